This is an optimization exercise on Yosys and OpenROAD, whose aim is small area and a short achievable clock period, not a production implementation. RTL that was checked went through simulation tests only; none was proved equivalent to the original. Runs are listed by start time; runs that overlapped did not see each other's results, and the first one shown may already differ from the original design. Some runs may be left out. An edit can pass the tests and still lose a function that they never use. No functional check of the RTL was part of runs 2 to 5, 8 to 10, 13, 17, 18, 22 and 23.

--- flow/config.mk ---
export PLATFORM = sky130hd
export DESIGN_NAME = fifo_flags
export DESIGN_NICKNAME = fifo_flags
export VERILOG_FILES = /design/flow/design.v
export SDC_FILE = /design/flow/constraint.sdc
export NUM_CORES = 4
export LEC_CHECK = 0
export CAP_MARGIN = 20
export CORE_MARGIN = 2
export CORE_UTILIZATION = 40
export SETUP_SLACK_MARGIN = 1.5
export SLEW_MARGIN = 20
--- flow/design.v ---
package fifo_flags_pkg;
  localparam int DEFAULT_WIDTH = 8;
  localparam int DEFAULT_NUM   = 256;
  function automatic int cnt_bits(input int num);
    cnt_bits = $clog2(num + 1);
  endfunction
  function automatic int ptr_bits(input int num);
    ptr_bits = (num < 2) ? 1 : $clog2(num);
  endfunction
endpackage
module fifo_ptr_wrap #(
  parameter int NUM = fifo_flags_pkg::DEFAULT_NUM
) (
  input  logic                     clk,
  input  logic                     reset_n,
  input  logic                     inc,
  output logic [fifo_flags_pkg::ptr_bits(NUM)-1:0] ptr
);
  localparam int            PW   = fifo_flags_pkg::ptr_bits(NUM);
  localparam logic [PW-1:0] LAST = PW'(NUM - 1);
  always_ff @(posedge clk or negedge reset_n) begin
    if (!reset_n) begin
      ptr <= '0;
    end else if (inc) begin
      ptr <= (ptr == LAST) ? '0 : ptr + PW'(1);
    end
  end
endmodule
module fifo_flags #(
  parameter int WIDTH    = fifo_flags_pkg::DEFAULT_WIDTH,
  parameter int NUM      = fifo_flags_pkg::DEFAULT_NUM,
  parameter int AF_LEVEL = NUM - 4,
  parameter int AE_LEVEL = 4
) (
  input  logic                     clk,
  input  logic                     reset_n,
  input  logic [WIDTH-1:0]         write_data,
  input  logic                     write_strobe,
  input  logic                     read_strobe,
  output logic [WIDTH-1:0]         read_data,
  output logic                     data_available,
  output logic                     full,
  output logic                     almost_full,
  output logic                     almost_empty,
  output logic [fifo_flags_pkg::cnt_bits(NUM)-1:0] count,
  output logic                     overflow,
  output logic                     underflow,
  input  logic                     err_clear
);
  localparam int CW = fifo_flags_pkg::cnt_bits(NUM);
  localparam int PW = fifo_flags_pkg::ptr_bits(NUM);
  logic [WIDTH-1:0] mem [NUM];
  logic [PW-1:0]    write_ptr;
  logic [PW-1:0]    read_ptr;
  logic             empty;
  logic             wr_acc;
  logic             rd_acc;
  assign empty  = (count == '0);
  assign rd_acc = read_strobe & ~empty;
  assign wr_acc = write_strobe & (~full | rd_acc);
  fifo_ptr_wrap #(.NUM(NUM)) u_write_ptr (
    .clk     (clk),
    .reset_n (reset_n),
    .inc     (wr_acc),
    .ptr     (write_ptr)
  );
  fifo_ptr_wrap #(.NUM(NUM)) u_read_ptr (
    .clk     (clk),
    .reset_n (reset_n),
    .inc     (rd_acc),
    .ptr     (read_ptr)
  );
  always_ff @(posedge clk) begin
    if (wr_acc) begin
      mem[write_ptr] <= write_data;
    end
  end
  assign read_data = mem[read_ptr];
  always_ff @(posedge clk or negedge reset_n) begin
    if (!reset_n) begin
      count <= '0;
    end else begin
      case ({wr_acc, rd_acc})
        2'b10:   count <= count + CW'(1);
        2'b01:   count <= count - CW'(1);
        default: count <= count;
      endcase
    end
  end
  assign data_available = ~empty;
  assign full           = (count == CW'(NUM));
  assign almost_full    = (count >= CW'(AF_LEVEL));
  assign almost_empty   = (count <= CW'(AE_LEVEL));
  always_ff @(posedge clk or negedge reset_n) begin
    if (!reset_n) begin
      overflow  <= 1'b0;
      underflow <= 1'b0;
    end else if (err_clear) begin
      overflow  <= 1'b0;
      underflow <= 1'b0;
    end else begin
      if (write_strobe & ~wr_acc) overflow  <= 1'b1;
      if (read_strobe & ~rd_acc)  underflow <= 1'b1;
    end
  end
endmodule
--- flow/run.sh ---
#!/bin/bash
# synth_recipe.tcl (not shown) runs the flow's synth.tcl, then flattens the netlist and writes it again
# the make line also repeats each setting of config.mk as NAME=value (left out here)
make -C /OpenROAD-flow-scripts/flow DESIGN_CONFIG=/design/flow/config.mk WORK_HOME=/design/flow/orfs CLKGATE_MAP_FILE= SYNTH_SCRIPT=/design/flow/synth_recipe.tcl finish
--- flow/constraint.sdc ---
create_clock -name core_clock -period 5.5 [get_ports {clk}]
set_input_delay 1.1000 -clock core_clock [delete_from_list [all_inputs] [get_ports {clk}]]
set_output_delay 1.1000 -clock core_clock [all_outputs]
set_load 0.01 [all_outputs]
==> impl_metrics.env, run 1 <==
export IMPL_dieArea_mm2=0.207
export IMPL_fp_row_count=165
export IMPL_io_buffers=35
export IMPL_cts_buffer_depth=3
export IMPL_r2r_slack_ns=2.00
export IMPL_start_util_pct=40.2
export IMPL_crit_type="reg2out"
export IMPL_cp_start_kind="register"
export IMPL_grt_pass1_wl_um=313000
export IMPL_rsz0062_at_grt="yes"
export IMPL_holdCritPathClass="reg2reg"
export IMPL_synth_cell_area_mm2=0.0813
export IMPL_nets=4338
export IMPL_rr_endpoint="count[8]"
export IMPL_drc_errors=0
export IMPL_ys_seq_area_share_pct=76.5
export IMPL_drv_cap=0
export IMPL_cts_root_buf="clkbuf_16"
export IMPL_critPathCaptureType="primary output"
export IMPL_worst_path_buf_inv=8
export IMPL_layout_drive_gt1_share_pct=30.2
export IMPL_synth_edff_count=2048
export IMPL_synth_top_area_share_pct=75.6
export IMPL_status="no timing/DRC/antenna violations"
export IMPL_grt_pass1_vias=41600
export IMPL_cts_tree="done"
export IMPL_vias_per_cell=5.81
export IMPL_ys_seq_elements=2075
export IMPL_ys_warn_count=2
export IMPL_numClockSinks=2075
export IMPL_die_w_um=455
export IMPL_dp_hpwl_um=131000
export IMPL_max_freq_mhz=194
export IMPL_htreeDepth=4
export IMPL_post_synth_top_area_cell="edfxtp_1"
export IMPL_grt_overflow=0
export IMPL_crit_start="u_read_ptr.ptr[0]"
export IMPL_io_pins=36
export IMPL_slew_viol_final=0
export IMPL_clk_latency_ns=0.87
export IMPL_drt_iter0_drc=5491
export IMPL_finalSetupViolCount=0
export IMPL_fp_dieH_um=455
export IMPL_fin_crit_sh_pct=93.6
export IMPL_async_reset_ff_share_pct=1.30
export IMPL_area_delta_synth_final_pct=17.2
export IMPL_worst_path_stages=14
export IMPL_synthDistinctLibCells=80
export IMPL_crit_end="read_data[5]"
export IMPL_required_ns=4.40
export IMPL_cpLargestDelayFamily="buffers and inverters"
export IMPL_synth_avg_cell_area_um2=21.0
export IMPL_worst_r2r_path_depth=11
export IMPL_whs_ns=0.508
export IMPL_dr_total_vias=41600
export IMPL_drt_wl_total_um=221000
export IMPL_critPathMaxFanout=8
export IMPL_min_period_ns=5.15
export IMPL_drt_pass1_iter_count=5
export IMPL_cp_cell_sequence="buf_12 > buf_16 > buf_12 > buf_16 > buf_12 > buf_4 > mux4_2 > a22o_1 > a211oi_2 > a211o_1 > a311o_1 > o31ai_4 > buf_4 > buf_2"
export IMPL_numCtsBuffers=205
export IMPL_coreArea_mm2=0.202
export IMPL_path_clk_slew_ns=0.06
export IMPL_min_path_cells=2
export IMPL_routabilityCongestion=0.815
export IMPL_critical_path_max_stage_delay_ns=0.52
export IMPL_grt_max_degree=177
export IMPL_yosys_top_cells_count="edfxtp_1, mux4_2, nor2_1"
export IMPL_cp_data_arrival_time_ns=4.05
export IMPL_fin_worst_skew_ns=0.0499
export IMPL_antenna_found_initial=5
export IMPL_synth_ff_type="edfxtp_1"
export IMPL_yosysMostFrequentCell="edfxtp_1"
export IMPL_worstMarginPinSlew_ns=1.17
export IMPL_cpMaxStageDelayCell="dfrtp_4"
export IMPL_track_usage_pct=21.2
export IMPL_ant_nets=0
export IMPL_relSlewSlack_pct=22.2
export IMPL_cp_common_cell="buf_12"
export IMPL_ys_top_cells_by_area="edfxtp_1, mux4_2, mux4_1"
export IMPL_synth_cells=3866
export IMPL_r2r_start="count[8]"
export IMPL_hold_violations=0
export IMPL_wl_per_cell_um=30.8
## timing repair
item | CTS | global route
hold buffers | 0 | 0
resized for setup | 199 | 86
endpoints found under the setup margin | 14 | 10
setup buffers | 47 | 48
gates cloned | 13 | 3
pin swaps | 33 | 37
## metal layers
layer	GRT usage, %	vias up	wire length [um]
met4	6.72	2	6660
li1	-	17100	-
met3	4.13	317	17800
met2	33.3	1889	104000
met5	0	-	13
met1	30.1	22300	92100
## kinds of logic (layout without fill, tap and decap cells)
logic type / Yosys count / in the layout / share of synthesized area [%]
other: 0 / 5 / 0
AND/OR/NAND/NOR: 523 / 523 / 2.67
adder cells (fa/ha/maj): 13 / 13 / 0.209
buffers and inverters: 240 / 855 / 2.08
flip-flops: 2075 / 2075 / 76.5
AO/OA/AOI/OAI: 398 / 398 / 3.42
XOR/XNOR: 14 / 14 / 0.151
multiplexers: 603 / 603 / 15.0
## registers in the layout, summed over array words and instances (netlist names)
register         cells
count                9
underflow            1
u_read_ptr.ptr       8
u_write_ptr.ptr      8
overflow             1
mem               2048
## layout by cell type, fill, tap and decap left out, types with 10 or more instances in the layout
cell type / netlist / layout
clkbuf_8: 9 / 11
edfxtp_1: 2048 / 2048
clkbuf_16: 0 / 210
nand2_2: 4 / 23
a221oi_2: 0 / 14
a22oi_2: 0 / 23
a21oi_2: 0 / 10
a21oi_1: 76 / 64
o21ai_0: 54 / 38
o221ai_1: 18 / 18
o22ai_1: 32 / 21
a22o_1: 21 / 20
nor2b_1: 13 / 11
a221oi_1: 37 / 20
xnor2_1: 10 / 10
buf_6: 33 / 22
nand2_1: 121 / 101
mux2i_1: 100 / 93
mux2_2: 28 / 28
buf_4: 30 / 334
clkbuf_1: 78 / 55
nor3_1: 19 / 10
mux4_2: 427 / 435
clkdlybuf4s50_1: 0 / 17
nor2_1: 309 / 301
ha_1: 12 / 12
buf_12: 10 / 52
buf_16: 0 / 16
a22oi_1: 76 / 53
clkinv_1: 0 / 45
clkinv_2: 0 / 30
nand3_1: 18 / 17
bufinv_16: 0 / 15
o21ai_1: 5 / 12
dfrtp_1: 27 / 21
mux4_1: 48 / 40
inv_1: 10 / 10
## cell type report
class	instances	area, um2
flip-flops and latches	2075	62200
clock inverters	111	1090
multi-input cells	1551	18300
clock buffers	265	5430
inverters	11	43.8
diodes	5	12.5
well taps	2672	3340
fillers	16400	107000
repair buffers	468	4890
## worst min-delay path by stage
| stage | from | endpoint | slack (ns) |
|---|---|---|---|
| floorplan | u_write_ptr.ptr[5] | u_write_ptr.ptr[5] | 0.49 |
| global placement | underflow | underflow | 0.49 |
| detailed placement | underflow | underflow | 0.50 |
| CTS | underflow | underflow | 0.52 |
| global route | underflow | underflow | 0.56 |
| finish | underflow | underflow | 0.51 |
## tightest hold or removal path: cells and delay by family (launching register included)
kind            cells  cell delay, ns
compound gates      1            0.05
flops               1            0.35
simple gates        1            0.07
## stage by stage
stage	TNS [ns]	setup WS (ns)	cells	area, um2	util, %
finish	0	0.349	7158	95300	47.1
global route	0	0.300	7153	95300	47.1
CTS	0	0.242	7102	94500	46.8
detailed placement	-0.311	-0.311	6666	86400	42.7
global placement	-0.292	-0.292	6666	86400	42.7
floorplan	0	2.07	3866	81300	-
Power of run 1 is not shown: the default activity estimate is doubtful for this run.
==> run 2: changes to the inputs <==
--- a/flow/design.v
+++ b/flow/design.v
@@ -49,48 +49,76 @@
 );
   localparam int CW = fifo_flags_pkg::cnt_bits(NUM);
   localparam int PW = fifo_flags_pkg::ptr_bits(NUM);
-  logic [WIDTH-1:0] mem [NUM];
-  logic [PW-1:0]    write_ptr;
-  logic [PW-1:0]    read_ptr;
-  logic             empty;
-  logic             wr_acc;
-  logic             rd_acc;
-  assign empty  = (count == '0);
-  assign rd_acc = read_strobe & ~empty;
-  assign wr_acc = write_strobe & (~full | rd_acc);
-  fifo_ptr_wrap #(.NUM(NUM)) u_write_ptr (
-    .clk     (clk),
-    .reset_n (reset_n),
-    .inc     (wr_acc),
-    .ptr     (write_ptr)
-  );
-  fifo_ptr_wrap #(.NUM(NUM)) u_read_ptr (
-    .clk     (clk),
-    .reset_n (reset_n),
-    .inc     (rd_acc),
-    .ptr     (read_ptr)
-  );
+  localparam int SD = NUM - 1;   
+  logic [WIDTH-1:0] sr [SD];
+  logic [WIDTH-1:0] head;
+  logic [WIDTH-1:0] pend;
+  logic             pend_v;
+  logic [PW-1:0]    ra;
+  logic             sr_empty;    
+  logic c_0, c_1, c_full, c_m1, c_le_ae_m1, c_ae, c_ae_p1, c_af_m1, c_af, c_ge_af_p1;
+  assign c_0        = ~data_available;
+  assign c_1        = data_available & sr_empty & ~pend_v;
+  assign c_full     = full;
+  assign c_m1       = (count == CW'(NUM - 1));
+  assign c_le_ae_m1 = (count <= CW'(AE_LEVEL - 1));
+  assign c_ae       = (count == CW'(AE_LEVEL));
+  assign c_ae_p1    = (count == CW'(AE_LEVEL + 1));
+  assign c_af_m1    = (count == CW'(AF_LEVEL - 1));
+  assign c_af       = (count == CW'(AF_LEVEL));
+  assign c_ge_af_p1 = (count >= CW'(AF_LEVEL + 1));
+  logic rd_acc, wr_acc, inc, dec;
+  assign rd_acc = read_strobe & data_available;
+  assign wr_acc = write_strobe & (~full | read_strobe);
+  assign inc    = wr_acc & ~rd_acc;
+  assign dec    = rd_acc & ~wr_acc;
   always_ff @(posedge clk) begin
-    if (wr_acc) begin
-      mem[write_ptr] <= write_data;
+    pend <= write_data;
+    if (pend_v) begin
+      sr[0] <= pend;
+      for (int i = 1; i < SD; i++) sr[i] <= sr[i-1];
     end
   end
-  assign read_data = mem[read_ptr];
+  logic [WIDTH-1:0] sr_out;
+  assign sr_out = sr[ra];
+  always_ff @(posedge clk) begin
+    if ((c_0 & write_strobe) | (c_1 & read_strobe)) head <= write_data;
+    else if (read_strobe & ~sr_empty)                head <= sr_out;
+    else if (read_strobe & sr_empty & pend_v)        head <= pend;
+  end
+  assign read_data = head;
   always_ff @(posedge clk or negedge reset_n) begin
     if (!reset_n) begin
-      count <= '0;
+      pend_v   <= 1'b0;
+      ra       <= '1;
+      sr_empty <= 1'b1;
     end else begin
-      case ({wr_acc, rd_acc})
-        2'b10:   count <= count + CW'(1);
-        2'b01:   count <= count - CW'(1);
-        default: count <= count;
-      endcase
+      pend_v <= write_strobe & data_available & (~full | read_strobe) & ~(read_strobe & c_1);
+      if (pend_v & ~read_strobe) begin
+        ra       <= ra + PW'(1);
+        sr_empty <= 1'b0;
+      end else if (~pend_v & read_strobe & ~sr_empty) begin
+        ra       <= ra - PW'(1);
+        sr_empty <= (ra == '0);
+      end
     end
   end
-  assign data_available = ~empty;
-  assign full           = (count == CW'(NUM));
-  assign almost_full    = (count >= CW'(AF_LEVEL));
-  assign almost_empty   = (count <= CW'(AE_LEVEL));
+  always_ff @(posedge clk or negedge reset_n) begin
+    if (!reset_n) begin
+      count          <= '0;
+      data_available <= 1'b0;
+      full           <= 1'b0;
+      almost_full    <= 1'b0;
+      almost_empty   <= 1'b1;
+    end else begin
+      if (inc) count <= count + CW'(1);
+      else if (dec) count <= count - CW'(1);
+      data_available <= ~(~write_strobe & (c_0 | (c_1 & read_strobe)));
+      full           <= (c_full & ~dec) | (c_m1 & inc);
+      almost_full    <= c_ge_af_p1 | (c_af & ~dec) | (c_af_m1 & inc);
+      almost_empty   <= c_le_ae_m1 | (c_ae & ~inc) | (c_ae_p1 & dec);
+    end
+  end
   always_ff @(posedge clk or negedge reset_n) begin
     if (!reset_n) begin
       overflow  <= 1'b0;
==> run 2 against run 1 <==
Net effect: critical path type is now reg2reg; critical endpoint is now head[2]; flip-flop and latch count grew 6; synthesized cell count is 20% higher; final cell count is 12% higher; still clean on timing, DRC and antenna.
==> impl_metrics.env, run 2 <==
export IMPL_reg_top3="sr (2040), count (9)"
export IMPL_drt_iter0_drc=14700
export IMPL_required_ns=6.16
export IMPL_layout_drive_gt1_share_pct=19.5
export IMPL_ys_seq_elements=2081
export IMPL_drv_cap=0
export IMPL_grt_pass1_vias=53000
export IMPL_cts_tree="done"
export IMPL_routabilityCongestion=1.06
export IMPL_yosysMostFrequentCell="edfxtp_1"
export IMPL_synth_cell_area_mm2=0.0789
export IMPL_placed_area_mm2=0.0846
export IMPL_worst_slack_ns=1.07
export IMPL_cp_cell_sequence="inv_2 > ha_4 > buf_4 > and3_2 > a22oi_1 > o22ai_1 > nor4_1 > nand3_1 > nor4_4 > buf_4 > o211ai_1"
export IMPL_cts_buffer_depth=3
export IMPL_dieArea_mm2=0.201
export IMPL_wl_per_cell_um=51.5
export IMPL_cpMaxStageDelayCell="nor4_4"
export IMPL_synth_ff_type="edfxtp_1"
export IMPL_cp_common_cell="buf_4"
export IMPL_ant_nets=0
export IMPL_drc_errors=0
export IMPL_largest_register="sr"
export IMPL_crit_type="reg2reg"
export IMPL_r2r_slack_ns=1.07
export IMPL_fp_row_count=163
export IMPL_worstMarginPinSlew_ns=1.38
export IMPL_status="no timing/DRC/antenna violations"
export IMPL_holdCritPathClass="in2async"
export IMPL_tns_ns=0
export IMPL_final_cell_mix="edfxtp_1, a22oi_1, buf_4, clkbuf_16, a32oi_1"
export IMPL_nets=5140
export IMPL_cp_start_kind="register"
export IMPL_critPathCaptureType="register"
export IMPL_slew_viol_final=0
export IMPL_grt_overflow=0
export IMPL_grt_max_degree=194
export IMPL_die_w_um=448
export IMPL_synth_cells=4649
export IMPL_io_pins=36
export IMPL_fin_crit_sh_pct=80.5
export IMPL_numCtsBuffers=214
export IMPL_area_delta_synth_final_pct=20.0
export IMPL_htreeDepth=4
export IMPL_min_period_ns=4.43
export IMPL_finalSetupViolCount=0
export IMPL_ys_top_cells_by_area="edfxtp_1, a22oi_1, a32oi_1"
export IMPL_finalInstanceArea_mm2=0.0947
export IMPL_dr_total_vias=60200
export IMPL_io_buffers=35
export IMPL_fp_dieH_um=448
export IMPL_synth_top_area_share_pct=77.9
export IMPL_antenna_found_initial=73
export IMPL_largest_reg_flops=2040
export IMPL_max_freq_mhz=226
export IMPL_cp_data_arrival_time_ns=5.09
export IMPL_final_common_cell="edfxtp_1"
export IMPL_drt_pass1_iter_count=11
export IMPL_start_util_pct=40.1
export IMPL_vias_per_cell=7.52
export IMPL_synth_edff_count=2048
export IMPL_async_reset_ff_share_pct=1.20
export IMPL_track_usage_pct=40.1
export IMPL_cts_root_buf="clkbuf_16"
export IMPL_numClockSinks=2081
export IMPL_grt_pass1_wl_um=523000
export IMPL_coreArea_mm2=0.197
export IMPL_dp_slack_ns=0.169
export IMPL_critical_path_max_stage_delay_ns=0.69
export IMPL_clk_latency_ns=0.92
export IMPL_post_synth_top_area_cell="edfxtp_1"
export IMPL_yosys_top_cells_count="edfxtp_1, a22oi_1, nor2_1"
export IMPL_worst_path_buf_inv=3
export IMPL_ys_warn_count=2
export IMPL_synth_avg_cell_area_um2=17.0
export IMPL_cpLargestDelayFamily="simple AND/OR/NAND/NOR gates"
export IMPL_synthDistinctLibCells=79
export IMPL_drt_wl_total_um=412000
export IMPL_hold_violations=0
export IMPL_path_clk_slew_ns=0.06
export IMPL_ys_seq_area_share_pct=78.9
export IMPL_rsz0062_at_grt="yes"
export IMPL_relSlewSlack_pct=7.47
export IMPL_critPathMaxFanout=17
export IMPL_fin_worst_skew_ns=0.0672
export IMPL_dp_hpwl_um=273000
[run 2: cell types whose count changed in the layout (fill, tap and decap cells not counted), sizes merged, moves of 121 or more]
| cell | previous run | this run |
|---|---|---|
| nand3 | 18 | 155 |
| mux4 | 475 | 0 |
| nor2 | 309 | 188 |
| o22ai | 32 | 160 |
| a32oi | 0 | 179 |
| a22oi | 76 | 510 |
[run 2: cell type report]
cell class	count	area, um2
diodes	69	173
clock buffers	250	5540
clock inverters	139	1660
fillers	16600	102000
inverters	17	66.3
multi-input cells	2230	16100
flip-flops and latches	2081	62300
well taps	2640	3300
repair buffers	568	5550
[run 2: cells by family after synthesis]
logic type / Yosys count / synth area share [%]
AO/OA/AOI/OAI: 1330 / 12.7
XOR/XNOR: 15 / 0.166
adder cells (fa/ha/maj): 15 / 0.247
buffers and inverters: 347 / 1.97
flip-flops: 2081 / 78.9
multiplexers: 15 / 0.198
AND/OR/NAND/NOR: 846 / 5.79
[run 2: repair_timing]
item | CTS | global route
hold buffers | 0 | 0
setup buffers | 110 | 51
endpoints found under the hold margin | 0 | 0
cloned | 17 | 4
pin swaps | 26 | 24
endpoints found under the setup margin | 8 | 8
gates resized for setup | 137 | 47
[run 2: final timing paths]
path,from,to,cells past startpoint
hold / removal,reset_n,full,1
hold reg to reg,sr[200][2],sr[201][2],0
setup / recovery,ra[0],head[2],11
min in group core_clock,sr[200][2],sr[201][2],0
max in group asynchronous,reset_n,pend_v,1
setup reg to reg,ra[0],head[2],11
[run 2: worst reg2reg max path, delay by kind of cell, from the launching register on]
| family | cells | cell delay [ns] |
|---|---|---|
| and+or+nand+nor | 4 | 2.16 |
| AOI/OAI and AO/OA | 3 | 0.65 |
| DFF | 1 | 0.58 |
| adders and majority gates | 1 | 0.24 |
| buffers and inverters | 3 | 0.53 |
[run 2: through the flow]
stage	utilization (%)	hold WS [ns]	instances
2_1_floorplan	-	0.408	4649
3_3_place_gp	43.0	0.413	7347
3_5_place_dp	43.0	0.417	7351
4_1_cts	47.6	0.239	7867
5_1_grt	48.1	0.272	7941
6_report	48.1	0.260	7994
[run 2: metal layers]
layer  part of all wire, %  wire length [um]  vias up  global-route usage, %
li1                      -                 -    20700                      -
met1                    34            140000    30200                   50.1
met5                  0.14               596        -                  0.529
met3                    18             72600     1955                   20.7
met2                    39            160000     7165                   52.5
met4                   9.4             38700       56                   29.1
Power of run 2 is not shown: the default activity estimate is doubtful for this run.
==> run 3: changes to the inputs <==
--- a/flow/design.v
+++ b/flow/design.v
@@ -54,7 +54,10 @@
   logic [WIDTH-1:0] head;
   logic [WIDTH-1:0] pend;
   logic             pend_v;
-  logic [PW-1:0]    ra;
+  localparam int HW = 1 << (PW / 2);
+  localparam int LW = 1 << (PW - PW / 2);
+  logic [HW-1:0]    ra_hi;
+  logic [LW-1:0]    ra_lo;
   logic             sr_empty;    
   logic c_0, c_1, c_full, c_m1, c_le_ae_m1, c_ae, c_ae_p1, c_af_m1, c_af, c_ge_af_p1;
   assign c_0        = ~data_available;
@@ -79,8 +82,13 @@
       for (int i = 1; i < SD; i++) sr[i] <= sr[i-1];
     end
   end
+  logic [SD-1:0]    rsel;
   logic [WIDTH-1:0] sr_out;
-  assign sr_out = sr[ra];
+  always_comb begin
+    for (int i = 0; i < SD; i++) rsel[i] = ra_hi[i / LW] & ra_lo[i % LW];
+    sr_out = '0;
+    for (int i = 0; i < SD; i++) sr_out = sr_out | (sr[i] & {WIDTH{rsel[i]}});
+  end
   always_ff @(posedge clk) begin
     if ((c_0 & write_strobe) | (c_1 & read_strobe)) head <= write_data;
     else if (read_strobe & ~sr_empty)                head <= sr_out;
@@ -90,16 +98,19 @@
   always_ff @(posedge clk or negedge reset_n) begin
     if (!reset_n) begin
       pend_v   <= 1'b0;
-      ra       <= '1;
+      ra_hi    <= HW'(1) << (HW - 1);
+      ra_lo    <= LW'(1) << (LW - 1);
       sr_empty <= 1'b1;
     end else begin
       pend_v <= write_strobe & data_available & (~full | read_strobe) & ~(read_strobe & c_1);
       if (pend_v & ~read_strobe) begin
-        ra       <= ra + PW'(1);
+        ra_lo    <= {ra_lo[LW-2:0], ra_lo[LW-1]};
+        if (ra_lo[LW-1]) ra_hi <= {ra_hi[HW-2:0], ra_hi[HW-1]};
         sr_empty <= 1'b0;
       end else if (~pend_v & read_strobe & ~sr_empty) begin
-        ra       <= ra - PW'(1);
-        sr_empty <= (ra == '0);
+        ra_lo    <= {ra_lo[0], ra_lo[LW-1:1]};
+        if (ra_lo[0]) ra_hi <= {ra_hi[0], ra_hi[HW-1:1]};
+        sr_empty <= ra_hi[0] & ra_lo[0];
       end
     end
   end
--- a/flow/config.mk
+++ b/flow/config.mk
@@ -5,8 +5,9 @@
 export SDC_FILE = /design/flow/constraint.sdc
 export NUM_CORES = 4
 export LEC_CHECK = 0
+export ABC_CLOCK_PERIOD_IN_PS = 2000
 export CAP_MARGIN = 20
 export CORE_MARGIN = 2
 export CORE_UTILIZATION = 40
-export SETUP_SLACK_MARGIN = 1.5
+export SETUP_SLACK_MARGIN = 3.5
 export SLEW_MARGIN = 20
==> run 3 against run 2 <==
Net effect: still clean on timing, DRC and antenna; wire length decreased by 21%; final area hardly changed; via count is 7.1% lower; die area is essentially flat; worst hold slack improved by 0.13 ns; sequential share of layout area increased by 0.68 points; clock-buffer cell count grew 18; synthesized cell count up 2.2%; final cell count decreased by 1.5%; flip-flop and latch count up 24; global-route usage down 8.9 points; fmax rose by 43%; critical path type unchanged.
==> impl_metrics.env, run 3 <==
export IMPL_status="no timing/DRC/antenna violations"
export IMPL_ant_nets=0
export IMPL_path_clk_slew_ns=0.07
export IMPL_largest_reg_flops=2040
export IMPL_worst_slack_ns=2.40
export IMPL_yosys_top_cells_count="edfxtp_1, nand3_1, a22oi_1"
export IMPL_nets=5059
export IMPL_drt_pass1_iter_count=14
export IMPL_synth_simple_area_share_pct=7.55
export IMPL_area_delta_synth_final_pct=20.1
export IMPL_grt_busiest_layer="met2"
export IMPL_drv_cap=0
export IMPL_dr_total_vias=55900
export IMPL_tns_ns=0
export IMPL_start_util_pct=40.1
export IMPL_drt_wl_total_um=324000
export IMPL_critical_path_max_stage_delay_ns=0.59
export IMPL_yosysMostFrequentCell="edfxtp_1"
export IMPL_fin_worst_skew_ns=0.0424
export IMPL_fp_dieH_um=448
export IMPL_fp_row_count=163
export IMPL_dp_hpwl_um=174000
export IMPL_critPathCaptureType="register"
export IMPL_rsz0062_at_grt="yes"
export IMPL_cp_start_kind="register"
export IMPL_hold_violations=0
export IMPL_track_usage_pct=31.1
export IMPL_synth_avg_cell_area_um2=16.6
export IMPL_synth_edff_count=2048
export IMPL_synth_comb_area_leader="compound AO/OA/AOI/OAI gates"
export IMPL_holdCritPathClass="in2async"
export IMPL_vias_per_cell=7.10
export IMPL_cts_buffer_depth=3
export IMPL_ys_seq_elements=2105
export IMPL_globalRouteMet3Util_pct=13.0
export IMPL_post_synth_top_area_cell="edfxtp_1"
export IMPL_use_met2_pct=42.2
export IMPL_cp_common_cell="or4_1"
export IMPL_cts_tree="done"
export IMPL_layout_drive_gt1_share_pct=18.1
export IMPL_wl_per_cell_um=41.2
export IMPL_cpMaxStageDelayCell="dfrtp_4"
export IMPL_ys_top_cells_by_area="edfxtp_1, nand3_1, a22oi_1"
export IMPL_synth_top_area_share_pct=77.9
export IMPL_slew_viol_final=0
export IMPL_numClockSinks=2105
export IMPL_cts_hold_buf=0
export IMPL_final_cell_mix="edfxtp_1, nand3_1, a22oi_1, clkbuf_16"
export IMPL_grt_max_degree=176
export IMPL_finalSetupViolCount=0
export IMPL_grt_pass1_wl_um=428000
export IMPL_synth_compound_area_share_pct=10.3
export IMPL_io_buffers=35
export IMPL_required_ns=6.08
export IMPL_min_period_ns=3.10
export IMPL_worstMarginPinSlew_ns=0.835
export IMPL_drt_iter0_drc=13400
export IMPL_cpLargestDelayFamily="simple AND/OR/NAND/NOR gates"
export IMPL_io_pins=36
export IMPL_max_freq_mhz=322
export IMPL_cts_root_buf="clkbuf_16"
export IMPL_cp_cell_sequence="clkinv_2 > buf_4 > o21ai_0 > or4_1 > or4_1 > nor4_2 > a21oi_1"
export IMPL_final_common_cell="edfxtp_1"
export IMPL_ys_warn_count=2
export IMPL_ys_seq_area_share_pct=79.7
export IMPL_numCtsBuffers=209
export IMPL_fin_crit_sh_pct=56.4
export IMPL_critPathMaxFanout=13
export IMPL_clk_latency_ns=0.87
export IMPL_crit_type="reg2reg"
export IMPL_grt_pass1_vias=51100
export IMPL_relSlewSlack_pct=44.3
export IMPL_synth_xor_area_share_pct=0.0888
export IMPL_htreeDepth=4
export IMPL_final_core_util_pct=48.2
export IMPL_synth_cell_area_mm2=0.0789
export IMPL_reg_top3="sr (2040), ra_hi (16), ra_lo (16)"
export IMPL_dieArea_mm2=0.201
export IMPL_synthAdderAreaFrac_pct=0.168
export IMPL_grt_overflow=0
export IMPL_cp_data_arrival_time_ns=3.69
export IMPL_synth_ff_type="edfxtp_1"
export IMPL_synthDistinctLibCells=68
export IMPL_synth_mux_area_share_pct=0.179
export IMPL_worst_path_buf_inv=2
export IMPL_async_reset_ff_share_pct=2.33
export IMPL_met1_usage_pct=41.1
export IMPL_die_w_um=448
export IMPL_dp_slack_ns=1.15
export IMPL_coreArea_mm2=0.197
export IMPL_drc_errors=0
export IMPL_largest_register="sr"
export IMPL_synth_cells=4749
export IMPL_antenna_found_initial=20
export IMPL_whs_ns=0.385
export IMPL_routabilityCongestion=0.977
run 3: cell types whose count changed in the layout (fill, tap and decap cells not counted), moves of 51 or more:
cell     previous run  this run
a32oi_1           178        98
buf_4             421       199
o22ai_1           159        46
nor2_1            154        55
a22o_1             86       199
nand4_1            94       148
a22oi_1           498       291
nand3_1           151       641
diode_2            69        18
run 3: through the flow:
step	area, um2	cells
2_1_floorplan	79000	4749
5_1_grt	94800	7859
3_3_place_gp	82500	7182
4_1_cts	93700	7809
3_5_place_dp	82500	7182
6_report	94800	7872
run 3: final cells by class:
class                      count  area (um2)
fill                       16200      102000
sequential                  2105       63000
multi-input combinational   2233       15300
timing repair buffer         451        6160
clock buffer                 268        5580
tap                         2640        3300
clock inverter               121        1250
inverter                      36         200
antenna                       18        45.0
run 3: metal layers:
layer | share of wire [%] | routed length [um] | vias up
met2 | 40 | 131000 | 6373
li1 | - | - | 20300
met3 | 18 | 58900 | 1410
met1 | 34 | 110000 | 27800
met4 | 7.6 | 24500 | 28
met5 | 0.062 | 201 | -
run 3: logic make-up after synthesis:
| family | count (synthesis) |
|---|---|
| compound gates | 1051 |
| simple gates | 1149 |
| xor+xnor | 8 |
| flops | 2105 |
| mux | 14 |
| buf+inv | 412 |
| fa+ha+maj | 10 |
run 3: what timing repair did:
item                                     CTS  global route
pin swaps                                 53            69
setup buffers                            206            35
resized for setup                        378           120
cloned                                    32            10
endpoints found under the setup margin  2063           627
run 3: path summary, 6_finish.rpt:
| path | from | end | slack [ns] | depth (start not counted) |
|---|---|---|---|---|
| hold reg to reg | sr[61][7] | sr[62][7] | 0.42 | 0 |
| setup / recovery | ra_hi[8] | head[1] | 2.40 | 7 |
| setup reg to reg | ra_hi[8] | head[1] | 2.40 | 7 |
| min in group core_clock | sr[61][7] | sr[62][7] | 0.42 | 0 |
| max in group asynchronous | reset_n | ra_hi[0] | 4.54 | 2 |
| hold / removal | reset_n | ra_lo[6] | 0.39 | 2 |
Power of run 3 is not shown: the default activity estimate is doubtful for this run.
==> run 4: changes to the inputs <==
--- a/flow/design.v
+++ b/flow/design.v
@@ -8,23 +8,52 @@
     ptr_bits = (num < 2) ? 1 : $clog2(num);
   endfunction
 endpackage
-module fifo_ptr_wrap #(
-  parameter int NUM = fifo_flags_pkg::DEFAULT_NUM
-) (
-  input  logic                     clk,
-  input  logic                     reset_n,
-  input  logic                     inc,
-  output logic [fifo_flags_pkg::ptr_bits(NUM)-1:0] ptr
-);
-  localparam int            PW   = fifo_flags_pkg::ptr_bits(NUM);
-  localparam logic [PW-1:0] LAST = PW'(NUM - 1);
-  always_ff @(posedge clk or negedge reset_n) begin
-    if (!reset_n) begin
-      ptr <= '0;
-    end else if (inc) begin
-      ptr <= (ptr == LAST) ? '0 : ptr + PW'(1);
-    end
-  end
+module fifo_g_sel8 (
+  input  logic [7:0] s,
+  input  logic [7:0] d,
+  output logic       y
+);
+  assign y = |(s & d);
+endmodule
+module fifo_g_nand4 (
+  input  logic a, b, c, d,
+  output logic y
+);
+  assign y = ~(a & b & c & d);
+endmodule
+module fifo_g_oai21 (
+  input  logic a, b, c,
+  output logic y
+);
+  assign y = ~((a | b) & c);
+endmodule
+module fifo_g_nor4 (
+  input  logic a, b, c, d,
+  output logic y
+);
+  assign y = ~(a | b | c | d);
+endmodule
+module fifo_ptr_wrap (
+  input  logic [15:0] col_sel,
+  input  logic        row_sel,
+  input  logic [15:0] d,
+  output logic        qn
+);
+  logic [1:0] p;
+  for (genvar i = 0; i < 2; i++) begin : g_half
+    fifo_g_sel8 u_sel (.s(col_sel[8*i +: 8]), .d(d[8*i +: 8]), .y(p[i]));
+  end
+  fifo_g_oai21 u_row (.a(p[0]), .b(p[1]), .c(row_sel), .y(qn));
+endmodule
+module fifo_rows_nand (
+  input  logic [15:0] qn,
+  output logic        yn
+);
+  logic [3:0] o;
+  for (genvar i = 0; i < 4; i++) begin : g_quad
+    fifo_g_nand4 u_nand (.a(qn[4*i]), .b(qn[4*i+1]), .c(qn[4*i+2]), .d(qn[4*i+3]), .y(o[i]));
+  end
+  fifo_g_nor4 u_nor (.a(o[0]), .b(o[1]), .c(o[2]), .d(o[3]), .y(yn));
 endmodule
 module fifo_flags #(
   parameter int WIDTH    = fifo_flags_pkg::DEFAULT_WIDTH,
@@ -49,20 +78,19 @@
 );
   localparam int CW = fifo_flags_pkg::cnt_bits(NUM);
   localparam int PW = fifo_flags_pkg::ptr_bits(NUM);
-  localparam int SD = NUM - 1;   
+  localparam int SD = NUM - 1;             
+  localparam int HW = 1 << (PW / 2);       
+  localparam int LW = 1 << (PW - PW / 2);  
   logic [WIDTH-1:0] sr [SD];
   logic [WIDTH-1:0] head;
   logic [WIDTH-1:0] pend;
   logic             pend_v;
-  localparam int HW = 1 << (PW / 2);
-  localparam int LW = 1 << (PW - PW / 2);
   logic [HW-1:0]    ra_hi;
   logic [LW-1:0]    ra_lo;
   logic             sr_empty;    
-  logic c_0, c_1, c_full, c_m1, c_le_ae_m1, c_ae, c_ae_p1, c_af_m1, c_af, c_ge_af_p1;
+  logic c_0, c_1, c_m1, c_le_ae_m1, c_ae, c_ae_p1, c_af_m1, c_af, c_ge_af_p1;
   assign c_0        = ~data_available;
   assign c_1        = data_available & sr_empty & ~pend_v;
-  assign c_full     = full;
   assign c_m1       = (count == CW'(NUM - 1));
   assign c_le_ae_m1 = (count <= CW'(AE_LEVEL - 1));
   assign c_ae       = (count == CW'(AE_LEVEL));
@@ -70,6 +98,18 @@
   assign c_af_m1    = (count == CW'(AF_LEVEL - 1));
   assign c_af       = (count == CW'(AF_LEVEL));
   assign c_ge_af_p1 = (count >= CW'(AF_LEVEL + 1));
+  logic [CW-1:0] cnt_up, cnt_dn;
+  always_comb begin
+    logic all1, all0;
+    all1 = 1'b1;
+    all0 = 1'b1;
+    for (int i = 0; i < CW; i++) begin
+      cnt_up[i] = count[i] ^ all1;
+      cnt_dn[i] = count[i] ^ all0;
+      all1 = all1 & count[i];
+      all0 = all0 & ~count[i];
+    end
+  end
   logic rd_acc, wr_acc, inc, dec;
   assign rd_acc = read_strobe & data_available;
   assign wr_acc = write_strobe & (~full | read_strobe);
@@ -82,12 +122,31 @@
       for (int i = 1; i < SD; i++) sr[i] <= sr[i-1];
     end
   end
-  logic [SD-1:0]    rsel;
   logic [WIDTH-1:0] sr_out;
-  always_comb begin
-    for (int i = 0; i < SD; i++) rsel[i] = ra_hi[i / LW] & ra_lo[i % LW];
-    sr_out = '0;
-    for (int i = 0; i < SD; i++) sr_out = sr_out | (sr[i] & {WIDTH{rsel[i]}});
+  for (genvar b = 0; b < WIDTH; b++) begin : g_bit
+    logic [HW-1:0] row_qn;
+    for (genvar r = 0; r < HW; r++) begin : g_row
+      logic [LW-1:0] d;
+      for (genvar c = 0; c < LW; c++) begin : g_col
+        if (r * LW + c < SD) begin : g_used
+          assign d[c] = sr[r*LW+c][b];
+        end else begin : g_unused
+          assign d[c] = 1'b0;
+        end
+      end
+      fifo_ptr_wrap u_row (
+        .col_sel (ra_lo),
+        .row_sel (ra_hi[r]),
+        .d       (d),
+        .qn      (row_qn[r])
+      );
+    end
+    logic yn;
+    fifo_rows_nand u_rows (
+      .qn (row_qn),
+      .yn (yn)
+    );
+    assign sr_out[b] = ~yn;
   end
   always_ff @(posedge clk) begin
     if ((c_0 & write_strobe) | (c_1 & read_strobe)) head <= write_data;
@@ -122,10 +181,10 @@
       almost_full    <= 1'b0;
       almost_empty   <= 1'b1;
     end else begin
-      if (inc) count <= count + CW'(1);
-      else if (dec) count <= count - CW'(1);
+      if (inc) count <= cnt_up;
+      else if (dec) count <= cnt_dn;
       data_available <= ~(~write_strobe & (c_0 | (c_1 & read_strobe)));
-      full           <= (c_full & ~dec) | (c_m1 & inc);
+      full           <= (full & ~dec) | (c_m1 & inc);
       almost_full    <= c_ge_af_p1 | (c_af & ~dec) | (c_af_m1 & inc);
       almost_empty   <= c_le_ae_m1 | (c_ae & ~inc) | (c_ae_p1 & dec);
     end
--- a/flow/config.mk
+++ b/flow/config.mk
@@ -11,3 +11,4 @@
 export CORE_UTILIZATION = 40
 export SETUP_SLACK_MARGIN = 3.5
 export SLEW_MARGIN = 20
+export SYNTH_HIERARCHICAL = 1
==> run 4 against run 3 <==
Net effect: largest cell class unchanged; final cell count down 13%; highest routed layer unchanged; non-clock buffer count fell by 201; still clean on timing, DRC and antenna; clock skew is 0.0076 ns higher; via count is 25% lower; critical endpoint is now head[4].
==> impl_metrics.env, run 4 <==
export IMPL_hold_violations=0
export IMPL_post_synth_top_area_cell="edfxtp_1"
export IMPL_ff_latch_area_mm2=0.0630
export IMPL_ys_warn_count=8
export IMPL_cts_buffer_depth=3
export IMPL_numClockSinks=2105
export IMPL_critPathCaptureType="register"
export IMPL_async_reset_ff_share_pct=2.33
export IMPL_grt_pass1_wl_um=282000
export IMPL_critPathMaxFanout=18
export IMPL_crit_type="reg2reg"
export IMPL_yosys_top_cells_count="edfxtp_1, a22oi_1, nand4_1"
export IMPL_nets=4225
export IMPL_synth_ff_type="edfxtp_1"
export IMPL_worstMarginPinSlew_ns=1.20
export IMPL_cpMaxStageDelayCell="nor4_4"
export IMPL_path_clk_slew_ns=0.06
export IMPL_final_common_cell="edfxtp_1"
export IMPL_drt_pass1_iter_count=5
export IMPL_fin_crit_sh_pct=57.5
export IMPL_largest_reg_flops=2040
export IMPL_max_freq_mhz=316
export IMPL_relSlewSlack_pct=20.3
export IMPL_die_w_um=436
export IMPL_final_cell_mix="edfxtp_1, a22oi_1, nand4_1, clkbuf_16, o21ai_1"
export IMPL_min_period_ns=3.17
export IMPL_reg_top3="sr (2040), ra_hi (16), ra_lo (16)"
export IMPL_fp_row_count=158
export IMPL_holdCritPathClass="in2async"
export IMPL_status="no timing/DRC/antenna violations"
export IMPL_dr_total_vias=41800
export IMPL_cp_data_arrival_time_ns=3.74
export IMPL_synth_edff_count=2048
export IMPL_layout_drive_gt1_share_pct=14.6
export IMPL_slew_viol_final=0
export IMPL_finalNonFillerCells=6866
export IMPL_yosysMostFrequentCell="edfxtp_1"
export IMPL_final_core_util_pct=47.7
export IMPL_tns_ns=0
export IMPL_grt_max_degree=131
export IMPL_coreArea_mm2=0.185
export IMPL_numCtsBuffers=202
export IMPL_drt_wl_total_um=197000
export IMPL_ys_seq_elements=2105
export IMPL_synth_cell_area_mm2=0.0745
export IMPL_wl_per_cell_um=28.7
export IMPL_clk_latency_ns=0.82
export IMPL_start_util_pct=40.2
export IMPL_cpLargestDelayFamily="simple AND/OR/NAND/NOR gates"
export IMPL_drc_errors=0
export IMPL_vias_per_cell=6.09
export IMPL_io_buffers=35
export IMPL_drv_cap=0
export IMPL_antenna_found_initial=2
export IMPL_synth_avg_cell_area_um2=19.8
export IMPL_multi_input_area_mm2=0.0119
export IMPL_required_ns=6.07
export IMPL_fp_dieH_um=436
export IMPL_grt_pass1_vias=40800
export IMPL_rsz0062_at_grt="yes"
export IMPL_area_delta_synth_final_pct=18.6
export IMPL_ys_top_cells_by_area="edfxtp_1, a22oi_1, nand4_1"
export IMPL_fin_worst_skew_ns=0.0501
export IMPL_ys_seq_area_share_pct=84.4
export IMPL_ant_nets=0
export IMPL_io_pins=36
export IMPL_cp_common_cell="nand4_1"
export IMPL_cp_start_kind="register"
export IMPL_largest_register="sr"
export IMPL_cp_cell_sequence="buf_12 > buf_16 > a22oi_1 > nand4_1 > o21ai_2 > nand4_1 > nor4_4 > o21ai_1 > mux2_4"
export IMPL_synthDistinctLibCells=42
export IMPL_drt_iter0_drc=6162
export IMPL_routabilityCongestion=0.783
export IMPL_htreeDepth=4
export IMPL_finalSetupViolCount=0
export IMPL_cts_root_buf="clkbuf_16"
export IMPL_cts_tree="done"
export IMPL_track_usage_pct=19.9
export IMPL_grt_overflow=0
export IMPL_synth_top_area_share_pct=82.5
export IMPL_dp_hpwl_um=93800
export IMPL_critical_path_max_stage_delay_ns=0.65
export IMPL_n_fill_cell=15200
export IMPL_synth_cells=3764
export IMPL_place_inst=6345
export IMPL_dieArea_mm2=0.190
export IMPL_worst_path_buf_inv=2
[run 4: changes by cell type in the layout (fill, tap and decap cells not counted), sizes merged, moves of 68 or more]
cell | previous run | this run
a22oi | 306 | 1026
nand3 | 643 | 2
a22o | 199 | 0
buf | 410 | 219
nand4 | 148 | 289
a32oi | 108 | 1
o21ai | 76 | 171
nand2 | 130 | 40
a222oi | 86 | 0
a21oi | 78 | 10
[run 4: timing repair]
action / 4_1_cts / 5_1_grt
hold buffers: 0 / 0
endpoints found under the setup margin: 2077 / 158
setup buffers: 99 / 16
pin swaps: 46 / 70
cloned: 19 / 7
gates resized for setup: 259 / 81
[run 4: final cells by class]
type	instances	area share, %
clock inverter	132	1.45
timing repair buffer	250	4.29
sequential	2105	71.3
antenna	4	0.0113
clock buffer	244	5.97
multi-input combinational	1644	13.5
inverter	7	0.0297
tap	2480	3.51
[run 4: kinds of logic (layout without fill, tap and decap cells)]
kind of cell / after synthesis / after routing / synth area share [%]
AO/OA/AOI/OAI: 1216 / 1216 / 11.7
other: 1 / 12 / 0.00503
buffers and inverters: 22 / 633 / 0.154
adder cells (fa/ha/maj): 2 / 2 / 0.0336
flip-flops: 2105 / 2105 / 84.4
XOR/XNOR: 11 / 11 / 0.129
AND/OR/NAND/NOR: 367 / 367 / 3.01
multiplexers: 40 / 40 / 0.551
[run 4: stage by stage]
stage	setup WS, ns	hold WS, ns	area (um2)
6_report	2.33	0.403	88400
5_1_grt	2.37	0.407	88400
4_1_cts	2.37	0.386	87700
3_5_place_dp	1.47	0.433	78700
3_3_place_gp	1.46	0.428	78700
2_1_floorplan	-11.37	0.408	74600
[run 4: worst paths after layout]
path                                  from         end  slack (ns)  depth (start not counted)
worst max-delay path             ra_lo[14]     head[4]        2.33                          9
worst min-delay path               reset_n    count[5]        0.40                          2
worst max register to register   ra_lo[14]     head[4]        2.33                          9
worst min register to register  sr[225][6]  sr[226][6]        0.42                          0
max in group asynchronous          reset_n    ra_lo[8]        4.52                          2
min in group core_clock         sr[225][6]  sr[226][6]        0.42                          0
[run 4: modules after synthesis, one instance, submodules excluded, excerpt]
module / cells inside / flip-flops and latches
fifo_g_nor4: 1 / 0
fifo_g_sel8: 5 / 0
fifo_flags: 2316 / 2105
fifo_g_oai21: 1 / 0
fifo_g_nand4: 1 / 0
[run 4: worst reg2reg max path, stage by stage (launching register included)]
cell and delay [ns]:
dfrtp_4 0.51, buf_12 0.18, buf_16 0.18, a22oi_1 0.19, nand4_1 0.19, o21ai_2 0.20, nand4_1 0.40, nor4_4 0.65
o21ai_1 0.13, mux2_4 0.29
[run 4: layer usage]
metal / routed length, um / vias to the layer above / global-route usage (%) / share of wire (%)
met5: 13 / - / 0 / 0.0066
met4: 5170 / 2 / 6.24 / 2.6
met3: 20400 / 316 / 3.90 / 10
met2: 89200 / 2322 / 29.7 / 45
met1: 82000 / 21700 / 29.5 / 42
li1: - / 17400 / - / -
Power of run 4 is not shown: the default activity estimate is doubtful for this run.
==> run 5: changes to the inputs <==
--- a/flow/config.mk
+++ b/flow/config.mk
@@ -9,6 +9,7 @@
 export CAP_MARGIN = 20
 export CORE_MARGIN = 2
 export CORE_UTILIZATION = 40
+export CTS_BUF_LIST = sky130_fd_sc_hd__clkbuf_4 sky130_fd_sc_hd__clkbuf_8
 export SETUP_SLACK_MARGIN = 3.5
 export SLEW_MARGIN = 20
 export SYNTH_HIERARCHICAL = 1
==> run 5 against run 4 <==
Net effect: wire length up 2.2%; final cell count rose by 3.2%; worst hold slack lost 0.21 ns; still clean on timing, DRC and antenna; largest cell class unchanged.
==> impl_metrics.env, run 5 <==
export IMPL_status="no timing/DRC/antenna violations"
export IMPL_r2r_start="ra_lo[14]"
export IMPL_relSlewSlack_pct=23.7
export IMPL_finalSetupViolCount=0
export IMPL_die_w_um=436
export IMPL_finalInstanceArea_mm2=0.0884
export IMPL_io_buffers=35
export IMPL_reg_top3="sr (2040), ra_hi (16), ra_lo (16)"
export IMPL_cts_root_buf="clkbuf_8"
export IMPL_ys_seq_area_share_pct=84.4
export IMPL_fin_crit_sh_pct=57.2
export IMPL_critPathCaptureType="register"
export IMPL_crit_start="ra_lo[14]"
export IMPL_synth_cells=3764
export IMPL_min_period_ns=3.15
export IMPL_ys_warn_count=8
export IMPL_drc_errors=0
export IMPL_slew_viol_final=0
export IMPL_yosysMostFrequentCell="edfxtp_1"
export IMPL_io_pins=36
export IMPL_synth_top_area_share_pct=82.5
export IMPL_wl_per_cell_um=28.4
export IMPL_largest_reg_flops=2040
export IMPL_antenna_found_initial=7
export IMPL_grt_pass1_wl_um=289000
export IMPL_holdCritPathClass="in2async"
export IMPL_cp_start_kind="register"
export IMPL_required_ns=6.24
export IMPL_synth_avg_cell_area_um2=19.8
export IMPL_nets=4375
export IMPL_numClockSinks=2105
export IMPL_hold_violations=0
export IMPL_worst_r2r_path_depth=9
export IMPL_vias_per_cell=6.06
export IMPL_fp_row_count=158
export IMPL_path_clk_slew_ns=0.06
export IMPL_drv_cap=0
export IMPL_multi_input_area_mm2=0.0120
export IMPL_synthDistinctLibCells=42
export IMPL_numCtsBuffers=346
export IMPL_critPathMaxFanout=22
export IMPL_grt_pass1_vias=42400
export IMPL_layout_drive_gt1_share_pct=18.9
export IMPL_ys_top_cells_by_area="edfxtp_1, a22oi_1, nand4_1"
export IMPL_ff_latch_area_mm2=0.0630
export IMPL_tns_ns=0
export IMPL_yosys_top_cells_count="edfxtp_1, a22oi_1, nand4_1"
export IMPL_grt_max_degree=131
export IMPL_area_delta_synth_final_pct=18.6
export IMPL_fp_dieH_um=436
export IMPL_max_freq_mhz=318
export IMPL_dieArea_mm2=0.190
export IMPL_synth_cell_area_mm2=0.0745
export IMPL_drt_iter0_drc=6117
export IMPL_drt_wl_total_um=201000
export IMPL_track_usage_pct=20.4
export IMPL_grt_overflow=0
export IMPL_htreeDepth=5
export IMPL_routabilityCongestion=0.783
export IMPL_post_synth_top_area_cell="edfxtp_1"
export IMPL_dr_total_vias=42900
export IMPL_rsz0062_at_grt="yes"
export IMPL_cts_tree="done"
export IMPL_drt_pass1_iter_count=6
export IMPL_cts_buffer_depth=4
export IMPL_dp_hpwl_um=93800
export IMPL_placed_area_mm2=0.0787
export IMPL_fin_worst_skew_ns=0.0995
export IMPL_crit_type="reg2reg"
export IMPL_coreArea_mm2=0.185
export IMPL_cp_data_arrival_time_ns=3.89
export IMPL_n_fill_cell=15300
export IMPL_ant_nets=0
export IMPL_largest_register="sr"
export IMPL_worstMarginPinSlew_ns=1.15
export IMPL_start_util_pct=40.2
export IMPL_ys_seq_elements=2105
export IMPL_async_reset_ff_share_pct=2.33
export IMPL_final_cell_mix="edfxtp_1, a22oi_1, clkbuf_8, nand4_1, o21ai_1"
export IMPL_synth_ff_type="edfxtp_1"
export IMPL_synth_edff_count=2048
export IMPL_clk_latency_ns=1.02
export IMPL_final_common_cell="edfxtp_1"
run 5: cell counts after synthesis:
Identical to the previous run, type by type.
run 5: path summary, 6_finish.rpt:
kind                       slack, ns         end
hold / removal                  0.19    count[5]
setup / recovery                2.35     head[7]
hold reg to reg                 0.40  sr[249][2]
min in group core_clock         0.40  sr[249][2]
max in group asynchronous       4.72    ra_lo[8]
setup reg to reg                2.35     head[7]
run 5: cell type report:
cell class,count,share of cell area [%]
clock inverters,123,0.766
flip-flops and latches,2105,71.2
repair buffers,253,4.37
well taps,2480,3.51
diodes,7,0.0198
inverters,7,0.0297
multi-input cells,1647,13.5
clock buffers,467,6.55
run 5: stage by stage:
step                      std cells  hold WS [ns]  utilization, %  setup WS, ns
after global routing           7086         0.202            47.7          2.33
after CTS                      7063         0.138            47.4          2.29
after global placement         6345         0.428            42.5          1.46
after floorplan                3771         0.408               -        -11.37
final                          7089         0.191            47.7          2.35
after detailed placement       6345         0.433            42.5          1.47
run 5: critical path, stage by stage (launching register included):
cell	delay, ns
dfrtp_4	0.51
buf_8	0.21
bufbuf_16	0.35
a22oi_1	0.18
nand4_1	0.12
o21ai_1	0.20
nand4_1	0.44
nor4_4	0.40
o21ai_0	0.14
mux2_4	0.28
run 5: cells by family (layout without fill, tap and decap cells):
logic type / after synthesis / in the layout / share of synthesized area [%]
adders and majority gates: 2 / 2 / 0.0336
buffers and inverters: 22 / 850 / 0.154
other: 1 / 15 / 0.00503
muxes: 40 / 40 / 0.551
xor gates and xnor gates: 11 / 11 / 0.129
AOI/OAI and AO/OA: 1216 / 1219 / 11.7
DFF: 2105 / 2105 / 84.4
and+or+nand+nor: 367 / 367 / 3.01
run 5: repair_timing:
action / 4_1_cts / 5_1_grt
hold buffers: 0 / 0
gates resized for setup: 249 / 90
setup buffers: 105 / 11
cloned: 23 / 8
pin swaps: 42 / 43
setup endpoints to repair: 2077 / 412
run 5: metal layers:
layer	wire (um)	vias up	track usage (%)	part of all wire (%)
met5	23	-	0	0.011
met4	5870	4	7.10	2.9
met3	21500	432	4.73	11
met2	90300	2581	30.1	45
met1	83400	22200	29.7	41
li1	-	17800	-	-
run 5: Yosys stat by module (local to each module, per instance), excerpt:
module | cells | flops+latches | area (um2) | copies in the design
fifo_flags | 2316 | 2105 | 64300 | 1
fifo_g_nand4 | 1 | 0 | 6.26 | 32
fifo_g_nor4 | 1 | 0 | 12.5 | 8
fifo_g_oai21 | 1 | 0 | 5.00 | 128
fifo_g_sel8 | 5 | 0 | 36.3 | 256
Power of run 5 is not shown: the default activity estimate is doubtful for this run.
==> run 6: changes to the inputs <==
--- a/flow/design.v
+++ b/flow/design.v
@@ -27,11 +27,17 @@
 );
   assign y = ~((a | b) & c);
 endmodule
-module fifo_g_nor4 (
-  input  logic a, b, c, d,
-  output logic y
-);
-  assign y = ~(a | b | c | d);
+module fifo_g_nor2 (
+  input  logic a, b,
+  output logic y
+);
+  assign y = ~(a | b);
+endmodule
+module fifo_g_nand2 (
+  input  logic a, b,
+  output logic y
+);
+  assign y = ~(a & b);
 endmodule
 module fifo_ptr_wrap (
   input  logic [15:0] col_sel,
@@ -47,13 +53,17 @@
 endmodule
 module fifo_rows_nand (
   input  logic [15:0] qn,
-  output logic        yn
+  output logic        y
 );
   logic [3:0] o;
+  logic [1:0] on;
   for (genvar i = 0; i < 4; i++) begin : g_quad
     fifo_g_nand4 u_nand (.a(qn[4*i]), .b(qn[4*i+1]), .c(qn[4*i+2]), .d(qn[4*i+3]), .y(o[i]));
   end
-  fifo_g_nor4 u_nor (.a(o[0]), .b(o[1]), .c(o[2]), .d(o[3]), .y(yn));
+  for (genvar i = 0; i < 2; i++) begin : g_half
+    fifo_g_nor2 u_nor (.a(o[2*i]), .b(o[2*i+1]), .y(on[i]));
+  end
+  fifo_g_nand2 u_out (.a(on[0]), .b(on[1]), .y(y));
 endmodule
 module fifo_flags #(
   parameter int WIDTH    = fifo_flags_pkg::DEFAULT_WIDTH,
@@ -141,12 +151,10 @@
         .qn      (row_qn[r])
       );
     end
-    logic yn;
     fifo_rows_nand u_rows (
       .qn (row_qn),
-      .yn (yn)
+      .y  (sr_out[b])
     );
-    assign sr_out[b] = ~yn;
   end
   always_ff @(posedge clk) begin
     if ((c_0 & write_strobe) | (c_1 & read_strobe)) head <= write_data;
--- a/flow/config.mk
+++ b/flow/config.mk
@@ -8,8 +8,10 @@
 export ABC_CLOCK_PERIOD_IN_PS = 2000
 export CAP_MARGIN = 20
 export CORE_MARGIN = 2
-export CORE_UTILIZATION = 40
-export CTS_BUF_LIST = sky130_fd_sc_hd__clkbuf_4 sky130_fd_sc_hd__clkbuf_8
-export SETUP_SLACK_MARGIN = 3.5
+export CORE_UTILIZATION = 60
+export CTS_CLUSTER_DIAMETER = 100
+export CTS_CLUSTER_SIZE = 30
+export SETUP_SLACK_MARGIN = 3.2
 export SLEW_MARGIN = 20
 export SYNTH_HIERARCHICAL = 1
+export TNS_END_PERCENT = 5
==> run 6 against run 5 <==
Net effect: final cell count is 18% lower; wire length is 0.16% lower; setup slack gained 0.33 ns; fmax increased by 12%; first-iteration DRC count up 7.9%; final area is 5.5% lower; via count down 2.6%; worst hold slack gained 0.24 ns; clock-buffer cell count shrank 351.
==> impl_metrics.env, run 6 <==
export IMPL_status="no timing/DRC/antenna violations"
export IMPL_critPathMaxFanout=8
export IMPL_fin_crit_sh_pct=51.2
export IMPL_fin_worst_skew_ns=0.0323
export IMPL_whs_ns=0.435
export IMPL_drt_iter0_drc=6599
export IMPL_ys_seq_elements=2105
export IMPL_critPathCaptureType="register"
export IMPL_synth_cell_area_mm2=0.0745
export IMPL_cts_tree="done"
export IMPL_ys_seq_area_share_pct=84.4
export IMPL_reg_top3="sr (2040), ra_hi (16), ra_lo (16)"
export IMPL_largest_reg_flops=2040
export IMPL_worst_path_buf_inv=2
export IMPL_cpLargestDelayFamily="simple AND/OR/NAND/NOR gates"
export IMPL_synth_top_area_share_pct=82.6
export IMPL_tns_ns=0
export IMPL_cp_data_arrival_time_ns=3.27
export IMPL_final_cell_mix="edfxtp_1, a22oi_1, nand4_1, o21ai_1, buf_4"
export IMPL_worst_r2r_path_depth=10
export IMPL_finalInstanceArea_mm2=0.0835
export IMPL_dp_hpwl_um=96200
export IMPL_required_ns=5.95
export IMPL_area_delta_synth_final_pct=12.1
export IMPL_io_buffers=35
export IMPL_synth_cells=3780
export IMPL_cpMaxStageDelayCell="dfrtp_4"
export IMPL_wl_per_cell_um=34.6
export IMPL_relSlewSlack_pct=24.0
export IMPL_placed_area_mm2=0.0778
export IMPL_path_clk_slew_ns=0.12
export IMPL_synthDistinctLibCells=42
export IMPL_nets=4139
export IMPL_slew_viol_final=0
export IMPL_holdPathEnd="sr[90][6]"
export IMPL_htreeDepth=3
export IMPL_layout_drive_gt1_share_pct=11.5
export IMPL_numClockSinks=2105
export IMPL_min_path_cells=0
export IMPL_io_pins=36
export IMPL_finalSetupViolCount=0
export IMPL_r2r_start="ra_lo[1]"
export IMPL_grt_overflow=0
export IMPL_drv_cap=0
export IMPL_crit_type="reg2reg"
export IMPL_n_fill_cell=7938
export IMPL_routabilityCongestion=0.811
export IMPL_final_common_cell="edfxtp_1"
export IMPL_drt_pass1_iter_count=6
export IMPL_drc_errors=0
export IMPL_cts_hold_buf=0
export IMPL_ys_warn_count=8
export IMPL_antenna_found_initial=8
export IMPL_grt_pass1_wl_um=288000
export IMPL_vias_per_cell=7.21
export IMPL_yosys_top_cells_count="edfxtp_1, a22oi_1, nand4_1"
export IMPL_synth_edff_count=2048
export IMPL_dr_total_vias=41800
export IMPL_rr_endpoint="head[6]"
export IMPL_track_usage_pct=31.4
export IMPL_cp_start_kind="register"
export IMPL_worstMarginPinSlew_ns=1.14
export IMPL_rsz0062_at_grt="yes"
export IMPL_clk_latency_ns=0.71
export IMPL_start_util_pct=60.3
export IMPL_r2r_slack_ns=2.68
export IMPL_ys_top_cells_by_area="edfxtp_1, a22oi_1, nand4_1"
export IMPL_synth_ff_type="edfxtp_1"
export IMPL_dieArea_mm2=0.127
export IMPL_min_from="sr[89][6]"
export IMPL_yosysMostFrequentCell="edfxtp_1"
export IMPL_critical_path_max_stage_delay_ns=0.59
export IMPL_synth_avg_cell_area_um2=19.7
export IMPL_max_freq_mhz=355
export IMPL_die_w_um=356
export IMPL_cts_root_buf="clkbuf_16"
export IMPL_fp_row_count=129
export IMPL_numCtsBuffers=80
export IMPL_ant_nets=0
export IMPL_drt_wl_total_um=201000
export IMPL_grt_pass1_vias=41200
export IMPL_min_period_ns=2.82
export IMPL_final_core_util_pct=67.6
export IMPL_async_reset_ff_share_pct=2.33
export IMPL_coreArea_mm2=0.123
export IMPL_largest_register="sr"
export IMPL_grt_max_degree=192
export IMPL_holdCritPathClass="reg2reg"
export IMPL_cp_cell_sequence="buf_12 > buf_12 > a22oi_2 > nand4_1 > o21ai_2 > nand4_1 > nor2_4 > nand2_4 > mux2i_1 > o21ai_1"
export IMPL_hold_violations=0
export IMPL_post_synth_top_area_cell="edfxtp_1"
export IMPL_fp_dieH_um=356
export IMPL_ff_latch_area_mm2=0.0630
export IMPL_cts_buffer_depth=3
export IMPL_multi_input_area_mm2=0.0119
-- run 6: cell types whose count changed in the layout (fill, tap and decap cells not counted), sizes merged, moves of 15 or more --
cell	before	now
bufbuf	12	28
clkbuf	476	117
clkinv	109	1
nor2	10	25
-- run 6: repair_timing --
item | 4_1_cts | 5_1_grt
setup endpoints to repair | 1162 | 1438
setup buffers | 112 | 8
gates resized for setup | 307 | 44
cloned | 32 | 1
pin swaps | 97 | 55
-- run 6: per-module statistics from Yosys, one instance, submodules excluded, excerpt --
module	cells inside	area, um2	flops+latches
fifo_g_oai21	1	5.00	0
fifo_g_sel8	5	36.3	0
fifo_g_nor2	1	3.75	0
fifo_flags	2316	64300	2105
fifo_g_nand4	1	6.26	0
fifo_g_nand2	1	3.75	0
-- run 6: cells by family (layout without fill, tap and decap cells) --
kind of cell / Yosys count / count (layout) / synth area share, %
xor gates and xnor gates: 11 / 11 / 0.129
and+or+nand+nor: 382 / 382 / 2.99
AOI/OAI and AO/OA: 1216 / 1216 / 11.7
DFF: 2105 / 2105 / 84.4
buffers and inverters: 23 / 397 / 0.185
adders and majority gates: 2 / 2 / 0.0336
other: 1 / 11 / 0.00503
muxes: 40 / 40 / 0.537
-- run 6: metrics by stage --
stage	instances	setup slack, ns
global placement	5526	1.68
CTS	5789	2.80
detailed placement	5526	1.63
global route	5800	2.63
floorplan	3787	-11.28
finish	5801	2.68
-- run 6: worst max path at each step --
stage,end,cells after the start,slack [ns],start
after floorplan,ra_lo[11],5,-11.28,pend_v
after global routing,head[6],9,2.63,ra_lo[0]
after detailed placement,count[5],8,1.63,read_strobe
after global placement,count[5],8,1.68,read_strobe
final,head[6],10,2.68,ra_lo[1]
after CTS,head[2],10,2.80,ra_lo[0]
-- run 6: cell type report --
type,count,share of cell area [%]
timing repair buffer,271,5.06
clock buffer,116,2.69
multi-input combinational,1659,14.3
antenna,3,0.00899
clock inverter,3,0.0569
sequential,2105,75.4
inverter,7,0.0315
tap,1637,2.45
-- run 6: metal layers --
layer | vias to the layer above | GRT usage (%) | routed length [um]
met5 | - | 0 | 23
met4 | 4 | 10.3 | 7540
met3 | 385 | 5.97 | 22300
met2 | 2680 | 49.4 | 94500
met1 | 21700 | 45.1 | 76300
li1 | 17100 | - | -
Power of run 6 is not shown: the default activity estimate is doubtful for this run.
==> run 7: changes to the inputs <==
--- a/flow/config.mk
+++ b/flow/config.mk
@@ -8,7 +8,7 @@
 export ABC_CLOCK_PERIOD_IN_PS = 2000
 export CAP_MARGIN = 20
 export CORE_MARGIN = 2
-export CORE_UTILIZATION = 60
+export CORE_UTILIZATION = 40
 export CTS_CLUSTER_DIAMETER = 100
 export CTS_CLUSTER_SIZE = 30
 export SETUP_SLACK_MARGIN = 3.2
==> run 7 against run 6 <==
Net effect: register-to-register slack improved by 0.13 ns; non-clock buffer count down 25; setup slack gained 0.13 ns; wire length shrank 4.1%; still clean; largest cell class unchanged.
==> impl_metrics.env, run 7 <==
export IMPL_area_delta_synth_final_pct=12.9
export IMPL_dieArea_mm2=0.190
export IMPL_use_met2_pct=28.7
export IMPL_post_synth_top_area_cell="edfxtp_1"
export IMPL_synth_avg_cell_area_um2=19.7
export IMPL_drc_errors=0
export IMPL_relSlewSlack_pct=23.1
export IMPL_rsz0062_at_grt="yes"
export IMPL_numCtsBuffers=80
export IMPL_fp_dieH_um=436
export IMPL_place_inst=6348
export IMPL_min_period_ns=2.69
export IMPL_largest_register="sr"
export IMPL_dp_hpwl_um=86400
export IMPL_reg_top3="sr (2040), ra_hi (16), ra_lo (16)"
export IMPL_required_ns=5.97
export IMPL_synth_cell_area_mm2=0.0745
export IMPL_ff_latch_area_mm2=0.0630
export IMPL_drt_iter0_drc=6188
export IMPL_status="no timing/DRC/antenna violations"
export IMPL_max_freq_mhz=372
export IMPL_n_fill_cell=15700
export IMPL_fp_row_count=158
export IMPL_worst_slack_ns=2.81
export IMPL_htreeDepth=3
export IMPL_drt_wl_total_um=192000
export IMPL_ant_nets=0
export IMPL_cts_buffer_depth=3
export IMPL_cts_tree="done"
export IMPL_start_util_pct=40.2
export IMPL_fin_worst_skew_ns=0.0359
export IMPL_synth_ff_type="edfxtp_1"
export IMPL_finalNonFillerCells=6628
export IMPL_path_clk_slew_ns=0.12
export IMPL_clk_latency_ns=0.74
export IMPL_slew_viol_final=0
export IMPL_grt_overflow=0
export IMPL_final_cell_mix="edfxtp_1, a22oi_1, nand4_1, o21ai_1, clkbuf_16"
export IMPL_synth_top_area_share_pct=82.6
export IMPL_ys_seq_area_share_pct=84.4
export IMPL_track_usage_pct=19.0
export IMPL_worstMarginPinSlew_ns=1.15
export IMPL_critPathCaptureType="register"
export IMPL_synthDistinctLibCells=42
export IMPL_yosysMostFrequentCell="edfxtp_1"
export IMPL_numClockSinks=2105
export IMPL_io_buffers=35
export IMPL_critPathMaxFanout=40
export IMPL_final_core_util_pct=45.4
export IMPL_drv_cap=0
export IMPL_hold_violations=0
export IMPL_globalRouteMet3Util_pct=4.08
export IMPL_routabilityCongestion=0.739
export IMPL_met1_usage_pct=28.3
export IMPL_grt_max_degree=189
export IMPL_multi_input_area_mm2=0.0119
export IMPL_drt_pass1_iter_count=6
export IMPL_synth_edff_count=2048
export IMPL_async_reset_ff_share_pct=2.33
export IMPL_nets=4115
export IMPL_grt_pass1_wl_um=268000
export IMPL_finalSetupViolCount=0
export IMPL_holdCritPathClass="reg2reg"
export IMPL_grt_busiest_layer="met2"
export IMPL_io_pins=36
export IMPL_layout_drive_gt1_share_pct=10.4
export IMPL_largest_reg_flops=2040
export IMPL_cts_root_buf="clkbuf_16"
export IMPL_cp_start_kind="register"
export IMPL_synth_cells=3780
export IMPL_antenna_found_initial=3
export IMPL_ys_seq_elements=2105
export IMPL_grt_pass1_vias=38600
export IMPL_tns_ns=0
export IMPL_wl_per_cell_um=29.0
export IMPL_dp_slack_ns=1.85
export IMPL_fin_crit_sh_pct=48.8
export IMPL_dr_total_vias=41200
export IMPL_final_common_cell="edfxtp_1"
export IMPL_ys_top_cells_by_area="edfxtp_1, a22oi_1, nand4_1"
export IMPL_cp_data_arrival_time_ns=3.16
export IMPL_die_w_um=436
export IMPL_yosys_top_cells_count="edfxtp_1, a22oi_1, nand4_1"
export IMPL_coreArea_mm2=0.185
export IMPL_ys_warn_count=8
export IMPL_vias_per_cell=6.21
export IMPL_crit_type="reg2reg"
==> run 7: changes by cell type in the layout (fill, tap and decap cells not counted), sizes merged, moves of 2 or more <==
| cell | delta |
|---|---|
| dlygate4sd2 | +5 |
| clkbuf | +24 |
| diode | -2 |
| bufinv | +2 |
| bufbuf | -25 |
| buf | -21 |
==> run 7: metal layers <==
metal	vias up	wire [um]
met3	214	20800
met1	21600	79500
met5	-	11
li1	17000	-
met2	2314	88000
met4	2	4070
==> run 7: final cells by class <==
class                           count  share of cell area, %
Clock inverter                      6                  0.122
Sequential cell                  2105                   74.9
Antenna cell                        1                0.00298
Clock buffer                      123                   2.67
Tap cell                         2480                   3.69
Inverter                            7                 0.0313
Multi-Input combinational cell   1660                   14.1
Timing Repair Buffer              246                   4.47
==> run 7: kinds of logic after synthesis <==
| group | count (synthesis) | share of synthesized area (%) |
|---|---|---|
| DFF | 2105 | 84.4 |
| and+or+nand+nor | 382 | 2.99 |
| other | 1 | 0.00503 |
| adders and majority gates | 2 | 0.0336 |
| muxes | 40 | 0.537 |
| buffers and inverters | 23 | 0.185 |
| AOI/OAI and AO/OA | 1216 | 11.7 |
| xor gates and xnor gates | 11 | 0.129 |
==> run 7: worst paths after layout <==
path	slack, ns	depth (start not counted)	from	endpoint
max reg2reg	2.81	10	ra_lo[5]	head[2]
min	0.45	0	sr[8][7]	sr[9][7]
min reg2reg	0.45	0	sr[8][7]	sr[9][7]
max in group asynchronous	4.49	2	reset_n	ra_lo[10]
min in group asynchronous	0.48	2	reset_n	count[6]
max	2.81	10	ra_lo[5]	head[2]
==> run 7: repair_timing <==
action                     in CTS  in global routing
setup endpoints to repair    1807               1418
hold buffers                    0                  0
cloned                         13                 17
pin swaps                      29                 80
resized for setup             207                 86
setup buffers                  91                 29
==> run 7: stage by stage <==
stage,area [um2],hold WS [ns]
after global placement,78700,0.427
after CTS,83000,0.444
after floorplan,74600,0.408
after detailed placement,78700,0.433
after global routing,84100,0.462
final,84100,0.446
==> run 7: Yosys stat by module (local to each module, per instance), excerpt <==
module	cells	flops+latches
fifo_g_nand2	1	0
fifo_g_sel8	5	0
fifo_g_oai21	1	0
fifo_g_nand4	1	0
fifo_g_nor2	1	0
fifo_flags	2316	2105
==> run 7: critical path, cell delays in order (launching register included) <==
cell and delay [ns]:
dfrtp_4 0.59, buf_4 0.18, buf_12 0.17, a22oi_1 0.26, nand4_1 0.15, o21ai_2 0.18
nand4_1 0.24, nor2_2 0.20, nand2_2 0.11, mux2i_1 0.17, o21ai_1 0.07
Power of run 7 is not shown: the default activity estimate is doubtful for this run.
==> run 8: changes to the inputs <==
--- a/flow/design.v
+++ b/flow/design.v
@@ -21,12 +21,6 @@
 );
   assign y = ~(a & b & c & d);
 endmodule
-module fifo_g_oai21 (
-  input  logic a, b, c,
-  output logic y
-);
-  assign y = ~((a | b) & c);
-endmodule
 module fifo_g_nor2 (
   input  logic a, b,
   output logic y
@@ -40,30 +34,31 @@
   assign y = ~(a & b);
 endmodule
 module fifo_ptr_wrap (
-  input  logic [15:0] col_sel,
-  input  logic        row_sel,
-  input  logic [15:0] d,
-  output logic        qn
-);
-  logic [1:0] p;
-  for (genvar i = 0; i < 2; i++) begin : g_half
-    fifo_g_sel8 u_sel (.s(col_sel[8*i +: 8]), .d(d[8*i +: 8]), .y(p[i]));
-  end
-  fifo_g_oai21 u_row (.a(p[0]), .b(p[1]), .c(row_sel), .y(qn));
-endmodule
-module fifo_rows_nand (
-  input  logic [15:0] qn,
-  output logic        y
-);
-  logic [3:0] o;
-  logic [1:0] on;
-  for (genvar i = 0; i < 4; i++) begin : g_quad
-    fifo_g_nand4 u_nand (.a(qn[4*i]), .b(qn[4*i+1]), .c(qn[4*i+2]), .d(qn[4*i+3]), .y(o[i]));
-  end
-  for (genvar i = 0; i < 2; i++) begin : g_half
-    fifo_g_nor2 u_nor (.a(o[2*i]), .b(o[2*i+1]), .y(on[i]));
-  end
-  fifo_g_nand2 u_out (.a(on[0]), .b(on[1]), .y(y));
+  input  logic [255:0] sel,
+  input  logic [255:0] d,
+  output logic         yn
+);
+  logic [31:0] p;    
+  logic [15:0] q;    
+  logic [7:0]  r;    
+  logic [3:0]  s;    
+  logic [1:0]  t;    
+  for (genvar i = 0; i < 32; i++) begin : g_p
+    fifo_g_sel8 u (.s(sel[8*i +: 8]), .d(d[8*i +: 8]), .y(p[i]));
+  end
+  for (genvar i = 0; i < 16; i++) begin : g_q
+    fifo_g_nor2 u (.a(p[2*i]), .b(p[2*i+1]), .y(q[i]));
+  end
+  for (genvar i = 0; i < 8; i++) begin : g_r
+    fifo_g_nand2 u (.a(q[2*i]), .b(q[2*i+1]), .y(r[i]));
+  end
+  for (genvar i = 0; i < 4; i++) begin : g_s
+    fifo_g_nor2 u (.a(r[2*i]), .b(r[2*i+1]), .y(s[i]));
+  end
+  for (genvar i = 0; i < 2; i++) begin : g_t
+    fifo_g_nand2 u (.a(s[2*i]), .b(s[2*i+1]), .y(t[i]));
+  end
+  fifo_g_nor2 u_y (.a(t[0]), .b(t[1]), .y(yn));
 endmodule
 module fifo_flags #(
   parameter int WIDTH    = fifo_flags_pkg::DEFAULT_WIDTH,
@@ -95,8 +90,8 @@
   logic [WIDTH-1:0] head;
   logic [WIDTH-1:0] pend;
   logic             pend_v;
-  logic [HW-1:0]    ra_hi;
-  logic [LW-1:0]    ra_lo;
+  logic [HW-1:0]    ra_hi_n;
+  logic [LW-1:0]    ra_lo_n;
   logic             sr_empty;    
   logic c_0, c_1, c_m1, c_le_ae_m1, c_ae, c_ae_p1, c_af_m1, c_af, c_ge_af_p1;
   assign c_0        = ~data_available;
@@ -132,29 +127,23 @@
       for (int i = 1; i < SD; i++) sr[i] <= sr[i-1];
     end
   end
+  logic [HW*LW-1:0] rsel;
   logic [WIDTH-1:0] sr_out;
+  for (genvar i = 0; i < HW * LW; i++) begin : g_sel
+    fifo_g_nor2 u_dec (.a(ra_hi_n[i / LW]), .b(ra_lo_n[i % LW]), .y(rsel[i]));
+  end
   for (genvar b = 0; b < WIDTH; b++) begin : g_bit
-    logic [HW-1:0] row_qn;
-    for (genvar r = 0; r < HW; r++) begin : g_row
-      logic [LW-1:0] d;
-      for (genvar c = 0; c < LW; c++) begin : g_col
-        if (r * LW + c < SD) begin : g_used
-          assign d[c] = sr[r*LW+c][b];
-        end else begin : g_unused
-          assign d[c] = 1'b0;
-        end
+    logic [HW*LW-1:0] d;
+    logic             yn;
+    for (genvar i = 0; i < HW * LW; i++) begin : g_ent
+      if (i < SD) begin : g_used
+        assign d[i] = sr[i][b];
+      end else begin : g_unused
+        assign d[i] = 1'b0;
       end
-      fifo_ptr_wrap u_row (
-        .col_sel (ra_lo),
-        .row_sel (ra_hi[r]),
-        .d       (d),
-        .qn      (row_qn[r])
-      );
-    end
-    fifo_rows_nand u_rows (
-      .qn (row_qn),
-      .y  (sr_out[b])
-    );
+    end
+    fifo_ptr_wrap u_rd (.sel(rsel), .d(d), .yn(yn));
+    assign sr_out[b] = ~yn;
   end
   always_ff @(posedge clk) begin
     if ((c_0 & write_strobe) | (c_1 & read_strobe)) head <= write_data;
@@ -165,19 +154,19 @@
   always_ff @(posedge clk or negedge reset_n) begin
     if (!reset_n) begin
       pend_v   <= 1'b0;
-      ra_hi    <= HW'(1) << (HW - 1);
-      ra_lo    <= LW'(1) << (LW - 1);
+      ra_hi_n  <= ~(HW'(1) << (HW - 1));
+      ra_lo_n  <= ~(LW'(1) << (LW - 1));
       sr_empty <= 1'b1;
     end else begin
       pend_v <= write_strobe & data_available & (~full | read_strobe) & ~(read_strobe & c_1);
       if (pend_v & ~read_strobe) begin
-        ra_lo    <= {ra_lo[LW-2:0], ra_lo[LW-1]};
-        if (ra_lo[LW-1]) ra_hi <= {ra_hi[HW-2:0], ra_hi[HW-1]};
+        ra_lo_n  <= {ra_lo_n[LW-2:0], ra_lo_n[LW-1]};
+        if (!ra_lo_n[LW-1]) ra_hi_n <= {ra_hi_n[HW-2:0], ra_hi_n[HW-1]};
         sr_empty <= 1'b0;
       end else if (~pend_v & read_strobe & ~sr_empty) begin
-        ra_lo    <= {ra_lo[0], ra_lo[LW-1:1]};
-        if (ra_lo[0]) ra_hi <= {ra_hi[0], ra_hi[HW-1:1]};
-        sr_empty <= ra_hi[0] & ra_lo[0];
+        ra_lo_n  <= {ra_lo_n[0], ra_lo_n[LW-1:1]};
+        if (!ra_lo_n[0]) ra_hi_n <= {ra_hi_n[0], ra_hi_n[HW-1:1]};
+        sr_empty <= ~ra_hi_n[0] & ~ra_lo_n[0];
       end
     end
   end
==> run 8 against run 7 <==
Net effect: first-iteration DRC count fell by 14%; die area rose by 1.2%; clock skew up 0.0046 ns; global-route usage shrank 1.3 points; register-to-register slack worse by 0.02 ns; clock-buffer cell count is 9 lower; sequential share of layout area decreased by 0.89 points; critical endpoint is now head[6].
==> impl_metrics.env, run 8 <==
export IMPL_status="no timing/DRC/antenna violations"
export IMPL_reg_top3="sr (2040), ra_hi_n (16), ra_lo_n (16)"
export IMPL_nets=4432
export IMPL_ant_nets=0
export IMPL_antenna_found_initial=2
export IMPL_ys_warn_count=8
export IMPL_final_cell_mix="edfxtp_1, a22oi_1, nand4_1, nor2_2, nor2_1"
export IMPL_cts_buffer_depth=3
export IMPL_critPathMaxFanout=8
export IMPL_critPathCaptureType="register"
export IMPL_grt_overflow=0
export IMPL_holdCritPathClass="reg2reg"
export IMPL_critical_path_max_stage_delay_ns=0.71
export IMPL_async_reset_ff_share_pct=2.33
export IMPL_diodes=0
export IMPL_drt_pass1_iter_count=6
export IMPL_io_buffers=35
export IMPL_synth_cell_area_mm2=0.0754
export IMPL_yosys_top_cells_count="edfxtp_1, a22oi_1, nor2_1"
export IMPL_drt_wl_total_um=176000
export IMPL_crit_type="reg2reg"
export IMPL_cts_hold_buf=0
export IMPL_drv_cap=0
export IMPL_worst_path_buf_inv=2
export IMPL_ys_top_cells_by_area="edfxtp_1, a22oi_1, nor2_1"
export IMPL_max_freq_mhz=369
export IMPL_die_w_um=438
export IMPL_synth_edff_count=2048
export IMPL_fin_worst_skew_ns=0.0405
export IMPL_post_synth_top_area_cell="edfxtp_1"
export IMPL_io_pins=36
export IMPL_synth_cells=4114
export IMPL_routabilityCongestion=0.816
export IMPL_synth_top_area_share_pct=81.6
export IMPL_cpLargestDelayFamily="simple AND/OR/NAND/NOR gates"
export IMPL_yosysMostFrequentCell="edfxtp_1"
export IMPL_min_period_ns=2.71
export IMPL_dr_total_vias=40500
export IMPL_area_delta_synth_final_pct=13.1
export IMPL_final_common_cell="edfxtp_1"
export IMPL_placed_area_mm2=0.0792
export IMPL_worstMarginPinSlew_ns=1.12
export IMPL_fp_dieH_um=438
export IMPL_synth_ff_type="edfxtp_1"
export IMPL_fp_row_count=159
export IMPL_largest_reg_flops=2040
export IMPL_grt_max_degree=199
export IMPL_ys_seq_elements=2105
export IMPL_clk_latency_ns=0.75
export IMPL_grt_pass1_wl_um=258000
export IMPL_coreArea_mm2=0.187
export IMPL_slew_viol_final=0
export IMPL_required_ns=5.97
export IMPL_cts_tree="done"
export IMPL_numClockSinks=2105
export IMPL_htreeDepth=3
export IMPL_cts_root_buf="clkbuf_16"
export IMPL_synthDistinctLibCells=36
export IMPL_cpMaxStageDelayCell="dfstp_4"
export IMPL_start_util_pct=40.2
export IMPL_ys_seq_area_share_pct=83.5
export IMPL_cp_start_kind="register"
export IMPL_relSlewSlack_pct=25.0
export IMPL_tns_ns=0
export IMPL_largest_register="sr"
export IMPL_cp_cell_sequence="buf_12 > buf_12 > nor2_4 > a22oi_1 > nand4_1 > nor2_1 > nand2_1 > nor2_2 > nand2_1 > nor2_4 > nor2_2 > a21oi_2 > a21oi_1"
export IMPL_fin_crit_sh_pct=49.3
export IMPL_vias_per_cell=5.83
export IMPL_path_clk_slew_ns=0.12
export IMPL_track_usage_pct=17.7
export IMPL_dieArea_mm2=0.192
export IMPL_worst_slack_ns=2.79
export IMPL_finalSetupViolCount=0
export IMPL_hold_violations=0
export IMPL_cp_data_arrival_time_ns=3.18
export IMPL_grt_pass1_vias=39300
export IMPL_wl_per_cell_um=25.4
export IMPL_layout_drive_gt1_share_pct=17.0
export IMPL_finalInstanceArea_mm2=0.0852
export IMPL_rsz0062_at_grt="yes"
export IMPL_drc_errors=0
export IMPL_drt_iter0_drc=5297
export IMPL_dp_slack_ns=1.46
export IMPL_whs_ns=0.440
export IMPL_synth_avg_cell_area_um2=18.3
export IMPL_numCtsBuffers=81
export IMPL_dp_hpwl_um=108000
run 8: logic make-up after synthesis:
logic type                 count (synthesis)  share of synthesized area [%]
AOI/OAI and AO/OA                       1090                           10.7
and+or+nand+nor                          861                           5.25
DFF                                     2105                           83.5
xor gates and xnor gates                  11                          0.128
adders and majority gates                  2                         0.0332
buffers and inverters                     25                          0.139
other                                      1                        0.00498
muxes                                     19                          0.252
run 8: path summary, 6_finish.rpt:
kind / startpoint / end / slack, ns / cells past startpoint
max: ra_lo_n[13] / head[6] / 2.79 / 13
min: sr[25][6] / sr[26][6] / 0.44 / 0
max reg2reg: ra_lo_n[13] / head[6] / 2.79 / 13
min reg2reg: sr[25][6] / sr[26][6] / 0.44 / 0
max in group asynchronous: reset_n / pend_v / 4.49 / 2
min in group asynchronous: reset_n / ra_lo_n[15] / 0.49 / 2
run 8: per-layer routing:
metal	track usage, %	routed length (um)	vias to the layer above
met1	26.5	76600	21000
met5	0	0	-
met4	4.91	5070	0
li1	-	-	17800
met2	26.9	81900	1523
met3	2.66	12900	209
run 8: through the flow:
stage | utilization, % | cells
after floorplan | - | 4121
after global placement | 42.3 | 6666
after detailed placement | 42.3 | 6666
after CTS | 45.1 | 6913
after global routing | 45.5 | 6950
final | 45.5 | 6950
run 8: worst reg2reg max path, stage by stage, from the launching register on:
cell     delay [ns]
dfstp_4        0.71
buf_12         0.17
buf_12         0.13
nor2_4         0.09
a22oi_1        0.20
nand4_1        0.18
nor2_1         0.26
nand2_1        0.10
nor2_2         0.13
nand2_1        0.10
nor2_4         0.12
nor2_2         0.07
a21oi_2        0.13
a21oi_1        0.08
run 8: modules after synthesis (local to each module, per instance), excerpt:
module / cells inside / flip-flops and latches
fifo_g_nand2: 1 / 0
fifo_flags: 2330 / 2105
fifo_g_sel8: 5 / 0
fifo_g_nor2: 1 / 0
run 8: cell type report:
type | instances | area (um2)
well taps | 2495 | 3120
repair buffers | 232 | 2820
multi-input cells | 1991 | 13900
clock buffers | 114 | 2170
clock inverters | 7 | 97.6
flip-flops and latches | 2105 | 63100
inverters | 6 | 22.5
fillers | 16000 | 102000
run 8: repair_timing:
| action | CTS | global route |
|---|---|---|
| pin swaps | 179 | 53 |
| endpoints found under the setup margin | 1516 | 1536 |
| gates cloned | 6 | 2 |
| setup buffers | 120 | 35 |
| gates resized for setup | 623 | 82 |
Power of run 8 is not shown: the default activity estimate is doubtful for this run.
==> run 9: changes to the inputs <==
--- a/flow/design.v
+++ b/flow/design.v
@@ -15,12 +15,6 @@
 );
   assign y = |(s & d);
 endmodule
-module fifo_g_nand4 (
-  input  logic a, b, c, d,
-  output logic y
-);
-  assign y = ~(a & b & c & d);
-endmodule
 module fifo_g_nor2 (
   input  logic a, b,
   output logic y
@@ -32,6 +26,18 @@
   output logic y
 );
   assign y = ~(a & b);
+endmodule
+module fifo_g_and2 (
+  input  logic a, b,
+  output logic y
+);
+  assign y = a & b;
+endmodule
+module fifo_g_mux2i (
+  input  logic a0, a1, s,
+  output logic y
+);
+  assign y = ~(s ? a1 : a0);
 endmodule
 module fifo_ptr_wrap (
   input  logic [255:0] sel,
@@ -59,6 +65,33 @@
     fifo_g_nand2 u (.a(s[2*i]), .b(s[2*i+1]), .y(t[i]));
   end
   fifo_g_nor2 u_y (.a(t[0]), .b(t[1]), .y(yn));
+endmodule
+module fifo_cnt_next #(
+  parameter int CW       = 9,
+  parameter int NUM      = 256,
+  parameter int AF_LEVEL = 252,
+  parameter int AE_LEVEL = 4
+) (
+  input  logic [CW-1:0] count,
+  output logic [CW-1:0] up,
+  output logic [CW-1:0] dn,
+  output logic          c_m1,        
+  output logic          c_le_ae_m1,  
+  output logic          c_ae,        
+  output logic          c_ae_p1,     
+  output logic          c_af_m1,     
+  output logic          c_af,        
+  output logic          c_ge_af_p1   
+);
+  assign up         = count + CW'(1);
+  assign dn         = count - CW'(1);
+  assign c_m1       = (count == CW'(NUM - 1));
+  assign c_le_ae_m1 = (count <= CW'(AE_LEVEL - 1));
+  assign c_ae       = (count == CW'(AE_LEVEL));
+  assign c_ae_p1    = (count == CW'(AE_LEVEL + 1));
+  assign c_af_m1    = (count == CW'(AF_LEVEL - 1));
+  assign c_af       = (count == CW'(AF_LEVEL));
+  assign c_ge_af_p1 = (count >= CW'(AF_LEVEL + 1));
 endmodule
 module fifo_flags #(
   parameter int WIDTH    = fifo_flags_pkg::DEFAULT_WIDTH,
@@ -90,31 +123,26 @@
   logic [WIDTH-1:0] head;
   logic [WIDTH-1:0] pend;
   logic             pend_v;
-  logic [HW-1:0]    ra_hi_n;
-  logic [LW-1:0]    ra_lo_n;
+  logic [HW-1:0]    ra_hi;
+  logic [LW-1:0]    ra_lo;
   logic             sr_empty;    
-  logic c_0, c_1, c_m1, c_le_ae_m1, c_ae, c_ae_p1, c_af_m1, c_af, c_ge_af_p1;
-  assign c_0        = ~data_available;
-  assign c_1        = data_available & sr_empty & ~pend_v;
-  assign c_m1       = (count == CW'(NUM - 1));
-  assign c_le_ae_m1 = (count <= CW'(AE_LEVEL - 1));
-  assign c_ae       = (count == CW'(AE_LEVEL));
-  assign c_ae_p1    = (count == CW'(AE_LEVEL + 1));
-  assign c_af_m1    = (count == CW'(AF_LEVEL - 1));
-  assign c_af       = (count == CW'(AF_LEVEL));
-  assign c_ge_af_p1 = (count >= CW'(AF_LEVEL + 1));
   logic [CW-1:0] cnt_up, cnt_dn;
-  always_comb begin
-    logic all1, all0;
-    all1 = 1'b1;
-    all0 = 1'b1;
-    for (int i = 0; i < CW; i++) begin
-      cnt_up[i] = count[i] ^ all1;
-      cnt_dn[i] = count[i] ^ all0;
-      all1 = all1 & count[i];
-      all0 = all0 & ~count[i];
-    end
-  end
+  logic c_m1, c_le_ae_m1, c_ae, c_ae_p1, c_af_m1, c_af, c_ge_af_p1;
+  fifo_cnt_next #(.CW(CW), .NUM(NUM), .AF_LEVEL(AF_LEVEL), .AE_LEVEL(AE_LEVEL)) u_cnt (
+    .count      (count),
+    .up         (cnt_up),
+    .dn         (cnt_dn),
+    .c_m1       (c_m1),
+    .c_le_ae_m1 (c_le_ae_m1),
+    .c_ae       (c_ae),
+    .c_ae_p1    (c_ae_p1),
+    .c_af_m1    (c_af_m1),
+    .c_af       (c_af),
+    .c_ge_af_p1 (c_ge_af_p1)
+  );
+  logic c_0, c_1;
+  assign c_0 = ~data_available;
+  assign c_1 = data_available & sr_empty & ~pend_v;
   logic rd_acc, wr_acc, inc, dec;
   assign rd_acc = read_strobe & data_available;
   assign wr_acc = write_strobe & (~full | read_strobe);
@@ -128,13 +156,12 @@
     end
   end
   logic [HW*LW-1:0] rsel;
-  logic [WIDTH-1:0] sr_out;
+  logic [WIDTH-1:0] sr_out_n;
   for (genvar i = 0; i < HW * LW; i++) begin : g_sel
-    fifo_g_nor2 u_dec (.a(ra_hi_n[i / LW]), .b(ra_lo_n[i % LW]), .y(rsel[i]));
+    fifo_g_and2 u_dec (.a(ra_hi[i / LW]), .b(ra_lo[i % LW]), .y(rsel[i]));
   end
   for (genvar b = 0; b < WIDTH; b++) begin : g_bit
     logic [HW*LW-1:0] d;
-    logic             yn;
     for (genvar i = 0; i < HW * LW; i++) begin : g_ent
       if (i < SD) begin : g_used
         assign d[i] = sr[i][b];
@@ -142,31 +169,38 @@
         assign d[i] = 1'b0;
       end
     end
-    fifo_ptr_wrap u_rd (.sel(rsel), .d(d), .yn(yn));
-    assign sr_out[b] = ~yn;
+    fifo_ptr_wrap u_rd (.sel(rsel), .d(d), .yn(sr_out_n[b]));
+  end
+  logic             ld_wd, ld_sr, ld_p, head_en;
+  logic [WIDTH-1:0] alt_n, head_d;
+  assign ld_wd   = (c_0 & write_strobe) | (c_1 & read_strobe);
+  assign ld_sr   = read_strobe & ~sr_empty;
+  assign ld_p    = read_strobe & sr_empty & pend_v;
+  assign head_en = ld_wd | ld_sr | ld_p;
+  assign alt_n   = ~(ld_wd ? write_data : pend);
+  for (genvar b = 0; b < WIDTH; b++) begin : g_head
+    fifo_g_mux2i u_mux (.a0(alt_n[b]), .a1(sr_out_n[b]), .s(ld_sr), .y(head_d[b]));
   end
   always_ff @(posedge clk) begin
-    if ((c_0 & write_strobe) | (c_1 & read_strobe)) head <= write_data;
-    else if (read_strobe & ~sr_empty)                head <= sr_out;
-    else if (read_strobe & sr_empty & pend_v)        head <= pend;
+    if (head_en) head <= head_d;
   end
   assign read_data = head;
   always_ff @(posedge clk or negedge reset_n) begin
     if (!reset_n) begin
       pend_v   <= 1'b0;
-      ra_hi_n  <= ~(HW'(1) << (HW - 1));
-      ra_lo_n  <= ~(LW'(1) << (LW - 1));
+      ra_hi    <= HW'(1) << (HW - 1);
+      ra_lo    <= LW'(1) << (LW - 1);
       sr_empty <= 1'b1;
     end else begin
       pend_v <= write_strobe & data_available & (~full | read_strobe) & ~(read_strobe & c_1);
       if (pend_v & ~read_strobe) begin
-        ra_lo_n  <= {ra_lo_n[LW-2:0], ra_lo_n[LW-1]};
-        if (!ra_lo_n[LW-1]) ra_hi_n <= {ra_hi_n[HW-2:0], ra_hi_n[HW-1]};
+        ra_lo    <= {ra_lo[LW-2:0], ra_lo[LW-1]};
+        if (ra_lo[LW-1]) ra_hi <= {ra_hi[HW-2:0], ra_hi[HW-1]};
         sr_empty <= 1'b0;
       end else if (~pend_v & read_strobe & ~sr_empty) begin
-        ra_lo_n  <= {ra_lo_n[0], ra_lo_n[LW-1:1]};
-        if (!ra_lo_n[0]) ra_hi_n <= {ra_hi_n[0], ra_hi_n[HW-1:1]};
-        sr_empty <= ~ra_hi_n[0] & ~ra_lo_n[0];
+        ra_lo    <= {ra_lo[0], ra_lo[LW-1:1]};
+        if (ra_lo[0]) ra_hi <= {ra_hi[0], ra_hi[HW-1:1]};
+        sr_empty <= ra_hi[0] & ra_lo[0];
       end
     end
   end
==> run 9 against run 8 <==
Net effect: clock skew grew 0.0080 ns; wire length is 0.38% lower; synthesized cell count fell by 0.17%; highest routed layer is now met5; register-to-register slack gained 0.14 ns; die area is 1.5% higher; largest cell class unchanged; non-clock buffer count decreased by 89; utilization down 0.88 points; setup slack gained 0.017 ns; sequential share of layout area up 0.26 points.
==> impl_metrics.env, run 9 <==
export IMPL_ys_seq_elements=2105
export IMPL_fp_row_count=160
export IMPL_cpLargestDelayFamily="flip-flops"
export IMPL_cpMaxStageDelayCell="edfxtp_1"
export IMPL_area_delta_synth_final_pct=10.8
export IMPL_min_period_ns=2.69
export IMPL_vias_per_cell=5.84
export IMPL_drt_wl_total_um=176000
export IMPL_wl_per_cell_um=25.5
export IMPL_dieArea_mm2=0.195
export IMPL_drt_pass1_iter_count=6
export IMPL_grt_overflow=0
export IMPL_r2r_start="pend_v"
export IMPL_final_common_cell="edfxtp_1"
export IMPL_layout_drive_gt1_share_pct=15.3
export IMPL_largest_register="sr"
export IMPL_path_clk_slew_ns=0.12
export IMPL_fp_dieH_um=441
export IMPL_fin_worst_skew_ns=0.0485
export IMPL_worstMarginPinSlew_ns=1.02
export IMPL_ant_nets=0
export IMPL_tns_ns=0
export IMPL_reg_top3="sr (2040), ra_hi (16), ra_lo (16)"
export IMPL_drv_cap=0
export IMPL_drt_iter0_drc=5352
export IMPL_critical_path_max_stage_delay_ns=0.64
export IMPL_multi_input_area_mm2=0.0145
export IMPL_nets=4345
export IMPL_track_usage_pct=17.5
export IMPL_synth_avg_cell_area_um2=18.6
export IMPL_die_w_um=441
export IMPL_synth_ff_type="edfxtp_1"
export IMPL_ff_latch_area_mm2=0.0630
export IMPL_post_synth_top_area_cell="edfxtp_1"
export IMPL_holdCritPathClass="reg2reg"
export IMPL_synth_edff_count=2048
export IMPL_cts_root_buf="clkbuf_16"
export IMPL_finalSetupViolCount=0
export IMPL_cts_buffer_depth=3
export IMPL_n_fill_cell=16400
export IMPL_dr_total_vias=40200
export IMPL_io_pins=36
export IMPL_ys_warn_count=8
export IMPL_largest_reg_flops=2040
export IMPL_yosysMostFrequentCell="edfxtp_1"
export IMPL_yosys_top_cells_count="edfxtp_1, a22oi_1, and2_1, nand4_1, nor2_1"
export IMPL_finalInstanceArea_mm2=0.0848
export IMPL_min_from="sr[20][7]"
export IMPL_cp_cell_sequence="buf_2"
export IMPL_ys_seq_area_share_pct=82.2
export IMPL_routabilityCongestion=0.814
export IMPL_hold_violations=0
export IMPL_slew_viol_final=0
export IMPL_rsz0062_at_grt="yes"
export IMPL_htreeDepth=3
export IMPL_synth_cells=4107
export IMPL_required_ns=4.40
export IMPL_coreArea_mm2=0.190
export IMPL_numClockSinks=2105
export IMPL_relSlewSlack_pct=32.0
export IMPL_synthDistinctLibCells=42
export IMPL_ys_top_cells_by_area="edfxtp_1, a22oi_1, and2_1"
export IMPL_cts_tree="done"
export IMPL_dp_hpwl_um=109000
export IMPL_cts_hold_buf=0
export IMPL_synth_top_area_share_pct=80.3
export IMPL_final_cell_mix="edfxtp_1, a22oi_1, nand4_1, and2_4, clkbuf_16"
export IMPL_synth_cell_area_mm2=0.0765
export IMPL_grt_max_degree=197
export IMPL_crit_type="reg2out"
export IMPL_max_freq_mhz=371
export IMPL_status="no timing/DRC/antenna violations"
export IMPL_placed_area_mm2=0.0803
export IMPL_drc_errors=0
export IMPL_clk_latency_ns=0.73
export IMPL_cp_data_arrival_time_ns=1.59
export IMPL_critPathCaptureType="primary output"
export IMPL_grt_pass1_wl_um=258000
export IMPL_grt_pass1_vias=39100
export IMPL_numCtsBuffers=82
export IMPL_io_buffers=35
export IMPL_cp_start_kind="register"
export IMPL_critPathMaxFanout=1
export IMPL_start_util_pct=40.2
export IMPL_antenna_found_initial=10
export IMPL_worst_path_buf_inv=1
export IMPL_fin_crit_sh_pct=49.0
export IMPL_async_reset_ff_share_pct=2.33
export IMPL_crit_start="head[5]"
==> run 9: cell type report <==
cell class              count  share of cell area, %
clock inverters             7                  0.136
well taps                2511                   3.70
diodes                     12                 0.0354
clock buffers             111                   2.65
repair buffers            143                   2.02
flip-flops and latches   2105                   74.3
inverters                  13                 0.0575
multi-input cells        1981                   17.1
==> run 9: modules after synthesis (local to each module, per instance), excerpt <==
| module | flops+latches | area [um2] |
|---|---|---|
| fifo_g_nand2 | 0 | 3.75 |
| fifo_g_sel8 | 0 | 36.3 |
| fifo_g_and2 | 0 | 6.26 |
| fifo_g_mux2i | 0 | 10.0 |
| fifo_g_nor2 | 0 | 3.75 |
| fifo_flags | 2105 | 64200 |
==> run 9: routing by layer <==
layer / wire, um / GRT usage, % / vias up / share of wire, %
met2: 81900 / 27.0 / 1479 / 47
met5: 11 / 0 / - / 0.0063
met1: 77300 / 26.3 / 20800 / 44
li1: - / - / 17700 / -
met4: 4160 / 4.19 / 2 / 2.4
met3: 12400 / 2.51 / 182 / 7.0
==> run 9: logic make-up (layout without fill, tap and decap cells) <==
group / Yosys count / count (layout) / synth area share [%]
compound gates: 1052 / 1052 / 10.3
xor+xnor: 13 / 13 / 0.149
fa+ha+maj: 6 / 6 / 0.0981
buf+inv: 29 / 274 / 0.229
flops: 2105 / 2105 / 82.2
mux: 88 / 88 / 1.30
other cells: 1 / 20 / 0.00490
simple gates: 813 / 814 / 5.77
==> run 9: path summary, 6_finish.rpt <==
path / endpoint / slack, ns / cells past startpoint
max: read_data[5] / 2.81 / 1
min: sr[21][7] / 0.43 / 0
max reg2reg: sr[16][6] / 2.93 / 2
min reg2reg: sr[21][7] / 0.43 / 0
max in group asynchronous: ra_hi[0] / 4.44 / 2
min in group asynchronous: count[5] / 0.48 / 2
==> run 9: through the flow <==
stage,hold WS (ns),util [%],worst slack [ns],cells
2_1_floorplan,0.408,-,-9.94,4114
3_3_place_gp,0.427,42.2,1.80,6670
3_5_place_dp,0.433,42.2,1.77,6670
4_1_cts,0.420,44.5,2.71,6869
5_1_grt,0.431,44.6,2.77,6876
6_report,0.431,44.6,2.81,6883
==> run 9: timing repair <==
action                     4_1_cts  5_1_grt
gates resized for setup        619        4
pin swaps                      132        0
setup buffers                   80        0
hold endpoints to repair         0        0
cloned                           1        2
setup endpoints to repair     1413     1405
Power of run 9 is not shown: the default activity estimate is doubtful for this run.
==> run 10: changes to the inputs <==
--- a/flow/config.mk
+++ b/flow/config.mk
@@ -8,7 +8,7 @@
 export ABC_CLOCK_PERIOD_IN_PS = 2000
 export CAP_MARGIN = 20
 export CORE_MARGIN = 2
-export CORE_UTILIZATION = 40
+export CORE_UTILIZATION = 50
 export CTS_CLUSTER_DIAMETER = 100
 export CTS_CLUSTER_SIZE = 30
 export SETUP_SLACK_MARGIN = 3.2
==> run 10 against run 9 <==
Net effect: utilization up 11 points; register-to-register slack about the same; largest cell class unchanged; fmax up 4.4%; setup slack better by 0.11 ns; critical path type is now reg2reg; clock skew up 0.018 ns; still clean; area after synthesis unchanged; clock-buffer cell count up 12; critical endpoint is now sr[12][2]; synthesized cell count unchanged.
==> impl_metrics.env, run 10 <==
export IMPL_final_common_cell="edfxtp_1"
export IMPL_wl_per_cell_um=27.4
export IMPL_synth_simple_area_share_pct=5.77
export IMPL_synth_edff_count=2048
export IMPL_ys_seq_area_share_pct=82.2
export IMPL_critPathMaxFanout=154
export IMPL_worst_path_buf_inv=2
export IMPL_layout_drive_gt1_share_pct=17.1
export IMPL_numCtsBuffers=81
export IMPL_dp_slack_ns=1.68
export IMPL_async_reset_ff_share_pct=2.33
export IMPL_htreeDepth=3
export IMPL_cpLargestDelayFamily="buffers and inverters"
export IMPL_rr_endpoint="sr[12][2]"
export IMPL_die_w_um=395
export IMPL_drt_wl_total_um=177000
export IMPL_ys_seq_elements=2105
export IMPL_vias_per_cell=6.34
export IMPL_clk_latency_ns=0.73
export IMPL_synth_ff_type="edfxtp_1"
export IMPL_cp_data_arrival_time_ns=2.93
export IMPL_path_clk_slew_ns=0.11
export IMPL_routabilityCongestion=0.810
export IMPL_grt_max_degree=170
export IMPL_cpMaxStageDelayCell="dfrtp_4"
export IMPL_coreArea_mm2=0.152
export IMPL_min_from="sr[247][4]"
export IMPL_synthAdderAreaFrac_pct=0.0981
export IMPL_grt_pass1_wl_um=260000
export IMPL_holdPathEnd="sr[248][4]"
export IMPL_ant_nets=0
export IMPL_fp_dieH_um=395
export IMPL_cp_start_kind="register"
export IMPL_synth_comb_area_leader="compound AO/OA/AOI/OAI gates"
export IMPL_largest_register="sr"
export IMPL_rsz0062_at_grt="yes"
export IMPL_final_core_util_pct=55.8
export IMPL_worstMarginPinSlew_ns=0.932
export IMPL_dp_hpwl_um=107000
export IMPL_min_path_cells=0
export IMPL_drv_cap=0
export IMPL_grt_overflow=0
export IMPL_dieArea_mm2=0.156
export IMPL_hold_violations=0
export IMPL_r2r_slack_ns=2.92
export IMPL_worst_r2r_path_depth=2
export IMPL_io_pins=36
export IMPL_cts_buffer_depth=3
export IMPL_fp_row_count=143
export IMPL_grt_pass1_vias=39700
export IMPL_min_period_ns=2.58
export IMPL_cts_root_buf="clkbuf_16"
export IMPL_r2r_start="pend_v"
export IMPL_synth_avg_cell_area_um2=18.6
export IMPL_crit_type="reg2reg"
export IMPL_drt_pass1_iter_count=6
export IMPL_drc_errors=0
export IMPL_status="no timing/DRC/antenna violations"
export IMPL_io_buffers=35
export IMPL_area_delta_synth_final_pct=10.8
export IMPL_synth_cells=4107
export IMPL_holdCritPathClass="reg2reg"
export IMPL_max_freq_mhz=388
export IMPL_synth_cell_area_mm2=0.0765
export IMPL_slew_viol_final=0
export IMPL_cp_cell_sequence="buf_12 > buf_16"
export IMPL_dr_total_vias=40900
export IMPL_yosys_top_cells_count="edfxtp_1, a22oi_1, and2_1, nand4_1, nor2_1"
export IMPL_synth_xor_area_share_pct=0.149
export IMPL_cts_tree="done"
export IMPL_track_usage_pct=22.1
export IMPL_crit_start="pend_v"
export IMPL_whs_ns=0.440
export IMPL_post_synth_top_area_cell="edfxtp_1"
export IMPL_fin_crit_sh_pct=46.9
export IMPL_critical_path_max_stage_delay_ns=0.83
export IMPL_critPathCaptureType="register"
export IMPL_synth_top_area_share_pct=80.3
export IMPL_ys_warn_count=8
export IMPL_synth_compound_area_share_pct=10.3
export IMPL_ys_top_cells_by_area="edfxtp_1, a22oi_1, and2_1"
export IMPL_worst_slack_ns=2.92
export IMPL_final_cell_mix="edfxtp_1, a22oi_1, nand4_1, and2_4"
export IMPL_yosysMostFrequentCell="edfxtp_1"
export IMPL_numClockSinks=2105
export IMPL_fin_worst_skew_ns=0.0661
export IMPL_relSlewSlack_pct=37.9
export IMPL_drt_iter0_drc=5191
export IMPL_synth_mux_area_share_pct=1.30
export IMPL_synthDistinctLibCells=42
export IMPL_required_ns=5.85
export IMPL_nets=4382
export IMPL_start_util_pct=50.4
export IMPL_reg_top3="sr (2040), ra_hi (16), ra_lo (16)"
export IMPL_finalSetupViolCount=0
export IMPL_tns_ns=0
export IMPL_largest_reg_flops=2040
export IMPL_antenna_found_initial=5
[run 10: metal layers]
metal	share of wire [%]	global-route usage (%)	up-vias	routed length (um)
met5	0.0074	0	-	13
met4	2.1	5.32	2	3690
met3	7.5	2.73	183	13300
met2	46	33.5	1660	81900
met1	44	34.5	21300	77800
li1	-	-	17700	-
[run 10: worst max path at each step]
| stage | endpoint | cells past startpoint |
|---|---|---|
| floorplan | ra_hi[0] | 5 |
| global placement | ra_lo[4] | 4 |
| detailed placement | ra_lo[5] | 4 |
| CTS | sr[200][7] | 2 |
| global route | head[6] | 10 |
| finish | sr[12][2] | 2 |
[run 10: modules after synthesis, one instance, submodules excluded, a selection]
| module | times used | cell area, um2 | cells | flip-flops and latches |
|---|---|---|---|---|
| fifo_flags | 1 | 64200 | 2255 | 2105 |
| fifo_g_and2 | 256 | 6.26 | 1 | 0 |
| fifo_g_mux2i | 8 | 10.0 | 1 | 0 |
| fifo_g_nand2 | 80 | 3.75 | 1 | 0 |
| fifo_g_nor2 | 168 | 3.75 | 1 | 0 |
| fifo_g_sel8 | 256 | 36.3 | 5 | 0 |
[run 10: final cells by class]
| cell class | instances | area, um2 |
|---|---|---|
| flip-flops and latches | 2105 | 63000 |
| repair buffers | 181 | 2200 |
| diodes | 1 | 2.50 |
| clock buffers | 123 | 2210 |
| well taps | 2030 | 2540 |
| fillers | 11600 | 67100 |
| multi-input cells | 1981 | 14700 |
| inverters | 13 | 48.8 |
| clock inverters | 8 | 100 |
[run 10: logic make-up (layout without fill, tap and decap cells)]
kind of cell / count (synthesis) / in the layout
AOI/OAI and AO/OA: 1052 / 1052
xor gates and xnor gates: 13 / 13
DFF: 2105 / 2105
adders and majority gates: 6 / 6
muxes: 88 / 88
and+or+nand+nor: 813 / 814
other: 1 / 9
buffers and inverters: 29 / 325
[run 10: worst register-to-register path, cell delays in order (launching register included)]
cell	delay [ns]
dfrtp_4	0.83
buf_12	0.51
buf_16	0.64
[run 10: per-stage QoR]
stage,instance area (um2),instances
floorplan,76600,4114
global placement,79700,6195
detailed placement,79700,6195
CTS,84500,6434
global route,84800,6441
finish,84800,6442
[run 10: repair_timing]
item                       in CTS  in global routing
hold buffers                    0                  0
gates resized for setup       700                 41
setup endpoints to repair    1211                943
setup buffers                 103                  5
cloned                          5                  2
pin swaps                     142                 19
Power of run 10 is not shown: the default activity estimate is doubtful for this run.
==> run 11: changes to the inputs <==
--- a/flow/design.v
+++ b/flow/design.v
@@ -92,6 +92,24 @@
   assign c_af_m1    = (count == CW'(AF_LEVEL - 1));
   assign c_af       = (count == CW'(AF_LEVEL));
   assign c_ge_af_p1 = (count >= CW'(AF_LEVEL + 1));
+endmodule
+module fifo_pv_next (
+  input  logic write_strobe,
+  input  logic read_strobe,
+  input  logic data_available,
+  input  logic full,
+  input  logic c_1,
+  output logic pv_next
+);
+  assign pv_next = write_strobe & data_available & (~full | read_strobe) & ~(read_strobe & c_1);
+endmodule
+module fifo_head_next (
+  input  logic sr_n,
+  input  logic alt,
+  input  logic ld_sr,
+  output logic y
+);
+  assign y = ld_sr ? ~sr_n : alt;
 endmodule
 module fifo_flags #(
   parameter int WIDTH    = fifo_flags_pkg::DEFAULT_WIDTH,
@@ -123,6 +141,9 @@
   logic [WIDTH-1:0] head;
   logic [WIDTH-1:0] pend;
   logic             pend_v;
+  localparam int NEN = 2 * WIDTH;           
+  localparam int SEG = (SD + 1) / 2;        
+  logic [NEN-1:0]   sr_en;
   logic [HW-1:0]    ra_hi;
   logic [LW-1:0]    ra_lo;
   logic             sr_empty;    
@@ -150,9 +171,11 @@
   assign dec    = rd_acc & ~wr_acc;
   always_ff @(posedge clk) begin
     pend <= write_data;
-    if (pend_v) begin
-      sr[0] <= pend;
-      for (int i = 1; i < SD; i++) sr[i] <= sr[i-1];
+    for (int b = 0; b < WIDTH; b++) begin
+      if (sr_en[2*b]) sr[0][b] <= pend[b];
+      for (int i = 1; i < SD; i++) begin
+        if (sr_en[2*b + i / SEG]) sr[i][b] <= sr[i-1][b];
+      end
     end
   end
   logic [HW*LW-1:0] rsel;
@@ -171,28 +194,40 @@
     end
     fifo_ptr_wrap u_rd (.sel(rsel), .d(d), .yn(sr_out_n[b]));
   end
-  logic             ld_wd, ld_sr, ld_p, head_en;
-  logic [WIDTH-1:0] alt_n, head_d;
+  logic             ld_wd, ld_sr, ld_p;
+  logic [WIDTH-1:0] alt, head_d;
   assign ld_wd   = (c_0 & write_strobe) | (c_1 & read_strobe);
   assign ld_sr   = read_strobe & ~sr_empty;
   assign ld_p    = read_strobe & sr_empty & pend_v;
-  assign head_en = ld_wd | ld_sr | ld_p;
-  assign alt_n   = ~(ld_wd ? write_data : pend);
+  assign alt     = ld_wd ? write_data : (ld_p ? pend : head);
   for (genvar b = 0; b < WIDTH; b++) begin : g_head
-    fifo_g_mux2i u_mux (.a0(alt_n[b]), .a1(sr_out_n[b]), .s(ld_sr), .y(head_d[b]));
+    fifo_head_next u_mux (.sr_n(sr_out_n[b]), .alt(alt[b]), .ld_sr(ld_sr), .y(head_d[b]));
   end
   always_ff @(posedge clk) begin
-    if (head_en) head <= head_d;
+    head <= head_d;
   end
   assign read_data = head;
+  logic [NEN:0] pv_next;
+  for (genvar k = 0; k <= NEN; k++) begin : g_pv
+    fifo_pv_next u_pv (
+      .write_strobe   (write_strobe),
+      .read_strobe    (read_strobe),
+      .data_available (data_available),
+      .full           (full),
+      .c_1            (c_1),
+      .pv_next        (pv_next[k])
+    );
+  end
   always_ff @(posedge clk or negedge reset_n) begin
     if (!reset_n) begin
       pend_v   <= 1'b0;
+      sr_en    <= '0;
       ra_hi    <= HW'(1) << (HW - 1);
       ra_lo    <= LW'(1) << (LW - 1);
       sr_empty <= 1'b1;
     end else begin
-      pend_v <= write_strobe & data_available & (~full | read_strobe) & ~(read_strobe & c_1);
+      pend_v <= pv_next[NEN];
+      sr_en  <= pv_next[NEN-1:0];
       if (pend_v & ~read_strobe) begin
         ra_lo    <= {ra_lo[LW-2:0], ra_lo[LW-1]};
         if (ra_lo[LW-1]) ra_hi <= {ra_hi[HW-2:0], ra_hi[HW-1]};
--- a/flow/config.mk
+++ b/flow/config.mk
@@ -8,7 +8,7 @@
 export ABC_CLOCK_PERIOD_IN_PS = 2000
 export CAP_MARGIN = 20
 export CORE_MARGIN = 2
-export CORE_UTILIZATION = 50
+export CORE_UTILIZATION = 60
 export CTS_CLUSTER_DIAMETER = 100
 export CTS_CLUSTER_SIZE = 30
 export SETUP_SLACK_MARGIN = 3.2
==> run 11 against run 10 <==
Net effect: critical path depth rose by 8; clock skew fell by 0.044 ns; via count rose by 2.1%; worst hold slack improved by 0.0077 ns; first-iteration DRC count rose by 5.2%; die area fell by 16%; clock-buffer cell count fell by 18; final cell count fell by 5.8%; critical endpoint is now head[6].
==> impl_metrics.env, run 11 <==
export IMPL_relSlewSlack_pct=28.1
export IMPL_worstMarginPinSlew_ns=1.08
export IMPL_post_synth_top_area_cell="edfxtp_1"
export IMPL_area_delta_synth_final_pct=8.09
export IMPL_max_freq_mhz=401
export IMPL_cts_hold_buf=0
export IMPL_drt_iter0_drc=5459
export IMPL_clk_latency_ns=0.71
export IMPL_cp_start_kind="register"
export IMPL_ys_warn_count=8
export IMPL_layout_drive_gt1_share_pct=12.9
export IMPL_slew_viol_final=0
export IMPL_ant_nets=0
export IMPL_yosysMostFrequentCell="edfxtp_1"
export IMPL_io_pins=36
export IMPL_vias_per_cell=6.87
export IMPL_n_fill_cell=8747
export IMPL_crit_type="reg2reg"
export IMPL_final_common_cell="edfxtp_1"
export IMPL_numCtsBuffers=80
export IMPL_use_met2_pct=42.9
export IMPL_ys_top_cells_by_area="edfxtp_1, a22oi_1, and2_1"
export IMPL_holdPathEnd="sr[71][2]"
export IMPL_r2r_start="ra_lo[7]"
export IMPL_cp_data_arrival_time_ns=3.08
export IMPL_met1_usage_pct=43.5
export IMPL_io_buffers=35
export IMPL_synthDistinctLibCells=46
export IMPL_start_util_pct=60.5
export IMPL_grt_pass1_vias=40400
export IMPL_fp_dieH_um=363
export IMPL_dp_hpwl_um=118000
export IMPL_fp_row_count=131
export IMPL_synth_cell_area_mm2=0.0772
export IMPL_critPathMaxFanout=8
export IMPL_synth_cells=4179
export IMPL_finalSetupViolCount=0
export IMPL_routabilityCongestion=0.842
export IMPL_min_from="sr[70][2]"
export IMPL_status="no timing/DRC/antenna violations"
export IMPL_worst_r2r_path_depth=10
export IMPL_required_ns=6.09
export IMPL_drv_cap=0
export IMPL_fin_worst_skew_ns=0.0221
export IMPL_nets=4392
export IMPL_cts_tree="done"
export IMPL_ys_seq_elements=2121
export IMPL_path_clk_slew_ns=0.12
export IMPL_final_cell_mix="edfxtp_1, a22oi_1, nand4_1, and2_1, nor2_1"
export IMPL_die_w_um=363
export IMPL_synth_ff_type="edfxtp_1"
export IMPL_synth_top_area_share_pct=79.3
export IMPL_holdCritPathClass="reg2reg"
export IMPL_wl_per_cell_um=30.8
export IMPL_grt_busiest_layer="met1"
export IMPL_drt_pass1_iter_count=6
export IMPL_track_usage_pct=28.2
export IMPL_cts_root_buf="clkbuf_16"
export IMPL_place_inst=5907
export IMPL_yosys_top_cells_count="edfxtp_1, a22oi_1, and2_1, nand4_1, nor2_1"
export IMPL_critPathCaptureType="register"
export IMPL_min_path_cells=0
export IMPL_rr_endpoint="head[6]"
export IMPL_drt_wl_total_um=187000
export IMPL_rsz0062_at_grt="yes"
export IMPL_finalNonFillerCells=6068
export IMPL_hold_violations=0
export IMPL_grt_overflow=0
export IMPL_grt_pass1_wl_um=273000
export IMPL_synth_edff_count=2040
export IMPL_fin_crit_sh_pct=45.3
export IMPL_ys_seq_area_share_pct=81.9
export IMPL_async_reset_ff_share_pct=3.06
export IMPL_numClockSinks=2121
export IMPL_synth_avg_cell_area_um2=18.5
export IMPL_dr_total_vias=41700
export IMPL_dieArea_mm2=0.132
export IMPL_largest_reg_flops=2040
export IMPL_globalRouteMet3Util_pct=4.27
export IMPL_tns_ns=0
export IMPL_drc_errors=0
export IMPL_cts_buffer_depth=3
export IMPL_grt_max_degree=129
export IMPL_antenna_found_initial=5
export IMPL_coreArea_mm2=0.128
export IMPL_r2r_slack_ns=3.01
export IMPL_largest_register="sr"
export IMPL_min_period_ns=2.49
export IMPL_htreeDepth=3
[run 11: worst max-delay path by stage]
stage,start,end,slack [ns],depth (start not counted)
4_1_cts,almost_empty,almost_empty,3.02,1
2_1_floorplan,sr_en[1],sr[128][0],2.15,0
6_report,ra_lo[7],head[6],3.01,10
3_5_place_dp,read_strobe,ra_hi[3],1.81,4
5_1_grt,ra_lo[9],head[6],2.96,10
3_3_place_gp,read_strobe,ra_hi[0],1.86,4
[run 11: critical path, stage by stage, from the launching register on]
cell,delay (ns)
dfrtp_4,0.56
buf_8,0.18
and2_1,0.29
a22oi_1,0.22
nand4_1,0.19
nor2_1,0.28
nand2_1,0.12
nor2_2,0.19
nand2_1,0.07
nor2_1,0.16
mux2i_1,0.09
[run 11: timing repair]
item / 4_1_cts / 5_1_grt
resized for setup: 475 / 0
cloned: 0 / 0
setup buffers: 45 / 1
hold endpoints to repair: 0 / 0
endpoints found under the setup margin: 202 / 104
pin swaps: 46 / 0
[run 11: metrics by stage]
stage | instance area (um2) | worst slack [ns] | hold slack (ns) | utilization, %
6_report | 83500 | 3.01 | 0.448 | 65.4
5_1_grt | 83400 | 2.96 | 0.456 | 65.4
4_1_cts | 83400 | 3.02 | 0.451 | 65.3
3_5_place_dp | 80000 | 1.81 | 0.432 | 62.6
3_3_place_gp | 80000 | 1.86 | 0.427 | 62.6
2_1_floorplan | 77200 | 2.15 | 0.404 | -
[run 11: final cells by class]
| type | count | area (um2) | share of cell area (%) |
|---|---|---|---|
| well taps | 1662 | 2080 | 2.49 |
| multi-input cells | 2023 | 14500 | 17.4 |
| flip-flops and latches | 2121 | 63300 | 75.9 |
| clock buffers | 105 | 2160 | 2.59 |
| clock inverters | 5 | 40.0 | 0.0480 |
| repair buffers | 125 | 1240 | 1.49 |
| diodes | 5 | 12.5 | 0.0150 |
| inverters | 22 | 82.6 | 0.0990 |
[run 11: Yosys stat by module (local to each module, per instance), a selection]
module          flops+latches  cells  times used  area [um2]
fifo_g_and2                 0      1         256        6.26
fifo_flags               2121   2284           1       64600
fifo_head_next              0      2           8        13.8
fifo_g_nor2                 0      1         168        3.75
fifo_g_nand2                0      1          80        3.75
fifo_g_sel8                 0      5         256        36.3
fifo_pv_next                0      2          17        16.3
[run 11: logic make-up (layout without fill, tap and decap cells)]
kind of cell | after synthesis | after routing | share of synthesized area (%)
DFF | 2121 | 2121 | 81.9
AOI/OAI and AO/OA | 1074 | 1074 | 10.4
and+or+nand+nor | 833 | 833 | 5.89
muxes | 90 | 90 | 1.30
buffers and inverters | 42 | 257 | 0.267
xor gates and xnor gates | 12 | 12 | 0.136
adders and majority gates | 6 | 6 | 0.0972
other | 1 | 13 | 0.00486
[run 11: metal layers]
metal	part of all wire (%)	up-vias
met5	0	-
met4	2.3	0
met3	8.1	205
met2	46	1928
met1	43	21700
li1	-	17800
Power of run 11 is not shown: the default activity estimate is doubtful for this run.
==> run 12: changes to the inputs <==
--- a/flow/config.mk
+++ b/flow/config.mk
@@ -8,7 +8,7 @@
 export ABC_CLOCK_PERIOD_IN_PS = 2000
 export CAP_MARGIN = 20
 export CORE_MARGIN = 2
-export CORE_UTILIZATION = 60
+export CORE_UTILIZATION = 50
 export CTS_CLUSTER_DIAMETER = 100
 export CTS_CLUSTER_SIZE = 30
 export SETUP_SLACK_MARGIN = 3.2
==> run 12 against run 11 <==
Net effect: synthesized cell count is the same; first-iteration DRC count fell by 9.0%; flip-flop and latch count unchanged; via count shrank 1.5%; utilization shrank 10 points; area after synthesis did not move; critical endpoint is now head[7]; clock-buffer cell count rose by 10; wire length down 2.2%.
==> impl_metrics.env, run 12 <==
export IMPL_synth_compound_area_share_pct=10.4
export IMPL_final_common_cell="edfxtp_1"
export IMPL_largest_register="sr"
export IMPL_wl_per_cell_um=28.2
export IMPL_synth_simple_area_share_pct=5.89
export IMPL_fp_row_count=144
export IMPL_fp_dieH_um=397
export IMPL_htreeDepth=3
export IMPL_use_met2_pct=34.9
export IMPL_cpMaxStageDelayCell="dfrtp_4"
export IMPL_synth_xor_area_share_pct=0.136
export IMPL_drv_cap=0
export IMPL_cp_start_kind="register"
export IMPL_ys_warn_count=8
export IMPL_critPathCaptureType="register"
export IMPL_layout_drive_gt1_share_pct=16.4
export IMPL_synthAdderAreaFrac_pct=0.0972
export IMPL_cts_tree="done"
export IMPL_path_clk_slew_ns=0.12
export IMPL_io_pins=36
export IMPL_required_ns=6.11
export IMPL_numClockSinks=2121
export IMPL_fin_worst_skew_ns=0.0295
export IMPL_ys_top_cells_by_area="edfxtp_1, a22oi_1, and2_1"
export IMPL_routabilityCongestion=0.842
export IMPL_synth_cells=4179
export IMPL_largest_reg_flops=2040
export IMPL_worst_slack_ns=3.04
export IMPL_coreArea_mm2=0.154
export IMPL_worstMarginPinSlew_ns=1.11
export IMPL_async_reset_ff_share_pct=3.06
export IMPL_ys_seq_elements=2121
export IMPL_cts_buffer_depth=3
export IMPL_dr_total_vias=41100
export IMPL_synth_avg_cell_area_um2=18.5
export IMPL_synth_comb_area_leader="compound AO/OA/AOI/OAI gates"
export IMPL_dieArea_mm2=0.158
export IMPL_cp_data_arrival_time_ns=3.07
export IMPL_slew_viol_final=0
export IMPL_final_cell_mix="edfxtp_1, a22oi_1, nand4_1, and2_2"
export IMPL_dp_hpwl_um=116000
export IMPL_track_usage_pct=22.8
export IMPL_cpLargestDelayFamily="simple AND/OR/NAND/NOR gates"
export IMPL_hold_violations=0
export IMPL_worst_path_buf_inv=2
export IMPL_finalSetupViolCount=0
export IMPL_cts_root_buf="clkbuf_16"
export IMPL_met1_usage_pct=34.2
export IMPL_globalRouteMet3Util_pct=3.86
export IMPL_holdCritPathClass="reg2reg"
export IMPL_grt_busiest_layer="met2"
export IMPL_drc_errors=0
export IMPL_vias_per_cell=6.33
export IMPL_synthDistinctLibCells=46
export IMPL_start_util_pct=50.2
export IMPL_yosys_top_cells_count="edfxtp_1, a22oi_1, and2_1, nand4_1, nor2_1"
export IMPL_tns_ns=0
export IMPL_grt_pass1_wl_um=268000
export IMPL_critical_path_max_stage_delay_ns=0.59
export IMPL_critPathMaxFanout=8
export IMPL_grt_max_degree=79
export IMPL_synth_mux_area_share_pct=1.30
export IMPL_grt_overflow=0
export IMPL_drt_pass1_iter_count=5
export IMPL_die_w_um=397
export IMPL_fin_crit_sh_pct=44.8
export IMPL_area_delta_synth_final_pct=10.1
export IMPL_dp_slack_ns=1.99
export IMPL_drt_iter0_drc=4970
export IMPL_synth_ff_type="edfxtp_1"
export IMPL_cp_cell_sequence="buf_12 > buf_16 > and2_4 > a22oi_2 > nand4_1 > nor2_2 > nand2_1 > nor2_2 > nand2_1 > nor2_4 > mux2i_1"
export IMPL_ant_nets=0
export IMPL_ys_seq_area_share_pct=81.9
export IMPL_max_freq_mhz=406
export IMPL_numCtsBuffers=81
export IMPL_drt_wl_total_um=183000
export IMPL_antenna_found_initial=8
export IMPL_synth_edff_count=2040
export IMPL_synth_cell_area_mm2=0.0772
export IMPL_clk_latency_ns=0.73
export IMPL_min_period_ns=2.46
export IMPL_post_synth_top_area_cell="edfxtp_1"
export IMPL_nets=4420
export IMPL_grt_pass1_vias=40200
export IMPL_synth_top_area_share_pct=79.3
export IMPL_status="no timing/DRC/antenna violations"
export IMPL_relSlewSlack_pct=26.0
export IMPL_rsz0062_at_grt="yes"
export IMPL_io_buffers=35
export IMPL_crit_type="reg2reg"
export IMPL_yosysMostFrequentCell="edfxtp_1"
==> run 12: cell counts after synthesis <==
Identical to the previous run, type by type.
==> run 12: layer usage <==
layer,up-vias,part of all wire (%)
met5,-,0.015
met4,4,2.4
met3,215,7.5
met2,1659,46
met1,21300,44
li1,17900,-
==> run 12: what timing repair did <==
item / in CTS / in global routing
setup buffers: 61 / 11
resized for setup: 537 / 150
endpoints found under the setup margin: 276 / 338
pin swaps: 86 / 74
cloned: 3 / 0
hold buffers: 0 / 0
==> run 12: through the flow <==
| stage | utilization (%) | area [um2] | instances | hold slack (ns) |
|---|---|---|---|---|
| after floorplan | - | 77200 | 4186 | 0.404 |
| after global placement | 52.3 | 80400 | 6287 | 0.409 |
| after detailed placement | 52.3 | 80400 | 6287 | 0.416 |
| after CTS | 55.0 | 84500 | 6472 | 0.440 |
| after global routing | 55.3 | 85000 | 6483 | 0.456 |
| final | 55.3 | 85000 | 6485 | 0.435 |
==> run 12: logic make-up after synthesis <==
logic type,Yosys count
flops,2121
compound gates,1074
simple gates,833
mux,90
buf+inv,42
xor+xnor,12
fa+ha+maj,6
other cells,1
==> run 12: worst paths after layout <==
check	start	endpoint	slack, ns	depth (start not counted)
min reg2reg	sr[18][2]	sr[19][2]	0.44	0
max in group asynchronous	reset_n	ra_lo[0]	4.29	1
min	sr[18][2]	sr[19][2]	0.44	0
max	ra_lo[14]	head[7]	3.04	11
max reg2reg	ra_lo[14]	head[7]	3.04	11
min in group asynchronous	reset_n	count[1]	0.46	1
==> run 12: Yosys stat by module, one instance, submodules excluded, excerpt <==
module          area (um2)  cells  copies in the design
fifo_g_nand2          3.75      1                    80
fifo_g_sel8           36.3      5                   256
fifo_pv_next          16.3      2                    17
fifo_g_and2           6.26      1                   256
fifo_g_nor2           3.75      1                   168
fifo_head_next        13.8      2                     8
fifo_flags           64600   2284                     1
==> run 12: layout make-up <==
cell class | count | area [um2]
antenna | 2 | 5.00
clock buffer | 115 | 2240
clock inverter | 6 | 67.6
fill | 11800 | 68700
inverter | 22 | 82.6
multi-input combinational | 2023 | 15000
sequential | 2121 | 63400
tap | 2044 | 2560
timing repair buffer | 152 | 1640
Power of run 12 is not shown: the default activity estimate is doubtful for this run.
==> run 13: changes to the inputs <==
--- a/flow/design.v
+++ b/flow/design.v
@@ -27,12 +27,6 @@
 );
   assign y = ~(a & b);
 endmodule
-module fifo_g_and2 (
-  input  logic a, b,
-  output logic y
-);
-  assign y = a & b;
-endmodule
 module fifo_g_mux2i (
   input  logic a0, a1, s,
   output logic y
@@ -66,6 +60,20 @@
   end
   fifo_g_nor2 u_y (.a(t[0]), .b(t[1]), .y(yn));
 endmodule
+module fifo_head_next (
+  input  logic sr_n,
+  input  logic alt,
+  input  logic ld_sr,
+  output logic y
+);
+  assign y = ld_sr ? ~sr_n : alt;
+endmodule
+module fifo_g_mux4 (
+  input  logic a0, a1, a2, a3, s0, s1,
+  output logic y
+);
+  assign y = s1 ? (s0 ? a3 : a2) : (s0 ? a1 : a0);
+endmodule
 module fifo_cnt_next #(
   parameter int CW       = 9,
   parameter int NUM      = 256,
@@ -73,43 +81,48 @@
   parameter int AE_LEVEL = 4
 ) (
   input  logic [CW-1:0] count,
-  output logic [CW-1:0] up,
-  output logic [CW-1:0] dn,
-  output logic          c_m1,        
-  output logic          c_le_ae_m1,  
-  output logic          c_ae,        
-  output logic          c_ae_p1,     
-  output logic          c_af_m1,     
-  output logic          c_af,        
-  output logic          c_ge_af_p1   
-);
-  assign up         = count + CW'(1);
-  assign dn         = count - CW'(1);
-  assign c_m1       = (count == CW'(NUM - 1));
-  assign c_le_ae_m1 = (count <= CW'(AE_LEVEL - 1));
-  assign c_ae       = (count == CW'(AE_LEVEL));
-  assign c_ae_p1    = (count == CW'(AE_LEVEL + 1));
-  assign c_af_m1    = (count == CW'(AF_LEVEL - 1));
-  assign c_af       = (count == CW'(AF_LEVEL));
-  assign c_ge_af_p1 = (count >= CW'(AF_LEVEL + 1));
-endmodule
-module fifo_pv_next (
-  input  logic write_strobe,
-  input  logic read_strobe,
-  input  logic data_available,
-  input  logic full,
-  input  logic c_1,
-  output logic pv_next
-);
-  assign pv_next = write_strobe & data_available & (~full | read_strobe) & ~(read_strobe & c_1);
-endmodule
-module fifo_head_next (
-  input  logic sr_n,
-  input  logic alt,
-  input  logic ld_sr,
-  output logic y
-);
-  assign y = ld_sr ? ~sr_n : alt;
+  input  logic          data_available,
+  input  logic          full,
+  input  logic          almost_full,
+  input  logic          almost_empty,
+  input  logic          c_1,             
+  output logic [CW+3:0] v00,
+  output logic [CW+3:0] v01,
+  output logic [CW+3:0] v10,
+  output logic [CW+3:0] v11
+);
+  logic          c_0;
+  logic [CW-1:0] up, dn;
+  assign c_0 = ~data_available;
+  assign up  = count + CW'(1);
+  assign dn  = count - CW'(1);
+  assign v00 = {almost_empty, almost_full, full, data_available, count};
+  assign v11 = {almost_empty, almost_full, full, 1'b1, c_0 ? up : count};
+  assign v10 = {(count <= CW'(AE_LEVEL - 1)), (count >= CW'(AF_LEVEL - 1)),
+                full | (count == CW'(NUM - 1)), 1'b1, full ? count : up};
+  assign v01 = {(count <= CW'(AE_LEVEL + 1)), (count >= CW'(AF_LEVEL + 1)),
+                1'b0, ~c_0 & ~c_1, c_0 ? count : dn};
+endmodule
+module fifo_ra_next #(
+  parameter int HW = 16,
+  parameter int LW = 16
+) (
+  input  logic [HW-1:0]     ra_hi,
+  input  logic [LW-1:0]     ra_lo,
+  input  logic              sr_empty,
+  input  logic              pend_v,
+  output logic [HW+LW:0]    y0,
+  output logic [HW+LW:0]    y1
+);
+  logic up, dn;
+  assign up = pend_v;                   
+  assign dn = ~pend_v & ~sr_empty;      
+  assign y0 = up ? {1'b0, ra_lo[LW-1] ? {ra_hi[HW-2:0], ra_hi[HW-1]} : ra_hi,
+                    ra_lo[LW-2:0], ra_lo[LW-1]}
+                 : {sr_empty, ra_hi, ra_lo};
+  assign y1 = dn ? {ra_hi[0] & ra_lo[0], ra_lo[0] ? {ra_hi[0], ra_hi[HW-1:1]} : ra_hi,
+                    ra_lo[0], ra_lo[LW-1:1]}
+                 : {sr_empty, ra_hi, ra_lo};
 endmodule
 module fifo_flags #(
   parameter int WIDTH    = fifo_flags_pkg::DEFAULT_WIDTH,
@@ -147,28 +160,12 @@
   logic [HW-1:0]    ra_hi;
   logic [LW-1:0]    ra_lo;
   logic             sr_empty;    
-  logic [CW-1:0] cnt_up, cnt_dn;
-  logic c_m1, c_le_ae_m1, c_ae, c_ae_p1, c_af_m1, c_af, c_ge_af_p1;
-  fifo_cnt_next #(.CW(CW), .NUM(NUM), .AF_LEVEL(AF_LEVEL), .AE_LEVEL(AE_LEVEL)) u_cnt (
-    .count      (count),
-    .up         (cnt_up),
-    .dn         (cnt_dn),
-    .c_m1       (c_m1),
-    .c_le_ae_m1 (c_le_ae_m1),
-    .c_ae       (c_ae),
-    .c_ae_p1    (c_ae_p1),
-    .c_af_m1    (c_af_m1),
-    .c_af       (c_af),
-    .c_ge_af_p1 (c_ge_af_p1)
-  );
   logic c_0, c_1;
   assign c_0 = ~data_available;
   assign c_1 = data_available & sr_empty & ~pend_v;
-  logic rd_acc, wr_acc, inc, dec;
+  logic rd_acc, wr_acc;
   assign rd_acc = read_strobe & data_available;
   assign wr_acc = write_strobe & (~full | read_strobe);
-  assign inc    = wr_acc & ~rd_acc;
-  assign dec    = rd_acc & ~wr_acc;
   always_ff @(posedge clk) begin
     pend <= write_data;
     for (int b = 0; b < WIDTH; b++) begin
@@ -180,8 +177,12 @@
   end
   logic [HW*LW-1:0] rsel;
   logic [WIDTH-1:0] sr_out_n;
+  logic [HW-1:0] ra_hi_n;
+  logic [LW-1:0] ra_lo_n;
+  assign ra_hi_n = ~ra_hi;
+  assign ra_lo_n = ~ra_lo;
   for (genvar i = 0; i < HW * LW; i++) begin : g_sel
-    fifo_g_and2 u_dec (.a(ra_hi[i / LW]), .b(ra_lo[i % LW]), .y(rsel[i]));
+    fifo_g_nor2 u_dec (.a(ra_hi_n[i / LW]), .b(ra_lo_n[i % LW]), .y(rsel[i]));
   end
   for (genvar b = 0; b < WIDTH; b++) begin : g_bit
     logic [HW*LW-1:0] d;
@@ -208,15 +209,25 @@
   end
   assign read_data = head;
   logic [NEN:0] pv_next;
+  logic         pv_r1, pv_r0;
+  assign pv_r1 = data_available & ~c_1;    
+  assign pv_r0 = data_available & ~full;   
   for (genvar k = 0; k <= NEN; k++) begin : g_pv
-    fifo_pv_next u_pv (
-      .write_strobe   (write_strobe),
-      .read_strobe    (read_strobe),
-      .data_available (data_available),
-      .full           (full),
-      .c_1            (c_1),
-      .pv_next        (pv_next[k])
-    );
+    logic pv_sel;
+    fifo_g_mux2i u_pv (.a0(~pv_r0), .a1(~pv_r1), .s(read_strobe), .y(pv_sel));
+    assign pv_next[k] = write_strobe & pv_sel;
+  end
+  logic [HW+LW:0] ra_y0, ra_y1, ra_d;
+  fifo_ra_next #(.HW(HW), .LW(LW)) u_ra (
+    .ra_hi    (ra_hi),
+    .ra_lo    (ra_lo),
+    .sr_empty (sr_empty),
+    .pend_v   (pend_v),
+    .y0       (ra_y0),
+    .y1       (ra_y1)
+  );
+  for (genvar i = 0; i <= HW + LW; i++) begin : g_ra
+    fifo_g_mux2i u_mux (.a0(~ra_y0[i]), .a1(~ra_y1[i]), .s(read_strobe), .y(ra_d[i]));
   end
   always_ff @(posedge clk or negedge reset_n) begin
     if (!reset_n) begin
@@ -228,16 +239,25 @@
     end else begin
       pend_v <= pv_next[NEN];
       sr_en  <= pv_next[NEN-1:0];
-      if (pend_v & ~read_strobe) begin
-        ra_lo    <= {ra_lo[LW-2:0], ra_lo[LW-1]};
-        if (ra_lo[LW-1]) ra_hi <= {ra_hi[HW-2:0], ra_hi[HW-1]};
-        sr_empty <= 1'b0;
-      end else if (~pend_v & read_strobe & ~sr_empty) begin
-        ra_lo    <= {ra_lo[0], ra_lo[LW-1:1]};
-        if (ra_lo[0]) ra_hi <= {ra_hi[0], ra_hi[HW-1:1]};
-        sr_empty <= ra_hi[0] & ra_lo[0];
-      end
-    end
+      {sr_empty, ra_hi, ra_lo} <= ra_d;
+    end
+  end
+  logic [CW+3:0] st_v00, st_v01, st_v10, st_v11, st_d;
+  fifo_cnt_next #(.CW(CW), .NUM(NUM), .AF_LEVEL(AF_LEVEL), .AE_LEVEL(AE_LEVEL)) u_cnt (
+    .count          (count),
+    .data_available (data_available),
+    .full           (full),
+    .almost_full    (almost_full),
+    .almost_empty   (almost_empty),
+    .c_1            (c_1),
+    .v00            (st_v00),
+    .v01            (st_v01),
+    .v10            (st_v10),
+    .v11            (st_v11)
+  );
+  for (genvar i = 0; i < CW + 4; i++) begin : g_st
+    fifo_g_mux4 u_mux (.a0(st_v00[i]), .a1(st_v01[i]), .a2(st_v10[i]), .a3(st_v11[i]),
+                       .s0(read_strobe), .s1(write_strobe), .y(st_d[i]));
   end
   always_ff @(posedge clk or negedge reset_n) begin
     if (!reset_n) begin
@@ -247,12 +267,7 @@
       almost_full    <= 1'b0;
       almost_empty   <= 1'b1;
     end else begin
-      if (inc) count <= cnt_up;
-      else if (dec) count <= cnt_dn;
-      data_available <= ~(~write_strobe & (c_0 | (c_1 & read_strobe)));
-      full           <= (full & ~dec) | (c_m1 & inc);
-      almost_full    <= c_ge_af_p1 | (c_af & ~dec) | (c_af_m1 & inc);
-      almost_empty   <= c_le_ae_m1 | (c_ae & ~inc) | (c_ae_p1 & dec);
+      {almost_empty, almost_full, full, data_available, count} <= st_d;
     end
   end
   always_ff @(posedge clk or negedge reset_n) begin
==> run 13 against run 12 <==
Net effect: still clean; fmax down 2.0%; final cell count up 3.2%; clock-buffer cell count up 16; critical path depth down 10; via count up 3.6%; register-to-register slack better by 0.02 ns; sequential share of layout area down 2.2 points; non-clock buffer count up 69; clock skew up 0.016 ns; wire length up 4.2%; die area up 0.68%; critical path type is now reg2out; largest cell class unchanged.
==> impl_metrics.env, run 13 <==
export IMPL_finalSetupViolCount=0
export IMPL_synth_edff_count=2040
export IMPL_grt_overflow=0
export IMPL_rsz0062_at_grt="yes"
export IMPL_tns_ns=0
export IMPL_fp_dieH_um=398
export IMPL_ys_seq_area_share_pct=81.3
export IMPL_required_ns=4.40
export IMPL_numClockSinks=2121
export IMPL_ys_warn_count=8
export IMPL_dieArea_mm2=0.159
export IMPL_synth_top_area_share_pct=78.8
export IMPL_path_clk_slew_ns=0.11
export IMPL_holdCritPathClass="reg2reg"
export IMPL_ant_nets=0
export IMPL_dp_hpwl_um=122000
export IMPL_grt_max_degree=128
export IMPL_drc_errors=0
export IMPL_place_inst=6430
export IMPL_nets=4613
export IMPL_max_freq_mhz=398
export IMPL_yosys_top_cells_count="edfxtp_1, a22oi_1, nor2_1"
export IMPL_io_pins=36
export IMPL_relSlewSlack_pct=31.3
export IMPL_wl_per_cell_um=28.4
export IMPL_synth_ff_type="edfxtp_1"
export IMPL_final_common_cell="edfxtp_1"
export IMPL_critPathCaptureType="primary output"
export IMPL_largest_reg_flops=2040
export IMPL_yosysMostFrequentCell="edfxtp_1"
export IMPL_drt_pass1_iter_count=6
export IMPL_ys_top_cells_by_area="edfxtp_1, a22oi_1, nor2_1"
export IMPL_clk_latency_ns=0.74
export IMPL_cp_cell_sequence="clkdlybuf4s15_2"
export IMPL_critical_path_max_stage_delay_ns=0.44
export IMPL_slew_viol_final=0
export IMPL_fin_crit_sh_pct=45.7
export IMPL_routabilityCongestion=0.837
export IMPL_dr_total_vias=42600
export IMPL_largest_register="sr"
export IMPL_post_synth_top_area_cell="edfxtp_1"
export IMPL_grt_pass1_wl_um=274000
export IMPL_status="no timing/DRC/antenna violations"
export IMPL_final_cell_mix="edfxtp_1, a22oi_1, nand4_1, nor2_2, nor2_4"
export IMPL_fp_row_count=144
export IMPL_critPathMaxFanout=2
export IMPL_cts_tree="done"
export IMPL_track_usage_pct=23.3
export IMPL_cts_hold_buf=0
export IMPL_antenna_found_initial=4
export IMPL_area_delta_synth_final_pct=12.6
export IMPL_cp_data_arrival_time_ns=1.41
export IMPL_vias_per_cell=6.36
export IMPL_cpMaxStageDelayCell="dfrtp_2"
export IMPL_crit_type="reg2out"
export IMPL_worst_path_buf_inv=1
export IMPL_drv_cap=0
export IMPL_cts_buffer_depth=3
export IMPL_ys_seq_elements=2121
export IMPL_worstMarginPinSlew_ns=1.03
export IMPL_diodes=0
export IMPL_htreeDepth=3
export IMPL_start_util_pct=50.4
export IMPL_synth_cells=4318
export IMPL_grt_pass1_vias=41000
export IMPL_io_buffers=35
export IMPL_layout_drive_gt1_share_pct=19.4
export IMPL_cpLargestDelayFamily="flip-flops"
export IMPL_final_core_util_pct=56.7
export IMPL_min_period_ns=2.51
export IMPL_cp_start_kind="register"
export IMPL_numCtsBuffers=81
export IMPL_cts_root_buf="clkbuf_16"
export IMPL_drt_wl_total_um=190000
export IMPL_synth_avg_cell_area_um2=18.0
export IMPL_synth_cell_area_mm2=0.0777
export IMPL_hold_violations=0
export IMPL_drt_iter0_drc=5173
export IMPL_fin_worst_skew_ns=0.0450
export IMPL_synthDistinctLibCells=48
export IMPL_finalNonFillerCells=6694
export IMPL_die_w_um=398
export IMPL_async_reset_ff_share_pct=3.06
export IMPL_coreArea_mm2=0.154
[run 13: cell type report]
type / instances / area (um2)
Inverter: 116 / 582
Sequential cell: 2121 / 63300
Timing Repair Buffer: 221 / 2680
Clock buffer: 131 / 2320
Tap cell: 2044 / 2560
Fill cell: 11800 / 66700
Clock inverter: 6 / 88.8
Multi-Input combinational cell: 2055 / 15900
[run 13: metal layers]
metal | track usage [%] | vias to the layer above | wire [um]
met4 | 6.89 | 0 | 5240
met3 | 3.76 | 223 | 14000
met5 | 0 | - | 0
met2 | 36.0 | 1788 | 90000
li1 | - | 18400 | -
met1 | 34.5 | 22200 | 81200
[run 13: Yosys stat by module (local to each module, per instance), excerpt]
module	cells	times used
fifo_g_mux2i	1	50
fifo_g_nor2	1	424
fifo_g_mux4	1	13
fifo_head_next	2	8
fifo_g_sel8	5	256
fifo_g_nand2	1	80
fifo_flags	2268	1
[run 13: final timing paths]
check                           start    endpoint  slack (ns)  cells past startpoint
hold reg to reg            sr[104][5]  sr[105][5]        0.44                      0
max in group asynchronous     reset_n   ra_lo[12]        4.30                      1
hold / removal             sr[104][5]  sr[105][5]        0.44                      0
setup / recovery             count[7]    count[7]        2.99                      1
setup reg to reg            ra_hi[13]     head[5]        3.06                     12
min in group asynchronous     reset_n    count[8]        0.48                      1
[run 13: logic make-up (layout without fill, tap and decap cells)]
group | after synthesis | count (layout) | synth area share [%]
flip-flops | 2121 | 2121 | 81.3
AO/OA/AOI/OAI | 1033 | 1033 | 9.98
AND/OR/NAND/NOR | 833 | 833 | 5.07
multiplexers | 154 | 154 | 2.45
buffers and inverters | 150 | 474 | 0.874
XOR/XNOR | 20 | 20 | 0.225
adder cells (fa/ha/maj) | 4 | 4 | 0.0644
other | 3 | 11 | 0.0145
[run 13: timing repair]
action                                  CTS  global route
cloned                                    1             3
setup buffers                            55            67
pin swaps                                 0           127
gates resized for setup                 487           328
endpoints found under the setup margin   90           155
[run 13: per-stage QoR]
stage	setup slack (ns)	hold WS [ns]	area, um2
final	2.99	0.444	87500
after global routing	2.93	0.460	87500
after CTS	2.93	0.440	85400
after detailed placement	1.66	0.412	81000
after global placement	1.57	0.416	81000
after floorplan	2.15	0.401	77800
Power of run 13 is not shown: the default activity estimate is doubtful for this run.
==> run 14: changes to the inputs <==
==> flow/design.v: back to that of run 11 <==
==> flow/flow/run.sh (new file) <==
#!/bin/bash
# Standard layout, with two changes to how ORFS sizes cells:
#  - port buffers are made with buf_4 instead of the library's smallest buffer (a delay cell),
#  - timing repair may change a cell to any of its function, not only to the same footprint.
# make's full output goes to flow_make.log in this folder; ORFS's per-step logs are under orfs/logs.
set -euo pipefail
bash standard.sh MATCH_CELL_FOOTPRINT=0 "BUFFER_PORTS_ARGS=-buffer_cell sky130_fd_sc_hd__buf_4" finish > flow_make.log 2>&1
==> flow/standard.sh (new file) <==
#!/bin/bash
# synth_recipe.tcl (not shown) runs the flow's synth.tcl, then flattens the netlist and writes it again
# the make line also repeats each setting of config.mk as NAME=value (left out here)
make -C /OpenROAD-flow-scripts/flow DESIGN_CONFIG=/design/flow/config.mk WORK_HOME=/design/flow/orfs CLKGATE_MAP_FILE= SYNTH_SCRIPT=/design/flow/synth_recipe.tcl "${@:-finish}"
removed: flow/run.sh
==> run 14 against run 13 <==
Net effect: critical path depth is 6 higher; clock skew is 0.00063 ns higher; synthesized cell count is 3.2% lower; flip-flop and latch count stayed put; global-route usage is 0.40 points higher; clock-buffer cell count is 8 lower; die area is 0.68% lower; final cell count is 3.1% lower; wire length is 0.46% higher; first-iteration DRC count hardly changed; setup slack better by 0.011 ns; worst hold slack worse by 0.0035 ns; critical endpoint is now head[3]; largest cell class unchanged; highest routed layer is now met5.
==> impl_metrics.env, run 14 <==
export IMPL_cts_buffer_depth=3
export IMPL_holdCritPathClass="in2async"
export IMPL_drt_wl_total_um=191000
export IMPL_tns_ns=0
export IMPL_track_usage_pct=23.7
export IMPL_wl_per_cell_um=29.5
export IMPL_fp_dieH_um=397
export IMPL_cp_data_arrival_time_ns=3.09
export IMPL_largest_register="sr"
export IMPL_io_pins=36
export IMPL_numCtsBuffers=80
export IMPL_drt_pass1_iter_count=6
export IMPL_start_util_pct=50.2
export IMPL_status="no timing/DRC/antenna violations"
export IMPL_path_clk_slew_ns=0.12
export IMPL_critPathCaptureType="register"
export IMPL_grt_pass1_wl_um=276000
export IMPL_drt_iter0_drc=5170
export IMPL_cp_start_kind="input port"
export IMPL_cpMaxStageDelayCell="a32oi_4"
export IMPL_clk_latency_ns=0.74
export IMPL_antenna_found_initial=5
export IMPL_io_buffers=35
export IMPL_final_cell_mix="edfxtp_1, a22oi_1, nand4_1, and2_4, and2_2"
export IMPL_critical_path_max_stage_delay_ns=0.63
export IMPL_cts_tree="done"
export IMPL_drc_errors=0
export IMPL_worstMarginPinSlew_ns=1.11
export IMPL_dieArea_mm2=0.158
export IMPL_dp_hpwl_um=118000
export IMPL_final_common_cell="edfxtp_1"
export IMPL_rsz0062_at_grt="yes"
export IMPL_whs_ns=0.440
export IMPL_drv_cap=0
export IMPL_fin_worst_skew_ns=0.0456
export IMPL_critPathMaxFanout=30
export IMPL_max_freq_mhz=400
export IMPL_numClockSinks=2121
export IMPL_dr_total_vias=41600
export IMPL_ant_nets=0
export IMPL_cp_cell_sequence="buf_4 > nand2_1 > inv_1 > a32oi_4 > mux2_2 > inv_1 > mux2i_1"
export IMPL_routabilityCongestion=0.845
export IMPL_coreArea_mm2=0.154
export IMPL_ys_seq_elements=2121
export IMPL_finalSetupViolCount=0
export IMPL_ys_warn_count=8
export IMPL_ys_seq_area_share_pct=81.9
export IMPL_ys_top_cells_by_area="edfxtp_1, a22oi_1, and2_1"
export IMPL_min_period_ns=2.50
export IMPL_slew_viol_final=0
export IMPL_synth_avg_cell_area_um2=18.5
export IMPL_placed_area_mm2=0.0803
export IMPL_grt_overflow=0
export IMPL_htreeDepth=3
export IMPL_nets=4414
export IMPL_vias_per_cell=6.41
export IMPL_synth_top_area_share_pct=79.3
export IMPL_final_core_util_pct=55.3
export IMPL_grt_max_degree=103
export IMPL_synth_edff_count=2040
export IMPL_fp_row_count=144
export IMPL_required_ns=6.09
export IMPL_synth_cell_area_mm2=0.0772
export IMPL_async_reset_ff_share_pct=3.06
export IMPL_post_synth_top_area_cell="edfxtp_1"
export IMPL_fin_crit_sh_pct=45.5
export IMPL_largest_reg_flops=2040
export IMPL_layout_drive_gt1_share_pct=17.1
export IMPL_cts_root_buf="clkbuf_16"
export IMPL_finalInstanceArea_mm2=0.0850
export IMPL_area_delta_synth_final_pct=10.1
export IMPL_die_w_um=397
export IMPL_grt_pass1_vias=40200
export IMPL_cp_common_cell="inv_1"
export IMPL_yosys_top_cells_count="edfxtp_1, a22oi_1, and2_1, nand4_1, nor2_1"
export IMPL_synth_cells=4179
export IMPL_synth_ff_type="edfxtp_1"
export IMPL_synthDistinctLibCells=46
export IMPL_relSlewSlack_pct=26.2
export IMPL_hold_violations=0
export IMPL_crit_type="in2reg"
export IMPL_yosysMostFrequentCell="edfxtp_1"
## run 14: cell types whose count changed after synthesis, sizes merged, moves of 6 or more
| cell | change |
|---|---|
| a21o | +12 |
| a22o | +14 |
| and2 | +240 |
| and3 | +18 |
| buf | -14 |
| inv | -94 |
| mux2 | -29 |
| mux2i | -22 |
| mux4 | -13 |
| nand2 | +15 |
| nor2 | -259 |
| nor2b | -6 |
| o21ai | +15 |
| xnor2 | -9 |
## run 14: critical path: cells and delay by family
family / cells / cell delay (ns)
compound gates: 1 / 0.63
buf+inv: 3 / 0.61
mux: 2 / 0.56
simple gates: 1 / 0.13
## run 14: final cells by class
cell class / count / area, um2
diodes: 4 / 10.0
clock buffers: 123 / 2230
clock inverters: 5 / 40.0
fillers: 11800 / 68700
inverters: 22 / 82.6
multi-input cells: 2023 / 15100
flip-flops and latches: 2121 / 63400
well taps: 2044 / 2560
repair buffers: 147 / 1670
## run 14: routing by layer
metal  GRT usage, %  vias to the layer above  share of wire (%)
li1               -                    17900                  -
met1           35.7                    21400                 42
met2           36.5                     1983                 47
met3           3.17                      251                8.0
met4           6.97                        2                3.1
met5              0                        -             0.0068
## run 14: modules after synthesis, one instance, submodules excluded, a selection
| module | times used | area (um2) | cells inside | flip-flops and latches |
|---|---|---|---|---|
| fifo_g_sel8 | 256 | 36.3 | 5 | 0 |
| fifo_pv_next | 17 | 16.3 | 2 | 0 |
| fifo_g_nor2 | 168 | 3.75 | 1 | 0 |
| fifo_head_next | 8 | 13.8 | 2 | 0 |
| fifo_g_and2 | 256 | 6.26 | 1 | 0 |
| fifo_flags | 1 | 64600 | 2284 | 2121 |
| fifo_g_nand2 | 80 | 3.75 | 1 | 0 |
## run 14: stage by stage
| step | std cells | setup slack (ns) |
|---|---|---|
| after floorplan | 4186 | 2.15 |
| after global placement | 6279 | 2.00 |
| after detailed placement | 6279 | 1.99 |
| after CTS | 6472 | 2.99 |
| after global routing | 6485 | 2.97 |
| final | 6489 | 3.00 |
## run 14: cell families (layout without fill, tap and decap cells)
group	count (synthesis)	count (layout)	synth area share [%]
xor+xnor	12	12	0.136
mux	90	90	1.30
buf+inv	42	297	0.267
simple gates	833	833	5.89
flops	2121	2121	81.9
fa+ha+maj	6	6	0.0972
other cells	1	12	0.00486
compound gates	1074	1074	10.4
## run 14: what timing repair did
action | CTS | global route
cloned | 0 | 0
pin swaps | 87 | 74
hold buffers | 0 | 0
gates resized for setup | 522 | 159
setup buffers | 65 | 12
endpoints found under the setup margin | 266 | 213
## run 14: final timing paths
kind / from / end / slack, ns / depth (start not counted)
hold / removal: reset_n / overflow / 0.44 / 1
min in group core_clock: sr[125][6] / sr[126][6] / 0.44 / 0
hold reg to reg: sr[125][6] / sr[126][6] / 0.44 / 0
max in group asynchronous: reset_n / ra_hi[13] / 4.36 / 1
setup reg to reg: data_available / head[3] / 3.06 / 7
setup / recovery: read_strobe / head[3] / 3.00 / 7
Power of run 14 is not shown: the default activity estimate is doubtful for this run.
==> run 15: changes to the inputs <==
==> flow/run.sh (new file) <==
#!/bin/bash
# synth_recipe.tcl (not shown) runs the flow's synth.tcl, then flattens the netlist and writes it again
# the make line also repeats each setting of config.mk as NAME=value (left out here)
make -C /OpenROAD-flow-scripts/flow DESIGN_CONFIG=/design/flow/config.mk WORK_HOME=/design/flow/orfs CLKGATE_MAP_FILE= SYNTH_SCRIPT=/design/flow/synth_recipe.tcl finish
--- a/flow/config.mk
+++ b/flow/config.mk
@@ -8,7 +8,7 @@
 export ABC_CLOCK_PERIOD_IN_PS = 2000
 export CAP_MARGIN = 20
 export CORE_MARGIN = 2
-export CORE_UTILIZATION = 50
+export CORE_UTILIZATION = 55
 export CTS_CLUSTER_DIAMETER = 100
 export CTS_CLUSTER_SIZE = 30
 export SETUP_SLACK_MARGIN = 3.2
removed: flow/flow/run.sh
removed: flow/standard.sh
==> run 15 against run 14 <==
Net effect: area after synthesis stayed put; non-clock buffer count is 2 lower; final cell count decreased by 2.9%; final area shrank 1.1%; clock skew shrank 0.024 ns; largest cell class unchanged; first-iteration DRC count increased by 4.4%; still clean on timing, DRC and antenna; worst hold slack better by 0.0071 ns.
==> impl_metrics.env, run 15 <==
export IMPL_numClockSinks=2121
export IMPL_status="no timing/DRC/antenna violations"
export IMPL_routabilityCongestion=0.851
export IMPL_cpMaxStageDelayCell="dfrtp_4"
export IMPL_worst_path_stages=10
export IMPL_dp_hpwl_um=118000
export IMPL_fin_crit_sh_pct=45.3
export IMPL_die_w_um=379
export IMPL_critPathMaxFanout=8
export IMPL_worst_r2r_path_depth=10
export IMPL_synth_top_area_share_pct=79.3
export IMPL_required_ns=6.11
export IMPL_critPathCaptureType="register"
export IMPL_worstMarginPinSlew_ns=0.970
export IMPL_start_util_pct=55.4
export IMPL_ys_seq_area_share_pct=81.9
export IMPL_max_freq_mhz=402
export IMPL_finalSetupViolCount=0
export IMPL_synth_cells=4179
export IMPL_rsz0062_at_grt="yes"
export IMPL_antenna_found_initial=6
export IMPL_async_reset_ff_share_pct=3.06
export IMPL_cpLargestDelayFamily="simple AND/OR/NAND/NOR gates"
export IMPL_cp_cell_sequence="buf_12 > and2_2 > a22oi_2 > nand4_1 > nor2_1 > nand2_1 > nor2_4 > nand2_4 > nor2_4 > mux2i_1"
export IMPL_fp_dieH_um=379
export IMPL_multi_input_area_mm2=0.0146
export IMPL_wl_per_cell_um=29.5
export IMPL_dr_total_vias=41400
export IMPL_track_usage_pct=25.6
export IMPL_largest_reg_flops=2040
export IMPL_clk_latency_ns=0.73
export IMPL_cp_data_arrival_time_ns=3.10
export IMPL_synth_ff_type="edfxtp_1"
export IMPL_numCtsBuffers=80
export IMPL_final_cell_mix="edfxtp_1, a22oi_1, nand4_1, and2_1, nor2_1"
export IMPL_critical_path_max_stage_delay_ns=0.56
export IMPL_min_period_ns=2.49
export IMPL_htreeDepth=3
export IMPL_yosys_top_cells_count="edfxtp_1, a22oi_1, and2_1, nand4_1, nor2_1"
export IMPL_ff_latch_area_mm2=0.0634
export IMPL_slew_viol_final=0
export IMPL_synth_avg_cell_area_um2=18.5
export IMPL_synth_cell_area_mm2=0.0772
export IMPL_synthDistinctLibCells=46
export IMPL_drt_wl_total_um=186000
export IMPL_synth_edff_count=2040
export IMPL_fp_row_count=137
export IMPL_worst_path_buf_inv=1
export IMPL_largest_register="sr"
export IMPL_final_common_cell="edfxtp_1"
export IMPL_coreArea_mm2=0.139
export IMPL_cp_common_cell="nor2_4"
export IMPL_crit_type="reg2reg"
export IMPL_area_delta_synth_final_pct=8.90
export IMPL_path_clk_slew_ns=0.12
export IMPL_fin_worst_skew_ns=0.0213
export IMPL_ys_warn_count=8
export IMPL_yosysMostFrequentCell="edfxtp_1"
export IMPL_grt_pass1_wl_um=270000
export IMPL_io_buffers=35
export IMPL_drt_pass1_iter_count=6
export IMPL_hold_violations=0
export IMPL_drc_errors=0
export IMPL_post_synth_top_area_cell="edfxtp_1"
export IMPL_cts_buffer_depth=3
export IMPL_ys_top_cells_by_area="edfxtp_1, a22oi_1, and2_1"
export IMPL_vias_per_cell=6.56
export IMPL_nets=4412
export IMPL_grt_max_degree=129
export IMPL_drv_cap=0
export IMPL_holdCritPathClass="reg2reg"
export IMPL_min_path_cells=0
export IMPL_cts_hold_buf=0
export IMPL_drt_iter0_drc=5398
export IMPL_dieArea_mm2=0.143
export IMPL_cts_tree="done"
export IMPL_cts_root_buf="clkbuf_16"
export IMPL_grt_pass1_vias=39900
export IMPL_layout_drive_gt1_share_pct=13.5
export IMPL_ys_seq_elements=2121
export IMPL_io_pins=36
export IMPL_tns_ns=0
export IMPL_ant_nets=0
export IMPL_relSlewSlack_pct=35.3
export IMPL_grt_overflow=0
export IMPL_n_fill_cell=10200
export IMPL_cp_start_kind="register"
## run 15: per-layer routing
metal | vias to the layer above | GRT usage (%) | wire, um
met1 | 21400 | 39.1 | 79700
met3 | 235 | 3.52 | 14300
met2 | 1856 | 38.8 | 86000
li1 | 17900 | - | -
met5 | - | 0 | 13
met4 | 2 | 7.52 | 5670
## run 15: what timing repair did
item / in CTS / in global routing
pin swaps: 42 / 27
setup buffers: 60 / 8
setup endpoints to repair: 129 / 57
resized for setup: 379 / 107
## run 15: path summary, 6_finish.rpt
check,endpoint,slack [ns],start
setup reg to reg,head[1],3.01,ra_lo[14]
min in group asynchronous,count[3],0.46,reset_n
setup / recovery,head[1],3.01,ra_lo[14]
hold / removal,sr[43][1],0.45,sr[42][1]
max in group asynchronous,ra_lo[5],4.40,reset_n
hold reg to reg,sr[43][1],0.45,sr[42][1]
## run 15: cells by family (layout without fill, tap and decap cells)
family | Yosys count | in the layout | share of synthesized area [%]
other | 1 | 12 | 0.00486
AND/OR/NAND/NOR | 833 | 833 | 5.89
AO/OA/AOI/OAI | 1074 | 1074 | 10.4
adder cells (fa/ha/maj) | 6 | 6 | 0.0972
buffers and inverters | 42 | 280 | 0.267
XOR/XNOR | 12 | 12 | 0.136
multiplexers | 90 | 90 | 1.30
flip-flops | 2121 | 2121 | 81.9
## run 15: Yosys stat by module (local to each module, per instance), excerpt
module	flops+latches	copies in the design
fifo_flags	2121	1
fifo_g_and2	0	256
fifo_g_nand2	0	80
fifo_g_nor2	0	168
fifo_g_sel8	0	256
fifo_head_next	0	8
fifo_pv_next	0	17
## run 15: layout make-up
cell class | count | area share, %
antenna | 4 | 0.0119
clock buffer | 110 | 2.64
clock inverter | 3 | 0.0313
inverter | 22 | 0.0982
multi-input combinational | 2023 | 17.3
sequential | 2121 | 75.4
tap | 1876 | 2.79
timing repair buffer | 145 | 1.73
## run 15: stage by stage
| step | hold WS [ns] | setup WS (ns) | std cells | utilization [%] | instance area (um2) |
|---|---|---|---|---|---|
| after floorplan | 0.404 | 2.15 | 4186 | - | 77200 |
| after global placement | 0.428 | 1.86 | 6117 | 57.5 | 80200 |
| after detailed placement | 0.433 | 1.83 | 6117 | 57.5 | 80200 |
| after CTS | 0.445 | 2.96 | 6290 | 60.1 | 83700 |
| after global routing | 0.456 | 2.95 | 6300 | 60.3 | 84100 |
| final | 0.447 | 3.01 | 6304 | 60.3 | 84100 |
Power of run 15 is not shown: the default activity estimate is doubtful for this run.
==> run 16: changes to the inputs <==
--- a/flow/config.mk
+++ b/flow/config.mk
@@ -8,10 +8,10 @@
 export ABC_CLOCK_PERIOD_IN_PS = 2000
 export CAP_MARGIN = 20
 export CORE_MARGIN = 2
-export CORE_UTILIZATION = 55
+export CORE_UTILIZATION = 50
 export CTS_CLUSTER_DIAMETER = 100
 export CTS_CLUSTER_SIZE = 30
-export SETUP_SLACK_MARGIN = 3.2
+export SETUP_SLACK_MARGIN = 3.0
 export SLEW_MARGIN = 20
 export SYNTH_HIERARCHICAL = 1
 export TNS_END_PERCENT = 5
==> run 16 against run 15 <==
Net effect: still clean on timing, DRC and antenna; final cell count increased by 2.4%; sequential share of layout area increased by 0.23 points; setup slack got worse by 0.11 ns; register-to-register slack got worse by 0.11 ns; area after synthesis unchanged; wire length decreased by 2.5%.
==> impl_metrics.env, run 16 <==
export IMPL_cp_cell_sequence="buf_4 > and2_1 > a22oi_1 > nand4_1 > nor2_1 > nand2_1 > nor2_4 > nand2_1 > nor2_4 > mux2i_1"
export IMPL_synth_top_area_share_pct=79.3
export IMPL_grt_max_degree=79
export IMPL_drt_iter0_drc=5085
export IMPL_critPathMaxFanout=11
export IMPL_final_cell_mix="edfxtp_1, a22oi_1, nand4_1, and2_1, nor2_1"
export IMPL_grt_pass1_wl_um=265000
export IMPL_synth_cell_area_mm2=0.0772
export IMPL_holdCritPathClass="reg2reg"
export IMPL_required_ns=6.11
export IMPL_largest_reg_flops=2040
export IMPL_drt_wl_total_um=181000
export IMPL_drc_errors=0
export IMPL_htreeDepth=3
export IMPL_fp_dieH_um=397
export IMPL_drv_cap=0
export IMPL_routabilityCongestion=0.842
export IMPL_critical_path_max_stage_delay_ns=0.51
export IMPL_slew_viol_final=0
export IMPL_track_usage_pct=22.4
export IMPL_numClockSinks=2121
export IMPL_synth_edff_count=2040
export IMPL_finalInstanceArea_mm2=0.0838
export IMPL_grt_overflow=0
export IMPL_clk_latency_ns=0.73
export IMPL_ys_seq_elements=2121
export IMPL_post_synth_top_area_cell="edfxtp_1"
export IMPL_io_buffers=35
export IMPL_fin_crit_sh_pct=47.3
export IMPL_synth_cells=4179
export IMPL_ys_top_cells_by_area="edfxtp_1, a22oi_1, and2_1"
export IMPL_die_w_um=397
export IMPL_cts_hold_buf=0
export IMPL_hold_violations=0
export IMPL_synth_ff_type="edfxtp_1"
export IMPL_placed_area_mm2=0.0804
export IMPL_antenna_found_initial=11
export IMPL_ys_warn_count=8
export IMPL_vias_per_cell=6.33
export IMPL_cp_start_kind="register"
export IMPL_critPathCaptureType="register"
export IMPL_yosysMostFrequentCell="edfxtp_1"
export IMPL_fp_row_count=144
export IMPL_tns_ns=0
export IMPL_rsz0062_at_grt="yes"
export IMPL_synth_avg_cell_area_um2=18.5
export IMPL_cpLargestDelayFamily="simple AND/OR/NAND/NOR gates"
export IMPL_coreArea_mm2=0.154
export IMPL_max_freq_mhz=385
export IMPL_crit_type="reg2reg"
export IMPL_dp_hpwl_um=116000
export IMPL_cpMaxStageDelayCell="dfrtp_2"
export IMPL_worstMarginPinSlew_ns=1.11
export IMPL_numCtsBuffers=81
export IMPL_cp_data_arrival_time_ns=3.20
export IMPL_cts_tree="done"
export IMPL_synthDistinctLibCells=46
export IMPL_cts_buffer_depth=3
export IMPL_ant_nets=0
export IMPL_cts_root_buf="clkbuf_16"
export IMPL_wl_per_cell_um=28.0
export IMPL_io_pins=36
export IMPL_fin_worst_skew_ns=0.0300
export IMPL_dieArea_mm2=0.158
export IMPL_start_util_pct=50.2
export IMPL_grt_pass1_vias=40000
export IMPL_area_delta_synth_final_pct=8.55
export IMPL_finalSetupViolCount=0
export IMPL_final_common_cell="edfxtp_1"
export IMPL_nets=4391
export IMPL_place_inst=6287
export IMPL_final_core_util_pct=54.5
export IMPL_worst_path_buf_inv=1
export IMPL_largest_register="sr"
export IMPL_finalNonFillerCells=6457
export IMPL_relSlewSlack_pct=26.0
export IMPL_ys_seq_area_share_pct=81.9
export IMPL_async_reset_ff_share_pct=3.06
export IMPL_min_period_ns=2.60
export IMPL_drt_pass1_iter_count=5
export IMPL_path_clk_slew_ns=0.12
export IMPL_layout_drive_gt1_share_pct=10.1
export IMPL_status="no timing/DRC/antenna violations"
export IMPL_yosys_top_cells_count="edfxtp_1, a22oi_1, and2_1, nand4_1, nor2_1"
export IMPL_dr_total_vias=40900
-- run 16: final timing paths --
kind,start,endpoint,slack [ns],depth (start not counted)
min in group asynchronous,reset_n,count[0],0.46,1
max in group asynchronous,reset_n,ra_lo[3],4.29,1
min,sr[18][2],sr[19][2],0.44,0
max,ra_lo[4],head[1],2.90,10
max reg2reg,ra_lo[4],head[1],2.90,10
min reg2reg,sr[18][2],sr[19][2],0.44,0
-- run 16: cells by family after synthesis --
kind of cell             Yosys count  synth area share [%]
flip-flops                      2121                  81.9
AO/OA/AOI/OAI                   1074                  10.4
AND/OR/NAND/NOR                  833                  5.89
multiplexers                      90                  1.30
buffers and inverters             42                 0.267
XOR/XNOR                          12                 0.136
adder cells (fa/ha/maj)            6                0.0972
other                              1               0.00486
-- run 16: repair_timing --
item / in CTS / in global routing
resized for setup: 138 / 121
setup buffers: 30 / 16
hold endpoints to repair: 0 / 0
pin swaps: 2 / 14
endpoints found under the setup margin: 57 / 42
-- run 16: stage by stage --
| step | hold slack, ns | setup WS [ns] |
|---|---|---|
| after detailed placement | 0.416 | 1.99 |
| final | 0.437 | 2.90 |
| after floorplan | 0.404 | 2.15 |
| after CTS | 0.440 | 2.82 |
| after global routing | 0.456 | 2.88 |
| after global placement | 0.409 | 2.04 |
-- run 16: Yosys stat by module, one instance, submodules excluded, excerpt --
module,times used,area (um2),flip-flops and latches
fifo_flags,1,64600,2121
fifo_g_and2,256,6.26,0
fifo_g_nand2,80,3.75,0
fifo_g_nor2,168,3.75,0
fifo_g_sel8,256,36.3,0
fifo_head_next,8,13.8,0
fifo_pv_next,17,16.3,0
-- run 16: layer usage --
metal / global-route usage [%] / up-vias / part of all wire [%]
met3: 3.50 / 211 / 7.7
met5: 0 / - / 0.018
met1: 33.9 / 21100 / 43
li1: - / 17800 / -
met4: 5.62 / 4 / 2.3
met2: 34.4 / 1716 / 46
-- run 16: layout make-up --
class                           count  area, um2
Sequential cell                  2121      63400
Multi-Input combinational cell   2023      14200
Fill cell                       11900      69900
Tap cell                         2044       2560
Clock inverter                      6       67.6
Clock buffer                      115       2240
Inverter                           22       82.6
Timing Repair Buffer              123       1250
Antenna cell                        3       7.51
Power of run 16 is not shown: the default activity estimate is doubtful for this run.
==> run 17: changes to the inputs <==
--- a/flow/design.v
+++ b/flow/design.v
@@ -93,15 +93,15 @@
   assign c_af       = (count == CW'(AF_LEVEL));
   assign c_ge_af_p1 = (count >= CW'(AF_LEVEL + 1));
 endmodule
-module fifo_pv_next (
+module fifo_wr_sr (
   input  logic write_strobe,
   input  logic read_strobe,
   input  logic data_available,
   input  logic full,
   input  logic c_1,
-  output logic pv_next
-);
-  assign pv_next = write_strobe & data_available & (~full | read_strobe) & ~(read_strobe & c_1);
+  output logic en
+);
+  assign en = write_strobe & data_available & (read_strobe ? ~c_1 : ~full);
 endmodule
 module fifo_head_next (
   input  logic sr_n,
@@ -139,8 +139,6 @@
   localparam int LW = 1 << (PW - PW / 2);  
   logic [WIDTH-1:0] sr [SD];
   logic [WIDTH-1:0] head;
-  logic [WIDTH-1:0] pend;
-  logic             pend_v;
   localparam int NEN = 2 * WIDTH;           
   localparam int SEG = (SD + 1) / 2;        
   logic [NEN-1:0]   sr_en;
@@ -163,16 +161,15 @@
   );
   logic c_0, c_1;
   assign c_0 = ~data_available;
-  assign c_1 = data_available & sr_empty & ~pend_v;
+  assign c_1 = data_available & sr_empty;
   logic rd_acc, wr_acc, inc, dec;
   assign rd_acc = read_strobe & data_available;
   assign wr_acc = write_strobe & (~full | read_strobe);
   assign inc    = wr_acc & ~rd_acc;
   assign dec    = rd_acc & ~wr_acc;
   always_ff @(posedge clk) begin
-    pend <= write_data;
     for (int b = 0; b < WIDTH; b++) begin
-      if (sr_en[2*b]) sr[0][b] <= pend[b];
+      if (sr_en[2*b]) sr[0][b] <= write_data[b];
       for (int i = 1; i < SD; i++) begin
         if (sr_en[2*b + i / SEG]) sr[i][b] <= sr[i-1][b];
       end
@@ -194,12 +191,11 @@
     end
     fifo_ptr_wrap u_rd (.sel(rsel), .d(d), .yn(sr_out_n[b]));
   end
-  logic             ld_wd, ld_sr, ld_p;
+  logic             ld_wd, ld_sr;
   logic [WIDTH-1:0] alt, head_d;
   assign ld_wd   = (c_0 & write_strobe) | (c_1 & read_strobe);
   assign ld_sr   = read_strobe & ~sr_empty;
-  assign ld_p    = read_strobe & sr_empty & pend_v;
-  assign alt     = ld_wd ? write_data : (ld_p ? pend : head);
+  assign alt     = ld_wd ? write_data : head;
   for (genvar b = 0; b < WIDTH; b++) begin : g_head
     fifo_head_next u_mux (.sr_n(sr_out_n[b]), .alt(alt[b]), .ld_sr(ld_sr), .y(head_d[b]));
   end
@@ -207,32 +203,27 @@
     head <= head_d;
   end
   assign read_data = head;
-  logic [NEN:0] pv_next;
-  for (genvar k = 0; k <= NEN; k++) begin : g_pv
-    fifo_pv_next u_pv (
+  for (genvar k = 0; k < NEN; k++) begin : g_en
+    fifo_wr_sr u_en (
       .write_strobe   (write_strobe),
       .read_strobe    (read_strobe),
       .data_available (data_available),
       .full           (full),
       .c_1            (c_1),
-      .pv_next        (pv_next[k])
+      .en             (sr_en[k])
     );
   end
   always_ff @(posedge clk or negedge reset_n) begin
     if (!reset_n) begin
-      pend_v   <= 1'b0;
-      sr_en    <= '0;
       ra_hi    <= HW'(1) << (HW - 1);
       ra_lo    <= LW'(1) << (LW - 1);
       sr_empty <= 1'b1;
     end else begin
-      pend_v <= pv_next[NEN];
-      sr_en  <= pv_next[NEN-1:0];
-      if (pend_v & ~read_strobe) begin
+      if (~read_strobe & write_strobe & data_available & ~full) begin
         ra_lo    <= {ra_lo[LW-2:0], ra_lo[LW-1]};
         if (ra_lo[LW-1]) ra_hi <= {ra_hi[HW-2:0], ra_hi[HW-1]};
         sr_empty <= 1'b0;
-      end else if (~pend_v & read_strobe & ~sr_empty) begin
+      end else if (read_strobe & ~write_strobe & ~sr_empty) begin
         ra_lo    <= {ra_lo[0], ra_lo[LW-1:1]};
         if (ra_lo[0]) ra_hi <= {ra_hi[0], ra_hi[HW-1:1]};
         sr_empty <= ra_hi[0] & ra_lo[0];
--- a/flow/config.mk
+++ b/flow/config.mk
@@ -11,7 +11,7 @@
 export CORE_UTILIZATION = 50
 export CTS_CLUSTER_DIAMETER = 100
 export CTS_CLUSTER_SIZE = 30
-export SETUP_SLACK_MARGIN = 3.0
+export SETUP_SLACK_MARGIN = 3.2
 export SLEW_MARGIN = 20
 export SYNTH_HIERARCHICAL = 1
 export TNS_END_PERCENT = 5
==> run 17 against run 16 <==
Net effect: critical endpoint is now sr[28][3]; sequential share of layout area fell by 1.2 points; final area grew 0.56%; register-to-register slack better by 0.06 ns; utilization increased by 0.95 points; clock skew up 0.025 ns.
==> impl_metrics.env, run 17 <==
export IMPL_largest_register="sr"
export IMPL_antenna_found_initial=6
export IMPL_synth_ff_type="edfxtp_1"
export IMPL_synth_cell_area_mm2=0.0764
export IMPL_routabilityCongestion=0.854
export IMPL_holdCritPathClass="reg2reg"
export IMPL_fp_dieH_um=395
export IMPL_crit_type="reg2reg"
export IMPL_met1_usage_pct=35.3
export IMPL_grt_overflow=0
export IMPL_cpLargestDelayFamily="simple AND/OR/NAND/NOR gates"
export IMPL_synth_cells=4169
export IMPL_fin_crit_sh_pct=46.2
export IMPL_cp_data_arrival_time_ns=2.89
export IMPL_numCtsBuffers=80
export IMPL_ys_seq_elements=2096
export IMPL_ys_seq_area_share_pct=82.0
export IMPL_drt_pass1_iter_count=6
export IMPL_yosys_top_cells_count="edfxtp_1, a22oi_1, and2_1, nand4_1, nor2_1"
export IMPL_dr_total_vias=41600
export IMPL_layout_drive_gt1_share_pct=14.3
export IMPL_area_delta_synth_final_pct=10.3
export IMPL_final_cell_mix="edfxtp_1, a22oi_1, nand4_1, nor2_1, and2_2"
export IMPL_grt_pass1_wl_um=275000
export IMPL_clk_latency_ns=0.74
export IMPL_globalRouteMet3Util_pct=3.82
export IMPL_r2r_start="data_available"
export IMPL_io_buffers=35
export IMPL_max_freq_mhz=394
export IMPL_cp_cell_sequence="buf_12 > and2_2 > mux2i_1 > and3_4 > buf_16"
export IMPL_hold_violations=0
export IMPL_grt_max_degree=128
export IMPL_synth_edff_count=2040
export IMPL_ys_warn_count=8
export IMPL_reg_top3="sr (2040), ra_hi (16), ra_lo (16)"
export IMPL_worst_slack_ns=2.96
export IMPL_min_period_ns=2.54
export IMPL_yosysMostFrequentCell="edfxtp_1"
export IMPL_grt_pass1_vias=40500
export IMPL_io_pins=36
export IMPL_slew_viol_final=0
export IMPL_critPathCaptureType="register"
export IMPL_async_reset_ff_share_pct=2.29
export IMPL_rsz0062_at_grt="yes"
export IMPL_synth_avg_cell_area_um2=18.3
export IMPL_dp_hpwl_um=118000
export IMPL_largest_reg_flops=2040
export IMPL_cpMaxStageDelayCell="dfrtp_2"
export IMPL_dp_slack_ns=1.49
export IMPL_dieArea_mm2=0.156
export IMPL_htreeDepth=3
export IMPL_wl_per_cell_um=28.9
export IMPL_drt_wl_total_um=188000
export IMPL_post_synth_top_area_cell="edfxtp_1"
export IMPL_vias_per_cell=6.38
export IMPL_drv_cap=0
export IMPL_cts_tree="done"
export IMPL_start_util_pct=50.3
export IMPL_synthDistinctLibCells=49
export IMPL_cts_buffer_depth=3
export IMPL_ys_top_cells_by_area="edfxtp_1, a22oi_1, and2_1"
export IMPL_worstMarginPinSlew_ns=0.964
export IMPL_critPathMaxFanout=73
export IMPL_use_met2_pct=36.7
export IMPL_worst_path_buf_inv=2
export IMPL_status="no timing/DRC/antenna violations"
export IMPL_nets=4458
export IMPL_ant_nets=0
export IMPL_fin_worst_skew_ns=0.0551
export IMPL_tns_ns=0
export IMPL_fp_row_count=143
export IMPL_drt_iter0_drc=5404
export IMPL_relSlewSlack_pct=35.4
export IMPL_grt_busiest_layer="met2"
export IMPL_required_ns=5.86
export IMPL_drc_errors=0
export IMPL_crit_start="data_available"
export IMPL_cts_root_buf="clkbuf_16"
export IMPL_n_fill_cell=11700
export IMPL_path_clk_slew_ns=0.12
export IMPL_die_w_um=395
export IMPL_final_common_cell="edfxtp_1"
export IMPL_synth_top_area_share_pct=80.2
export IMPL_critical_path_max_stage_delay_ns=0.44
export IMPL_cp_start_kind="register"
export IMPL_coreArea_mm2=0.152
export IMPL_track_usage_pct=23.7
export IMPL_numClockSinks=2096
export IMPL_finalSetupViolCount=0
export IMPL_min_from="sr[221][5]"
-- run 17: layout make-up --
type	count	area [um2]	share of cell area (%)
Antenna cell	2	5.00	0.00594
Clock buffer	124	2250	2.67
Clock inverter	6	90.1	0.107
Inverter	22	82.6	0.0980
Multi-Input combinational cell	2049	14500	17.2
Sequential cell	2096	62700	74.4
Tap cell	2030	2540	3.01
Timing Repair Buffer	190	2120	2.52
-- run 17: per-stage QoR --
step / util (%) / hold slack [ns] / cell area, um2 / cells
2_1_floorplan: - / 0.427 / 76500 / 4176
3_3_place_gp: 52.6 / 0.427 / 80000 / 6282
3_5_place_dp: 52.6 / 0.433 / 80000 / 6282
4_1_cts: 55.3 / 0.441 / 84000 / 6499
5_1_grt: 55.5 / 0.443 / 84300 / 6517
6_report: 55.5 / 0.437 / 84300 / 6519
-- run 17: final timing paths --
kind | end | slack, ns | depth (start not counted)
min reg2reg | sr[222][5] | 0.44 | 0
max reg2reg | sr[28][3] | 2.96 | 5
max | sr[28][3] | 2.96 | 5
min in group asynchronous | full | 0.47 | 2
min | sr[222][5] | 0.44 | 0
max in group asynchronous | ra_hi[1] | 4.43 | 2
-- run 17: worst register-to-register path, stage by stage, from the launching register on --
cell and delay, ns:
dfrtp_2 0.44, buf_12 0.14, and2_2 0.38, mux2i_1 0.34, and3_4 0.42, buf_16 0.36
-- run 17: modules after synthesis (local to each module, per instance), excerpt --
module / cells / copies in the design
fifo_flags: 2276 / 1
fifo_g_and2: 1 / 256
fifo_g_nand2: 1 / 80
fifo_g_nor2: 1 / 168
fifo_g_sel8: 5 / 256
fifo_head_next: 2 / 8
fifo_wr_sr: 2 / 16
-- run 17: logic make-up after synthesis --
family | synth area share, %
DFF | 82.0
AOI/OAI and AO/OA | 10.7
and+or+nand+nor | 6.24
xor gates and xnor gates | 0.138
muxes | 0.550
adders and majority gates | 0.0983
buffers and inverters | 0.285
other | 0.00491
-- run 17: repair_timing --
action | 4_1_cts | 5_1_grt
hold buffers | 0 | 0
pin swaps | 64 | 2
gates resized for setup | 528 | 23
endpoints found under the hold margin | 0 | 0
setup buffers | 79 | 13
setup endpoints to repair | 2116 | 1583
gates cloned | 8 | 5
-- run 17: metal layers --
layer	vias up	share of wire, %	wire (um)
li1	18000	-	-
met1	21500	43	80200
met2	1854	47	87700
met3	229	8.3	15600
met4	4	2.6	4870
met5	-	0.015	28
Power of run 17 is not shown: the default activity estimate is doubtful for this run.
==> run 18: changes to the inputs <==
--- a/flow/config.mk
+++ b/flow/config.mk
@@ -11,7 +11,7 @@
 export CORE_UTILIZATION = 50
 export CTS_CLUSTER_DIAMETER = 100
 export CTS_CLUSTER_SIZE = 30
-export SETUP_SLACK_MARGIN = 3.2
+export SETUP_SLACK_MARGIN = 3.4
 export SLEW_MARGIN = 20
 export SYNTH_HIERARCHICAL = 1
 export TNS_END_PERCENT = 5
==> run 18 against run 17 <==
Net effect: still clean; flip-flop and latch count stayed put; critical path depth stayed put; first-iteration DRC count is 2.0% higher; wire length is 0.34% higher; critical path type unchanged; highest routed layer unchanged.
==> impl_metrics.env, run 18 <==
export IMPL_status="no timing/DRC/antenna violations"
export IMPL_numCtsBuffers=80
export IMPL_cpLargestDelayFamily="simple AND/OR/NAND/NOR gates"
export IMPL_largest_reg_flops=2040
export IMPL_nets=4461
export IMPL_io_pins=36
export IMPL_cts_buffer_depth=3
export IMPL_synthDistinctLibCells=49
export IMPL_holdPathEnd="sr[222][5]"
export IMPL_drv_cap=0
export IMPL_cts_root_buf="clkbuf_16"
export IMPL_grt_overflow=0
export IMPL_async_reset_ff_share_pct=2.29
export IMPL_drc_errors=0
export IMPL_io_buffers=35
export IMPL_area_delta_synth_final_pct=10.5
export IMPL_worst_r2r_path_depth=5
export IMPL_rr_endpoint="sr[28][3]"
export IMPL_fin_crit_sh_pct=47.1
export IMPL_wl_per_cell_um=29.0
export IMPL_cpMaxStageDelayCell="dfrtp_2"
export IMPL_globalRouteMet3Util_pct=3.84
export IMPL_cp_start_kind="register"
export IMPL_ys_seq_elements=2096
export IMPL_ys_warn_count=8
export IMPL_dp_hpwl_um=118000
export IMPL_synth_cells=4169
export IMPL_min_from="sr[221][5]"
export IMPL_cp_data_arrival_time_ns=2.94
export IMPL_grt_pass1_vias=40500
export IMPL_holdCritPathClass="reg2reg"
export IMPL_yosysMostFrequentCell="edfxtp_1"
export IMPL_track_usage_pct=23.7
export IMPL_drt_pass1_iter_count=5
export IMPL_crit_type="reg2reg"
export IMPL_grt_pass1_wl_um=275000
export IMPL_post_synth_top_area_cell="edfxtp_1"
export IMPL_min_path_cells=0
export IMPL_final_common_cell="edfxtp_1"
export IMPL_relSlewSlack_pct=33.8
export IMPL_vias_per_cell=6.40
export IMPL_fin_worst_skew_ns=0.0580
export IMPL_synth_edff_count=2040
export IMPL_layout_drive_gt1_share_pct=14.7
export IMPL_start_util_pct=50.3
export IMPL_htreeDepth=3
export IMPL_grt_busiest_layer="met2"
export IMPL_final_core_util_pct=55.5
export IMPL_r2r_start="data_available"
export IMPL_hold_violations=0
export IMPL_clk_latency_ns=0.74
export IMPL_ys_top_cells_by_area="edfxtp_1, a22oi_1, and2_1"
export IMPL_r2r_slack_ns=2.91
export IMPL_synth_top_area_share_pct=80.2
export IMPL_reg_top3="sr (2040), ra_hi (16), ra_lo (16)"
export IMPL_cts_tree="done"
export IMPL_drt_wl_total_um=189000
export IMPL_min_period_ns=2.59
export IMPL_fp_row_count=143
export IMPL_die_w_um=395
export IMPL_synth_cell_area_mm2=0.0764
export IMPL_ys_seq_area_share_pct=82.0
export IMPL_numClockSinks=2096
export IMPL_largest_register="sr"
export IMPL_drt_iter0_drc=5511
export IMPL_finalSetupViolCount=0
export IMPL_critPathMaxFanout=73
export IMPL_yosys_top_cells_count="edfxtp_1, a22oi_1, and2_1, nand4_1, nor2_1"
export IMPL_cts_hold_buf=0
export IMPL_synth_avg_cell_area_um2=18.3
export IMPL_critPathCaptureType="register"
export IMPL_tns_ns=0
export IMPL_path_clk_slew_ns=0.12
export IMPL_ant_nets=0
export IMPL_worst_path_buf_inv=2
export IMPL_use_met2_pct=36.7
export IMPL_antenna_found_initial=6
export IMPL_coreArea_mm2=0.152
export IMPL_required_ns=5.85
export IMPL_dieArea_mm2=0.156
export IMPL_routabilityCongestion=0.854
export IMPL_synth_ff_type="edfxtp_1"
export IMPL_slew_viol_final=0
export IMPL_rsz0062_at_grt="yes"
export IMPL_cp_cell_sequence="buf_12 > and2_2 > mux2i_1 > and3_4 > buf_16"
export IMPL_fp_dieH_um=395
export IMPL_grt_max_degree=128
export IMPL_met1_usage_pct=35.4
export IMPL_max_freq_mhz=386
export IMPL_dr_total_vias=41700
export IMPL_final_cell_mix="edfxtp_1, a22oi_1, nand4_1, nor2_1, and2_2"
export IMPL_critical_path_max_stage_delay_ns=0.44
export IMPL_worstMarginPinSlew_ns=0.988
==> run 18: area by class of cell <==
cell class	instances	area, um2
diodes	6	15.0
clock buffers	124	2250
clock inverters	6	90.1
fillers	11700	67500
inverters	22	82.6
multi-input cells	2049	14500
flip-flops and latches	2096	62700
well taps	2030	2540
repair buffers	193	2160
==> run 18: Yosys stat by module (local to each module, per instance), excerpt <==
module	times used	area (um2)
fifo_g_nand2	80	3.75
fifo_g_and2	256	6.26
fifo_head_next	8	13.8
fifo_flags	1	63800
fifo_g_nor2	168	3.75
fifo_g_sel8	256	36.3
fifo_wr_sr	16	16.3
==> run 18: worst max-delay path by stage <==
stage              startpoint             end  slack, ns  cells after the start
3_3_place_gp     write_strobe      sr[132][7]       1.56                      4
5_1_grt        data_available       sr[28][3]       2.90                      5
4_1_cts        data_available  data_available       2.90                      2
2_1_floorplan     read_strobe        sr[0][0]       2.80                      2
6_report       data_available       sr[28][3]       2.91                      5
3_5_place_dp     write_strobe      sr[129][7]       1.49                      4
==> run 18: logic make-up after synthesis <==
logic type               synth area share, %
multiplexers                           0.550
buffers and inverters                  0.285
AND/OR/NAND/NOR                         6.24
AO/OA/AOI/OAI                           10.7
flip-flops                              82.0
adder cells (fa/ha/maj)               0.0983
other                                0.00491
XOR/XNOR                               0.138
==> run 18: routing by layer <==
layer / routed length, um / share of wire (%)
met1: 81100 / 43
met2: 87700 / 46
met3: 15200 / 8.0
met4: 4950 / 2.6
met5: 27 / 0.014
==> run 18: worst reg2reg max path, delay by kind of cell (launching register included) <==
family                 cells  cell delay, ns
and+or+nand+nor            2            0.81
muxes                      1            0.37
buffers and inverters      2            0.50
DFF                        1            0.44
==> run 18: timing repair <==
item                                    4_1_cts  5_1_grt
setup buffers                                77       17
endpoints found under the setup margin     2116     2044
pin swaps                                    74        2
hold endpoints to repair                      0        0
cloned                                        9        5
gates resized for setup                     558       23
==> run 18: metrics by stage <==
| step | worst slack, ns | instances | area, um2 | hold WS [ns] |
|---|---|---|---|---|
| final | 2.91 | 6526 | 84400 | 0.434 |
| after global routing | 2.90 | 6520 | 84400 | 0.443 |
| after CTS | 2.90 | 6498 | 84100 | 0.441 |
| after detailed placement | 1.49 | 6282 | 80000 | 0.433 |
| after global placement | 1.56 | 6282 | 80000 | 0.427 |
| after floorplan | 2.80 | 4176 | 76500 | 0.427 |
Power of run 18 is not shown: the default activity estimate is doubtful for this run.
==> run 19: changes to the inputs <==
==> flow/design.v: back to that of run 11 <==
--- a/flow/config.mk
+++ b/flow/config.mk
@@ -9,9 +9,9 @@
 export CAP_MARGIN = 20
 export CORE_MARGIN = 2
 export CORE_UTILIZATION = 50
-export CTS_CLUSTER_DIAMETER = 100
+export CTS_CLUSTER_DIAMETER = 150
 export CTS_CLUSTER_SIZE = 30
-export SETUP_SLACK_MARGIN = 3.4
+export SETUP_SLACK_MARGIN = 3.2
 export SLEW_MARGIN = 20
 export SYNTH_HIERARCHICAL = 1
 export TNS_END_PERCENT = 5
==> run 19 against run 18 <==
Net effect: still clean; fmax is 5.2% higher; setup slack better by 0.13 ns; clock-buffer cell count is 6 lower; die area is 1.1% higher; global-route usage is 1.0 points lower; clock skew is 0.033 ns lower; non-clock buffer count is 49 lower; utilization is 0.41 points lower; flip-flop and latch count is 25 higher; area after synthesis is 1.1% higher; first-iteration DRC count is 10% lower; wire length is 3.4% lower; largest cell class unchanged; highest routed layer is now met4.
==> impl_metrics.env, run 19 <==
export IMPL_finalSetupViolCount=0
export IMPL_clk_latency_ns=0.73
export IMPL_cpMaxStageDelayCell="dfxtp_1"
export IMPL_numCtsBuffers=80
export IMPL_io_pins=36
export IMPL_ant_nets=0
export IMPL_ys_seq_area_share_pct=81.9
export IMPL_track_usage_pct=22.7
export IMPL_cp_start_kind="register"
export IMPL_nets=4411
export IMPL_wl_per_cell_um=28.2
export IMPL_tns_ns=0
export IMPL_dp_slack_ns=1.99
export IMPL_crit_type="reg2out"
export IMPL_ys_seq_elements=2121
export IMPL_slew_viol_final=0
export IMPL_fp_row_count=144
export IMPL_numClockSinks=2121
export IMPL_worst_path_buf_inv=1
export IMPL_cp_data_arrival_time_ns=1.36
export IMPL_whs_ns=0.440
export IMPL_hold_violations=0
export IMPL_final_common_cell="edfxtp_1"
export IMPL_dr_total_vias=41200
export IMPL_final_cell_mix="edfxtp_1, a22oi_1, nand4_1, and2_1, clkbuf_16"
export IMPL_critPathCaptureType="primary output"
export IMPL_async_reset_ff_share_pct=3.06
export IMPL_synth_cells=4179
export IMPL_vias_per_cell=6.36
export IMPL_critical_path_max_stage_delay_ns=0.39
export IMPL_critPathMaxFanout=2
export IMPL_synth_cell_area_mm2=0.0772
export IMPL_required_ns=4.40
export IMPL_synth_ff_type="edfxtp_1"
export IMPL_post_synth_top_area_cell="edfxtp_1"
export IMPL_grt_pass1_vias=40200
export IMPL_coreArea_mm2=0.154
export IMPL_largest_reg_flops=2040
export IMPL_cpLargestDelayFamily="flip-flops"
export IMPL_largest_register="sr"
export IMPL_cts_buffer_depth=3
export IMPL_fin_worst_skew_ns=0.0254
export IMPL_cts_hold_buf=0
export IMPL_path_clk_slew_ns=0.11
export IMPL_fin_crit_sh_pct=44.8
export IMPL_io_buffers=35
export IMPL_area_delta_synth_final_pct=9.75
export IMPL_relSlewSlack_pct=25.8
export IMPL_htreeDepth=3
export IMPL_max_freq_mhz=406
export IMPL_synth_edff_count=2040
export IMPL_routabilityCongestion=0.842
export IMPL_status="no timing/DRC/antenna violations"
export IMPL_drt_wl_total_um=183000
export IMPL_grt_max_degree=79
export IMPL_start_util_pct=50.2
export IMPL_grt_pass1_wl_um=268000
export IMPL_drv_cap=0
export IMPL_worst_slack_ns=3.04
export IMPL_ys_warn_count=8
export IMPL_die_w_um=397
export IMPL_layout_drive_gt1_share_pct=15.3
export IMPL_worstMarginPinSlew_ns=1.11
export IMPL_antenna_found_initial=7
export IMPL_synthDistinctLibCells=46
export IMPL_yosys_top_cells_count="edfxtp_1, a22oi_1, and2_1, nand4_1, nor2_1"
export IMPL_dp_hpwl_um=116000
export IMPL_dieArea_mm2=0.158
export IMPL_fp_dieH_um=397
export IMPL_synth_top_area_share_pct=79.3
export IMPL_yosysMostFrequentCell="edfxtp_1"
export IMPL_drc_errors=0
export IMPL_holdCritPathClass="reg2reg"
export IMPL_synth_avg_cell_area_um2=18.5
export IMPL_cp_cell_sequence="clkdlybuf4s15_2"
export IMPL_drt_pass1_iter_count=6
export IMPL_drt_iter0_drc=4943
export IMPL_min_period_ns=2.46
export IMPL_grt_overflow=0
export IMPL_cts_tree="done"
export IMPL_cts_root_buf="clkbuf_16"
export IMPL_rsz0062_at_grt="yes"
export IMPL_ys_top_cells_by_area="edfxtp_1, a22oi_1, and2_1"
==> run 19: final cells by class <==
cell class,count,area [um2]
diodes,5,12.5
flip-flops and latches,2121,63400
inverters,22,82.6
fillers,11900,69000
repair buffers,144,1550
multi-input cells,2023,14900
well taps,2044,2560
clock inverters,3,28.8
clock buffers,118,2250
==> run 19: repair_timing <==
item | CTS | global route
gates resized for setup | 556 | 69
setup buffers | 59 | 5
gates cloned | 3 | 0
setup endpoints to repair | 276 | 338
pin swaps | 87 | 43
==> run 19: metrics by stage <==
stage	area (um2)	std cells	utilization [%]
6_report	84700	6480	55.1
5_1_grt	84700	6478	55.1
4_1_cts	84500	6470	55.0
3_5_place_dp	80400	6287	52.3
3_3_place_gp	80400	6287	52.3
2_1_floorplan	77200	4186	-
==> run 19: kinds of logic after synthesis <==
group | count (synthesis) | share of synthesized area (%)
fa+ha+maj | 6 | 0.0972
mux | 90 | 1.30
xor+xnor | 12 | 0.136
compound gates | 1074 | 10.4
simple gates | 833 | 5.89
flops | 2121 | 81.9
other cells | 1 | 0.00486
buf+inv | 42 | 0.267
==> run 19: final timing paths <==
| path | from | endpoint | slack (ns) | depth (start not counted) |
|---|---|---|---|---|
| setup / recovery | head[1] | read_data[1] | 3.04 | 1 |
| hold / removal | pend[7] | sr[0][7] | 0.44 | 0 |
| setup reg to reg | ra_lo[13] | head[6] | 3.05 | 11 |
| hold reg to reg | pend[7] | sr[0][7] | 0.44 | 0 |
| max in group asynchronous | reset_n | ra_lo[0] | 4.30 | 1 |
| min in group asynchronous | reset_n | count[1] | 0.46 | 1 |
==> run 19: per-module statistics from Yosys (local to each module, per instance), excerpt <==
| module | cells | cell area [um2] |
|---|---|---|
| fifo_head_next | 2 | 13.8 |
| fifo_g_nor2 | 1 | 3.75 |
| fifo_g_and2 | 1 | 6.26 |
| fifo_pv_next | 2 | 16.3 |
| fifo_flags | 2284 | 64600 |
| fifo_g_nand2 | 1 | 3.75 |
| fifo_g_sel8 | 5 | 36.3 |
==> run 19: routing by layer <==
layer | global-route usage, % | share of wire [%]
met3 | 3.78 | 7.8
met1 | 34.2 | 43
met2 | 35.2 | 47
met5 | 0 | 0
met4 | 4.96 | 2.3
Power of run 19 is not shown: the default activity estimate is doubtful for this run.
==> run 20: changes to the inputs <==
--- a/flow/config.mk
+++ b/flow/config.mk
@@ -9,8 +9,8 @@
 export CAP_MARGIN = 20
 export CORE_MARGIN = 2
 export CORE_UTILIZATION = 50
-export CTS_CLUSTER_DIAMETER = 150
-export CTS_CLUSTER_SIZE = 30
+export CTS_CLUSTER_DIAMETER = 60
+export CTS_CLUSTER_SIZE = 24
 export SETUP_SLACK_MARGIN = 3.2
 export SLEW_MARGIN = 20
 export SYNTH_HIERARCHICAL = 1
==> run 20 against run 19 <==
Net effect: via count increased by 1.4%; clock skew increased by 0.0086 ns; highest routed layer unchanged; largest cell class unchanged; global-route usage increased by 0.30 points; critical path depth unchanged; sequential share of layout area decreased by 2.4 points; register-to-register slack about the same; non-clock buffer count increased by 5; still clean on timing, DRC and antenna; area after synthesis unchanged.
==> impl_metrics.env, run 20 <==
export IMPL_drc_errors=0
export IMPL_largest_reg_flops=2040
export IMPL_place_inst=6287
export IMPL_cpLargestDelayFamily="flip-flops"
export IMPL_async_reset_ff_share_pct=3.06
export IMPL_synthAdderAreaFrac_pct=0.0972
export IMPL_cts_root_buf="clkbuf_16"
export IMPL_synthDistinctLibCells=46
export IMPL_drt_pass1_iter_count=6
export IMPL_grt_pass1_wl_um=271000
export IMPL_io_pins=36
export IMPL_relSlewSlack_pct=25.2
export IMPL_fp_dieH_um=397
export IMPL_cp_start_kind="register"
export IMPL_drv_cap=0
export IMPL_synth_edff_count=2040
export IMPL_final_core_util_pct=57.0
export IMPL_min_period_ns=2.49
export IMPL_synth_xor_area_share_pct=0.136
export IMPL_fp_row_count=144
export IMPL_synth_mux_area_share_pct=1.30
export IMPL_die_w_um=397
export IMPL_synth_cells=4179
export IMPL_yosysMostFrequentCell="edfxtp_1"
export IMPL_cp_cell_sequence="clkdlybuf4s15_2"
export IMPL_cp_data_arrival_time_ns=1.39
export IMPL_grt_max_degree=79
export IMPL_synth_ff_type="edfxtp_1"
export IMPL_numClockSinks=2121
export IMPL_yosys_top_cells_count="edfxtp_1, a22oi_1, and2_1, nand4_1, nor2_1"
export IMPL_track_usage_pct=23.0
export IMPL_synth_simple_area_share_pct=5.89
export IMPL_worst_slack_ns=3.01
export IMPL_wl_per_cell_um=27.9
export IMPL_dp_hpwl_um=116000
export IMPL_required_ns=4.40
export IMPL_antenna_found_initial=6
export IMPL_routabilityCongestion=0.842
export IMPL_crit_type="reg2out"
export IMPL_cpMaxStageDelayCell="dfxtp_2"
export IMPL_fin_crit_sh_pct=45.3
export IMPL_dieArea_mm2=0.158
export IMPL_fin_worst_skew_ns=0.0340
export IMPL_cts_hold_buf=0
export IMPL_synth_avg_cell_area_um2=18.5
export IMPL_hold_violations=0
export IMPL_max_freq_mhz=401
export IMPL_ys_warn_count=8
export IMPL_critical_path_max_stage_delay_ns=0.38
export IMPL_worstMarginPinSlew_ns=1.12
export IMPL_cts_buffer_depth=3
export IMPL_final_common_cell="edfxtp_1"
export IMPL_finalSetupViolCount=0
export IMPL_dp_slack_ns=1.99
export IMPL_io_buffers=35
export IMPL_grt_pass1_vias=40700
export IMPL_path_clk_slew_ns=0.09
export IMPL_largest_register="sr"
export IMPL_htreeDepth=4
export IMPL_coreArea_mm2=0.154
export IMPL_rsz0062_at_grt="yes"
export IMPL_area_delta_synth_final_pct=13.4
export IMPL_finalNonFillerCells=6608
export IMPL_clk_latency_ns=0.79
export IMPL_ant_nets=0
export IMPL_ys_seq_area_share_pct=81.9
export IMPL_final_cell_mix="edfxtp_1, a22oi_1, nand4_1, clkbuf_16, and2_4"
export IMPL_r2r_slack_ns=3.06
export IMPL_tns_ns=0
export IMPL_post_synth_top_area_cell="edfxtp_1"
export IMPL_drt_wl_total_um=185000
export IMPL_synth_cell_area_mm2=0.0772
export IMPL_synth_top_area_share_pct=79.3
export IMPL_status="no timing/DRC/antenna violations"
export IMPL_holdCritPathClass="reg2reg"
export IMPL_critPathMaxFanout=2
export IMPL_layout_drive_gt1_share_pct=19.5
export IMPL_cts_tree="done"
export IMPL_critPathCaptureType="primary output"
export IMPL_nets=4472
export IMPL_numCtsBuffers=136
export IMPL_ys_top_cells_by_area="edfxtp_1, a22oi_1, and2_1"
export IMPL_drt_iter0_drc=4775
export IMPL_synth_compound_area_share_pct=10.4
export IMPL_ys_seq_elements=2121
export IMPL_vias_per_cell=6.32
export IMPL_worst_path_buf_inv=1
export IMPL_n_fill_cell=11500
export IMPL_start_util_pct=50.2
export IMPL_grt_overflow=0
export IMPL_dr_total_vias=41800
export IMPL_slew_viol_final=0
export IMPL_synth_comb_area_leader="compound AO/OA/AOI/OAI gates"
==> run 20: Yosys stat by module (local to each module, per instance), a selection <==
module | copies in the design | cell area (um2)
fifo_g_sel8 | 256 | 36.3
fifo_g_nor2 | 168 | 3.75
fifo_g_and2 | 256 | 6.26
fifo_g_nand2 | 80 | 3.75
fifo_pv_next | 17 | 16.3
fifo_flags | 1 | 64600
fifo_head_next | 8 | 13.8
==> run 20: worst paths after layout <==
path	cells past startpoint	start	end
worst max-delay path	1	head[2]	read_data[2]
worst max register to register	10	ra_lo[10]	head[6]
worst min register to register	0	sr[158][6]	sr[159][6]
min in group asynchronous	1	reset_n	underflow
max in group asynchronous	1	reset_n	ra_hi[9]
worst min-delay path	0	sr[158][6]	sr[159][6]
==> run 20: layout make-up <==
cell class	count	area, um2	share of cell area [%]
antenna	7	17.5	0.0200
clock buffer	151	3630	4.14
clock inverter	91	1040	1.18
inverter	22	82.6	0.0943
multi-input combinational	2023	15100	17.2
sequential	2121	63400	72.4
tap	2044	2560	2.92
timing repair buffer	149	1780	2.03
==> run 20: what timing repair did <==
item | CTS | global route
gates resized for setup | 543 | 193
setup buffers | 65 | 3
endpoints found under the hold margin | 0 | 0
endpoints found under the setup margin | 276 | 337
gates cloned | 3 | 1
pin swaps | 82 | 81
==> run 20: logic make-up after synthesis <==
group / after synthesis
xor+xnor: 12
buf+inv: 42
flops: 2121
other cells: 1
simple gates: 833
compound gates: 1074
mux: 90
fa+ha+maj: 6
==> run 20: routing by layer <==
| metal | track usage (%) | routed length (um) |
|---|---|---|
| met1 | 34.4 | 79500 |
| met4 | 6.30 | 4750 |
| met2 | 35.1 | 85600 |
| met5 | 0 | 0 |
| met3 | 4.19 | 14700 |
==> run 20: per-stage QoR <==
stage	hold WS [ns]	cell area, um2
after floorplan	0.404	77200
after global placement	0.409	80400
after detailed placement	0.416	80400
after CTS	0.434	86900
after global routing	0.446	87500
final	0.435	87500
Power of run 20 is not shown: the default activity estimate is doubtful for this run.
==> run 21: changes to the inputs <==
--- a/flow/config.mk
+++ b/flow/config.mk
@@ -9,9 +9,9 @@
 export CAP_MARGIN = 20
 export CORE_MARGIN = 2
 export CORE_UTILIZATION = 50
-export CTS_CLUSTER_DIAMETER = 60
-export CTS_CLUSTER_SIZE = 24
-export SETUP_SLACK_MARGIN = 3.2
+export CTS_CLUSTER_DIAMETER = 100
+export CTS_CLUSTER_SIZE = 30
+export SETUP_SLACK_MARGIN = 3.3
 export SLEW_MARGIN = 20
 export SYNTH_HIERARCHICAL = 1
 export TNS_END_PERCENT = 5
==> run 21 against run 20 <==
Net effect: worst hold slack better by 0.0021 ns; clock-buffer cell count fell by 36; critical endpoint is now head[0]; die area stayed put; highest routed layer is now met5; critical path depth grew 10; area after synthesis is the same; utilization decreased by 1.6 points; sequential share of layout area increased by 2.1 points.
==> impl_metrics.env, run 21 <==
export IMPL_status="no timing/DRC/antenna violations"
export IMPL_fp_row_count=144
export IMPL_path_clk_slew_ns=0.12
export IMPL_hold_violations=0
export IMPL_async_reset_ff_share_pct=3.06
export IMPL_io_buffers=35
export IMPL_grt_overflow=0
export IMPL_drc_errors=0
export IMPL_ys_warn_count=8
export IMPL_drt_pass1_iter_count=5
export IMPL_relSlewSlack_pct=26.1
export IMPL_fin_crit_sh_pct=44.7
export IMPL_yosysMostFrequentCell="edfxtp_1"
export IMPL_critPathMaxFanout=10
export IMPL_grt_max_degree=79
export IMPL_worstMarginPinSlew_ns=1.11
export IMPL_dr_total_vias=41100
export IMPL_wl_per_cell_um=28.3
export IMPL_finalSetupViolCount=0
export IMPL_die_w_um=397
export IMPL_vias_per_cell=6.34
export IMPL_routabilityCongestion=0.842
export IMPL_largest_reg_flops=2040
export IMPL_coreArea_mm2=0.154
export IMPL_synth_cell_area_mm2=0.0772
export IMPL_track_usage_pct=22.8
export IMPL_synth_cells=4179
export IMPL_largest_register="sr"
export IMPL_drt_iter0_drc=4770
export IMPL_final_common_cell="edfxtp_1"
export IMPL_numClockSinks=2121
export IMPL_area_delta_synth_final_pct=10.2
export IMPL_ys_top_cells_by_area="edfxtp_1, a22oi_1, and2_1"
export IMPL_ys_seq_area_share_pct=81.9
export IMPL_tns_ns=0
export IMPL_htreeDepth=3
export IMPL_drt_wl_total_um=183000
export IMPL_grt_pass1_wl_um=268000
export IMPL_cts_buffer_depth=3
export IMPL_slew_viol_final=0
export IMPL_antenna_found_initial=8
export IMPL_cp_start_kind="register"
export IMPL_final_cell_mix="edfxtp_1, a22oi_1, nand4_1, and2_1, and2_2"
export IMPL_max_freq_mhz=407
export IMPL_cts_hold_buf=0
export IMPL_critPathCaptureType="register"
export IMPL_clk_latency_ns=0.73
export IMPL_globalRouteMet3Util_pct=3.90
export IMPL_cp_cell_sequence="buf_8 > buf_4 > and2_4 > a22oi_1 > nand4_1 > nor2_1 > nand2_1 > nor2_4 > nand2_1 > nor2_4 > mux2i_1"
export IMPL_use_met2_pct=34.9
export IMPL_synth_top_area_share_pct=79.3
export IMPL_rsz0062_at_grt="yes"
export IMPL_required_ns=6.10
export IMPL_synth_avg_cell_area_um2=18.5
export IMPL_ant_nets=0
export IMPL_yosys_top_cells_count="edfxtp_1, a22oi_1, and2_1, nand4_1, nor2_1"
export IMPL_numCtsBuffers=81
export IMPL_dieArea_mm2=0.158
export IMPL_holdCritPathClass="reg2reg"
export IMPL_ys_seq_elements=2121
export IMPL_cts_root_buf="clkbuf_16"
export IMPL_met1_usage_pct=34.2
export IMPL_start_util_pct=50.2
export IMPL_layout_drive_gt1_share_pct=16.3
export IMPL_critical_path_max_stage_delay_ns=0.52
export IMPL_synth_ff_type="edfxtp_1"
export IMPL_cts_tree="done"
export IMPL_cp_data_arrival_time_ns=3.06
export IMPL_post_synth_top_area_cell="edfxtp_1"
export IMPL_synth_edff_count=2040
export IMPL_fp_dieH_um=397
export IMPL_synthDistinctLibCells=46
export IMPL_cpMaxStageDelayCell="dfrtp_4"
export IMPL_grt_busiest_layer="met2"
export IMPL_dp_hpwl_um=116000
export IMPL_fin_worst_skew_ns=0.0280
export IMPL_crit_type="reg2reg"
export IMPL_nets=4422
export IMPL_drv_cap=0
export IMPL_io_pins=36
export IMPL_min_period_ns=2.46
export IMPL_grt_pass1_vias=40200
==> run 21: cell counts after synthesis <==
Identical to the previous run, type by type.
==> run 21: logic make-up (layout without fill, tap and decap cells) <==
logic type,Yosys count,count (layout),share of synthesized area (%)
flops,2121,2121,81.9
compound gates,1074,1074,10.4
simple gates,833,833,5.89
mux,90,90,1.30
buf+inv,42,297,0.267
xor+xnor,12,12,0.136
fa+ha+maj,6,6,0.0972
other cells,1,11,0.00486
==> run 21: final timing paths <==
kind / start / to / slack, ns / cells after the start
worst max-delay path: ra_lo[8] / head[0] / 3.04 / 11
worst min-delay path: sr[18][2] / sr[19][2] / 0.44 / 0
worst max register to register: ra_lo[8] / head[0] / 3.04 / 11
worst min register to register: sr[18][2] / sr[19][2] / 0.44 / 0
max in group asynchronous: reset_n / ra_lo[6] / 4.29 / 1
min in group asynchronous: reset_n / overflow / 0.47 / 1
==> run 21: metrics by stage <==
step | util [%] | cell area (um2) | hold slack (ns) | cells | setup WS (ns)
floorplan | - | 77200 | 0.404 | 4186 | 2.15
global route | 55.3 | 85000 | 0.456 | 6485 | 2.97
CTS | 55.1 | 84700 | 0.440 | 6473 | 3.00
finish | 55.3 | 85100 | 0.437 | 6488 | 3.04
detailed placement | 52.3 | 80400 | 0.416 | 6287 | 1.99
global placement | 52.3 | 80400 | 0.409 | 6287 | 2.04
==> run 21: timing repair <==
item                       CTS  global route
pin swaps                  124            73
gates cloned                 3             0
setup endpoints to repair  386           530
resized for setup          582           115
setup buffers               62            12
==> run 21: final cells by class <==
class,count,area (um2)
diodes,3,7.51
clock buffers,115,2240
clock inverters,6,67.6
fillers,11800,68600
inverters,22,82.6
multi-input cells,2023,15000
flip-flops and latches,2121,63400
well taps,2044,2560
repair buffers,154,1720
==> run 21: modules after synthesis (local to each module, per instance), excerpt <==
module	flip-flops and latches	copies in the design	cell area, um2	cells inside
fifo_g_sel8	0	256	36.3	5
fifo_flags	2121	1	64600	2284
fifo_g_nor2	0	168	3.75	1
fifo_pv_next	0	17	16.3	2
fifo_head_next	0	8	13.8	2
fifo_g_nand2	0	80	3.75	1
fifo_g_and2	0	256	6.26	1
==> run 21: worst max-delay path, delay by kind of cell (launching register included) <==
kind / cells / cell delay (ns)
simple gates: 7 / 1.13
flops: 1 / 0.52
buf+inv: 2 / 0.37
compound gates: 1 / 0.20
mux: 1 / 0.10
==> run 21: routing by layer <==
layer	up-vias	wire length [um]	share of wire (%)
met5	-	30	0.016
met4	4	4480	2.4
met3	217	13300	7.2
met2	1641	85200	46
met1	21400	80400	44
li1	17900	-	-
Power of run 21 is not shown: the default activity estimate is doubtful for this run.
==> run 22: changes to the inputs <==
--- a/flow/design.v
+++ b/flow/design.v
@@ -93,15 +93,14 @@
   assign c_af       = (count == CW'(AF_LEVEL));
   assign c_ge_af_p1 = (count >= CW'(AF_LEVEL + 1));
 endmodule
-module fifo_pv_next (
+module fifo_wr_sr (
   input  logic write_strobe,
   input  logic read_strobe,
-  input  logic data_available,
-  input  logic full,
-  input  logic c_1,
-  output logic pv_next
-);
-  assign pv_next = write_strobe & data_available & (~full | read_strobe) & ~(read_strobe & c_1);
+  input  logic en_r1,
+  input  logic en_r0,
+  output logic en
+);
+  assign en = write_strobe & (read_strobe ? en_r1 : en_r0);
 endmodule
 module fifo_head_next (
   input  logic sr_n,
@@ -139,8 +138,6 @@
   localparam int LW = 1 << (PW - PW / 2);  
   logic [WIDTH-1:0] sr [SD];
   logic [WIDTH-1:0] head;
-  logic [WIDTH-1:0] pend;
-  logic             pend_v;
   localparam int NEN = 2 * WIDTH;           
   localparam int SEG = (SD + 1) / 2;        
   logic [NEN-1:0]   sr_en;
@@ -163,16 +160,15 @@
   );
   logic c_0, c_1;
   assign c_0 = ~data_available;
-  assign c_1 = data_available & sr_empty & ~pend_v;
+  assign c_1 = data_available & sr_empty;
   logic rd_acc, wr_acc, inc, dec;
   assign rd_acc = read_strobe & data_available;
   assign wr_acc = write_strobe & (~full | read_strobe);
   assign inc    = wr_acc & ~rd_acc;
   assign dec    = rd_acc & ~wr_acc;
   always_ff @(posedge clk) begin
-    pend <= write_data;
     for (int b = 0; b < WIDTH; b++) begin
-      if (sr_en[2*b]) sr[0][b] <= pend[b];
+      if (sr_en[2*b]) sr[0][b] <= write_data[b];
       for (int i = 1; i < SD; i++) begin
         if (sr_en[2*b + i / SEG]) sr[i][b] <= sr[i-1][b];
       end
@@ -194,12 +190,11 @@
     end
     fifo_ptr_wrap u_rd (.sel(rsel), .d(d), .yn(sr_out_n[b]));
   end
-  logic             ld_wd, ld_sr, ld_p;
+  logic             ld_wd, ld_sr;
   logic [WIDTH-1:0] alt, head_d;
   assign ld_wd   = (c_0 & write_strobe) | (c_1 & read_strobe);
   assign ld_sr   = read_strobe & ~sr_empty;
-  assign ld_p    = read_strobe & sr_empty & pend_v;
-  assign alt     = ld_wd ? write_data : (ld_p ? pend : head);
+  assign alt     = ld_wd ? write_data : head;
   for (genvar b = 0; b < WIDTH; b++) begin : g_head
     fifo_head_next u_mux (.sr_n(sr_out_n[b]), .alt(alt[b]), .ld_sr(ld_sr), .y(head_d[b]));
   end
@@ -207,32 +202,29 @@
     head <= head_d;
   end
   assign read_data = head;
-  logic [NEN:0] pv_next;
-  for (genvar k = 0; k <= NEN; k++) begin : g_pv
-    fifo_pv_next u_pv (
-      .write_strobe   (write_strobe),
-      .read_strobe    (read_strobe),
-      .data_available (data_available),
-      .full           (full),
-      .c_1            (c_1),
-      .pv_next        (pv_next[k])
+  logic en_r1, en_r0;
+  assign en_r1 = data_available & ~c_1;
+  assign en_r0 = data_available & ~full;
+  for (genvar k = 0; k < NEN; k++) begin : g_en
+    fifo_wr_sr u_en (
+      .write_strobe (write_strobe),
+      .read_strobe  (read_strobe),
+      .en_r1        (en_r1),
+      .en_r0        (en_r0),
+      .en           (sr_en[k])
     );
   end
   always_ff @(posedge clk or negedge reset_n) begin
     if (!reset_n) begin
-      pend_v   <= 1'b0;
-      sr_en    <= '0;
       ra_hi    <= HW'(1) << (HW - 1);
       ra_lo    <= LW'(1) << (LW - 1);
       sr_empty <= 1'b1;
     end else begin
-      pend_v <= pv_next[NEN];
-      sr_en  <= pv_next[NEN-1:0];
-      if (pend_v & ~read_strobe) begin
+      if (~read_strobe & write_strobe & en_r0) begin
         ra_lo    <= {ra_lo[LW-2:0], ra_lo[LW-1]};
         if (ra_lo[LW-1]) ra_hi <= {ra_hi[HW-2:0], ra_hi[HW-1]};
         sr_empty <= 1'b0;
-      end else if (~pend_v & read_strobe & ~sr_empty) begin
+      end else if (read_strobe & ~write_strobe & ~sr_empty) begin
         ra_lo    <= {ra_lo[0], ra_lo[LW-1:1]};
         if (ra_lo[0]) ra_hi <= {ra_hi[0], ra_hi[HW-1:1]};
         sr_empty <= ra_hi[0] & ra_lo[0];
--- a/flow/config.mk
+++ b/flow/config.mk
@@ -11,7 +11,7 @@
 export CORE_UTILIZATION = 50
 export CTS_CLUSTER_DIAMETER = 100
 export CTS_CLUSTER_SIZE = 30
-export SETUP_SLACK_MARGIN = 3.3
+export SETUP_SLACK_MARGIN = 3.2
 export SLEW_MARGIN = 20
 export SYNTH_HIERARCHICAL = 1
 export TNS_END_PERCENT = 5
==> run 22 against run 21 <==
Net effect: largest cell class unchanged; wire length increased by 4.2%; sequential share of layout area shrank 0.48 points; clock skew is 0.024 ns higher; final cell count is 0.28% higher; critical endpoint is now data_available.
==> impl_metrics.env, run 22 <==
export IMPL_nets=4453
export IMPL_start_util_pct=50.3
export IMPL_critPathCaptureType="primary output"
export IMPL_ys_seq_area_share_pct=81.9
export IMPL_grt_overflow=0
export IMPL_cts_buffer_depth=3
export IMPL_slew_viol_final=0
export IMPL_async_reset_ff_share_pct=2.29
export IMPL_dp_hpwl_um=120000
export IMPL_die_w_um=395
export IMPL_worst_r2r_path_depth=5
export IMPL_ys_warn_count=8
export IMPL_wl_per_cell_um=29.4
export IMPL_worstMarginPinSlew_ns=0.753
export IMPL_yosysMostFrequentCell="edfxtp_1"
export IMPL_path_clk_slew_ns=0.12
export IMPL_dieArea_mm2=0.156
export IMPL_dr_total_vias=41900
export IMPL_numClockSinks=2096
export IMPL_io_buffers=35
export IMPL_yosys_top_cells_count="edfxtp_1, a22oi_1, nand4_1"
export IMPL_track_usage_pct=24.1
export IMPL_holdCritPathClass="in2async"
export IMPL_cts_root_buf="clkbuf_16"
export IMPL_synth_top_area_share_pct=80.2
export IMPL_fin_worst_skew_ns=0.0523
export IMPL_min_period_ns=2.51
export IMPL_synth_cells=4171
export IMPL_antenna_found_initial=11
export IMPL_vias_per_cell=6.44
export IMPL_drc_errors=0
export IMPL_drt_iter0_drc=5430
export IMPL_required_ns=4.40
export IMPL_largest_register="sr"
export IMPL_drt_pass1_iter_count=6
export IMPL_htreeDepth=3
export IMPL_finalSetupViolCount=0
export IMPL_cts_tree="done"
export IMPL_cp_start_kind="register"
export IMPL_max_freq_mhz=398
export IMPL_drv_cap=0
export IMPL_drt_wl_total_um=191000
export IMPL_fp_dieH_um=395
export IMPL_clk_latency_ns=0.74
export IMPL_r2r_start="data_available"
export IMPL_grt_max_degree=129
export IMPL_post_synth_top_area_cell="edfxtp_1"
export IMPL_numCtsBuffers=81
export IMPL_hold_violations=0
export IMPL_fin_crit_sh_pct=45.7
export IMPL_synth_avg_cell_area_um2=18.3
export IMPL_area_delta_synth_final_pct=10.8
export IMPL_ant_nets=0
export IMPL_crit_type="reg2out"
export IMPL_synth_cell_area_mm2=0.0764
export IMPL_routabilityCongestion=0.841
export IMPL_grt_pass1_wl_um=281000
export IMPL_status="no timing/DRC/antenna violations"
export IMPL_ys_top_cells_by_area="edfxtp_1, a22oi_1, nand4_1"
export IMPL_layout_drive_gt1_share_pct=15.4
export IMPL_r2r_slack_ns=3.06
export IMPL_rsz0062_at_grt="yes"
export IMPL_synthDistinctLibCells=50
export IMPL_reg_top3="sr (2040), ra_hi (16), ra_lo (16)"
export IMPL_final_common_cell="edfxtp_1"
export IMPL_io_pins=36
export IMPL_synth_ff_type="edfxtp_1"
export IMPL_largest_reg_flops=2040
export IMPL_tns_ns=0
export IMPL_relSlewSlack_pct=49.8
export IMPL_rr_endpoint="sr[195][5]"
export IMPL_cp_data_arrival_time_ns=1.41
export IMPL_grt_pass1_vias=41000
export IMPL_synth_edff_count=2040
export IMPL_final_cell_mix="edfxtp_1, a22oi_1, nand4_1, nor2_1, and2_4"
export IMPL_ys_seq_elements=2096
export IMPL_critPathMaxFanout=2
export IMPL_fp_row_count=143
export IMPL_coreArea_mm2=0.152
==> run 22: timing repair <==
action	in CTS	in global routing
setup buffers	71	21
gates cloned	0	4
resized for setup	641	10
hold buffers	0	0
pin swaps	75	1
endpoints found under the setup margin	2016	1573
==> run 22: cell type report <==
class                      instances  area (um2)
antenna                            1        2.50
clock buffer                     117        2250
clock inverter                     7         118
fill                           11600       67200
inverter                          22        82.6
multi-input combinational       2038       14700
sequential                      2096       62700
tap                             2030        2540
timing repair buffer             195        2320
==> run 22: modules after synthesis, one instance, submodules excluded, a selection <==
module	cells	copies in the design	cell area, um2	flops+latches
fifo_g_sel8	5	256	36.3	0
fifo_wr_sr	2	16	16.3	0
fifo_g_nand2	1	80	3.75	0
fifo_g_and2	1	256	6.26	0
fifo_flags	2278	1	63800	2096
fifo_g_nor2	1	168	3.75	0
fifo_head_next	2	8	13.8	0
==> run 22: per-layer routing <==
layer | global-route usage (%) | routed length [um] | up-vias
met5 | 0 | 13 | -
met4 | 6.24 | 5360 | 2
met3 | 3.35 | 14600 | 270
met2 | 36.8 | 88100 | 1832
met1 | 36.7 | 83100 | 21900
li1 | - | - | 17900
==> run 22: how the worst max path moves through the flow <==
stage / from / to / slack [ns] / cells after the start
3_5_place_dp: read_strobe / sr[228][4] / 1.91 / 5
4_1_cts: count[4] / count[4] / 2.87 / 1
3_3_place_gp: write_strobe / ra_lo[5] / 1.76 / 5
5_1_grt: write_strobe / ra_lo[11] / 2.90 / 5
2_1_floorplan: read_strobe / sr[0][0] / 1.89 / 2
6_report: data_available / data_available / 2.99 / 2
==> run 22: logic make-up (layout without fill, tap and decap cells) <==
kind of cell	Yosys count	after routing	share of synthesized area [%]
AOI/OAI and AO/OA	1079	1079	10.6
xor gates and xnor gates	12	12	0.138
adders and majority gates	6	6	0.0982
buffers and inverters	44	341	0.309
DFF	2096	2096	81.9
muxes	41	41	0.550
other	1	9	0.00491
and+or+nand+nor	892	892	6.33
==> run 22: worst max-delay path, stage by stage, from the launching register on <==
cell and delay (ns):
dfrtp_1 0.42, buf_6 0.14, buf_6 0.11
==> run 22: through the flow <==
step	utilization, %	setup WS [ns]	hold WS [ns]	area [um2]	instances
after floorplan	-	1.89	0.427	76600	4178
after CTS	55.5	2.87	0.424	84400	6480
final	55.8	2.99	0.441	84700	6506
after global routing	55.8	2.90	0.449	84700	6505
after global placement	52.8	1.76	0.427	80100	6285
after detailed placement	52.8	1.91	0.434	80100	6285
Power of run 22 is not shown: the default activity estimate is doubtful for this run.
==> run 23: changes to the inputs <==
--- a/flow/config.mk
+++ b/flow/config.mk
@@ -14,4 +14,4 @@
 export SETUP_SLACK_MARGIN = 3.2
 export SLEW_MARGIN = 20
 export SYNTH_HIERARCHICAL = 1
-export TNS_END_PERCENT = 5
+export TNS_END_PERCENT = 20
==> run 23 against run 22 <==
Net effect: sequential share of layout area down 0.11 points; critical path depth stayed put; area after synthesis did not move; highest routed layer unchanged.
==> impl_metrics.env, run 23 <==
export IMPL_status="no timing/DRC/antenna violations"
export IMPL_placed_area_mm2=0.0801
export IMPL_vias_per_cell=6.45
export IMPL_numCtsBuffers=81
export IMPL_hold_violations=0
export IMPL_ys_seq_area_share_pct=81.9
export IMPL_min_period_ns=2.51
export IMPL_synth_edff_count=2040
export IMPL_worstMarginPinSlew_ns=0.678
export IMPL_path_clk_slew_ns=0.12
export IMPL_async_reset_ff_share_pct=2.29
export IMPL_layout_drive_gt1_share_pct=15.8
export IMPL_drt_iter0_drc=5499
export IMPL_area_delta_synth_final_pct=11.0
export IMPL_cpLargestDelayFamily="flip-flops"
export IMPL_critPathCaptureType="primary output"
export IMPL_cp_data_arrival_time_ns=1.41
export IMPL_drc_errors=0
export IMPL_die_w_um=395
export IMPL_cp_common_cell="buf_6"
export IMPL_wl_per_cell_um=29.5
export IMPL_final_cell_mix="edfxtp_1, a22oi_1, nand4_1, nor2_1, and2_4"
export IMPL_min_path_cells=0
export IMPL_required_ns=4.40
export IMPL_fp_row_count=143
export IMPL_largest_register="sr"
export IMPL_tns_ns=0
export IMPL_yosys_top_cells_count="edfxtp_1, a22oi_1, nand4_1"
export IMPL_ys_warn_count=8
export IMPL_nets=4456
export IMPL_worst_slack_ns=2.99
export IMPL_dp_slack_ns=1.91
export IMPL_cpMaxStageDelayCell="dfrtp_1"
export IMPL_worst_r2r_path_depth=10
export IMPL_grt_max_degree=129
export IMPL_critPathMaxFanout=2
export IMPL_io_pins=36
export IMPL_start_util_pct=50.3
export IMPL_slew_viol_final=0
export IMPL_drt_wl_total_um=192000
export IMPL_io_buffers=35
export IMPL_synth_ff_type="edfxtp_1"
export IMPL_ys_top_cells_by_area="edfxtp_1, a22oi_1, nand4_1"
export IMPL_synth_cells=4171
export IMPL_crit_type="reg2out"
export IMPL_ant_nets=0
export IMPL_synth_top_area_share_pct=80.2
export IMPL_place_inst=6285
export IMPL_min_from="sr[26][7]"
export IMPL_cts_tree="done"
export IMPL_reg_top3="sr (2040), ra_hi (16), ra_lo (16)"
export IMPL_largest_reg_flops=2040
export IMPL_synth_cell_area_mm2=0.0764
export IMPL_critical_path_max_stage_delay_ns=0.41
export IMPL_antenna_found_initial=11
export IMPL_fin_worst_skew_ns=0.0513
export IMPL_coreArea_mm2=0.152
export IMPL_cts_root_buf="clkbuf_16"
export IMPL_drt_pass1_iter_count=6
export IMPL_dieArea_mm2=0.156
export IMPL_grt_overflow=0
export IMPL_track_usage_pct=24.1
export IMPL_dr_total_vias=42000
export IMPL_routabilityCongestion=0.841
export IMPL_final_common_cell="edfxtp_1"
export IMPL_rr_endpoint="head[5]"
export IMPL_yosysMostFrequentCell="edfxtp_1"
export IMPL_r2r_start="ra_lo[4]"
export IMPL_cts_hold_buf=0
export IMPL_r2r_slack_ns=3.09
export IMPL_clk_latency_ns=0.74
export IMPL_synthDistinctLibCells=50
export IMPL_finalSetupViolCount=0
export IMPL_holdPathEnd="sr[27][7]"
export IMPL_ys_seq_elements=2096
export IMPL_post_synth_top_area_cell="edfxtp_1"
export IMPL_holdCritPathClass="reg2reg"
export IMPL_cts_buffer_depth=3
export IMPL_cp_cell_sequence="buf_6 > buf_6"
export IMPL_drv_cap=0
export IMPL_fin_crit_sh_pct=45.6
export IMPL_fp_dieH_um=395
export IMPL_htreeDepth=3
export IMPL_worst_path_buf_inv=2
export IMPL_grt_pass1_vias=41000
export IMPL_synth_avg_cell_area_um2=18.3
export IMPL_max_freq_mhz=399
export IMPL_relSlewSlack_pct=54.8
export IMPL_rsz0062_at_grt="yes"
export IMPL_grt_pass1_wl_um=281000
export IMPL_cp_start_kind="register"
export IMPL_finalInstanceArea_mm2=0.0848
export IMPL_finalNonFillerCells=6509
export IMPL_dp_hpwl_um=120000
export IMPL_numClockSinks=2096
run 23: cells by family after synthesis:
group / Yosys count / synth area share [%]
multiplexers: 41 / 0.550
buffers and inverters: 44 / 0.309
other: 1 / 0.00491
AND/OR/NAND/NOR: 892 / 6.33
flip-flops: 2096 / 81.9
AO/OA/AOI/OAI: 1079 / 10.6
XOR/XNOR: 12 / 0.138
adder cells (fa/ha/maj): 6 / 0.0982
run 23: timing repair:
action,CTS,global route
gates cloned,0,6
setup buffers,77,16
pin swaps,75,9
resized for setup,655,34
setup endpoints to repair,2016,1355
run 23: area by class of cell:
class / instances / area (um2)
fill: 11600 / 67100
sequential: 2096 / 62700
multi-input combinational: 2038 / 14700
tap: 2030 / 2540
timing repair buffer: 198 / 2400
clock buffer: 117 / 2250
clock inverter: 7 / 118
inverter: 22 / 82.6
antenna: 1 / 2.50
run 23: per-layer routing:
layer | global-route usage, % | vias up | part of all wire [%]
met5 | 0 | - | 0.0083
li1 | - | 17900 | -
met1 | 36.7 | 21800 | 43
met4 | 6.35 | 2 | 2.8
met3 | 3.34 | 248 | 8.0
met2 | 36.9 | 1966 | 46
run 23: worst max path at each step:
stage	start	end	slack [ns]	depth (start not counted)
floorplan	read_strobe	sr[0][0]	1.89	2
global placement	write_strobe	ra_lo[5]	1.76	5
detailed placement	read_strobe	sr[228][4]	1.91	5
CTS	count[4]	count[4]	2.87	1
global route	data_available	data_available	2.94	2
finish	data_available	data_available	2.99	2
run 23: modules after synthesis, one instance, submodules excluded, a selection:
module | cell area, um2 | flops+latches
fifo_head_next | 13.8 | 0
fifo_wr_sr | 16.3 | 0
fifo_flags | 63800 | 2096
fifo_g_nor2 | 3.75 | 0
fifo_g_nand2 | 3.75 | 0
fifo_g_sel8 | 36.3 | 0
fifo_g_and2 | 6.26 | 0
run 23: stage by stage:
| step | hold WS [ns] | utilization (%) |
|---|---|---|
| floorplan | 0.427 | - |
| global placement | 0.427 | 52.8 |
| detailed placement | 0.434 | 52.8 |
| CTS | 0.424 | 55.6 |
| global route | 0.449 | 55.8 |
| finish | 0.443 | 55.8 |
Power of run 23 is not shown: the default activity estimate is doubtful for this run.
==> run 24: changes to the inputs <==
==> flow/design.v: back to that of run 11 <==
==> run 24 against run 23 <==
Net effect: still clean; clock-buffer cell count is 2 lower; area after synthesis is 1.0% higher; via count is 1.6% lower; synthesized cell count is 0.19% higher; first-iteration DRC count is 14% lower; global-route usage is 1.3 points lower; critical endpoint is now head[6]; highest routed layer unchanged.
==> impl_metrics.env, run 24 <==
export IMPL_status="no timing/DRC/antenna violations"
export IMPL_final_cell_mix="edfxtp_1, a22oi_1, nand4_1, and2_2, clkbuf_16"
export IMPL_synth_edff_count=2040
export IMPL_cts_buffer_depth=3
export IMPL_area_delta_synth_final_pct=10.2
export IMPL_critPathCaptureType="register"
export IMPL_crit_type="reg2reg"
export IMPL_max_freq_mhz=404
export IMPL_dp_slack_ns=1.99
export IMPL_relSlewSlack_pct=31.3
export IMPL_synth_ff_type="edfxtp_1"
export IMPL_coreArea_mm2=0.154
export IMPL_worst_slack_ns=3.03
export IMPL_nets=4420
export IMPL_drt_wl_total_um=183000
export IMPL_hold_violations=0
export IMPL_grt_pass1_wl_um=268000
export IMPL_start_util_pct=50.2
export IMPL_rr_endpoint="head[6]"
export IMPL_dieArea_mm2=0.158
export IMPL_drt_pass1_iter_count=5
export IMPL_vias_per_cell=6.36
export IMPL_async_reset_ff_share_pct=3.06
export IMPL_r2r_start="ra_lo[10]"
export IMPL_worst_r2r_path_depth=12
export IMPL_fin_worst_skew_ns=0.0303
export IMPL_ys_seq_area_share_pct=81.9
export IMPL_numClockSinks=2121
export IMPL_post_synth_top_area_cell="edfxtp_1"
export IMPL_largest_register="sr"
export IMPL_numCtsBuffers=81
export IMPL_ant_nets=0
export IMPL_synth_cells=4179
export IMPL_synthDistinctLibCells=46
export IMPL_finalInstanceArea_mm2=0.0851
export IMPL_clk_latency_ns=0.73
export IMPL_min_path_cells=0
export IMPL_cts_tree="done"
export IMPL_grt_pass1_vias=40200
export IMPL_final_common_cell="edfxtp_1"
export IMPL_slew_viol_final=0
export IMPL_grt_overflow=0
export IMPL_path_clk_slew_ns=0.12
export IMPL_wl_per_cell_um=28.2
export IMPL_io_pins=36
export IMPL_dr_total_vias=41300
export IMPL_cts_root_buf="clkbuf_16"
export IMPL_drc_errors=0
export IMPL_worstMarginPinSlew_ns=1.03
export IMPL_holdPathEnd="sr[19][2]"
export IMPL_layout_drive_gt1_share_pct=16.6
export IMPL_ys_seq_elements=2121
export IMPL_min_from="sr[18][2]"
export IMPL_fp_dieH_um=397
export IMPL_placed_area_mm2=0.0804
export IMPL_rsz0062_at_grt="yes"
export IMPL_min_period_ns=2.47
export IMPL_io_buffers=35
export IMPL_cp_start_kind="register"
export IMPL_antenna_found_initial=7
export IMPL_synth_top_area_share_pct=79.3
export IMPL_finalSetupViolCount=0
export IMPL_fin_crit_sh_pct=45.0
export IMPL_grt_max_degree=79
export IMPL_required_ns=6.11
export IMPL_yosys_top_cells_count="edfxtp_1, a22oi_1, and2_1, nand4_1, nor2_1"
export IMPL_r2r_slack_ns=3.03
export IMPL_critPathMaxFanout=8
export IMPL_die_w_um=397
export IMPL_track_usage_pct=22.8
export IMPL_yosysMostFrequentCell="edfxtp_1"
export IMPL_cp_data_arrival_time_ns=3.08
export IMPL_htreeDepth=3
export IMPL_holdCritPathClass="reg2reg"
export IMPL_tns_ns=0
export IMPL_ys_top_cells_by_area="edfxtp_1, a22oi_1, and2_1"
export IMPL_synth_avg_cell_area_um2=18.5
export IMPL_whs_ns=0.435
export IMPL_routabilityCongestion=0.842
export IMPL_fp_row_count=144
export IMPL_dp_hpwl_um=116000
export IMPL_n_fill_cell=11800
export IMPL_largest_reg_flops=2040
export IMPL_drt_iter0_drc=4748
export IMPL_ys_warn_count=8
export IMPL_synth_cell_area_mm2=0.0772
export IMPL_drv_cap=0
==> run 24: Yosys stat by module (local to each module, per instance), excerpt <==
module | flops+latches | cells inside | copies in the design
fifo_g_nand2 | 0 | 1 | 80
fifo_g_nor2 | 0 | 1 | 168
fifo_g_and2 | 0 | 1 | 256
fifo_g_sel8 | 0 | 5 | 256
fifo_head_next | 0 | 2 | 8
fifo_pv_next | 0 | 2 | 17
fifo_flags | 2121 | 2284 | 1
==> run 24: timing repair <==
item / 4_1_cts / 5_1_grt
setup buffers: 61 / 10
pin swaps: 97 / 83
hold buffers: 0 / 0
gates resized for setup: 585 / 130
setup endpoints to repair: 276 / 321
cloned: 3 / 1
==> run 24: routing by layer <==
metal / wire, um / vias up / global-route usage, %
met3: 14300 / 238 / 3.86
met1: 79300 / 21400 / 34.2
li1: - / 17900 / -
met5: 25 / - / 0
met2: 85100 / 1749 / 34.8
met4: 4530 / 4 / 5.75
==> run 24: logic make-up (layout without fill, tap and decap cells) <==
| kind of cell | after synthesis | after routing | synth area share [%] |
|---|---|---|---|
| flops | 2121 | 2121 | 81.9 |
| compound gates | 1074 | 1074 | 10.4 |
| simple gates | 833 | 833 | 5.89 |
| mux | 90 | 90 | 1.30 |
| buf+inv | 42 | 295 | 0.267 |
| xor+xnor | 12 | 12 | 0.136 |
| fa+ha+maj | 6 | 6 | 0.0972 |
| other cells | 1 | 17 | 0.00486 |
==> run 24: layout make-up <==
type,instances,area [um2],share of cell area [%]
flip-flops and latches,2121,63400,74.5
well taps,2044,2560,3.01
multi-input cells,2023,15000,17.7
inverters,22,82.6,0.0971
diodes,9,22.5,0.0265
clock inverters,6,67.6,0.0794
clock buffers,115,2240,2.63
repair buffers,152,1710,2.01
==> run 24: critical path: stages, from the launching register on <==
cell and delay, ns:
dfrtp_4 0.51, buf_12 0.16, buf_12 0.16, and2_4 0.19, buf_4 0.15, a22oi_2 0.15
nand4_1 0.21, nor2_2 0.24, nand2_2 0.09, nor2_4 0.12, nand2_4 0.11, nor2_4 0.16
mux2i_1 0.09
==> run 24: how the worst max path moves through the flow <==
stage                       from           end  slack (ns)  cells after the start
floorplan               sr_en[1]    sr[128][0]        2.15                      0
CTS                 almost_empty  almost_empty        3.00                      1
global placement    write_strobe       head[7]        2.04                      5
finish                 ra_lo[10]       head[6]        3.03                     12
detailed placement  write_strobe       head[6]        1.99                      5
global route        almost_empty  almost_empty        2.98                      1
==> run 24: per-stage QoR <==
stage	utilization [%]	cells
6_report	55.4	6492
5_1_grt	55.3	6483
3_3_place_gp	52.3	6287
3_5_place_dp	52.3	6287
2_1_floorplan	-	4186
4_1_cts	55.0	6472
Power of run 24 is not shown: the default activity estimate is doubtful for this run.
==> run 25: changes to the inputs <==
--- a/flow/config.mk
+++ b/flow/config.mk
@@ -11,6 +11,7 @@
 export CORE_UTILIZATION = 50
 export CTS_CLUSTER_DIAMETER = 100
 export CTS_CLUSTER_SIZE = 30
+export GPL_ROUTABILITY_DRIVEN = 0
 export SETUP_SLACK_MARGIN = 3.2
 export SLEW_MARGIN = 20
 export SYNTH_HIERARCHICAL = 1
==> run 25 against run 24 <==
Net effect: fmax unchanged; critical path depth unchanged; die area did not move; sequential share of layout area is the same; via count did not move; still clean; critical endpoint unchanged.
==> impl_metrics.env, run 25 <==
export IMPL_fin_worst_skew_ns=0.0303
export IMPL_wl_per_cell_um=28.2
export IMPL_hold_violations=0
export IMPL_worstMarginPinSlew_ns=1.03
export IMPL_drt_wl_total_um=183000
export IMPL_final_cell_mix="edfxtp_1, a22oi_1, nand4_1, and2_2, clkbuf_16"
export IMPL_crit_type="reg2reg"
export IMPL_ff_latch_area_mm2=0.0634
export IMPL_synth_ff_type="edfxtp_1"
export IMPL_antenna_found_initial=7
export IMPL_largest_reg_flops=2040
export IMPL_ant_nets=0
export IMPL_cp_data_arrival_time_ns=3.08
export IMPL_holdPathEnd="sr[19][2]"
export IMPL_synth_cell_area_mm2=0.0772
export IMPL_grt_pass1_wl_um=268000
export IMPL_nets=4420
export IMPL_area_delta_synth_final_pct=10.2
export IMPL_min_period_ns=2.47
export IMPL_cp_start_kind="register"
export IMPL_critPathMaxFanout=8
export IMPL_grt_overflow=0
export IMPL_final_common_cell="edfxtp_1"
export IMPL_coreArea_mm2=0.154
export IMPL_clk_latency_ns=0.73
export IMPL_drt_pass1_iter_count=5
export IMPL_rsz0062_at_grt="yes"
export IMPL_synthDistinctLibCells=46
export IMPL_min_from="sr[18][2]"
export IMPL_dp_slack_ns=1.99
export IMPL_ys_top_cells_by_area="edfxtp_1, a22oi_1, and2_1"
export IMPL_die_w_um=397
export IMPL_dr_total_vias=41300
export IMPL_grt_max_degree=79
export IMPL_ys_seq_area_share_pct=81.9
export IMPL_synth_avg_cell_area_um2=18.5
export IMPL_io_pins=36
export IMPL_start_util_pct=50.2
export IMPL_dp_hpwl_um=116000
export IMPL_io_buffers=35
export IMPL_synth_edff_count=2040
export IMPL_cts_tree="done"
export IMPL_synthAdderAreaFrac_pct=0.0972
export IMPL_tns_ns=0
export IMPL_drv_cap=0
export IMPL_drc_errors=0
export IMPL_relSlewSlack_pct=31.3
export IMPL_cts_root_buf="clkbuf_16"
export IMPL_rr_endpoint="head[6]"
export IMPL_min_path_cells=0
export IMPL_synth_mux_area_share_pct=1.30
export IMPL_ys_warn_count=8
export IMPL_track_usage_pct=22.8
export IMPL_final_core_util_pct=55.4
export IMPL_synth_top_area_share_pct=79.3
export IMPL_ys_seq_elements=2121
export IMPL_vias_per_cell=6.36
export IMPL_dieArea_mm2=0.158
export IMPL_numCtsBuffers=81
export IMPL_critPathCaptureType="register"
export IMPL_multi_input_area_mm2=0.0150
export IMPL_post_synth_top_area_cell="edfxtp_1"
export IMPL_slew_viol_final=0
export IMPL_holdCritPathClass="reg2reg"
export IMPL_htreeDepth=3
export IMPL_required_ns=6.11
export IMPL_fp_row_count=144
export IMPL_grt_pass1_vias=40200
export IMPL_synth_compound_area_share_pct=10.4
export IMPL_finalInstanceArea_mm2=0.0851
export IMPL_r2r_start="ra_lo[10]"
export IMPL_synth_xor_area_share_pct=0.136
export IMPL_placed_area_mm2=0.0804
export IMPL_max_freq_mhz=404
export IMPL_numClockSinks=2121
export IMPL_finalSetupViolCount=0
export IMPL_yosysMostFrequentCell="edfxtp_1"
export IMPL_largest_register="sr"
export IMPL_synth_comb_area_leader="compound AO/OA/AOI/OAI gates"
export IMPL_fin_crit_sh_pct=45.0
export IMPL_synth_cells=4179
export IMPL_fp_dieH_um=397
export IMPL_async_reset_ff_share_pct=3.06
export IMPL_layout_drive_gt1_share_pct=16.6
export IMPL_path_clk_slew_ns=0.12
export IMPL_status="no timing/DRC/antenna violations"
export IMPL_worst_slack_ns=3.03
export IMPL_drt_iter0_drc=4748
export IMPL_n_fill_cell=11800
export IMPL_r2r_slack_ns=3.03
export IMPL_worst_r2r_path_depth=12
export IMPL_cts_buffer_depth=3
export IMPL_synth_simple_area_share_pct=5.89
export IMPL_yosys_top_cells_count="edfxtp_1, a22oi_1, and2_1, nand4_1, nor2_1"
run 25: cell counts in the layout (fill, tap and decap cells not counted):
Identical to the previous run, type by type.
run 25: layer usage:
layer  wire, um  up-vias  track usage, %
met1      79300    21400            34.2
met4       4530        4            5.75
met2      85100     1749            34.8
met5         25        -               0
li1           -    17900               -
met3      14300      238            3.86
run 25: repair_timing:
| action | CTS | global route |
|---|---|---|
| resized for setup | 585 | 130 |
| setup buffers | 61 | 10 |
| pin swaps | 97 | 83 |
| endpoints found under the setup margin | 276 | 321 |
| hold buffers | 0 | 0 |
| gates cloned | 3 | 1 |
run 25: modules after synthesis (local to each module, per instance), a selection:
module	flip-flops and latches	copies in the design	cell area [um2]	cells
fifo_head_next	0	8	13.8	2
fifo_g_nor2	0	168	3.75	1
fifo_g_sel8	0	256	36.3	5
fifo_g_and2	0	256	6.26	1
fifo_g_nand2	0	80	3.75	1
fifo_pv_next	0	17	16.3	2
fifo_flags	2121	1	64600	2284
run 25: logic make-up (layout without fill, tap and decap cells):
family	Yosys count	count (layout)
XOR/XNOR	12	12
buffers and inverters	42	295
flip-flops	2121	2121
adder cells (fa/ha/maj)	6	6
AO/OA/AOI/OAI	1074	1074
other	1	17
AND/OR/NAND/NOR	833	833
multiplexers	90	90
run 25: how the worst max path moves through the flow:
| stage | endpoint | slack (ns) | cells after the start | from |
|---|---|---|---|---|
| floorplan | sr[128][0] | 2.15 | 0 | sr_en[1] |
| global placement | head[7] | 2.04 | 5 | write_strobe |
| detailed placement | head[6] | 1.99 | 5 | write_strobe |
| CTS | almost_empty | 3.00 | 1 | almost_empty |
| global route | almost_empty | 2.98 | 1 | almost_empty |
| finish | head[6] | 3.03 | 12 | ra_lo[10] |
run 25: critical path, stage by stage, from the launching register on:
cell and delay (ns):
dfrtp_4 0.51, buf_12 0.16, buf_12 0.16, and2_4 0.19, buf_4 0.15, a22oi_2 0.15
nand4_1 0.21, nor2_2 0.24, nand2_2 0.09, nor2_4 0.12, nand2_4 0.11, nor2_4 0.16
mux2i_1 0.09
run 25: layout make-up:
type | count | share of cell area (%)
repair buffers | 152 | 2.01
inverters | 22 | 0.0971
multi-input cells | 2023 | 17.7
diodes | 9 | 0.0265
clock buffers | 115 | 2.63
flip-flops and latches | 2121 | 74.5
clock inverters | 6 | 0.0794
well taps | 2044 | 3.01
run 25: through the flow:
step / std cells / hold slack [ns]
2_1_floorplan: 4186 / 0.404
3_3_place_gp: 6287 / 0.409
3_5_place_dp: 6287 / 0.416
4_1_cts: 6472 / 0.440
5_1_grt: 6483 / 0.456
6_report: 6492 / 0.435
Power of run 25 is not shown: the default activity estimate is doubtful for this run.

[static timing again, ports no longer ideal]
The results above use ideal ports. As a check the final layouts listed here were re-extracted and re-timed, cells and wires unchanged. Step 1 assumes that a clkbuf_16 drives the clock port and a buf_2 every other input. Step 2 moves the port delays by t, midway between the first and last clock arrival at a register: inputs arrive t later, outputs are due t later. That takes back most of the time a late clock gives input paths. Three values: no drivers, after step 1, after step 2; two values: the first two.
run	t, ns	setup slack, ns	worst register clock-pin slew, ns
run 1	0.925	0.349 / 0.268 / 1.006	0.07 / 0.07
run 2	0.988	1.074 / 1.074 / 1.050	0.07 / 0.07
run 3	0.943	2.396 / 2.396 / 2.145	0.07 / 0.07
run 4	0.883	2.335 / 2.335 / 2.335	0.07 / 0.07
run 5	1.052	2.354 / 2.354 / 2.354	0.07 / 0.07
run 6	0.770	2.682 / 2.682 / 2.344	0.12 / 0.12
run 7	0.795	2.814 / 2.814 / 2.405	0.12 / 0.12
run 8	0.806	2.790 / 2.782 / 2.490	0.12 / 0.12
run 9	0.801	2.807 / 2.697 / 1.896	0.12 / 0.12
run 10	0.791	2.921 / 2.921 / 2.378	0.12 / 0.12
run 11	0.780	3.008 / 2.982 / 2.373	0.12 / 0.12
run 12	0.792	3.037 / 2.968 / 2.369	0.12 / 0.12
run 13	0.803	2.987 / 2.911 / 2.504	0.12 / 0.12
run 14	0.796	2.998 / 2.967 / 2.256	0.12 / 0.12
run 15	0.796	3.009 / 2.944 / 2.323	0.12 / 0.12
run 16	0.799	2.901 / 2.872 / 2.382	0.12 / 0.12
run 17	0.799	2.962 / 2.879 / 2.290	0.12 / 0.12
run 18	0.799	2.908 / 2.880 / 2.259	0.12 / 0.12
run 19	0.796	3.036 / 2.957 / 2.371	0.12 / 0.12
run 20	0.855	3.009 / 2.926 / 2.353	0.10 / 0.10
run 21	0.791	3.041 / 2.981 / 2.443	0.12 / 0.12
run 22	0.806	2.987 / 2.900 / 2.238	0.12 / 0.12
run 23	0.807	2.994 / 2.907 / 2.337	0.12 / 0.12
run 24	0.797	3.027 / 2.975 / 2.455	0.12 / 0.12
run 25	0.797	3.027 / 2.975 / 2.455	0.12 / 0.12
After both steps every run listed still meets setup and hold. For run 9, which loses most, drivers alone change the setup slack by -0.110 ns; drivers and shift together by -0.911 ns.
